Context: an optimization exercise on an open-source flow, tuned for a short achievable clock period and few clock cycles. The choices shown serve that exercise and are no tape-out recipe.
RTL that was checked went through simulation tests only; none was proved equivalent to the original.
The runs stand in the order in which they began. Some may have run side by side, so a run need not build on the results above it, and the first need not be the original design.
The series may have gaps, and a smaller design here may also do less where the tests do not look.
Function not checked in runs 1 to 4, 6, 10, 11, 13, 16 to 18, 20 and 21: the RTL went through the layout flow alone.
The clock port is modelled as an ideal driver; clocking choices that lean on that would not hold on a real chip.
Power figures rest on the tool's default switching activity, not on a simulated workload.

==> design/flow/design.v <==
`timescale 1ns/1ps
package rv_isa_pkg;
	typedef enum logic [6:0] {
		OPC_OP     = 7'b0110011,  
		OPC_OP_IMM = 7'b0010011,  
		OPC_LUI    = 7'b0110111,
		OPC_LOAD   = 7'b0000011,
		OPC_STORE  = 7'b0100011,
		OPC_BRANCH = 7'b1100011,
		OPC_JAL    = 7'b1101111
	} opcode_e;
	typedef enum logic [2:0] {
		F3_ADD_BEQ_SB = 3'b000,
		F3_BNE_SH     = 3'b001,
		F3_SLT_SW     = 3'b010,
		F3_XOR        = 3'b100,
		F3_OR         = 3'b110,
		F3_AND        = 3'b111
	} funct3_e;
	typedef struct packed {
		logic [6:0] funct7;
		logic [4:0] rs2;
		logic [4:0] rs1;
		funct3_e    funct3;
		logic [4:0] rd;
		opcode_e    opcode;
	} r_fmt_t;
	typedef struct packed {
		logic [11:0] imm;
		logic [4:0]  rs1;
		funct3_e     funct3;
		logic [4:0]  rd;
		opcode_e     opcode;
	} i_fmt_t;
	typedef struct packed {
		logic [6:0] imm_hi;
		logic [4:0] rs2;
		logic [4:0] rs1;
		funct3_e    funct3;
		logic [4:0] imm_lo;
		opcode_e    opcode;
	} s_fmt_t;
	typedef struct packed {
		logic       imm_12;
		logic [5:0] imm_10_5;
		logic [4:0] rs2;
		logic [4:0] rs1;
		funct3_e    funct3;
		logic [3:0] imm_4_1;
		logic       imm_11;
		opcode_e    opcode;
	} b_fmt_t;
	typedef struct packed {
		logic [19:0] imm;
		logic [4:0]  rd;
		opcode_e     opcode;
	} u_fmt_t;
	typedef struct packed {
		logic       imm_20;
		logic [9:0] imm_10_1;
		logic       imm_11;
		logic [7:0] imm_19_12;
		logic [4:0] rd;
		opcode_e    opcode;
	} j_fmt_t;
	typedef union packed {
		r_fmt_t r_fmt;
		i_fmt_t i_fmt;
		s_fmt_t s_fmt;
		b_fmt_t b_fmt;
		u_fmt_t u_fmt;
		j_fmt_t j_fmt;
	} instr_u;
endpackage
`timescale 1ns/1ps
package cpu_ctrl_pkg;
	typedef enum logic [3:0] {
		S_IDLE,
		S_FETCH_SETUP,
		S_FETCH_ACCESS,
		S_DECODE,
		S_EXECUTE,
		S_MEM_SETUP,
		S_MEM_ACCESS,
		S_WRITEBACK,
		S_HALT
	} cpu_state_e;
	typedef enum logic [2:0] {
		ALU_ADD,
		ALU_SUB,
		ALU_AND,
		ALU_OR,
		ALU_XOR,
		ALU_SLT  
	} alu_op_e;
	typedef enum logic [1:0] {
		WB_ALU,
		WB_MEM,
		WB_PC4,
		WB_IMM
	} wb_sel_e;
endpackage
`timescale 1ns/1ps
`timescale 1ns/1ps
`timescale 1ns/1ps
`timescale 1ns/1ps
`timescale 1ns/1ps
module cpu (
	input  logic                       APB_PCLK,
	input  logic                       APB_PRESETn,
	output logic [32-1:0] paddr,
	output logic [32-1:0] pwdata,
	input  logic [32-1:0] prdata,
	output logic                       psel,
	output logic                       penable,
	output logic                       pwrite,
	output logic [3:0]                 pstrb,
	input  logic                       pready,
	output logic                       halted,
	output logic [32-1:0] pc
);
	logic s_idle, s_fs, s_fa, s_ms, s_ma, s_halt;
	logic [31:0] iw;
	logic [6:0]  opc;
	logic [2:0]  f3;
	logic        d_op, d_opi, d_lui, d_ld, d_st, d_br, d_jal, d_mem, d_halt;
	assign iw   = prdata;
	assign opc  = iw[6:0];
	assign f3   = iw[14:12];
	assign d_op   = opc[4] & ~opc[2] & opc[5];
	assign d_opi  = opc[4] & ~opc[2] & ~opc[5];
	assign d_lui  = opc[4] & opc[2];
	assign d_ld   = ~opc[4] & ~opc[6] & ~opc[5];
	assign d_st   = ~opc[4] & ~opc[6] & opc[5];
	assign d_br   = ~opc[4] & opc[6] & ~opc[2];
	assign d_jal  = ~opc[4] & opc[6] & opc[2];
	assign d_mem  = ~opc[4] & ~opc[6];
	assign d_halt = (iw == 32'h0000_0000);
	logic fa_done;
	assign fa_done = s_fa & pready;
	logic [31:0] pc_q, pc4_q, tgt_q;
	logic [31:0] a_q, b_q, s_q;
	logic        cin_q;
	logic        sel_sum_q, sel_slt_q, sel_xor_q, sel_or_q, sel_and_q, sel_b_q, sel_ld_q;
	logic        jal_q, br_q, bne_q, st_q, ld_q;
	logic [1:0]  sz_q;
	logic [31:1] rd1h_q;
	logic        go_alu_q, go_ld_q;
	logic [31:0] raw_q;
	logic [31:0] addr_q;
	logic [3:0]  strb_q;
	logic [31:1][31:0] rf;
	logic [31:0][31:0] regs;
	logic [31:0] rs1_val, rs2_val;
	assign regs = {rf, 32'd0};
	assign rs1_val = regs[iw[19:15]];
	assign rs2_val = regs[iw[24:20]];
	logic [31:0] imm_i, imm_s, imm_u, imm_b, imm_j;
	assign imm_i = {{20{iw[31]}}, iw[31:20]};
	assign imm_s = {{20{iw[31]}}, iw[31:25], iw[11:7]};
	assign imm_u = {iw[31:12], 12'b0};
	assign imm_b = {{19{iw[31]}}, iw[31], iw[7], iw[30:25], iw[11:8], 1'b0};
	assign imm_j = {{11{iw[31]}}, iw[31], iw[19:12], iw[20], iw[30:21], 1'b0};
	logic [31:0] pc_plus4;
	assign pc_plus4 = pc_q + 32'd4;
	logic        use_rs2, inv;
	logic [31:0] b_early;
	assign use_rs2 = d_op;
	assign inv     = (d_op & f3 == 3'b000 & iw[30]) | ((d_op | d_opi) & f3 == 3'b010);
	always_comb begin
		if (d_st)       b_early = imm_s;
		else if (d_lui) b_early = imm_u;
		else if (d_jal) b_early = pc_plus4;
		else            b_early = imm_i;
	end
	always_ff @(posedge APB_PCLK) begin
		if (s_fa) begin
			a_q   <= rs1_val;
			s_q   <= rs2_val;
			b_q   <= use_rs2 ? (rs2_val ^ {32{inv}}) : (b_early ^ {32{inv}});
			cin_q <= inv;
			tgt_q <= pc_q + (d_jal ? imm_j : imm_b);
			sel_sum_q <= (d_op | d_opi) & f3 == 3'b000;
			sel_slt_q <= (d_op | d_opi) & f3 == 3'b010;
			sel_xor_q <= (d_op | d_opi) & f3 == 3'b100;
			sel_or_q  <= (d_op | d_opi) & f3 == 3'b110;
			sel_and_q <= (d_op | d_opi) & f3 == 3'b111;
			sel_b_q   <= d_lui | d_jal;
			sel_ld_q  <= d_ld;
			bne_q <= f3[0];
			st_q  <= d_st;
			ld_q  <= d_ld;
			sz_q  <= f3[1:0];
			for (int r = 1; r < 32; r++) rd1h_q[r] <= (iw[11:7] == 5'(r));
		end
	end
	always_ff @(posedge APB_PCLK) begin
		if (!APB_PRESETn) begin
			jal_q <= 1'b0;
			br_q  <= 1'b0;
			pc4_q <= 32'h0000_0000;
		end else if (s_fa) begin
			jal_q <= d_jal;
			br_q  <= d_br;
			pc4_q <= pc_plus4;
		end
	end
	logic [31:0] sum, res;
	logic        lt, eq, take;
	assign sum = a_q + b_q + {31'd0, cin_q};
	assign lt  = (a_q[31] == b_q[31]) ? a_q[31] : sum[31];
	assign eq  = (a_q == s_q);
	assign take = jal_q | (br_q & (eq ^ bne_q));
	assign res = ({32{sel_sum_q}} & sum) |
		{31'd0, sel_slt_q & lt} |
		({32{sel_xor_q}} & (a_q ^ b_q)) |
		({32{sel_or_q}} & (a_q | b_q)) |
		({32{sel_and_q}} & (a_q & b_q)) |
		({32{sel_b_q}} & b_q) |
		({32{sel_ld_q}} & raw_q);
	logic go;
	assign go = go_alu_q | go_ld_q;
	always_ff @(posedge APB_PCLK) begin
		for (int r = 1; r < 32; r++) begin
			if (go & rd1h_q[r]) rf[r] <= res;
		end
	end
	always_ff @(posedge APB_PCLK) begin
		raw_q <= prdata;
	end
	logic [3:0] strb_c;
	always_comb begin
		case (sz_q)
			2'b00:   strb_c = 4'b0001 << sum[1:0];
			2'b01:   strb_c = sum[1] ? 4'b1100 : 4'b0011;
			default: strb_c = 4'b1111;
		endcase
	end
	always_comb begin
		case (sz_q)
			2'b00:   pwdata = {4{s_q[7:0]}};
			2'b01:   pwdata = {2{s_q[15:0]}};
			default: pwdata = s_q;
		endcase
	end
	logic [31:0] next_pc;
	assign next_pc = take ? tgt_q : pc4_q;
	always_ff @(posedge APB_PCLK) begin
		if (s_fs) pc_q <= next_pc;
		if (s_ms) begin
			addr_q <= sum;
			strb_q <= strb_c;
		end
	end
	always_ff @(posedge APB_PCLK) begin
		if (!APB_PRESETn) begin
			s_idle   <= 1'b1;
			s_fs     <= 1'b0;
			s_fa     <= 1'b0;
			s_ms     <= 1'b0;
			s_ma     <= 1'b0;
			s_halt   <= 1'b0;
			go_alu_q <= 1'b0;
			go_ld_q  <= 1'b0;
		end else begin
			s_idle   <= 1'b0;
			s_fs     <= s_idle | (fa_done & ~d_halt & ~d_mem) | (s_ma & pready);
			s_fa     <= s_fs | (s_fa & ~pready);
			s_ms     <= fa_done & ~d_halt & d_mem;
			s_ma     <= s_ms | (s_ma & ~pready);
			s_halt   <= s_halt | (fa_done & d_halt);
			go_alu_q <= fa_done & ~d_halt & (d_op | d_opi | d_lui | d_jal);
			go_ld_q  <= s_ma & pready & ld_q;
		end
	end
	assign psel    = s_fs | s_fa | s_ms | s_ma;
	assign penable = s_fa | s_ma;
	assign pwrite  = (s_ms | s_ma) & st_q;
	assign halted  = s_halt;
	assign pc      = pc_q;
	assign pstrb   = s_ms ? strb_c : strb_q;
	assign paddr   = s_fs ? next_pc : s_ms ? sum : s_fa ? pc_q : addr_q;
endmodule
==> design/flow/run.sh <==
#!/bin/bash
# synth_recipe.tcl (not shown) runs the flow's synth.tcl, then flattens the netlist and writes it again
# the make line also repeats each setting of config.mk as NAME=value (left out here)
make -C /OpenROAD-flow-scripts/flow DESIGN_CONFIG=/design/flow/config.mk WORK_HOME=/design/flow/orfs CLKGATE_MAP_FILE= SYNTH_SCRIPT=/design/flow/synth_recipe.tcl finish
==> design/flow/config.mk <==
export PLATFORM = sky130hd
export DESIGN_NAME = cpu
export DESIGN_NICKNAME = cpu
export VERILOG_FILES = /design/flow/design.v
export SDC_FILE = /design/flow/constraint.sdc
export NUM_CORES = 4
export LEC_CHECK = 0
export ABC_CLOCK_PERIOD_IN_PS = 3000
export CAP_MARGIN = 20
export CORE_MARGIN = 2
export CORE_UTILIZATION = 40
export SETUP_SLACK_MARGIN = 3.5
export SLEW_MARGIN = 20
==> design/flow/constraint.sdc <==
create_clock -name core_clock -period 7.0 [get_ports {APB_PCLK}]
set_input_delay 1.4000 -clock core_clock [delete_from_list [all_inputs] [get_ports {APB_PCLK}]]
set_output_delay 1.4000 -clock core_clock [all_outputs]
set_load 0.01 [all_outputs]
==> summary.txt, run 1 <==
status=finished clean; Synth Flop Type=edfxtp_1; Worst R2R End=rf[176]; Worst Hold End=s_fs; number of port buffers=138; P_leak=26.24 nW; worst hold-check path type=flip-flop to flip-flop; Root Buffer=clkbuf_16; Initial Util=40.18%; Synth Register Bits=1304; worst-case vdd ir drop=0.2704 mV; critical path cell sequence=buf_6, fa_2, fa_2, a211oi_4, nor4_4, o41ai_2, buf_4, o31a_1, buf_6, o21ai_4, xor2_2, a21o_1, mux2_4, buf_6; Async S/R FF share, synth=0%; critical path type=flip-flop to output port; initial antenna violation count=5; CTS tree=built; CTS clock-pin slew for the worst setup and hold paths=0.06 ns; GP Congestion=0.9295; Min-Delay Path Depth=2; routed vias=41091; Final Skew=0.03218 ns; Post-synth EDFFs=1226; largest net degree at the start of global routing=95; max-slew violations=0; drt total wl=221800 µm; endpoints failing hold=0; Startpoint Class=flip-flop; syn avg cell area=16.66 µm²; DRC Markers=0; placed cells=5986; H-tree levels=4; slowest CP cell=edfxtp_1; Syn Inst Count=3864; crit path launch=a_q[0]; Seq/Total Area, Yosys=59.62%; Skew-Pair Late Insertion Delay=0.81 ns; die width=405.1 µm; PD cells=245.3 nW/µm²; reg2reg start=a_q[0]; final net count=4360; Syn. warnings=1; ratio of cells with drive above 1 in the final layout=39.15%; crit path DAT=4.04 ns; max incr delay on CP=0.40 ns; P&R area growth vs syn=22.22%; drt first pass iters=6; Slew headroom=9.324%; per-cell routed wire length=34.10 µm; Die ar.=164100 µm²; Num CTS Buffers=141; fin crit period=5.442 ns; Crit path required time=5.60 ns; Least-Margin Pin Slew=1.346 ns; period utilisation layout=77.74%; FMAX=0.1838 GHz; CP max FO=3; non-filler cells in the finished layout=6504; vias in the first global route=39377; RSZ-0062 raised after global routing=true; total grt overflow=0; clock buffer depth=3; boundary pin count=139; post-DP HPWL=122300 µm; Die Span Y=405.1 µm; fin util=49.11%; hold path startpoint=s_idle; post-placement setup slack=1.268 ns; R2R Setup Slk=2.53 ns; clock sinks=1304; via/cell ratio=6.318; Cell Area, Synth=64370 µm²; most used cell, CP=buf_6; Setup TNS Final=0 ns; max-capacitance violation count=0; Register-to-Register Path Depth=27; global-route wire length before repair=304000 µm; Core Box Area=160200 µm²; filler instances=13264; Crit. End Element=output port; Antenna Nets Post-Route=0; Initial DRC Count=5166; post-route setup slack=1.558 ns; Yosys cell types=72; Overall Global Routing Usage=26.36%; final setup fails=0; row count=147
-- cells in the final DEF, fill, tap and decap left out, drive strengths merged, types with 7 or more instances in the layout --
master,synthesis,routed
clkdlybuf4s50,0,53
xor2,69,69
nor2b,38,38
o21bai,14,14
bufinv,0,15
nor3,25,25
inv,94,103
clkinv,2,55
bufbuf,0,9
and3,16,16
nand3b,8,8
a222oi,7,7
mux4,576,576
nand4,17,17
xnor2,79,79
edfxtp,1226,1226
a2bb2oi,8,8
o21ai,101,101
a31oi,12,12
a22oi,22,22
mux2,170,170
or2,8,8
nor2,159,159
o211ai,24,24
nand2,165,165
nand2b,9,9
a211oi,53,53
a221oi,12,12
nand3,51,64
ha,95,95
buf,101,394
a21o,44,53
a22o,48,48
or3,7,10
nor4,15,15
clkbuf,189,197
dfxtp,78,78
mux2i,69,69
a21oi,170,171
-- metrics by stage --
stage | power, mW | cell area (µm²) | hold WS [ns]
floorplan | 10.47 | 65490 | 0.4130
global placement | 11.24 | 68940 | 0.4295
detailed placement | 11.25 | 68970 | 0.4356
CTS | 19.11 | 76610 | 0.4485
global route | 19.79 | 78670 | 0.5030
finish | 19.30 | 78670 | 0.4435
-- sequential cells by signal (all words and copies together), names as in the netlist, 2 cells and up --
signal / cells
b_q: 32
rd1h_q: 31
s_q: 32
pc_q: 32
rf: 992
tgt_q: 32
sz_q: 2
addr_q: 32
strb_q: 4
pc4_q: 32
raw_q: 32
a_q: 32
-- metal layers --
metal  track usage [%]  share of wire, %  wire (µm)  vias up
met5                 0                 0          0        -
met4             10.62               4.6      10120        0
met3             4.368               9.9      21930      408
met2             40.53                46     101000     2349
met1             37.45                40      88740    21777
li1                  -                 -          -    16557
-- how the worst max path moves through the flow --
stage / to / slack, ns / cells after the start
after floorplan: tgt_q[30] / 2.57 / 16
after global placement: paddr[1] / 1.28 / 10
after detailed placement: paddr[1] / 1.27 / 10
after CTS: paddr[24] / 1.39 / 14
after global routing: paddr[30] / 1.47 / 12
final: paddr[24] / 1.56 / 14
-- area by class of cell --
type                       count  area [µm²]  share of cell area [%]
sequential                  1304       38390                   48.79
multi-input combinational   2200       27220                   34.60
timing repair buffer         484        5358                   6.810
clock buffer                 179        3775                   4.798
tap                         2160        2703                   3.435
clock inverter                79       859.6                   1.093
inverter                      96       365.4                  0.4644
antenna                        2       5.005                0.006362
-- what timing repair did --
item	in CTS	in global routing
hold buffers	0	0
hold endpoints to repair	0	0
setup buffers	117	81
cloned	34	22
setup endpoints to repair	815	655
pin swaps	73	95
resized for setup	560	284
-- cell usage after synthesis, types with 53 or more instances --
cell         n  area share (%)
buf_1       56            0.33
xnor2_1     79             1.1
mux4_2     576              20
dfxtp_1     78             2.4
clkbuf_1   189             1.1
ha_1        95             1.8
edfxtp_1  1226              57
inv_1       94            0.55
mux2i_1     69             1.1
mux2_2     170             3.0
a211oi_1    53            0.62
xor2_1      69            0.94
o21ai_0    100            0.78
a21oi_1    170             1.3
nand2_1    165            0.96
nor2_1     159            0.93
-- where the power goes --
part           switching [mW]  total [mW]  leakage, nW  internal (mW)
registers               0.104        8.88         11.5           8.78
logic                    1.58        2.81         12.5           1.23
clock network            3.21        7.60         2.26           4.40
-- critical path, delay by kind of cell (launching register included) --
kind | cells | cell delay (ns)
AO/OA/AOI/OAI | 5 | 0.96
adder cells (fa/ha/maj) | 2 | 0.74
buffers and inverters | 4 | 0.58
flip-flops | 1 | 0.40
multiplexers | 1 | 0.28
XOR/XNOR | 1 | 0.18
AND/OR/NAND/NOR | 1 | 0.09
-- cell families after synthesis --
kind of cell / count (synthesis) / synth area share, %
flip-flops: 1304 / 59.62
buffers and inverters: 386 / 2.414
adder cells (fa/ha/maj): 98 / 1.940
AND/OR/NAND/NOR: 540 / 3.925
multiplexers: 815 / 24.20
XOR/XNOR: 148 / 2.014
AO/OA/AOI/OAI: 573 / 5.884
==> run 2, diff against run 1 <==
--- a/design/flow/design.v
+++ b/design/flow/design.v
@@ -122,2 +122,3 @@
 	logic s_idle, s_fs, s_fa, s_ms, s_ma, s_halt;
+	logic psel_q, penable_q, pwrite_q;
 	logic [31:0] iw;
@@ -138,15 +139,5 @@
 	assign d_halt = (iw == 32'h0000_0000);
-	logic fa_done;
+	logic fa_done, ma_done;
 	assign fa_done = s_fa & pready;
-	logic [31:0] pc_q, pc4_q, tgt_q;
-	logic [31:0] a_q, b_q, s_q;
-	logic        cin_q;
-	logic        sel_sum_q, sel_slt_q, sel_xor_q, sel_or_q, sel_and_q, sel_b_q, sel_ld_q;
-	logic        jal_q, br_q, bne_q, st_q, ld_q;
-	logic [1:0]  sz_q;
-	logic [31:1] rd1h_q;
-	logic        go_alu_q, go_ld_q;
-	logic [31:0] raw_q;
-	logic [31:0] addr_q;
-	logic [3:0]  strb_q;
+	assign ma_done = s_ma & pready;
 	logic [31:1][31:0] rf;
@@ -157,3 +148,3 @@
 	assign rs2_val = regs[iw[24:20]];
-	logic [31:0] imm_i, imm_s, imm_u, imm_b, imm_j;
+	logic [31:0] imm_i, imm_s, imm_u, imm_b, imm_j, imm_m;
 	assign imm_i = {{20{iw[31]}}, iw[31:20]};
@@ -163,11 +154,11 @@
 	assign imm_j = {{11{iw[31]}}, iw[31], iw[19:12], iw[20], iw[30:21], 1'b0};
+	assign imm_m = opc[5] ? imm_s : imm_i;
+	logic [31:0] pc_q;
 	logic [31:0] pc_plus4;
 	assign pc_plus4 = pc_q + 32'd4;
-	logic        use_rs2, inv;
+	logic        inv;
 	logic [31:0] b_early;
-	assign use_rs2 = d_op;
-	assign inv     = (d_op & f3 == 3'b000 & iw[30]) | ((d_op | d_opi) & f3 == 3'b010);
+	assign inv = (d_op & f3 == 3'b000 & iw[30]) | ((d_op | d_opi) & f3 == 3'b010);
 	always_comb begin
-		if (d_st)       b_early = imm_s;
-		else if (d_lui) b_early = imm_u;
+		if (d_lui)      b_early = imm_u;
 		else if (d_jal) b_early = pc_plus4;
@@ -175,9 +166,39 @@
 	end
-	always_ff @(posedge APB_PCLK) begin
-		if (s_fa) begin
+	logic eq, take;
+	assign eq   = (rs1_val == rs2_val);
+	assign take = d_jal | (d_br & (eq ^ f3[0]));
+	logic [16:0] alo;
+	logic [15:0] ahi0, ahi1;
+	assign alo  = {1'b0, rs1_val[15:0]} + {1'b0, imm_m[15:0]};
+	assign ahi0 = rs1_val[31:16] + imm_m[31:16];
+	assign ahi1 = rs1_val[31:16] + imm_m[31:16] + 16'd1;
+	logic [3:0]  strb_c;
+	logic [31:0] wdat_c;
+	always_comb begin
+		case (f3[1:0])
+			2'b00:   strb_c = 4'b0001 << alo[1:0];
+			2'b01:   strb_c = alo[1] ? 4'b1100 : 4'b0011;
+			default: strb_c = 4'b1111;
+		endcase
+		case (f3[1:0])
+			2'b00:   wdat_c = {4{rs2_val[7:0]}};
+			2'b01:   wdat_c = {2{rs2_val[15:0]}};
+			default: wdat_c = rs2_val;
+		endcase
+	end
+	logic [31:0] a_q, b_q;
+	logic        cin_q;
+	logic        sel_sum_q, sel_slt_q, sel_xor_q, sel_or_q, sel_and_q, sel_b_q, sel_ld_q;
+	logic        ld_q;
+	logic [31:1] rd1h_q;
+	logic [31:0] tgt_q, pc4_q;
+	logic [15:0] alo_q, ahi0_q, ahi1_q;
+	logic [31:0] wdat_q;
+	logic [3:0]  strb_q;
+	logic        as_tgt_q, as_pc4_q, as_mem_q, as_hi0_q, as_hi1_q;
+	always_ff @(posedge APB_PCLK) begin
+		if (fa_done) begin
 			a_q   <= rs1_val;
-			s_q   <= rs2_val;
-			b_q   <= use_rs2 ? (rs2_val ^ {32{inv}}) : (b_early ^ {32{inv}});
+			b_q   <= d_op ? (rs2_val ^ {32{inv}}) : (b_early ^ {32{inv}});
 			cin_q <= inv;
-			tgt_q <= pc_q + (d_jal ? imm_j : imm_b);
 			sel_sum_q <= (d_op | d_opi) & f3 == 3'b000;
@@ -189,7 +210,10 @@
 			sel_ld_q  <= d_ld;
-			bne_q <= f3[0];
-			st_q  <= d_st;
-			ld_q  <= d_ld;
-			sz_q  <= f3[1:0];
+			ld_q      <= d_ld;
 			for (int r = 1; r < 32; r++) rd1h_q[r] <= (iw[11:7] == 5'(r));
+			tgt_q  <= pc_q + (d_jal ? imm_j : imm_b);
+			alo_q  <= alo[15:0];
+			ahi0_q <= ahi0;
+			ahi1_q <= ahi1;
+			wdat_q <= wdat_c;
+			strb_q <= strb_c;
 		end
@@ -198,17 +222,33 @@
 		if (!APB_PRESETn) begin
-			jal_q <= 1'b0;
-			br_q  <= 1'b0;
-			pc4_q <= 32'h0000_0000;
-		end else if (s_fa) begin
-			jal_q <= d_jal;
-			br_q  <= d_br;
-			pc4_q <= pc_plus4;
+			pc4_q    <= 32'h0000_0000;
+			as_tgt_q <= 1'b0;
+			as_pc4_q <= 1'b1;
+			as_mem_q <= 1'b0;
+			as_hi0_q <= 1'b0;
+			as_hi1_q <= 1'b0;
+		end else if (fa_done) begin
+			pc4_q    <= pc_plus4;
+			as_tgt_q <= ~d_mem & take;
+			as_pc4_q <= ~d_mem & ~take;
+			as_mem_q <= d_mem;
+			as_hi0_q <= d_mem & ~alo[16];
+			as_hi1_q <= d_mem & alo[16];
+		end else if (ma_done) begin
+			as_tgt_q <= 1'b0;
+			as_pc4_q <= 1'b1;
+			as_mem_q <= 1'b0;
+			as_hi0_q <= 1'b0;
+			as_hi1_q <= 1'b0;
 		end
 	end
+	assign paddr = ({32{as_tgt_q}} & tgt_q) | ({32{as_pc4_q}} & pc4_q) |
+		{({16{as_hi0_q}} & ahi0_q) | ({16{as_hi1_q}} & ahi1_q), {16{as_mem_q}} & alo_q};
+	always_ff @(posedge APB_PCLK) begin
+		if (s_fs) pc_q <= paddr;
+	end
+	logic [31:0] raw_q;
 	logic [31:0] sum, res;
-	logic        lt, eq, take;
+	logic        lt;
 	assign sum = a_q + b_q + {31'd0, cin_q};
 	assign lt  = (a_q[31] == b_q[31]) ? a_q[31] : sum[31];
-	assign eq  = (a_q == s_q);
-	assign take = jal_q | (br_q & (eq ^ bne_q));
 	assign res = ({32{sel_sum_q}} & sum) |
@@ -220,3 +260,3 @@
 		({32{sel_ld_q}} & raw_q);
-	logic go;
+	logic go_alu_q, go_ld_q, go;
 	assign go = go_alu_q | go_ld_q;
@@ -230,54 +270,41 @@
 	end
-	logic [3:0] strb_c;
-	always_comb begin
-		case (sz_q)
-			2'b00:   strb_c = 4'b0001 << sum[1:0];
-			2'b01:   strb_c = sum[1] ? 4'b1100 : 4'b0011;
-			default: strb_c = 4'b1111;
-		endcase
-	end
-	always_comb begin
-		case (sz_q)
-			2'b00:   pwdata = {4{s_q[7:0]}};
-			2'b01:   pwdata = {2{s_q[15:0]}};
-			default: pwdata = s_q;
-		endcase
-	end
-	logic [31:0] next_pc;
-	assign next_pc = take ? tgt_q : pc4_q;
-	always_ff @(posedge APB_PCLK) begin
-		if (s_fs) pc_q <= next_pc;
-		if (s_ms) begin
-			addr_q <= sum;
-			strb_q <= strb_c;
+	logic n_fs, n_fa, n_ms, n_ma;
+	assign n_fs = s_idle | (fa_done & ~d_halt & ~d_mem) | ma_done;
+	assign n_fa = s_fs | (s_fa & ~pready);
+	assign n_ms = fa_done & ~d_halt & d_mem;
+	assign n_ma = s_ms | (s_ma & ~pready);
+	always_ff @(posedge APB_PCLK) begin
+		if (!APB_PRESETn) begin
+			s_idle    <= 1'b1;
+			s_fs      <= 1'b0;
+			s_fa      <= 1'b0;
+			s_ms      <= 1'b0;
+			s_ma      <= 1'b0;
+			s_halt    <= 1'b0;
+			psel_q    <= 1'b0;
+			penable_q <= 1'b0;
+			pwrite_q  <= 1'b0;
+			go_alu_q  <= 1'b0;
+			go_ld_q   <= 1'b0;
+		end else begin
+			s_idle    <= 1'b0;
+			s_fs      <= n_fs;
+			s_fa      <= n_fa;
+			s_ms      <= n_ms;
+			s_ma      <= n_ma;
+			s_halt    <= s_halt | (fa_done & d_halt);
+			psel_q    <= n_fs | n_fa | n_ms | n_ma;
+			penable_q <= n_fa | n_ma;
+			pwrite_q  <= fa_done ? (d_st & ~d_halt) : ma_done ? 1'b0 : pwrite_q;
+			go_alu_q  <= fa_done & ~d_halt & (d_op | d_opi | d_lui | d_jal);
+			go_ld_q   <= ma_done & ld_q;
 		end
 	end
-	always_ff @(posedge APB_PCLK) begin
-		if (!APB_PRESETn) begin
-			s_idle   <= 1'b1;
-			s_fs     <= 1'b0;
-			s_fa     <= 1'b0;
-			s_ms     <= 1'b0;
-			s_ma     <= 1'b0;
-			s_halt   <= 1'b0;
-			go_alu_q <= 1'b0;
-			go_ld_q  <= 1'b0;
-		end else begin
-			s_idle   <= 1'b0;
-			s_fs     <= s_idle | (fa_done & ~d_halt & ~d_mem) | (s_ma & pready);
-			s_fa     <= s_fs | (s_fa & ~pready);
-			s_ms     <= fa_done & ~d_halt & d_mem;
-			s_ma     <= s_ms | (s_ma & ~pready);
-			s_halt   <= s_halt | (fa_done & d_halt);
-			go_alu_q <= fa_done & ~d_halt & (d_op | d_opi | d_lui | d_jal);
-			go_ld_q  <= s_ma & pready & ld_q;
-		end
-	end
-	assign psel    = s_fs | s_fa | s_ms | s_ma;
-	assign penable = s_fa | s_ma;
-	assign pwrite  = (s_ms | s_ma) & st_q;
+	assign psel    = psel_q;
+	assign penable = penable_q;
+	assign pwrite  = pwrite_q;
 	assign halted  = s_halt;
 	assign pc      = pc_q;
-	assign pstrb   = s_ms ? strb_c : strb_q;
-	assign paddr   = s_fs ? next_pc : s_ms ? sum : s_fa ? pc_q : addr_q;
+	assign pstrb   = strb_q;
+	assign pwdata  = wdat_q;
 endmodule
--- a/design/flow/config.mk
+++ b/design/flow/config.mk
@@ -11,3 +11,3 @@
 export CORE_UTILIZATION = 40
-export SETUP_SLACK_MARGIN = 3.5
+export SETUP_SLACK_MARGIN = 4.0
 export SLEW_MARGIN = 20
==> run 2 against run 1 <==
  * The layout now fails its checks (max-capacitance violations, max-slew violations)
  * Via count is 15% higher
  * Final cell count is 11% higher
  * Synthesized cell count rose by 9.5%
  * Final area rose by 6.5%
  * Clock skew rose by 0.0098 ns
  * Routed wire length rose by 15%
  * Critical endpoint is now ahi1_q[15]
==> summary.txt, run 2 <==
status=finished with violations; Fail Reasons=max-capacitance violations, max-slew violations; boundary pin count=139 (unchanged); Final Skew=0.04202 ns (+0.009845 ns); Slew headroom=-2.106% (-11 points); post-DP HPWL=138700 µm (+13%); final setup fails=0 (unchanged); area leader, netlist=edfxtp_1; P_leak=29.44 nW (+12%); max-capacitance violation count=1 (+1); filler instances=13174 (-0.68%); Initial Util=40.21% (about the same); fin util=51.52% (+2.4 points); number of port buffers=138 (unchanged); ratio of cells with drive above 1 in the final layout=36.37% (-2.8 points); Crit path required time=7.54 ns (+1.94 ns); Largest Register=rf; Syn. warnings=1 (unchanged); crit path DAT=5.45 ns (+1.41 ns); max reg flops=992 (unchanged); Top Family by Delay on Critical Path=compound AO/OA/AOI/OAI gates; largest cells by area after synthesis=edfxtp_1 57%, mux4_2 13%, mux2i_1 3.2%, dfxtp_1 2.4%, ha_1 2.4%; Initial DRC Count=7696 (+49%); FF/Latch Area=38950 µm² (+1.5%); drt first pass iters=8 (+2); Die Span Y=408.3 µm (+0.77%); vias in the first global route=44988 (+14%); Seq/Total Area, Yosys=59.55% (-0.072 points); Crit. End Element=flip-flop; critical path cell sequence=buf_16, buf_6, buf_16, buf_8, mux2i_4, a221oi_4, o31ai_4, o22ai_4, ha_1, a21o_1, a21oi_2, o21bai_2, a211oi_2, buf_4, o31ai_4, o41ai_2, buf_4, buf_6, buf_6, xnor2_4, and3_4, nand3_2, xnor2_1; slowest CP cell=a221oi_4; row count=148 (+0.68%); Antenna Nets Post-Route=0 (unchanged); top-count cell post-synth=edfxtp_1; Post-synth EDFFs=1243 (+1.4%); total grt overflow=0 (unchanged); most frequent cells in the layout=1243 x edfxtp_1, 390 x mux4_2, 348 x buf_4; max-slew violations=9 (+9); CP max FO=6 (+3); GP Congestion=0.8940 (-3.8%); period utilisation layout=70.18% (-7.6 points); Synth Flop Type=edfxtp_1; Syn Inst Count=4232 (+9.5%); CTS tree=built; Startpoint Class=input pin; R2R Setup Slk=2.69 ns (+0.16 ns); die width=408.3 µm (+0.77%); Num CTS Buffers=144 (+2.1%); Setup TNS Final=0 ns (unchanged); post-synth top area share=57.10% (-0.096 points); initial antenna violation count=8 (+3); endpoints failing hold=0 (unchanged); final net count=5075 (+16%); drt total wl=254500 µm (+15%); Async S/R FF share, synth=0% (unchanged); CTS clock-pin slew for the worst setup and hold paths=0.06 ns (about the same); clock sinks=1323 (+1.5%); Least-Margin Pin Slew=1.526 ns (+0.1798 ns); Synth Register Bits=1323 (+1.5%); syn avg cell area=15.45 µm² (-7.3%); Yosys cell types=83 (+15%); most common cell after layout, fill and taps aside=edfxtp_1; CP Buf/Inv Count=8 (+4); global-route wire length before repair=346200 µm (+14%); worst-case vdd ir drop=0.2200 mV (-19%); routed vias=47127 (+15%); clock buffer depth=3 (unchanged); DRC Markers=0 (unchanged); Die ar.=166700 µm² (+1.5%); max incr delay on CP=0.38 ns (-0.02 ns); Cell Area, Synth=65370 µm² (+1.6%); Core Box Area=162600 µm² (+1.5%); H-tree levels=4 (unchanged); area of the multi-input gates=27720 µm² (+1.8%); most used cell, CP=buf_6; critical path type=input pin to flip-flop; total power=19.76 mW (+2.4%); PD cells=235.9 nW/µm² (-3.8%); Root Buffer=clkbuf_16; fin crit period=4.913 ns (-0.5290 ns); RSZ-0062 raised after global routing=true; Hold Slack=0.4604 ns (+0.01690 ns); worst hold-check path type=flip-flop to flip-flop; top cells by count, synth=1243 x edfxtp_1, 388 x mux4_2, 210 x mux2i_1; Ant. Diodes=0 (-2); FMAX=0.2036 GHz (+11%); Overall Global Routing Usage=29.37% (+3.0 points); largest net degree at the start of global routing=64 (-33%); per-cell routed wire length=35.35 µm (+3.7%); via/cell ratio=6.547 (+3.6%); Skew-Pair Late Insertion Delay=0.81 ns (about the same); P&R area growth vs syn=28.13%
[run 2: area by class of cell]
| cell class | count | area share (%) |
|---|---|---|
| tap | 2175 | 3.249 |
| clock buffer | 177 | 4.589 |
| timing repair buffer | 782 | 10.92 |
| multi-input combinational | 2514 | 33.09 |
| clock inverter | 84 | 0.9605 |
| sequential | 1323 | 46.50 |
| timing repair inverter | 1 | 0.01046 |
| inverter | 142 | 0.6812 |
[run 2: worst paths after layout]
kind                                 start    endpoint  cells after the start
worst min-delay path              pc4_q[1]    pc4_q[1]                      2
worst max-delay path            prdata[15]  ahi1_q[15]                     23
worst max register to register     rf[144]  ahi1_q[15]                     17
worst min register to register    pc4_q[1]    pc4_q[1]                      2
[run 2: metrics by stage]
stage | worst slack [ns] | area (µm²) | instances
global placement | 0.3841 | 70250 | 6471
global route | 1.999 | 83760 | 7198
finish | 2.087 | 83760 | 7198
detailed placement | 0.4578 | 70270 | 6472
CTS | 2.256 | 81120 | 7070
floorplan | 1.474 | 66080 | 4232
[run 2: power breakdown]
group / leakage, nW / switching [mW] / total (mW) / internal (mW)
combinational: 15.3 / 1.82 / 3.25 / 1.43
sequential: 11.8 / 0.0453 / 8.86 / 8.81
clock: 2.25 / 3.29 / 7.66 / 4.36
total: 29.4 / 5.15 / 19.8 / 14.6
[run 2: cell families (layout without fill, tap and decap cells)]
| group | count (synthesis) | count (layout) | share of synthesized area [%] |
|---|---|---|---|
| muxes | 678 | 678 | 18.30 |
| and+or+nand+nor | 653 | 669 | 4.749 |
| AOI/OAI and AO/OA | 858 | 866 | 9.134 |
| xor gates and xnor gates | 169 | 169 | 2.264 |
| DFF | 1323 | 1323 | 59.55 |
| adders and majority gates | 132 | 132 | 2.584 |
| buffers and inverters | 419 | 1186 | 3.419 |
[run 2: repair_timing]
action	4_1_cts	5_1_grt
gates resized for setup	740	285
hold buffers	0	0
endpoints found under the hold margin	0	0
pin swaps	167	127
endpoints found under the setup margin	1196	928
cloned	64	29
setup buffers	273	94
[run 2: routing by layer]
layer	part of all wire [%]	up-vias	track usage [%]
li1	-	18563	-
met1	37	24205	38.85
met2	44	3582	44.34
met3	13	771	7.833
met4	6.4	6	15.57
met5	0.018	-	0
[run 2: worst min-delay path, cell delays in order (launching register included)]
cell and delay (ns):
dfxtp_1 0.31, nand2_1 0.05, a21oi_1 0.05
==> run 3, diff against run 2 <==
--- a/design/flow/design.v
+++ b/design/flow/design.v
@@ -103,2 +103,29 @@
 `timescale 1ns/1ps
+module ks_add32 (
+	input  logic [31:0] a,
+	input  logic [31:0] b,
+	input  logic        cin,
+	output logic [31:0] s,
+	output logic        cout
+);
+	logic [31:0] g [0:5];
+	logic [31:0] p [0:5];
+	logic [31:0] c;
+	assign g[0] = {a[31:1] & b[31:1], (a[0] & b[0]) | ((a[0] ^ b[0]) & cin)};
+	assign p[0] = a ^ b;
+	for (genvar l = 0; l < 5; l++) begin : lvl
+		for (genvar i = 0; i < 32; i++) begin : bitl
+			if (i >= (1 << l)) begin : comb
+				assign g[l + 1][i] = g[l][i] | (p[l][i] & g[l][i - (1 << l)]);
+				assign p[l + 1][i] = p[l][i] & p[l][i - (1 << l)];
+			end else begin : pass
+				assign g[l + 1][i] = g[l][i];
+				assign p[l + 1][i] = p[l][i];
+			end
+		end
+	end
+	assign c    = {g[5][30:0], cin};
+	assign s    = p[0] ^ c;
+	assign cout = g[5][31];
+endmodule
 `timescale 1ns/1ps
@@ -157,3 +184,3 @@
 	logic [31:0] pc_plus4;
-	assign pc_plus4 = pc_q + 32'd4;
+	ks_add32 u_padd (.a(pc_q), .b(32'd4), .cin(1'b0), .s(pc_plus4), .cout());
 	logic        inv;
@@ -169,7 +196,6 @@
 	assign take = d_jal | (d_br & (eq ^ f3[0]));
-	logic [16:0] alo;
-	logic [15:0] ahi0, ahi1;
-	assign alo  = {1'b0, rs1_val[15:0]} + {1'b0, imm_m[15:0]};
-	assign ahi0 = rs1_val[31:16] + imm_m[31:16];
-	assign ahi1 = rs1_val[31:16] + imm_m[31:16] + 16'd1;
+	logic [31:0] maddr;
+	ks_add32 u_madd (.a(rs1_val), .b(imm_m), .cin(1'b0), .s(maddr), .cout());
+	logic [31:0] tgt_c;
+	ks_add32 u_tadd (.a(pc_q), .b(d_jal ? imm_j : imm_b), .cin(1'b0), .s(tgt_c), .cout());
 	logic [3:0]  strb_c;
@@ -178,4 +204,4 @@
 		case (f3[1:0])
-			2'b00:   strb_c = 4'b0001 << alo[1:0];
-			2'b01:   strb_c = alo[1] ? 4'b1100 : 4'b0011;
+			2'b00:   strb_c = 4'b0001 << maddr[1:0];
+			2'b01:   strb_c = maddr[1] ? 4'b1100 : 4'b0011;
 			default: strb_c = 4'b1111;
@@ -193,7 +219,6 @@
 	logic [31:1] rd1h_q;
-	logic [31:0] tgt_q, pc4_q;
-	logic [15:0] alo_q, ahi0_q, ahi1_q;
+	logic [31:0] maddr_q;
 	logic [31:0] wdat_q;
 	logic [3:0]  strb_q;
-	logic        as_tgt_q, as_pc4_q, as_mem_q, as_hi0_q, as_hi1_q;
+	logic        mem_q;
 	always_ff @(posedge APB_PCLK) begin
@@ -212,8 +237,5 @@
 			for (int r = 1; r < 32; r++) rd1h_q[r] <= (iw[11:7] == 5'(r));
-			tgt_q  <= pc_q + (d_jal ? imm_j : imm_b);
-			alo_q  <= alo[15:0];
-			ahi0_q <= ahi0;
-			ahi1_q <= ahi1;
-			wdat_q <= wdat_c;
-			strb_q <= strb_c;
+			maddr_q <= maddr;
+			wdat_q  <= wdat_c;
+			strb_q  <= strb_c;
 		end
@@ -222,28 +244,11 @@
 		if (!APB_PRESETn) begin
-			pc4_q    <= 32'h0000_0000;
-			as_tgt_q <= 1'b0;
-			as_pc4_q <= 1'b1;
-			as_mem_q <= 1'b0;
-			as_hi0_q <= 1'b0;
-			as_hi1_q <= 1'b0;
-		end else if (fa_done) begin
-			pc4_q    <= pc_plus4;
-			as_tgt_q <= ~d_mem & take;
-			as_pc4_q <= ~d_mem & ~take;
-			as_mem_q <= d_mem;
-			as_hi0_q <= d_mem & ~alo[16];
-			as_hi1_q <= d_mem & alo[16];
-		end else if (ma_done) begin
-			as_tgt_q <= 1'b0;
-			as_pc4_q <= 1'b1;
-			as_mem_q <= 1'b0;
-			as_hi0_q <= 1'b0;
-			as_hi1_q <= 1'b0;
+			pc_q  <= 32'h0000_0000;
+			mem_q <= 1'b0;
+		end else begin
+			if (fa_done & ~d_halt) pc_q <= take ? tgt_c : pc_plus4;
+			if (fa_done) mem_q <= d_mem & ~d_halt;
+			else if (ma_done) mem_q <= 1'b0;
 		end
 	end
-	assign paddr = ({32{as_tgt_q}} & tgt_q) | ({32{as_pc4_q}} & pc4_q) |
-		{({16{as_hi0_q}} & ahi0_q) | ({16{as_hi1_q}} & ahi1_q), {16{as_mem_q}} & alo_q};
-	always_ff @(posedge APB_PCLK) begin
-		if (s_fs) pc_q <= paddr;
-	end
+	assign paddr = mem_q ? maddr_q : pc_q;
 	logic [31:0] raw_q;
@@ -251,3 +256,3 @@
 	logic        lt;
-	assign sum = a_q + b_q + {31'd0, cin_q};
+	ks_add32 u_alu_add (.a(a_q), .b(b_q), .cin(cin_q), .s(sum), .cout());
 	assign lt  = (a_q[31] == b_q[31]) ? a_q[31] : sum[31];
--- a/design/flow/config.mk
+++ b/design/flow/config.mk
@@ -7,6 +7,6 @@
 export LEC_CHECK = 0
-export ABC_CLOCK_PERIOD_IN_PS = 3000
+export ABC_CLOCK_PERIOD_IN_PS = 2500
 export CAP_MARGIN = 20
 export CORE_MARGIN = 2
-export CORE_UTILIZATION = 40
+export CORE_UTILIZATION = 55
 export SETUP_SLACK_MARGIN = 4.0
==> run 3 against run 2 <==
  * Still fails the layout checks on max-capacitance violations, max-slew violations
  * First-iteration DRC count up 0.56%
  * Clock skew is 0.0017 ns lower
  * Synthesized area decreased by 2.3%
  * Worst setup slack got worse by 0.014 ns
  * Critical path type unchanged
  * Highest routed layer unchanged
==> summary.txt, run 3 <==
status=finished with violations; Fail Reasons=max-capacitance violations, max-slew violations; row count=125 (-16%); post-DP HPWL=153400 µm (+11%); initial antenna violation count=16 (+8); R2R Setup Slk=2.72 ns (+0.03 ns); Worst Setup EP=maddr_q[30]; Syn Inst Count=4435 (+4.8%); Setup TNS Final=0 ns (unchanged); GP Congestion=1.004 (+12%); global-route wire length before repair=364100 µm (+5.2%); most frequent cells in the layout=1163 x edfxtp_1, 412 x buf_4, 334 x mux4_2; CP max FO=10 (+4); Root Buffer=clkbuf_16; vias in the first global route=46355 (+3.0%); Cell Area, Synth=63880 µm² (-2.3%); Num CTS Buffers=136 (-5.6%); endpoints failing hold=0 (unchanged); clock buffer depth=3 (unchanged); Register-to-Register Path Depth=19 (+2); crit path DAT=5.55 ns (+0.10 ns); Crit. End Element=flip-flop; H-tree levels=4 (unchanged); Startpoint Class=input pin; CTS clock-pin slew for the worst setup and hold paths=0.06 ns (about the same); Synth Register Bits=1238 (-6.4%); clock sinks=1238 (-6.4%); FMAX=0.2030 GHz (-0.27%); DRC Markers=0 (unchanged); per-cell routed wire length=40.45 µm (+14%); Largest Register=rf; drt total wl=277300 µm (+9.0%); worst hold-check path type=flip-flop to flip-flop; total grt overflow=0 (unchanged); drt first pass iters=7 (-1); max-slew violations=5 (-4); top cells by count, synth=1163 x edfxtp_1, 320 x mux4_2, 276 x nand2_1; post-synth top area share=54.67% (-2.4 points); most common cell after layout, fill and taps aside=edfxtp_1; Die ar.=118900 µm² (-29%); critical path type=input pin to flip-flop; crit path launch=prdata[16]; Yosys cell types=90 (+8.4%); reg2reg start=rf[224]; Final Skew=0.04036 ns (-0.001663 ns); Antenna Nets Post-Route=0 (unchanged); area leader, netlist=edfxtp_1; period utilisation layout=70.37% (+0.19 points); Initial Util=55.19% (+15 points); max reg flops=992 (unchanged); largest net degree at the start of global routing=82 (+28%); P_leak=30.21 nW (+2.6%); Least-Margin Pin Slew=2.159 ns (+0.6336 ns); Core Box Area=115700 µm² (-29%); Post-synth EDFFs=1163 (-6.4%); top-count cell post-synth=edfxtp_1; syn avg cell area=14.40 µm² (-6.8%); Overall Global Routing Usage=44.89% (+16 points); Skew-Pair Late Insertion Delay=0.79 ns (-0.02 ns); Seq/Total Area, Yosys=57.02% (-2.5 points); die width=344.8 µm (-16%); Syn. warnings=4 (+3); fin util=72.48% (+21 points); boundary pin count=139 (unchanged); Die Span Y=344.8 µm (-16%); fin crit period=4.926 ns (+0.01353 ns); Synth Flop Type=edfxtp_1; hold_buf cts=0 (unchanged); filler instances=7490 (-43%); via/cell ratio=7.290 (+11%); Crit path required time=7.63 ns (+0.09 ns); max-capacitance violation count=1 (unchanged); Async S/R FF share, synth=0% (unchanged); Initial DRC Count=7739 (+0.56%); ratio of cells with drive above 1 in the final layout=40.59% (+4.2 points); worst-case vdd ir drop=0.2229 mV (+1.3%); routed vias=49966 (+6.0%); Slew headroom=-45.47% (-43 points); final net count=5368 (+5.8%); final setup fails=0 (unchanged); PD cells=224.4 nW/µm² (-4.9%); P&R area growth vs syn=31.32%; Worst R2R End=maddr_q[30]; number of port buffers=137 (-0.72%); largest cells by area after synthesis=edfxtp_1 55%, mux4_2 11%, mux2i_1 3.5%, mux2_2 2.8%, ha_1 2.5%; CTS tree=built; RSZ-0062 raised after global routing=true
## run 3: layout make-up
type | instances | area (µm²) | area share [%]
clock buffer | 164 | 3530 | 4.208
antenna | 18 | 45.04 | 0.05370
clock inverter | 83 | 849.6 | 1.013
timing repair buffer | 892 | 10590 | 12.62
inverter | 131 | 544.3 | 0.6488
sequential | 1238 | 36540 | 43.55
multi-input combinational | 2803 | 29880 | 35.62
tap | 1524 | 1907 | 2.273
timing repair inverter | 1 | 5.005 | 0.005966
## run 3: stage by stage
step	setup slack [ns]	hold WS, ns	instance area, µm²	total power, mW	instances
3_5_place_dp	0.4606	0.4603	68580	10.63	6025
4_1_cts	2.217	0.4684	79930	18.32	6623
6_report	2.074	0.4661	83890	18.83	6854
3_3_place_gp	0.2633	0.4531	68550	10.62	6023
2_1_floorplan	1.578	0.4374	65420	9.798	4435
5_1_grt	2.021	0.4768	83850	19.18	6839
## run 3: what timing repair did
item / 4_1_cts / 5_1_grt
pin swaps: 169 / 180
cloned: 72 / 32
resized for setup: 814 / 487
setup buffers: 279 / 165
endpoints found under the setup margin: 1279 / 1113
## run 3: cell families (layout without fill, tap and decap cells)
kind of cell / Yosys count / count (layout) / synth area share, %
AOI/OAI and AO/OA: 901 / 914 / 9.696
xor gates and xnor gates: 137 / 137 / 1.878
DFF: 1238 / 1238 / 57.02
adders and majority gates: 130 / 130 / 2.593
muxes: 729 / 729 / 18.62
buffers and inverters: 432 / 1271 / 3.506
and+or+nand+nor: 867 / 892 / 6.683
other: 1 / 19 / 0.005870
## run 3: how the worst min path moves through the flow
stage,depth (start not counted),end,from
after global placement,1,s_halt,s_halt
after detailed placement,1,s_halt,s_halt
after floorplan,2,s_fa,s_fs
final,1,s_halt,s_halt
after global routing,1,s_halt,s_halt
after CTS,1,s_halt,s_halt
## run 3: report_power, final
part	switching (mW)	total [mW]	internal [mW]
Clock	3.10	7.20	4.10
Sequential	0.0476	8.25	8.20
Combinational	1.93	3.37	1.44
Total	5.08	18.8	13.7
## run 3: worst max-delay path: stages
cell	delay (ns)
buf_16	0.13
nor4bb_4	0.18
buf_4	0.16
o2bb2ai_2	0.12
a211oi_2	0.28
nand4_1	0.30
inv_2	0.18
ha_4	0.15
inv_2	0.04
fa_2	0.39
nor2b_1	0.12
o21a_1	0.17
o21ai_2	0.08
a21oi_2	0.21
o2111ai_2	0.20
a21oi_2	0.25
o2111ai_2	0.17
a211o_1	0.36
and3_4	0.16
or4_4	0.40
o211ai_1	0.09
## run 3: routing by layer
| metal | up-vias | share of wire [%] | GRT usage [%] |
|---|---|---|---|
| met5 | - | 0.023 | 0 |
| met4 | 10 | 7.9 | 28.45 |
| met3 | 1080 | 15 | 15.28 |
| li1 | 19460 | - | - |
| met1 | 25235 | 34 | 57.26 |
| met2 | 4181 | 43 | 66.06 |
==> run 4, diff against run 3 <==
--- a/design/flow/design.v
+++ b/design/flow/design.v
@@ -103,2 +103,42 @@
 `timescale 1ns/1ps
+module ks_pg32 (
+	input  logic [31:0] p,
+	input  logic [31:0] g,
+	input  logic        cin,
+	output logic [31:0] s
+);
+	logic [31:0] gl [0:5];
+	logic [31:0] pl [0:5];
+	assign gl[0] = g;
+	assign pl[0] = p;
+	for (genvar l = 0; l < 5; l++) begin : lvl
+		localparam int D = 1 << l;
+		for (genvar i = 0; i < 32; i++) begin : bitl
+			if (i < D) begin : pass
+				c_inv u_g (.a(gl[l][i]), .y(gl[l + 1][i]));
+				assign pl[l + 1][i] = 1'b0;  
+			end else begin : comb
+				if (l % 2 == 0) begin : t
+					c_a21oi u_g (.a1(pl[l][i]), .a2(gl[l][i - D]), .b1(gl[l][i]), .y(gl[l + 1][i]));
+					if (i >= 2 * D) begin : pp
+						c_nand2 u_p (.a(pl[l][i]), .b(pl[l][i - D]), .y(pl[l + 1][i]));
+					end else begin : np
+						assign pl[l + 1][i] = 1'b0;  
+					end
+				end else begin : n
+					c_o21ai u_g (.a1(pl[l][i]), .a2(gl[l][i - D]), .b1(gl[l][i]), .y(gl[l + 1][i]));
+					if (i >= 2 * D) begin : pp
+						c_nor2 u_p (.a(pl[l][i]), .b(pl[l][i - D]), .y(pl[l + 1][i]));
+					end else begin : np
+						assign pl[l + 1][i] = 1'b0;  
+					end
+				end
+			end
+		end
+	end
+	c_xor2 u_s0 (.a(p[0]), .b(cin), .y(s[0]));
+	for (genvar i = 1; i < 32; i++) begin : sm
+		c_xnor2 u_s (.a(p[i]), .b(gl[5][i - 1]), .y(s[i]));
+	end
+endmodule
 module ks_add32 (
@@ -106,19 +146,26 @@
 	input  logic [31:0] b,
-	input  logic        cin,
-	output logic [31:0] s,
-	output logic        cout
+	output logic [31:0] s
+);
+	logic [31:0] p, g;
+	for (genvar i = 0; i < 32; i++) begin : pg
+		c_xor2 u_p (.a(a[i]), .b(b[i]), .y(p[i]));
+		c_and2 u_g (.a(a[i]), .b(b[i]), .y(g[i]));
+	end
+	ks_pg32 u_ks (.p(p), .g(g), .cin(1'b0), .s(s));
+endmodule
+module inc4_32 (
+	input  logic [31:0] a,
+	output logic [31:0] s
 );
-	logic [31:0] g [0:5];
-	logic [31:0] p [0:5];
-	logic [31:0] c;
-	assign g[0] = {a[31:1] & b[31:1], (a[0] & b[0]) | ((a[0] ^ b[0]) & cin)};
-	assign p[0] = a ^ b;
+	logic [29:0] al [0:5];
+	assign al[0] = a[31:2];
 	for (genvar l = 0; l < 5; l++) begin : lvl
-		for (genvar i = 0; i < 32; i++) begin : bitl
-			if (i >= (1 << l)) begin : comb
-				assign g[l + 1][i] = g[l][i] | (p[l][i] & g[l][i - (1 << l)]);
-				assign p[l + 1][i] = p[l][i] & p[l][i - (1 << l)];
-			end else begin : pass
-				assign g[l + 1][i] = g[l][i];
-				assign p[l + 1][i] = p[l][i];
+		localparam int D = 1 << l;
+		for (genvar i = 0; i < 30; i++) begin : bitl
+			if (i < D) begin : pass
+				c_inv u_a (.a(al[l][i]), .y(al[l + 1][i]));
+			end else if (l % 2 == 0) begin : t
+				c_nand2 u_a (.a(al[l][i]), .b(al[l][i - D]), .y(al[l + 1][i]));
+			end else begin : n
+				c_nor2 u_a (.a(al[l][i]), .b(al[l][i - D]), .y(al[l + 1][i]));
 			end
@@ -126,8 +173,77 @@
 	end
-	assign c    = {g[5][30:0], cin};
-	assign s    = p[0] ^ c;
-	assign cout = g[5][31];
+	assign s[1:0] = a[1:0];
+	c_inv u_s0 (.a(a[2]), .y(s[2]));
+	for (genvar i = 1; i < 30; i++) begin : sm
+		c_xnor2 u_s (.a(a[i + 2]), .b(al[5][i - 1]), .y(s[i + 2]));
+	end
 endmodule
 `timescale 1ns/1ps
+module rf_read (
+	input  logic [31:1][31:0] rf,
+	input  logic [4:0]        idx,
+	output logic [31:0]       v
+);
+	logic [31:0] oh;
+	rf_dec u_dec (.idx(idx), .oh(oh));
+	for (genvar b = 0; b < 32; b++) begin : bitr
+		logic [15:0] l1;
+		logic [3:0]  l2;
+		logic [1:0]  l3;
+		c_nand2 u_p0 (.a(rf[1][b]), .b(oh[1]), .y(l1[0]));
+		for (genvar k = 1; k < 16; k++) begin : pr
+			c_a22oi u_p (.a1(rf[2 * k][b]), .a2(oh[2 * k]), .b1(rf[2 * k + 1][b]),
+				.b2(oh[2 * k + 1]), .y(l1[k]));
+		end
+		for (genvar k = 0; k < 4; k++) begin : q
+			c_nand4 u_q (.a(l1[4 * k]), .b(l1[4 * k + 1]), .c(l1[4 * k + 2]), .d(l1[4 * k + 3]),
+				.y(l2[k]));
+		end
+		c_nor2  u_h0 (.a(l2[0]), .b(l2[1]), .y(l3[0]));
+		c_nor2  u_h1 (.a(l2[2]), .b(l2[3]), .y(l3[1]));
+		c_nand2 u_o  (.a(l3[0]), .b(l3[1]), .y(v[b]));
+	end
+endmodule
+module rf_dec (
+	input  logic [4:0]  idx,
+	output logic [31:0] oh
+);
+	assign oh = 32'd1 << idx;
+endmodule
 `timescale 1ns/1ps
+module c_inv (input logic a, output logic y);
+	assign y = ~a;
+endmodule
+module c_nand2 (input logic a, b, output logic y);
+	assign y = ~(a & b);
+endmodule
+module c_nor2 (input logic a, b, output logic y);
+	assign y = ~(a | b);
+endmodule
+module c_nand4 (input logic a, b, c, d, output logic y);
+	assign y = ~(a & b & c & d);
+endmodule
+module c_xor2 (input logic a, b, output logic y);
+	assign y = a ^ b;
+endmodule
+module c_xnor2 (input logic a, b, output logic y);
+	assign y = ~(a ^ b);
+endmodule
+module c_a22oi (input logic a1, a2, b1, b2, output logic y);
+	assign y = ~((a1 & a2) | (b1 & b2));
+endmodule
+module c_a21oi (input logic a1, a2, b1, output logic y);
+	assign y = ~((a1 & a2) | b1);
+endmodule
+module c_o21ai (input logic a1, a2, b1, output logic y);
+	assign y = ~((a1 | a2) & b1);
+endmodule
+module c_a21o (input logic a1, a2, b1, output logic y);
+	assign y = (a1 & a2) | b1;
+endmodule
+module c_and2 (input logic a, b, output logic y);
+	assign y = a & b;
+endmodule
+module c_a222oi (input logic a1, a2, b1, b2, c1, c2, output logic y);
+	assign y = ~((a1 & a2) | (b1 & b2) | (c1 & c2));
+endmodule
 `timescale 1ns/1ps
@@ -148,3 +264,3 @@
 );
-	logic s_idle, s_fs, s_fa, s_ms, s_ma, s_halt;
+	logic s_idle, s_fs, s_fa, s_bb, s_bm, s_ms, s_ma, s_halt;
 	logic psel_q, penable_q, pwrite_q;
@@ -170,8 +286,6 @@
 	logic [31:1][31:0] rf;
-	logic [31:0][31:0] regs;
 	logic [31:0] rs1_val, rs2_val;
-	assign regs = {rf, 32'd0};
-	assign rs1_val = regs[iw[19:15]];
-	assign rs2_val = regs[iw[24:20]];
-	logic [31:0] imm_i, imm_s, imm_u, imm_b, imm_j, imm_m;
+	rf_read u_rd1 (.rf(rf), .idx(iw[19:15]), .v(rs1_val));
+	rf_read u_rd2 (.rf(rf), .idx(iw[24:20]), .v(rs2_val));
+	logic [31:0] imm_i, imm_s, imm_u, imm_b, imm_j;
 	assign imm_i = {{20{iw[31]}}, iw[31:20]};
@@ -181,22 +295,33 @@
 	assign imm_j = {{11{iw[31]}}, iw[31], iw[19:12], iw[20], iw[30:21], 1'b0};
-	assign imm_m = opc[5] ? imm_s : imm_i;
 	logic [31:0] pc_q;
-	logic [31:0] pc_plus4;
-	ks_add32 u_padd (.a(pc_q), .b(32'd4), .cin(1'b0), .s(pc_plus4), .cout());
-	logic        inv;
-	logic [31:0] b_early;
-	assign inv = (d_op & f3 == 3'b000 & iw[30]) | ((d_op | d_opi) & f3 == 3'b010);
-	always_comb begin
-		if (d_lui)      b_early = imm_u;
-		else if (d_jal) b_early = pc_plus4;
-		else            b_early = imm_i;
-	end
-	logic eq, take;
-	assign eq   = (rs1_val == rs2_val);
-	assign take = d_jal | (d_br & (eq ^ f3[0]));
-	logic [31:0] maddr;
-	ks_add32 u_madd (.a(rs1_val), .b(imm_m), .cin(1'b0), .s(maddr), .cout());
-	logic [31:0] tgt_c;
-	ks_add32 u_tadd (.a(pc_q), .b(d_jal ? imm_j : imm_b), .cin(1'b0), .s(tgt_c), .cout());
-	logic [3:0]  strb_c;
+	logic [31:0] pc_plus4, tgt_j, tgt_b;
+	inc4_32  u_padd (.a(pc_q), .s(pc_plus4));
+	ks_add32 u_jadd (.a(pc_q), .b(imm_j), .s(tgt_j));
+	ks_add32 u_badd (.a(pc_q), .b(imm_b), .s(tgt_b));
+	logic        inv, use_rs2, s_a, s_b, s_c;
+	logic [31:0] b_imm, bimm_x, b_pass;
+	logic [31:0] pg_x, pg_xn, pg_y, pg_pn, pg_p, pg_g, pg_in, rs1_n, rs2_n;
+	assign inv     = (d_op & f3 == 3'b000 & iw[30]) | ((d_op | d_opi) & f3 == 3'b010);
+	assign use_rs2 = d_op | d_br;
+	assign b_imm   = d_st ? imm_s : imm_i;
+	assign bimm_x  = b_imm ^ {32{inv}};
+	assign s_a     = use_rs2 & ~inv;
+	assign s_b     = use_rs2 & inv;
+	assign s_c     = ~use_rs2;
+	for (genvar i = 0; i < 32; i++) begin : pgb
+		c_xor2   u_x  (.a(rs1_val[i]), .b(rs2_val[i]), .y(pg_x[i]));
+		c_xnor2  u_xn (.a(rs1_val[i]), .b(rs2_val[i]), .y(pg_xn[i]));
+		c_xor2   u_y  (.a(rs1_val[i]), .b(bimm_x[i]), .y(pg_y[i]));
+		c_a222oi u_pn (.a1(pg_x[i]), .a2(s_a), .b1(pg_xn[i]), .b2(s_b), .c1(pg_y[i]), .c2(s_c),
+			.y(pg_pn[i]));
+		c_inv    u_p  (.a(pg_pn[i]), .y(pg_p[i]));
+		c_inv    u_r1 (.a(rs1_val[i]), .y(rs1_n[i]));
+		c_inv    u_r2 (.a(rs2_val[i]), .y(rs2_n[i]));
+		c_a222oi u_in (.a1(rs2_val[i]), .a2(s_a), .b1(rs2_n[i]), .b2(s_b), .c1(bimm_x[i]), .c2(s_c),
+			.y(pg_in[i]));
+		c_nor2   u_g  (.a(rs1_n[i]), .b(pg_in[i]), .y(pg_g[i]));
+	end
+	logic g0_c;
+	c_a21o u_g0 (.a1(pg_p[0]), .a2(inv), .b1(pg_g[0]), .y(g0_c));
+	assign b_pass  = d_lui ? imm_u : pc_plus4;
 	logic [31:0] wdat_c;
@@ -204,7 +329,2 @@
 		case (f3[1:0])
-			2'b00:   strb_c = 4'b0001 << maddr[1:0];
-			2'b01:   strb_c = maddr[1] ? 4'b1100 : 4'b0011;
-			default: strb_c = 4'b1111;
-		endcase
-		case (f3[1:0])
 			2'b00:   wdat_c = {4{rs2_val[7:0]}};
@@ -214,15 +334,15 @@
 	end
-	logic [31:0] a_q, b_q;
+	logic [31:0] p_q, g_q, b_q;
 	logic        cin_q;
 	logic        sel_sum_q, sel_slt_q, sel_xor_q, sel_or_q, sel_and_q, sel_b_q, sel_ld_q;
-	logic        ld_q;
+	logic        ld_q, bne_q;
+	logic [1:0]  sz_q;
 	logic [31:1] rd1h_q;
-	logic [31:0] maddr_q;
+	logic [31:0] pc4_q, tgt_q;
 	logic [31:0] wdat_q;
-	logic [3:0]  strb_q;
-	logic        mem_q;
 	always_ff @(posedge APB_PCLK) begin
 		if (fa_done) begin
-			a_q   <= rs1_val;
-			b_q   <= d_op ? (rs2_val ^ {32{inv}}) : (b_early ^ {32{inv}});
+			p_q   <= pg_p;
+			g_q   <= {pg_g[31:1], g0_c};
+			b_q   <= b_pass;
 			cin_q <= inv;
@@ -236,31 +356,66 @@
 			ld_q      <= d_ld;
+			bne_q     <= f3[0];
+			sz_q      <= f3[1:0];
 			for (int r = 1; r < 32; r++) rd1h_q[r] <= (iw[11:7] == 5'(r));
-			maddr_q <= maddr;
-			wdat_q  <= wdat_c;
-			strb_q  <= strb_c;
+			pc4_q  <= pc_plus4;
+			tgt_q  <= tgt_b;
+			wdat_q <= wdat_c;
 		end
 	end
+	logic [31:0] sum;
+	ks_pg32 u_add (.p(p_q), .g(g_q), .cin(cin_q), .s(sum));
+	logic        take;
+	logic [31:0] maddr;
+	assign take  = (p_q == 32'd0) ^ bne_q;
+	assign maddr = sum;
+	logic [3:0] strb_c;
+	always_comb begin
+		case (sz_q)
+			2'b00:   strb_c = 4'b0001 << maddr[1:0];
+			2'b01:   strb_c = maddr[1] ? 4'b1100 : 4'b0011;
+			default: strb_c = 4'b1111;
+		endcase
+	end
+	logic [31:0] paddr_q;
+	logic [3:0]  strb_q;
+	logic        direct;
+	assign direct = fa_done & ~d_halt & ~d_br & ~d_mem;
 	always_ff @(posedge APB_PCLK) begin
 		if (!APB_PRESETn) begin
-			pc_q  <= 32'h0000_0000;
-			mem_q <= 1'b0;
+			pc_q    <= 32'h0000_0000;
+			paddr_q <= 32'h0000_0000;
 		end else begin
-			if (fa_done & ~d_halt) pc_q <= take ? tgt_c : pc_plus4;
-			if (fa_done) mem_q <= d_mem & ~d_halt;
-			else if (ma_done) mem_q <= 1'b0;
+			if (direct) begin
+				pc_q    <= d_jal ? tgt_j : pc_plus4;
+				paddr_q <= d_jal ? tgt_j : pc_plus4;
+			end else if (s_bb) begin
+				pc_q    <= take ? tgt_q : pc4_q;
+				paddr_q <= take ? tgt_q : pc4_q;
+			end else if (s_bm) begin
+				paddr_q <= maddr;
+			end else if (ma_done) begin
+				pc_q    <= pc4_q;
+				paddr_q <= pc4_q;
+			end
 		end
 	end
-	assign paddr = mem_q ? maddr_q : pc_q;
+	always_ff @(posedge APB_PCLK) begin
+		if (s_bm) strb_q <= strb_c;
+	end
 	logic [31:0] raw_q;
-	logic [31:0] sum, res;
-	logic        lt;
-	ks_add32 u_alu_add (.a(a_q), .b(b_q), .cin(cin_q), .s(sum), .cout());
-	assign lt  = (a_q[31] == b_q[31]) ? a_q[31] : sum[31];
-	assign res = ({32{sel_sum_q}} & sum) |
-		{31'd0, sel_slt_q & lt} |
-		({32{sel_xor_q}} & (a_q ^ b_q)) |
-		({32{sel_or_q}} & (a_q | b_q)) |
-		({32{sel_and_q}} & (a_q & b_q)) |
+	logic [31:0] res;
+	logic [31:0] res_e;
+	logic        k1, k2n, res0_n;
+	assign res_e = ({32{sel_xor_q}} & p_q) |
+		({32{sel_or_q}} & (p_q | g_q)) |
+		({32{sel_and_q}} & g_q) |
 		({32{sel_b_q}} & b_q) |
 		({32{sel_ld_q}} & raw_q);
+	assign k1  = sel_slt_q & p_q[31];
+	assign k2n = ~((sel_slt_q & ~p_q[31] & g_q[31]) | res_e[0]);
+	c_a22oi u_r0a (.a1(sum[0]), .a2(sel_sum_q), .b1(sum[31]), .b2(k1), .y(res0_n));
+	c_nand2 u_r0b (.a(res0_n), .b(k2n), .y(res[0]));
+	for (genvar i = 1; i < 32; i++) begin : rs
+		c_a21o u_r (.a1(sum[i]), .a2(sel_sum_q), .b1(res_e[i]), .y(res[i]));
+	end
 	logic go_alu_q, go_ld_q, go;
@@ -275,6 +430,8 @@
 	end
-	logic n_fs, n_fa, n_ms, n_ma;
-	assign n_fs = s_idle | (fa_done & ~d_halt & ~d_mem) | ma_done;
+	logic n_fs, n_fa, n_bb, n_bm, n_ms, n_ma;
+	assign n_fs = s_idle | direct | s_bb | ma_done;
 	assign n_fa = s_fs | (s_fa & ~pready);
-	assign n_ms = fa_done & ~d_halt & d_mem;
+	assign n_bb = fa_done & ~d_halt & d_br;
+	assign n_bm = fa_done & ~d_halt & d_mem;
+	assign n_ms = s_bm;
 	assign n_ma = s_ms | (s_ma & ~pready);
@@ -285,2 +442,4 @@
 			s_fa      <= 1'b0;
+			s_bb      <= 1'b0;
+			s_bm      <= 1'b0;
 			s_ms      <= 1'b0;
@@ -297,2 +456,4 @@
 			s_fa      <= n_fa;
+			s_bb      <= n_bb;
+			s_bm      <= n_bm;
 			s_ms      <= n_ms;
@@ -303,3 +464,3 @@
 			pwrite_q  <= fa_done ? (d_st & ~d_halt) : ma_done ? 1'b0 : pwrite_q;
-			go_alu_q  <= fa_done & ~d_halt & (d_op | d_opi | d_lui | d_jal);
+			go_alu_q  <= direct & (d_op | d_opi | d_lui | d_jal);
 			go_ld_q   <= ma_done & ld_q;
@@ -313,2 +474,3 @@
 	assign pstrb   = strb_q;
+	assign paddr   = paddr_q;
 	assign pwdata  = wdat_q;
==> design/flow/config.mk (replaced) <==
export PLATFORM = sky130hd
export DESIGN_NAME = cpu
export DESIGN_NICKNAME = cpu
export VERILOG_FILES = /design/flow/design.v
export SDC_FILE = /design/flow/constraint.sdc
export NUM_CORES = 4
export LEC_CHECK = 0
export CAP_MARGIN = 30
export CORE_MARGIN = 2
export CORE_UTILIZATION = 55
export SETUP_SLACK_MARGIN = 4.3
export SLEW_MARGIN = 30
export SYNTH_HIERARCHICAL = 1
export SYNTH_MINIMUM_KEEP_SIZE = 0
==> run 4 against run 3 <==
  * The run now finishes clean
  * Routed wire length rose by 16%
  * Clock skew barely moved
  * Sequential share of layout area fell by 1.7 points
  * Die area rose by 9.1%
  * Non-clock buffer count rose by 153
  * Sequential power rose by 8.2%
  * Synthesized cell count rose by 23%
  * Hold slack improved by 0.029 ns
  * Critical endpoint is now p_q[10]
  * Largest power group unchanged
  * Highest routed layer unchanged
==> summary.txt, run 4 <==
status=finished clean; CTS clock-pin slew for the worst setup and hold paths=0.06 ns (about the same); worst-case vdd ir drop=0.2825 mV (+27%); logic gate share of total power=15.4% (-2.5 points); Die Span Y=360.1 µm (+4.4%); total power=19.71 mW (+4.7%); period utilisation layout=51.36% (-19 points); internal power=14.35 mW (+4.4%); most frequent cells in the layout=1229 x edfxtp_1, 961 x a22oi_2, 503 x buf_4; max reg flops=992 (unchanged); drt total wl=321000 µm (+16%); Switching Fraction=27.19% (+0.21 points); Antenna Nets Post-Route=0 (unchanged); post-route setup slack=3.405 ns (+1.331 ns); CP max FO=14 (+4); worst hold-check path type=flip-flop to flip-flop; Syn. warnings=14 (+10); GP Congestion=1.039 (+3.5%); max-capacitance violation count=0 (-1); Num CTS Buffers=146 (+7.4%); FF/Latch Area=39240 µm² (+7.4%); filler instances=7991 (+6.7%); R2R Setup Slk=3.95 ns (+1.23 ns); Largest Register=rf; DRC Markers=0 (unchanged); Least-Margin Pin Slew=0.9950 ns (-1.164 ns); Die ar.=129600 µm² (+9.1%); H-tree levels=4 (unchanged); boundary pin count=139 (unchanged); syn avg cell area=12.79 µm² (-11%); area of the multi-input gates=34670 µm² (+16%); Initial Util=55.46% (+0.27 points); total grt overflow=0 (unchanged); initial antenna violation count=18 (+2); FMAX=0.2781 GHz (+37%); ratio of cells with drive above 1 in the final layout=49.56% (+9.0 points); via/cell ratio=7.295 (about the same); endpoints failing hold=0 (unchanged); P&R area growth vs syn=34.56%; post-DP HPWL=194300 µm (+27%); number of port buffers=138 (+0.73%); Initial DRC Count=10318 (+33%); Slew headroom=33.66% (+79 points); per-cell routed wire length=38.64 µm (-4.5%); Cell Area, Synth=69730 µm² (+9.2%); vias in the first global route=55619 (+20%); Syn Inst Count=5452 (+23%); row count=130 (+4.0%); Final Skew=0.03998 ns (-0.0003820 ns); Root Buffer=clkbuf_16; largest net degree at the start of global routing=103 (+26%); Crit. End Element=flip-flop; clock power share=39.3% (+1.0 points); clock buffer depth=3 (unchanged); Setup TNS Final=0 ns (unchanged); CTS tree=built; clock sinks=1338 (+8.1%); PD cells=210.1 nW/µm² (-6.4%); Core Box Area=125700 µm² (+8.6%); Sw Pwr=5.359 mW (+5.5%); Skew-Pair Late Insertion Delay=0.83 ns (+0.04 ns); crit path DAT=4.15 ns (-1.40 ns); drt first pass iters=15 (+8); routed vias=60603 (+21%); die width=360.1 µm (+4.4%); Final Cell Area=93830 µm² (+12%); global-route wire length before repair=431500 µm (+19%); most common cell after layout, fill and taps aside=edfxtp_1; Overall Global Routing Usage=47.42% (+2.5 points); final net count=6565 (+22%); post-placement setup slack=1.026 ns (+0.5652 ns); critical path type=input pin to flip-flop; Flop pwr share=45.3% (+1.5 points); dpl cell area=77220 µm² (+13%); Crit path required time=7.56 ns (-0.07 ns); P_leak=31.21 nW (+3.3%); max-slew violations=0 (-5); fin crit period=3.595 ns (-1.331 ns); Startpoint Class=input pin; RSZ-0062 raised after global routing=true; final setup fails=0 (unchanged)
[run 4: worst paths after layout]
path,startpoint,to,cells past startpoint
min,pwrite_q,pwrite_q,2
max reg2reg,g_q[14],paddr_q[29],10
max,prdata[18],p_q[10],13
min reg2reg,pwrite_q,pwrite_q,2
[run 4: stage by stage]
| step | hold WS [ns] | utilization (%) | instances |
|---|---|---|---|
| after floorplan | 0.4341 | - | 5455 |
| after global placement | 0.4515 | 61.28 | 7364 |
| after detailed placement | 0.4721 | 61.41 | 7370 |
| after CTS | 0.4919 | 72.41 | 8134 |
| after global routing | 0.5114 | 74.61 | 8298 |
| final | 0.4951 | 74.63 | 8308 |
[run 4: area by class of cell]
class | count | share of cell area (%)
antenna | 10 | 0.02667
tap | 1650 | 2.200
inverter | 319 | 1.333
sequential | 1338 | 41.82
timing repair inverter | 1 | 0.008001
multi-input combinational | 3679 | 36.95
timing repair buffer | 1045 | 12.68
clock buffer | 187 | 4.205
clock inverter | 79 | 0.7841
[run 4: worst max-delay path: stages]
cell      delay (ns)
buf_12          0.13
or3b_4          0.30
buf_6           0.12
nor2_4          0.06
buf_4           0.15
buf_12          0.15
a22oi_2         0.16
nand4_1         0.44
nor2_4          0.43
nand2_4         0.11
xor2_1          0.19
a222oi_1        0.38
inv_1           0.08
[run 4: per-layer routing]
layer  part of all wire [%]  global-route usage [%]  wire length [µm]  up-vias
met5                  0.058                       0               186        -
met1                     35                   60.84            111400    30268
met4                    8.6                   31.15             27460       14
met2                     41                   67.07            133000     5335
li1                       -                       -                 -    23733
met3                     15                   17.82             49020     1253
[run 4: what timing repair did]
| action | 4_1_cts | 5_1_grt |
|---|---|---|
| pin swaps | 467 | 234 |
| gates resized for setup | 1620 | 265 |
| cloned | 42 | 13 |
| setup buffers | 456 | 150 |
| setup endpoints to repair | 1225 | 937 |
| hold buffers | 0 | 0 |
[run 4: power groups by stage]
| stage | sequential [mW] | combinational [mW] | clock (mW) |
|---|---|---|---|
| final | 8.93 | 3.03 | 7.75 |
| after global routing | 8.92 | 3.04 | 8.04 |
| after CTS | 8.92 | 2.69 | 7.71 |
| after detailed placement | 9.11 | 2.07 | 0 |
| after global placement | 9.11 | 2.05 | 0 |
| after floorplan | 9.09 | 1.16 | 0 |
==> run 5, diff against run 4 <==
--- a/design/flow/design.v
+++ b/design/flow/design.v
@@ -179,2 +179,38 @@
 endmodule
+module ks_pg32c (
+	input  logic [31:0] p,
+	input  logic [31:0] g,
+	input  logic        cin,
+	output logic [31:0] s
+);
+	logic [31:0] gl [0:5];
+	logic [31:0] pl [0:5];
+	assign gl[0] = g;
+	assign pl[0] = p;
+	for (genvar l = 0; l < 5; l++) begin : lvl
+		localparam int D = 1 << l;
+		for (genvar i = 0; i < 32; i++) begin : bitl
+			if (i < D) begin : pass
+				c_inv u_g (.a(gl[l][i]), .y(gl[l + 1][i]));
+				c_inv u_p (.a(pl[l][i]), .y(pl[l + 1][i]));
+			end else if (l % 2 == 0) begin : t
+				c_a21oi u_g (.a1(pl[l][i]), .a2(gl[l][i - D]), .b1(gl[l][i]), .y(gl[l + 1][i]));
+				c_nand2 u_p (.a(pl[l][i]), .b(pl[l][i - D]), .y(pl[l + 1][i]));
+			end else begin : n
+				c_o21ai u_g (.a1(pl[l][i]), .a2(gl[l][i - D]), .b1(gl[l][i]), .y(gl[l + 1][i]));
+				c_nor2  u_p (.a(pl[l][i]), .b(pl[l][i - D]), .y(pl[l + 1][i]));
+			end
+		end
+	end
+	logic        cin_n;
+	logic [31:0] c;
+	c_inv u_ci (.a(cin), .y(cin_n));
+	assign c[0] = cin;
+	for (genvar i = 1; i < 32; i++) begin : cy
+		c_o21ai u_c (.a1(pl[5][i - 1]), .a2(cin_n), .b1(gl[5][i - 1]), .y(c[i]));
+	end
+	for (genvar i = 0; i < 32; i++) begin : sm
+		c_xor2 u_s (.a(p[i]), .b(c[i]), .y(s[i]));
+	end
+endmodule
 `timescale 1ns/1ps
@@ -183,2 +219,6 @@
 	input  logic [4:0]        idx,
+	input  logic [31:1]       fwd_m,   
+	input  logic [4:0]        fwd_rd,  
+	input  logic              fwd_en,  
+	input  logic [31:0]       fwd_v,
 	output logic [31:0]       v
@@ -186,3 +226,4 @@
 	logic [31:0] oh;
-	rf_dec u_dec (.idx(idx), .oh(oh));
+	logic        fsel;
+	rf_dec u_dec (.idx(idx), .fwd_m(fwd_m), .fwd_rd(fwd_rd), .fwd_en(fwd_en), .oh(oh), .fsel(fsel));
 	for (genvar b = 0; b < 32; b++) begin : bitr
@@ -191,3 +232,3 @@
 		logic [1:0]  l3;
-		c_nand2 u_p0 (.a(rf[1][b]), .b(oh[1]), .y(l1[0]));
+		c_a22oi u_p0 (.a1(rf[1][b]), .a2(oh[1]), .b1(fwd_v[b]), .b2(fsel), .y(l1[0]));
 		for (genvar k = 1; k < 16; k++) begin : pr
@@ -207,5 +248,33 @@
 	input  logic [4:0]  idx,
-	output logic [31:0] oh
+	input  logic [31:1] fwd_m,
+	input  logic [4:0]  fwd_rd,
+	input  logic        fwd_en,
+	output logic [31:0] oh,
+	output logic        fsel
 );
-	assign oh = 32'd1 << idx;
+	logic [4:0] idx_n;
+	logic [7:0] lo_n;
+	logic [3:0] hi_n;
+	for (genvar i = 0; i < 5; i++) begin : iv
+		c_inv u_i (.a(idx[i]), .y(idx_n[i]));
+	end
+	for (genvar k = 0; k < 8; k++) begin : lo
+		c_nand3 u_l (.a(k[0] ? idx[0] : idx_n[0]), .b(k[1] ? idx[1] : idx_n[1]),
+			.c(k[2] ? idx[2] : idx_n[2]), .y(lo_n[k]));
+	end
+	for (genvar h = 0; h < 4; h++) begin : hi
+		c_nand2 u_h (.a(h[0] ? idx[3] : idx_n[3]), .b(h[1] ? idx[4] : idx_n[4]), .y(hi_n[h]));
+	end
+	assign oh[0] = 1'b0;
+	for (genvar r = 1; r < 32; r++) begin : ln
+		c_nor3 u_o (.a(hi_n[r >> 3]), .b(lo_n[r & 7]), .c(fwd_m[r]), .y(oh[r]));
+	end
+	logic [4:0] eqb;
+	logic [1:0] fn;
+	for (genvar i = 0; i < 5; i++) begin : eq
+		c_xnor2 u_e (.a(idx[i]), .b(fwd_rd[i]), .y(eqb[i]));
+	end
+	c_nand3 u_f0 (.a(eqb[0]), .b(eqb[1]), .c(eqb[2]), .y(fn[0]));
+	c_nand3 u_f1 (.a(eqb[3]), .b(eqb[4]), .c(fwd_en), .y(fn[1]));
+	c_nor2  u_f2 (.a(fn[0]), .b(fn[1]), .y(fsel));
 endmodule
@@ -248,2 +317,8 @@
 endmodule
+module c_nand3 (input logic a, b, c, output logic y);
+	assign y = ~(a & b & c);
+endmodule
+module c_nor3 (input logic a, b, c, output logic y);
+	assign y = ~(a | b | c);
+endmodule
 `timescale 1ns/1ps
@@ -286,5 +361,20 @@
 	logic [31:1][31:0] rf;
+	logic [31:1]       rd1h_q;
+	logic [31:0]       res_q;
+	logic              pend_q;
+	logic [4:0]        rdb_q;
+	logic [31:1]       fwd_m;
+	logic              fwd_en;
+	assign fwd_m  = rd1h_q & {31{pend_q}};
+	assign fwd_en = pend_q & (rdb_q != 5'd0);
+	always_ff @(posedge APB_PCLK) begin
+		for (int r = 1; r < 32; r++) begin
+			if (pend_q & rd1h_q[r]) rf[r] <= res_q;
+		end
+	end
 	logic [31:0] rs1_val, rs2_val;
-	rf_read u_rd1 (.rf(rf), .idx(iw[19:15]), .v(rs1_val));
-	rf_read u_rd2 (.rf(rf), .idx(iw[24:20]), .v(rs2_val));
+	rf_read u_rd1 (.rf(rf), .idx(iw[19:15]), .fwd_m(fwd_m), .fwd_rd(rdb_q), .fwd_en(fwd_en),
+		.fwd_v(res_q), .v(rs1_val));
+	rf_read u_rd2 (.rf(rf), .idx(iw[24:20]), .fwd_m(fwd_m), .fwd_rd(rdb_q), .fwd_en(fwd_en),
+		.fwd_v(res_q), .v(rs2_val));
 	logic [31:0] imm_i, imm_s, imm_u, imm_b, imm_j;
@@ -296,9 +386,7 @@
 	logic [31:0] pc_q;
-	logic [31:0] pc_plus4, tgt_j, tgt_b;
-	inc4_32  u_padd (.a(pc_q), .s(pc_plus4));
-	ks_add32 u_jadd (.a(pc_q), .b(imm_j), .s(tgt_j));
-	ks_add32 u_badd (.a(pc_q), .b(imm_b), .s(tgt_b));
+	logic [31:0] pc_plus4;
+	inc4_32 u_padd (.a(pc_q), .s(pc_plus4));
 	logic        inv, use_rs2, s_a, s_b, s_c;
 	logic [31:0] b_imm, bimm_x, b_pass;
-	logic [31:0] pg_x, pg_xn, pg_y, pg_pn, pg_p, pg_g, pg_in, rs1_n, rs2_n;
+	logic [31:0] pg_x, pg_xn, pg_y, pg_p, pg_g, rs2_n;
 	assign inv     = (d_op & f3 == 3'b000 & iw[30]) | ((d_op | d_opi) & f3 == 3'b010);
@@ -310,2 +398,3 @@
 	assign s_c     = ~use_rs2;
+	logic [31:0] pg_t1, pg_t2, pg_u1, pg_u2, pg_in;
 	for (genvar i = 0; i < 32; i++) begin : pgb
@@ -314,50 +403,42 @@
 		c_xor2   u_y  (.a(rs1_val[i]), .b(bimm_x[i]), .y(pg_y[i]));
-		c_a222oi u_pn (.a1(pg_x[i]), .a2(s_a), .b1(pg_xn[i]), .b2(s_b), .c1(pg_y[i]), .c2(s_c),
-			.y(pg_pn[i]));
-		c_inv    u_p  (.a(pg_pn[i]), .y(pg_p[i]));
-		c_inv    u_r1 (.a(rs1_val[i]), .y(rs1_n[i]));
+		c_a22oi  u_t1 (.a1(pg_x[i]), .a2(s_a), .b1(pg_xn[i]), .b2(s_b), .y(pg_t1[i]));
+		c_nand2  u_t2 (.a(pg_y[i]), .b(s_c), .y(pg_t2[i]));
+		c_nand2  u_p  (.a(pg_t1[i]), .b(pg_t2[i]), .y(pg_p[i]));
 		c_inv    u_r2 (.a(rs2_val[i]), .y(rs2_n[i]));
-		c_a222oi u_in (.a1(rs2_val[i]), .a2(s_a), .b1(rs2_n[i]), .b2(s_b), .c1(bimm_x[i]), .c2(s_c),
-			.y(pg_in[i]));
-		c_nor2   u_g  (.a(rs1_n[i]), .b(pg_in[i]), .y(pg_g[i]));
-	end
-	logic g0_c;
-	c_a21o u_g0 (.a1(pg_p[0]), .a2(inv), .b1(pg_g[0]), .y(g0_c));
-	assign b_pass  = d_lui ? imm_u : pc_plus4;
-	logic [31:0] wdat_c;
-	always_comb begin
-		case (f3[1:0])
-			2'b00:   wdat_c = {4{rs2_val[7:0]}};
-			2'b01:   wdat_c = {2{rs2_val[15:0]}};
-			default: wdat_c = rs2_val;
-		endcase
+		c_a22oi  u_u1 (.a1(rs2_val[i]), .a2(s_a), .b1(rs2_n[i]), .b2(s_b), .y(pg_u1[i]));
+		c_nand2  u_u2 (.a(bimm_x[i]), .b(s_c), .y(pg_u2[i]));
+		c_nand2  u_in (.a(pg_u1[i]), .b(pg_u2[i]), .y(pg_in[i]));
+		c_and2   u_g  (.a(rs1_val[i]), .b(pg_in[i]), .y(pg_g[i]));
 	end
-	logic [31:0] p_q, g_q, b_q;
+	assign b_pass = d_lui ? imm_u : pc_plus4;
+	logic [31:0] p_q, g_q, b_q, s_q, imm_q;
 	logic        cin_q;
-	logic        sel_sum_q, sel_slt_q, sel_xor_q, sel_or_q, sel_and_q, sel_b_q, sel_ld_q;
-	logic        ld_q, bne_q;
+	logic        sel_sum_q, sel_slt_q, sel_xor_q, sel_or_q, sel_and_q, sel_b_q;
+	logic        jal_q, bne_q;
 	logic [1:0]  sz_q;
-	logic [31:1] rd1h_q;
-	logic [31:0] pc4_q, tgt_q;
-	logic [31:0] wdat_q;
+	always_ff @(posedge APB_PCLK) begin
+		p_q   <= pg_p;
+		g_q   <= pg_g;
+		b_q   <= b_pass;
+		s_q   <= rs2_val;
+		imm_q <= d_jal ? imm_j : imm_b;
+		cin_q <= inv;
+		sel_sum_q <= (d_op | d_opi) & f3 == 3'b000;
+		sel_slt_q <= (d_op | d_opi) & f3 == 3'b010;
+		sel_xor_q <= (d_op | d_opi) & f3 == 3'b100;
+		sel_or_q  <= (d_op | d_opi) & f3 == 3'b110;
+		sel_and_q <= (d_op | d_opi) & f3 == 3'b111;
+		sel_b_q   <= d_lui | d_jal;
+		jal_q <= d_jal;
+		bne_q <= f3[0];
+		sz_q  <= f3[1:0];
+	end
+	logic ld_q;
+	logic [31:0] pc4_q;
 	always_ff @(posedge APB_PCLK) begin
 		if (fa_done) begin
-			p_q   <= pg_p;
-			g_q   <= {pg_g[31:1], g0_c};
-			b_q   <= b_pass;
-			cin_q <= inv;
-			sel_sum_q <= (d_op | d_opi) & f3 == 3'b000;
-			sel_slt_q <= (d_op | d_opi) & f3 == 3'b010;
-			sel_xor_q <= (d_op | d_opi) & f3 == 3'b100;
-			sel_or_q  <= (d_op | d_opi) & f3 == 3'b110;
-			sel_and_q <= (d_op | d_opi) & f3 == 3'b111;
-			sel_b_q   <= d_lui | d_jal;
-			sel_ld_q  <= d_ld;
-			ld_q      <= d_ld;
-			bne_q     <= f3[0];
-			sz_q      <= f3[1:0];
-			for (int r = 1; r < 32; r++) rd1h_q[r] <= (iw[11:7] == 5'(r));
+			ld_q   <= d_ld;
 			pc4_q  <= pc_plus4;
-			tgt_q  <= tgt_b;
-			wdat_q <= wdat_c;
+			rdb_q  <= iw[11:7];
+			for (int r = 1; r < 32; r++) rd1h_q[r] <= (iw[11:7] == 5'(r));
 		end
@@ -365,14 +446,20 @@
 	logic [31:0] sum;
-	ks_pg32 u_add (.p(p_q), .g(g_q), .cin(cin_q), .s(sum));
+	ks_pg32c u_add (.p(p_q), .g(g_q), .cin(cin_q), .s(sum));
 	logic        take;
-	logic [31:0] maddr;
-	assign take  = (p_q == 32'd0) ^ bne_q;
-	assign maddr = sum;
-	logic [3:0] strb_c;
+	logic [31:0] tgt;
+	assign take = jal_q | ((p_q == 32'd0) ^ bne_q);
+	ks_add32 u_tadd (.a(pc_q), .b(imm_q), .s(tgt));
+	logic [3:0]  strb_c;
+	logic [31:0] wdat_c;
 	always_comb begin
 		case (sz_q)
-			2'b00:   strb_c = 4'b0001 << maddr[1:0];
-			2'b01:   strb_c = maddr[1] ? 4'b1100 : 4'b0011;
+			2'b00:   strb_c = 4'b0001 << sum[1:0];
+			2'b01:   strb_c = sum[1] ? 4'b1100 : 4'b0011;
 			default: strb_c = 4'b1111;
 		endcase
+		case (sz_q)
+			2'b00:   wdat_c = {4{s_q[7:0]}};
+			2'b01:   wdat_c = {2{s_q[15:0]}};
+			default: wdat_c = s_q;
+		endcase
 	end
@@ -380,4 +467,5 @@
 	logic [3:0]  strb_q;
+	logic [31:0] wdat_q;
 	logic        direct;
-	assign direct = fa_done & ~d_halt & ~d_br & ~d_mem;
+	assign direct = fa_done & ~d_halt & ~d_br & ~d_jal & ~d_mem;
 	always_ff @(posedge APB_PCLK) begin
@@ -388,9 +476,9 @@
 			if (direct) begin
-				pc_q    <= d_jal ? tgt_j : pc_plus4;
-				paddr_q <= d_jal ? tgt_j : pc_plus4;
+				pc_q    <= pc_plus4;
+				paddr_q <= pc_plus4;
 			end else if (s_bb) begin
-				pc_q    <= take ? tgt_q : pc4_q;
-				paddr_q <= take ? tgt_q : pc4_q;
+				pc_q    <= take ? tgt : pc4_q;
+				paddr_q <= take ? tgt : pc4_q;
 			end else if (s_bm) begin
-				paddr_q <= maddr;
+				paddr_q <= sum;
 			end else if (ma_done) begin
@@ -402,7 +490,9 @@
 	always_ff @(posedge APB_PCLK) begin
-		if (s_bm) strb_q <= strb_c;
+		if (s_bm) begin
+			strb_q <= strb_c;
+			wdat_q <= wdat_c;
+		end
 	end
 	logic [31:0] raw_q;
-	logic [31:0] res;
-	logic [31:0] res_e;
+	logic [31:0] res, res_e;
 	logic        k1, k2n, res0_n;
@@ -411,4 +501,3 @@
 		({32{sel_and_q}} & g_q) |
-		({32{sel_b_q}} & b_q) |
-		({32{sel_ld_q}} & raw_q);
+		({32{sel_b_q}} & b_q);
 	assign k1  = sel_slt_q & p_q[31];
@@ -420,11 +509,8 @@
 	end
-	logic go_alu_q, go_ld_q, go;
-	assign go = go_alu_q | go_ld_q;
 	always_ff @(posedge APB_PCLK) begin
-		for (int r = 1; r < 32; r++) begin
-			if (go & rd1h_q[r]) rf[r] <= res;
-		end
+		raw_q <= prdata;
 	end
+	logic go_alu_q, go_ld_q;
 	always_ff @(posedge APB_PCLK) begin
-		raw_q <= prdata;
+		if (go_alu_q | go_ld_q) res_q <= go_ld_q ? raw_q : res;
 	end
@@ -433,3 +519,3 @@
 	assign n_fa = s_fs | (s_fa & ~pready);
-	assign n_bb = fa_done & ~d_halt & d_br;
+	assign n_bb = fa_done & ~d_halt & (d_br | d_jal);
 	assign n_bm = fa_done & ~d_halt & d_mem;
@@ -452,2 +538,3 @@
 			go_ld_q   <= 1'b0;
+			pend_q    <= 1'b0;
 		end else begin
@@ -464,4 +551,5 @@
 			pwrite_q  <= fa_done ? (d_st & ~d_halt) : ma_done ? 1'b0 : pwrite_q;
-			go_alu_q  <= direct & (d_op | d_opi | d_lui | d_jal);
+			go_alu_q  <= fa_done & ~d_halt & (d_op | d_opi | d_lui | d_jal);
 			go_ld_q   <= ma_done & ld_q;
+			pend_q    <= go_alu_q | go_ld_q;
 		end
==> run 5 against run 4 <==
  * Final area shrank 9.7%
  * Sequential share of layout area grew 4.6 points
  * Flip-flop and latch count grew 50
  * Via count shrank 12%
  * Synthesized cell count shrank 7.3%
  * Critical path depth grew 3
==> summary.txt, run 5 <==
Top Family by Delay on Critical Path=simple AND/OR/NAND/NOR gates; Setup TNS Final=0 ns (unchanged); syn avg cell area=13.43 µm² (+5.0%); CTS tree=built; most common cell after layout, fill and taps aside=edfxtp_1; most frequent cells in the layout=1129 x edfxtp_1, 1089 x a22oi_2, 337 x nand2_1; dpl cell area=73370 µm² (-5.0%); FMAX=0.3073 GHz (+10%); Initial DRC Count=8482 (-18%); critical path cell sequence=buf_12, clkinvlp_4, buf_6, buf_6, nand3_4, nor3_4, buf_12, buf_12, buf_6, a22oi_2, nand4_1, nor2_4, nand2_4, xor2_2, a22oi_2, nand2_1; number of port buffers=138 (unchanged); GP Congestion=1.020 (-1.8%); initial antenna violation count=13 (-5); ratio of cells with drive above 1 in the final layout=44.65% (-4.9 points); Root Buffer=clkbuf_16; per-cell routed wire length=37.72 µm (-2.4%); vias in the first global route=49299 (-11%); max incr delay on CP=0.41 ns (-0.03 ns); fin crit period=3.254 ns (-0.3416 ns); P_leak=27.65 nW (-11%); Skew-Pair Late Insertion Delay=0.81 ns (-0.02 ns); max reg flops=992 (unchanged); P&R area growth vs syn=24.81%; worst-case vdd ir drop=0.2966 mV (+5.0%); clock buffer depth=3 (unchanged); CTS clock-pin slew for the worst setup and hold paths=0.06 ns (about the same); period utilisation layout=46.48% (-4.9 points); die width=355.3 µm (-1.3%); DRC Markers=0 (unchanged); RSZ-0062 raised after global routing=true; Final Cell Area=84730 µm² (-9.7%); non-filler cells in the finished layout=7523 (-9.4%); worst hold-check path type=flip-flop to flip-flop; Final Skew=0.02931 ns (-0.01067 ns); largest net degree at the start of global routing=77 (-25%); total grt overflow=0 (unchanged); hold_buf cts=0 (unchanged); Startpoint Class=input pin; via/cell ratio=7.102 (-2.6%); drt total wl=283700 µm (-12%); Crit. End Element=flip-flop; critical path type=input pin to flip-flop; CP max FO=5 (-9); Initial Util=55.56% (+0.097 points); status=finished clean; clock sinks=1388 (+3.7%); Syn. warnings=18 (+4); Num CTS Buffers=149 (+2.1%); Antenna Nets Post-Route=0 (unchanged); routed vias=53425 (-12%); Cell Area, Synth=67890 µm² (-2.6%); filler instances=8469 (+6.0%); slowest CP cell=nand4_1; Core Box Area=122200 µm² (-2.8%); boundary pin count=139 (unchanged); CP Buf/Inv Count=7 (+2); crit path DAT=3.95 ns (-0.20 ns); Die Span Y=355.3 µm (-1.3%); Least-Margin Pin Slew=1.022 ns (+0.02737 ns); max-capacitance violation count=0 (unchanged); Largest Register=rf; H-tree levels=4 (unchanged); total power=19.71 mW (about the same); Overall Global Routing Usage=42.79% (-4.6 points); row count=128 (-1.5%); PD cells=232.6 nW/µm² (+11%); post-DP HPWL=170800 µm (-12%); Slew headroom=31.84% (-1.8 points); Syn Inst Count=5056 (-7.3%); drt first pass iters=9 (-6); final setup fails=0 (unchanged); endpoints failing hold=0 (unchanged); placed cells=6923 (-6.1%); Crit path required time=7.70 ns (+0.14 ns); global-route wire length before repair=380200 µm (-12%); max-slew violations=0 (unchanged); Die ar.=126300 µm² (-2.6%); final net count=5801 (-12%)
-- run 5: cell types whose count changed in the layout (fill, tap and decap cells not counted), moves of 89 or more --
| cell | before | now |
|---|---|---|
| buf_6 | 214 | 125 |
| nor2_4 | 164 | 71 |
| a22oi_2 | 961 | 1089 |
| edfxtp_1 | 1229 | 1129 |
| buf_4 | 503 | 259 |
| dfxtp_1 | 46 | 169 |
-- run 5: report_power, final --
part	switching (mW)	leakage [nW]	internal (mW)
Clock	3.43	2.28	4.33
Combinational	1.59	13.0	0.881
Sequential	0.435	12.4	9.04
Total	5.46	27.7	14.2
-- run 5: routing by layer --
| layer | global-route usage (%) | vias to the layer above | routed length, µm |
|---|---|---|---|
| met2 | 63.31 | 4004 | 123600 |
| met1 | 57.05 | 26923 | 103700 |
| li1 | - | 21637 | - |
| met4 | 23.36 | 2 | 18730 |
| met3 | 12.13 | 859 | 37710 |
| met5 | 0 | - | 13 |
-- run 5: area by class of cell --
cell class,count,area (µm²),area share (%)
clock inverters,64,573.1,0.6763
diodes,10,25.02,0.02953
well taps,1625,2033,2.400
clock buffers,209,4126,4.870
repair buffers,654,7840,9.253
flip-flops and latches,1388,39330,46.41
multi-input cells,3355,29960,35.36
inverters,218,843.3,0.9953
-- run 5: worst min-delay path: stages (launching register included) --
cell     delay (ns)
dfxtp_1        0.31
nand3_1        0.07
o21ai_2        0.05
-- run 5: worst paths after layout --
check	start	endpoint	slack [ns]	cells past startpoint
min reg2reg	pwrite_q	pwrite_q	0.47	2
max	prdata[20]	p_q[0]	3.75	16
min	pwrite_q	pwrite_q	0.47	2
max reg2reg	pend_q	p_q[16]	3.89	15
-- run 5: metrics by stage --
| step | hold WS (ns) | utilization (%) | setup slack [ns] |
|---|---|---|---|
| global route | 0.4856 | 69.32 | 3.749 |
| finish | 0.4683 | 69.34 | 3.746 |
| CTS | 0.4701 | 67.46 | 4.050 |
| global placement | 0.4490 | 59.96 | 1.590 |
| detailed placement | 0.4640 | 60.04 | 1.557 |
| floorplan | 0.4303 | - | 2.663 |
-- run 5: what timing repair did --
item | CTS | global route
resized for setup | 1158 | 233
gates cloned | 27 | 23
endpoints found under the setup margin | 287 | 216
pin swaps | 198 | 242
setup buffers | 182 | 85
Testbench counts for the RTL of run 5, summed over its fixed seeds: cycles 56,255.
==> run 6, diff against run 5 <==
--- a/design/flow/design.v
+++ b/design/flow/design.v
@@ -390,3 +390,3 @@
 	logic [31:0] b_imm, bimm_x, b_pass;
-	logic [31:0] pg_x, pg_xn, pg_y, pg_p, pg_g, rs2_n;
+	logic [31:0] rs2_n;
 	assign inv     = (d_op & f3 == 3'b000 & iw[30]) | ((d_op | d_opi) & f3 == 3'b010);
@@ -398,18 +398,11 @@
 	assign s_c     = ~use_rs2;
-	logic [31:0] pg_t1, pg_t2, pg_u1, pg_u2, pg_in;
-	for (genvar i = 0; i < 32; i++) begin : pgb
-		c_xor2   u_x  (.a(rs1_val[i]), .b(rs2_val[i]), .y(pg_x[i]));
-		c_xnor2  u_xn (.a(rs1_val[i]), .b(rs2_val[i]), .y(pg_xn[i]));
-		c_xor2   u_y  (.a(rs1_val[i]), .b(bimm_x[i]), .y(pg_y[i]));
-		c_a22oi  u_t1 (.a1(pg_x[i]), .a2(s_a), .b1(pg_xn[i]), .b2(s_b), .y(pg_t1[i]));
-		c_nand2  u_t2 (.a(pg_y[i]), .b(s_c), .y(pg_t2[i]));
-		c_nand2  u_p  (.a(pg_t1[i]), .b(pg_t2[i]), .y(pg_p[i]));
+	logic [31:0] bb_u1, bb_u2, bb;
+	for (genvar i = 0; i < 32; i++) begin : bbm
 		c_inv    u_r2 (.a(rs2_val[i]), .y(rs2_n[i]));
-		c_a22oi  u_u1 (.a1(rs2_val[i]), .a2(s_a), .b1(rs2_n[i]), .b2(s_b), .y(pg_u1[i]));
-		c_nand2  u_u2 (.a(bimm_x[i]), .b(s_c), .y(pg_u2[i]));
-		c_nand2  u_in (.a(pg_u1[i]), .b(pg_u2[i]), .y(pg_in[i]));
-		c_and2   u_g  (.a(rs1_val[i]), .b(pg_in[i]), .y(pg_g[i]));
+		c_a22oi  u_u1 (.a1(rs2_val[i]), .a2(s_a), .b1(rs2_n[i]), .b2(s_b), .y(bb_u1[i]));
+		c_nand2  u_u2 (.a(bimm_x[i]), .b(s_c), .y(bb_u2[i]));
+		c_nand2  u_bb (.a(bb_u1[i]), .b(bb_u2[i]), .y(bb[i]));
 	end
 	assign b_pass = d_lui ? imm_u : pc_plus4;
-	logic [31:0] p_q, g_q, b_q, s_q, imm_q;
+	logic [31:0] a_q, bb_q, b_q, s_q, imm_q;
 	logic        cin_q;
@@ -419,4 +412,4 @@
 	always_ff @(posedge APB_PCLK) begin
-		p_q   <= pg_p;
-		g_q   <= pg_g;
+		a_q   <= rs1_val;
+		bb_q  <= bb;
 		b_q   <= b_pass;
@@ -445,3 +438,7 @@
 	end
-	logic [31:0] sum;
+	logic [31:0] sum, p_q, g_q;
+	for (genvar i = 0; i < 32; i++) begin : pg
+		c_xor2 u_p (.a(a_q[i]), .b(bb_q[i]), .y(p_q[i]));
+		c_and2 u_g (.a(a_q[i]), .b(bb_q[i]), .y(g_q[i]));
+	end
 	ks_pg32c u_add (.p(p_q), .g(g_q), .cin(cin_q), .s(sum));
==> design/flow/flow/run.sh (new file) <==
#!/bin/bash
# The standard ORFS layout, with gate resizing allowed to change a cell's footprint
# (the sky130hd platform otherwise limits the timing repair to same-footprint swaps).
# The synthesis step is the standard one, unchanged.
set -euo pipefail
bash standard.sh synth > synth.log 2>&1
bash standard.sh MATCH_CELL_FOOTPRINT=0 finish > layout.log 2>&1
==> design/flow/standard.sh (new file) <==
#!/bin/bash
# synth_recipe.tcl (not shown) runs the flow's synth.tcl, then flattens the netlist and writes it again
# the make line also repeats each setting of config.mk as NAME=value (left out here)
make -C /OpenROAD-flow-scripts/flow DESIGN_CONFIG=/design/flow/config.mk WORK_HOME=/design/flow/orfs CLKGATE_MAP_FILE= SYNTH_SCRIPT=/design/flow/synth_recipe.tcl "${@:-finish}"
removed: design/flow/run.sh
==> run 6 against run 5 <==
  * Count of clock-buffer cells in the layout is 8 lower
  * Final cell count is 0.74% lower
  * Via count is 1.1% higher
  * Flip-flop and latch count stayed put
  * Non-clock buffer count is 118 higher
  * Sequential power is 2.1% lower
  * Highest routed layer unchanged
==> summary.txt, run 6 <==
most common cell after layout, fill and taps aside=edfxtp_1; RSZ-0062 raised after global routing=true; Initial DRC Count=9288 (+9.5%); die width=352.2 µm (-0.88%); max-capacitance violation count=0 (unchanged); global-route wire length before repair=388600 µm (+2.2%); Least-Margin Pin Slew=1.015 ns (-0.007795 ns); placed cells=6747 (-2.5%); via/cell ratio=7.231 (+1.8%); fin crit period=3.194 ns (-0.05962 ns); Setup TNS Final=0 ns (unchanged); worst hold-check path type=flip-flop to flip-flop; final net count=5758 (-0.74%); initial antenna violation count=13 (unchanged); max-slew violations=0 (unchanged); syn avg cell area=13.62 µm² (+1.4%); Final Skew=0.06812 ns (+0.03881 ns); row count=127 (-0.78%); Largest Register=rf; ratio of cells with drive above 1 in the final layout=47.33% (+2.7 points); vias in the first global route=49855 (+1.1%); dpl cell area=72030 µm² (-1.8%); number of port buffers=138 (unchanged); Startpoint Class=input pin; fin util=70.74% (+1.4 points); CP max FO=7 (+2); drt first pass iters=9 (unchanged); worst-case vdd ir drop=0.3145 mV (+6.0%); crit path DAT=3.90 ns (-0.05 ns); Crit. End Element=flip-flop; DRC Markers=0 (unchanged); clock sinks=1388 (unchanged); status=finished clean; period utilisation layout=45.63% (-0.85 points); Skew-Pair Late Insertion Delay=0.82 ns (about the same); Hold Slack=0.4712 ns (+0.002905 ns); Final Cell Area=84980 µm² (+0.30%); P&R area growth vs syn=27.44%; Slew headroom=31.87% (+0.034 points); Cell Area, Synth=66690 µm² (-1.8%); Syn Inst Count=4896 (-3.2%); drt total wl=293300 µm (+3.4%); total power=19.82 mW (+0.55%); post-DP HPWL=174000 µm (+1.9%); PD cells=233.2 nW/µm² (+0.25%); largest net degree at the start of global routing=77 (unchanged); total grt overflow=0 (unchanged); Syn. warnings=18 (unchanged); clock buffer depth=3 (unchanged); Die Span Y=352.2 µm (-0.88%); endpoints failing hold=0 (unchanged); per-cell routed wire length=39.28 µm (+4.1%); critical path type=input pin to flip-flop; Initial Util=55.51% (about the same); max reg flops=992 (unchanged); final setup fails=0 (unchanged); Die ar.=124000 µm² (-1.8%); FMAX=0.3131 GHz (+1.9%); CTS clock-pin slew for the worst setup and hold paths=0.06 ns (about the same); Overall Global Routing Usage=44.53% (+1.7 points); Root Buffer=clkbuf_16; Crit path required time=7.71 ns (about the same); P_leak=27.88 nW (+0.82%); post-placement setup slack=1.429 ns (-0.1278 ns); Core Box Area=120100 µm² (-1.7%); post-route setup slack=3.806 ns (+0.05962 ns); Antenna Nets Post-Route=0 (unchanged); Num CTS Buffers=147 (-1.3%); CTS tree=built; R2R Setup Slk=3.92 ns (+0.03 ns); most frequent cells in the layout=1129 x edfxtp_1, 1057 x a22oi_2, 346 x buf_4; GP Congestion=1.011 (-0.84%); non-filler cells in the finished layout=7467 (-0.74%); hold_buf cts=0 (unchanged); H-tree levels=4 (unchanged); boundary pin count=139 (unchanged); routed vias=53991 (+1.1%)
## run 6: cell types whose count changed in the layout (fill, tap and decap cells not counted), moves of 31 or more
cell	delta
a22oi_2	-32
buf_2	-50
buf_4	+87
clkbuf_2	+50
nand2_1	-42
xnor2_1	-31
xor2_1	-62
## run 6: worst max-delay path, cell delays in order
cell        delay, ns
buf_12           0.09
clkinvlp_4       0.15
buf_6            0.16
nand3_4          0.08
buf_12           0.14
nor3_4           0.05
buf_12           0.14
clkbuf_16        0.19
a22oi_2          0.14
nand4_1          0.49
nor2_2           0.43
nand2_2          0.14
a22oi_2          0.20
nand2_1          0.07
## run 6: area by class of cell
| class | count | area, µm² |
|---|---|---|
| Antenna cell | 9 | 22.52 |
| Multi-Input combinational cell | 3196 | 29360 |
| Fill cell | 8260 | 35150 |
| Inverter | 218 | 855.8 |
| Clock inverter | 71 | 559.3 |
| Timing Repair Buffer | 772 | 8715 |
| Sequential cell | 1388 | 39320 |
| Clock buffer | 201 | 4130 |
| Tap cell | 1612 | 2017 |
## run 6: repair_timing
action	4_1_cts	5_1_grt
gates cloned	26	16
setup endpoints to repair	310	237
setup buffers	272	125
resized for setup	1104	317
pin swaps	241	144
## run 6: worst paths after layout
check / to / cells after the start / start
max: bb_q[16] / 14 / prdata[22]
min: pwrite_q / 2 / pwrite_q
max reg2reg: bb_q[16] / 12 / pend_q
min reg2reg: pwrite_q / 2 / pwrite_q
## run 6: where the power goes
part	internal [mW]	switching, mW	leakage, nW
clock	4.28	3.42	2.31
sequential	9.02	0.258	12.4
combinational	0.978	1.86	13.2
## run 6: per-layer routing
| layer | up-vias | global-route usage [%] | part of all wire (%) | wire [µm] |
|---|---|---|---|---|
| met2 | 4642 | 63.60 | 42 | 122300 |
| li1 | 21314 | - | - | - |
| met4 | 10 | 26.05 | 7.5 | 21920 |
| met3 | 1023 | 15.32 | 15 | 43860 |
| met5 | - | 0 | 0.053 | 155 |
| met1 | 27002 | 58.92 | 36 | 105100 |
==> run 7, diff against run 6 <==
--- a/design/flow/design.v
+++ b/design/flow/design.v
@@ -225,6 +225,13 @@
 );
-	logic [31:0] oh;
-	logic        fsel;
-	rf_dec u_dec (.idx(idx), .fwd_m(fwd_m), .fwd_rd(fwd_rd), .fwd_en(fwd_en), .oh(oh), .fsel(fsel));
+	logic [3:0][31:0] ohg;
+	logic [3:0]       fselg;
+	for (genvar d = 0; d < 4; d++) begin : dg
+		rf_dec u_dec (.idx(idx), .fwd_m(fwd_m), .fwd_rd(fwd_rd), .fwd_en(fwd_en), .oh(ohg[d]),
+			.fsel(fselg[d]));
+	end
 	for (genvar b = 0; b < 32; b++) begin : bitr
+		logic [31:0] oh;
+		logic        fsel;
+		assign oh   = ohg[b / 8];
+		assign fsel = fselg[b / 8];
 		logic [15:0] l1;
@@ -323,2 +330,5 @@
 endmodule
+module c_mux2 (input logic a0, a1, s, output logic y);
+	assign y = s ? a1 : a0;
+endmodule
 `timescale 1ns/1ps
@@ -388,2 +398,4 @@
 	inc4_32 u_padd (.a(pc_q), .s(pc_plus4));
+	logic [31:0] tgt_j;
+	ks_add32 u_jadd (.a(pc_q), .b(imm_j), .s(tgt_j));
 	logic        inv, use_rs2, s_a, s_b, s_c;
@@ -409,3 +421,3 @@
 	logic        sel_sum_q, sel_slt_q, sel_xor_q, sel_or_q, sel_and_q, sel_b_q;
-	logic        jal_q, bne_q;
+	logic        bne_q;
 	logic [1:0]  sz_q;
@@ -416,3 +428,3 @@
 		s_q   <= rs2_val;
-		imm_q <= d_jal ? imm_j : imm_b;
+		imm_q <= imm_b;
 		cin_q <= inv;
@@ -424,3 +436,2 @@
 		sel_b_q   <= d_lui | d_jal;
-		jal_q <= d_jal;
 		bne_q <= f3[0];
@@ -446,3 +457,3 @@
 	logic [31:0] tgt;
-	assign take = jal_q | ((p_q == 32'd0) ^ bne_q);
+	assign take = (p_q == 32'd0) ^ bne_q;
 	ks_add32 u_tadd (.a(pc_q), .b(imm_q), .s(tgt));
@@ -466,31 +477,42 @@
 	logic        direct;
+	logic        jump;
 	assign direct = fa_done & ~d_halt & ~d_br & ~d_jal & ~d_mem;
+	assign jump   = fa_done & ~d_halt & d_jal;
+	logic        a_dir, a_jmp, a_tgt, a_pc4, a_sum, a_hold_p, a_hold_a;
+	logic [31:0] pc_nxt, paddr_nxt;
+	assign a_dir    = APB_PRESETn & direct;
+	assign a_jmp    = APB_PRESETn & jump;
+	assign a_tgt    = APB_PRESETn & s_bb & take;
+	assign a_pc4    = APB_PRESETn & ((s_bb & ~take) | ma_done);
+	assign a_sum    = APB_PRESETn & s_bm;
+	assign a_hold_p = APB_PRESETn & ~(direct | jump | s_bb | ma_done);
+	assign a_hold_a = APB_PRESETn & ~(direct | jump | s_bb | s_bm | ma_done);
+	for (genvar i = 0; i < 32; i++) begin : pcn
+		logic n1, n2, n3, n4, m1, m3;
+		c_a22oi u_n1 (.a1(tgt[i]), .a2(a_tgt), .b1(pc4_q[i]), .b2(a_pc4), .y(n1));
+		c_a22oi u_n2 (.a1(pc_plus4[i]), .a2(a_dir), .b1(sum[i]), .b2(a_sum), .y(n2));
+		c_nand2 u_n3 (.a(paddr_q[i]), .b(a_hold_a), .y(n3));
+		c_nand2 u_n4 (.a(tgt_j[i]), .b(a_jmp), .y(n4));
+		c_nand4 u_a  (.a(n1), .b(n2), .c(n3), .d(n4), .y(paddr_nxt[i]));
+		c_nand2 u_m1 (.a(pc_plus4[i]), .b(a_dir), .y(m1));
+		c_nand2 u_m3 (.a(pc_q[i]), .b(a_hold_p), .y(m3));
+		c_nand4 u_p  (.a(n1), .b(m1), .c(m3), .d(n4), .y(pc_nxt[i]));
+	end
 	always_ff @(posedge APB_PCLK) begin
-		if (!APB_PRESETn) begin
-			pc_q    <= 32'h0000_0000;
-			paddr_q <= 32'h0000_0000;
-		end else begin
-			if (direct) begin
-				pc_q    <= pc_plus4;
-				paddr_q <= pc_plus4;
-			end else if (s_bb) begin
-				pc_q    <= take ? tgt : pc4_q;
-				paddr_q <= take ? tgt : pc4_q;
-			end else if (s_bm) begin
-				paddr_q <= sum;
-			end else if (ma_done) begin
-				pc_q    <= pc4_q;
-				paddr_q <= pc4_q;
-			end
-		end
+		pc_q    <= pc_nxt;
+		paddr_q <= paddr_nxt;
+	end
+	logic [35:0] sw_nxt;
+	for (genvar i = 0; i < 36; i++) begin : swm
+		c_mux2 u_m (.a0(i < 32 ? wdat_q[i % 32] : strb_q[i % 4]), .a1(i < 32 ? wdat_c[i % 32] : strb_c[i % 4]),
+			.s(s_bm), .y(sw_nxt[i]));
 	end
 	always_ff @(posedge APB_PCLK) begin
-		if (s_bm) begin
-			strb_q <= strb_c;
-			wdat_q <= wdat_c;
-		end
+		wdat_q <= sw_nxt[31:0];
+		strb_q <= sw_nxt[35:32];
 	end
 	logic [31:0] raw_q;
-	logic [31:0] res, res_e;
-	logic        k1, k2n, res0_n;
+	logic [31:0] res_e, res_o;
+	logic        go_alu_q, go_ld_q;
+	logic        k_sum, k1, k2n, res0_n;
 	assign res_e = ({32{sel_xor_q}} & p_q) |
@@ -499,8 +521,12 @@
 		({32{sel_b_q}} & b_q);
-	assign k1  = sel_slt_q & p_q[31];
-	assign k2n = ~((sel_slt_q & ~p_q[31] & g_q[31]) | res_e[0]);
-	c_a22oi u_r0a (.a1(sum[0]), .a2(sel_sum_q), .b1(sum[31]), .b2(k1), .y(res0_n));
-	c_nand2 u_r0b (.a(res0_n), .b(k2n), .y(res[0]));
+	assign res_o = ({32{go_alu_q}} & res_e) | ({32{go_ld_q}} & raw_q) |
+		({32{~(go_alu_q | go_ld_q)}} & res_q);
+	assign k_sum = go_alu_q & sel_sum_q;
+	assign k1    = go_alu_q & sel_slt_q & p_q[31];
+	assign k2n   = ~((go_alu_q & sel_slt_q & ~p_q[31] & g_q[31]) | res_o[0]);
+	logic [31:0] res_nxt;
+	c_a22oi u_r0a (.a1(sum[0]), .a2(k_sum), .b1(sum[31]), .b2(k1), .y(res0_n));
+	c_nand2 u_r0b (.a(res0_n), .b(k2n), .y(res_nxt[0]));
 	for (genvar i = 1; i < 32; i++) begin : rs
-		c_a21o u_r (.a1(sum[i]), .a2(sel_sum_q), .b1(res_e[i]), .y(res[i]));
+		c_a21o u_r (.a1(sum[i]), .a2(k_sum), .b1(res_o[i]), .y(res_nxt[i]));
 	end
@@ -509,10 +535,9 @@
 	end
-	logic go_alu_q, go_ld_q;
 	always_ff @(posedge APB_PCLK) begin
-		if (go_alu_q | go_ld_q) res_q <= go_ld_q ? raw_q : res;
+		res_q <= res_nxt;
 	end
 	logic n_fs, n_fa, n_bb, n_bm, n_ms, n_ma;
-	assign n_fs = s_idle | direct | s_bb | ma_done;
+	assign n_fs = s_idle | direct | jump | s_bb | ma_done;
 	assign n_fa = s_fs | (s_fa & ~pready);
-	assign n_bb = fa_done & ~d_halt & (d_br | d_jal);
+	assign n_bb = fa_done & ~d_halt & d_br;
 	assign n_bm = fa_done & ~d_halt & d_mem;
==> run 7 against run 6 <==
  * Still clean on timing, DRC and antenna
  * First-iteration DRC count is 2.7% lower
  * Synthesized area increased by 5.4%
  * Clock power rose by 6.6%
  * Critical path depth down 4
  * Sequential share of layout area down 4.4 points
  * Non-clock buffer count rose by 26
==> summary.txt, run 7 <==
most common cell after layout, fill and taps aside=a22oi_2; initial antenna violation count=25 (+12); Root Buffer=clkbuf_16; syn avg cell area=12.87 µm² (-5.5%); Die ar.=130700 µm² (+5.4%); worst-case vdd ir drop=0.2661 mV (-15%); Slew headroom=27.82% (-4.1 points); post-route setup slack=3.795 ns (-0.01127 ns); largest net degree at the start of global routing=41 (-47%); Worst R2R End=a_q[16]; per-cell routed wire length=36.19 µm (-7.9%); max-slew violations=0 (unchanged); clock sinks=1374 (-1.0%); Initial DRC Count=9041 (-2.7%); Flop pwr share=45.2% (-1.6 points); final setup fails=0 (unchanged); ratio of cells with drive above 1 in the final layout=49.48% (+2.1 points); slowest CP cell=nor2_1; critical path type=input pin to flip-flop; final net count=6421 (+12%); post-placement setup slack=2.236 ns (+0.8070 ns); global-route wire length before repair=397200 µm (+2.2%); via/cell ratio=7.114 (-1.6%); drt first pass iters=10 (+1); hold path startpoint=paddr_q[28]; crit path DAT=3.82 ns (-0.08 ns); FMAX=0.3120 GHz (-0.35%); Largest Register=rf; status=finished clean; P&R area growth vs syn=30.38%; CTS tree=built; Worst Hold End=paddr_q[28]; R2R Setup Slk=3.99 ns (+0.07 ns); worst hold-check path type=flip-flop to flip-flop; fin crit period=3.205 ns (+0.01127 ns); Initial Util=55.27% (-0.24 points); period utilisation layout=45.79% (+0.16 points); total grt overflow=0 (unchanged); filler instances=8293 (+0.40%); Sw Pwr=5.794 mW (+4.6%); Num CTS Buffers=149 (+1.4%); placed cells=7343 (+8.8%); Skew-Pair Late Insertion Delay=0.82 ns (about the same); CTS clock-pin slew for the worst setup and hold paths=0.06 ns (about the same); Crit. End Element=flip-flop; Startpoint Class=input pin; CP max FO=15 (+8); Hold Slack=0.4728 ns (+0.001577 ns); non-filler cells in the finished layout=8187 (+9.6%); logic gate share of total power=15.0% (+0.7 points); max incr delay on CP=0.58 ns (+0.09 ns); reg2reg start=rd1h_q[26]; RSZ-0062 raised after global routing=true; drt total wl=296300 µm (+1.0%); Overall Global Routing Usage=42.58% (-2.0 points); Die Span Y=361.5 µm (+2.6%); clock buffer depth=3 (unchanged); H-tree levels=4 (unchanged); Register-to-Register Path Depth=9 (-3); critical path cell sequence=buf_12, buf_16, clkinvlp_4, buf_4, nand3_4, nor3_4, a22oi_2, nand4_1, nor2_1, nand2_1; Syn. warnings=20 (+2); Least-Margin Pin Slew=1.079 ns (+0.06408 ns); Min-Delay Path Depth=2 (unchanged); most frequent cells in the layout=1121 x a22oi_2, 1061 x edfxtp_1, 486 x nand2_1; PD cells=225.0 nW/µm² (-3.5%); internal power=14.83 mW (+3.9%); P_leak=29.64 nW (+6.3%); max-capacitance violation count=0 (unchanged); DRC Markers=0 (unchanged); Antenna Nets Post-Route=0 (unchanged); Syn Inst Count=5462 (+12%); Setup TNS Final=0 ns (unchanged); row count=131 (+3.1%); boundary pin count=139 (unchanged); clock power share=39.8% (+0.9 points); Switching Fraction=28.09% (+0.14 points); GP Congestion=1.033 (+2.1%); endpoints failing hold=0 (unchanged); number of port buffers=138 (unchanged); routed vias=58239 (+7.9%); Core Box Area=127200 µm² (+5.9%); vias in the first global route=54118 (+8.6%); Crit path required time=7.61 ns (-0.10 ns); max reg flops=992 (unchanged); die width=361.5 µm (+2.6%); Cell Area, Synth=70300 µm² (+5.4%); post-DP HPWL=187400 µm (+7.7%); Final Skew=0.04306 ns (-0.02505 ns)
run 7: cell types whose count changed in the layout (fill, tap and decap cells not counted), sizes merged, moves of 64 or more:
cell and delta:
o21ai +66, a22oi +96, buf +65, nor3 +188
a31oi -66, nand2 +200, edfxtp -68, o221ai -64
run 7: worst max-delay path by stage:
stage / start / to / slack (ns)
2_1_floorplan: prdata[4] / paddr_q[0] / 3.35
3_3_place_gp: prdata[9] / paddr_q[14] / 2.27
3_5_place_dp: prdata[23] / bb_q[3] / 2.24
4_1_cts: prdata[20] / bb_q[25] / 4.19
5_1_grt: prdata[17] / a_q[16] / 3.91
6_report: prdata[16] / a_q[16] / 3.79
run 7: final cells by class:
| cell class | count | area (µm²) | share of cell area (%) |
|---|---|---|---|
| Sequential cell | 1374 | 38380 | 41.87 |
| Multi-Input combinational cell | 3824 | 35780 | 39.03 |
| Timing Repair Buffer | 798 | 9340 | 10.19 |
| Clock buffer | 202 | 4333 | 4.727 |
| Tap cell | 1662 | 2079 | 2.269 |
| Inverter | 238 | 957.2 | 1.044 |
| Clock inverter | 69 | 738.2 | 0.8053 |
| Antenna cell | 19 | 47.55 | 0.05187 |
| Timing Repair inverter | 1 | 7.507 | 0.008190 |
run 7: what timing repair did:
item,CTS,global route
pin swaps,226,173
setup endpoints to repair,497,170
hold buffers,0,0
setup buffers,349,170
resized for setup,1203,272
cloned,20,14
run 7: per-stage QoR:
| step | power (mW) | cell area (µm²) | util [%] |
|---|---|---|---|
| 4_1_cts | 20.17 | 88220 | 69.36 |
| 3_5_place_dp | 11.82 | 74780 | 58.80 |
| 5_1_grt | 20.99 | 91640 | 72.04 |
| 3_3_place_gp | 11.80 | 74600 | 58.65 |
| 2_1_floorplan | 10.69 | 70490 | - |
| 6_report | 20.63 | 91670 | 72.07 |
run 7: power groups by stage:
| stage | clock [mW] | combinational, mW | sequential [mW] |
|---|---|---|---|
| after floorplan | 0 | 1.20 | 9.49 |
| after global placement | 0 | 2.35 | 9.44 |
| after detailed placement | 0 | 2.37 | 9.45 |
| after CTS | 8.20 | 2.68 | 9.29 |
| after global routing | 8.52 | 3.15 | 9.32 |
| final | 8.21 | 3.10 | 9.31 |
run 7: critical path, delay by kind of cell:
family          cells  cell delay (ns)
buf+inv             4             0.79
simple gates        5             1.33
compound gates      1             0.22
run 7: routing by layer:
metal	vias to the layer above	GRT usage, %	wire length [µm]
li1	23427	-	-
met1	29091	57.59	109500
met2	4702	61.33	126100
met3	1003	14.07	41740
met4	16	21.45	18670
met5	-	0	341
Testbench counts for the RTL of run 7, summed over its fixed seeds: cycles 54,967.
==> run 8, diff against run 7 <==
==> design/flow/run.sh (new file) <==
#!/bin/bash
# synth_recipe.tcl (not shown) runs the flow's synth.tcl, then flattens the netlist and writes it again
# the make line also repeats each setting of config.mk as NAME=value (left out here)
make -C /OpenROAD-flow-scripts/flow DESIGN_CONFIG=/design/flow/config.mk WORK_HOME=/design/flow/orfs CLKGATE_MAP_FILE= SYNTH_SCRIPT=/design/flow/synth_recipe.tcl finish
removed: design/flow/flow/run.sh
removed: design/flow/standard.sh
==> run 8 against run 7 <==
  * Still clean on timing, DRC and antenna
  * Synthesized cell count unchanged
  * Synthesized area did not move
  * Count of clock-buffer cells in the layout down 3
  * Total power down 0.72%
  * Worst setup slack improved by 0.23 ns
  * Largest cell class unchanged
  * Largest power group unchanged
==> summary.txt, run 8 <==
worst-case vdd ir drop=0.2599 mV (-2.3%); total power=20.48 mW (-0.72%); Syn Inst Count=5462 (unchanged); drt first pass iters=12 (+2); clock buffer depth=3 (unchanged); H-tree levels=4 (unchanged); Initial DRC Count=8761 (-3.1%); max-capacitance violation count=0 (unchanged); CTS tree=built; global-route wire length before repair=395600 µm (-0.42%); Final Skew=0.03874 ns (-0.004324 ns); post-DP HPWL=183600 µm (-2.0%); Overall Global Routing Usage=42.29% (-0.29 points); Sw Pwr=5.757 mW (-0.63%); Skew-Pair Late Insertion Delay=0.80 ns (-0.02 ns); max reg flops=992 (unchanged); placed cells=7357 (+0.19%); largest net degree at the start of global routing=41 (unchanged); RSZ-0062 raised after global routing=true; CP max FO=8 (-7); drt total wl=292100 µm (-1.4%); clock power share=39.1% (-0.7 points); Crit path required time=7.61 ns (about the same); internal power=14.72 mW (-0.76%); status=finished clean; syn avg cell area=12.87 µm² (unchanged); final net count=6389 (-0.50%); non-filler cells in the finished layout=8147 (-0.49%); Die ar.=130700 µm² (unchanged); final setup fails=0 (unchanged); Slew headroom=35.74% (+7.9 points); clock sinks=1374 (unchanged); crit path launch=prdata[15]; Cell Area, Synth=70300 µm² (unchanged); Setup TNS Final=0 ns (unchanged); most frequent cells in the layout=1121 x a22oi_2, 1061 x edfxtp_1, 488 x nand2_1; Largest Register=rf; most common cell after layout, fill and taps aside=a22oi_2; CP Buf/Inv Count=4 (unchanged); P&R area growth vs syn=29.74%; max-slew violations=0 (unchanged); crit path DAT=3.58 ns (-0.24 ns); initial antenna violation count=21 (-16%); hold path startpoint=s_idle; period utilisation layout=42.48% (-3.3 points); Register-to-Register Path Depth=10 (+1); R2R Setup Slk=4.11 ns (+0.12 ns); per-cell routed wire length=35.85 µm (-0.94%); max incr delay on CP=0.44 ns (-0.14 ns); Syn. warnings=20 (unchanged); FMAX=0.3363 GHz (+7.8%); Min-Delay Path Depth=2 (unchanged); Least-Margin Pin Slew=0.9639 ns (-0.1148 ns); Num CTS Buffers=147 (-1.3%); routed vias=57367 (-1.5%); Startpoint Class=input pin; CTS clock-pin slew for the worst setup and hold paths=0.06 ns (about the same); slowest CP cell=nor2_1; reg2reg start=pend_q; P_leak=29.41 nW (-0.78%); critical path type=input pin to flip-flop; die width=361.5 µm (unchanged); Die Span Y=361.5 µm (unchanged); Antenna Nets Post-Route=0 (unchanged); PD cells=224.5 nW/µm² (-0.23%); Switching Fraction=28.11% (about the same); Initial Util=55.27% (unchanged); Worst R2R End=a_q[20]; fin crit period=2.973 ns (-0.2321 ns); Crit. End Element=flip-flop; ratio of cells with drive above 1 in the final layout=48.91% (-0.57 points); DRC Markers=0 (unchanged); total grt overflow=0 (unchanged); hold_buf cts=0 (unchanged); endpoints failing hold=0 (unchanged); Flop pwr share=45.6% (+0.4 points); boundary pin count=139 (unchanged); Worst Hold End=s_fs; GP Congestion=1.017 (-1.5%); critical path cell sequence=buf_6, buf_16, inv_1, nand3_2, nor3_4, buf_12, a22oi_2, nand4_1, nor2_1, nand2_1; logic gate share of total power=15.4% (+0.4 points); Hold Slack=0.4651 ns (-0.007669 ns); Root Buffer=clkbuf_16; row count=131 (unchanged); worst hold-check path type=flip-flop to flip-flop; Top Family by Delay on Critical Path=simple AND/OR/NAND/NOR gates; number of port buffers=138 (unchanged); via/cell ratio=7.041 (-1.0%); vias in the first global route=54106 (-0.022%); Core Box Area=127200 µm² (unchanged)
==> run 8: repair_timing <==
item,CTS,global route
gates resized for setup,1270,311
pin swaps,239,173
gates cloned,15,13
setup buffers,344,137
endpoints found under the hold margin,0,0
setup endpoints to repair,453,164
==> run 8: cell type report <==
cell class                      count  area [µm²]
Tap cell                         1662        2079
Clock inverter                     69       793.3
Timing Repair inverter              1       5.005
Timing Repair Buffer              773        9010
Fill cell                        8472       35980
Sequential cell                  1374       38380
Inverter                          238       949.7
Multi-Input combinational cell   3819       35850
Clock buffer                      199        4114
Antenna cell                       12       30.03
==> run 8: worst register-to-register path, cell delays in order (launching register included) <==
cell and delay [ns]:
dfxtp_4 0.46, buf_6 0.20, and2_4 0.22, buf_6 0.33, buf_6 0.31, nor3_4 0.10
buf_4 0.19, a22oi_2 0.14, nand4_1 0.10, nor2_1 0.42, nand2_1 0.22
==> run 8: worst max-delay path by stage <==
| stage | end | cells after the start |
|---|---|---|
| after global routing | a_q[20] | 10 |
| after detailed placement | bb_q[29] | 10 |
| after CTS | bb_q[3] | 12 |
| final | a_q[20] | 10 |
| after global placement | bb_q[16] | 8 |
| after floorplan | paddr_q[0] | 6 |
==> run 8: metal layers <==
layer	GRT usage (%)	up-vias	routed length (µm)
li1	-	23332	-
met1	57.06	28672	107000
met2	61.36	4367	123700
met3	12.10	986	39530
met4	23.78	10	21720
met5	0	-	112
==> run 8: metrics by stage <==
step | worst slack, ns | area (µm²) | util (%)
after floorplan | 3.347 | 70480 | -
after global placement | 2.405 | 74720 | 58.74
after detailed placement | 2.328 | 74990 | 58.96
after CTS | 4.199 | 87800 | 69.03
after global routing | 4.124 | 91200 | 71.71
final | 4.027 | 91210 | 71.71
==> run 8: power by group through the flow <==
| stage | sequential [mW] | clock (mW) | combinational, mW |
|---|---|---|---|
| finish | 9.33 | 8.00 | 3.15 |
| global route | 9.34 | 8.35 | 3.20 |
| CTS | 9.30 | 8.04 | 2.66 |
| detailed placement | 9.46 | 0 | 2.37 |
| global placement | 9.46 | 0 | 2.35 |
| floorplan | 9.49 | 0 | 1.20 |
==> run 9, diff against run 8 <==
==> design/flow/flow/run.sh (new file) <==
#!/bin/bash
# The standard ORFS layout with two changes to the timing repair: gate resizing may change
# a cell's footprint (the sky130hd platform otherwise limits it to same-footprint swaps),
# and after clock tree synthesis extra repair passes run (flow/post_cts.tcl). The
# synthesis step is the standard one, unchanged.
set -euo pipefail
bash standard.sh synth > synth.log 2>&1
bash standard.sh MATCH_CELL_FOOTPRINT=0 POST_CTS_TCL="$PWD/flow/post_cts.tcl" finish > layout.log 2>&1
==> design/flow/flow/post_cts.tcl (new file) <==
# Extra setup repair after the standard post-CTS repair, then legalize again
estimate_parasitics -placement
repair_timing -setup -setup_margin $::env(SETUP_SLACK_MARGIN) -repair_tns 100 \
  -max_passes 1000 -verbose
estimate_parasitics -placement
repair_timing -setup -setup_margin $::env(SETUP_SLACK_MARGIN) -repair_tns 100 \
  -sequence "sizeup,swap,buffer" -max_passes 1000 -verbose
detailed_placement
check_placement -verbose
estimate_parasitics -placement
report_worst_slack -max
==> design/flow/standard.sh (new file) <==
#!/bin/bash
# synth_recipe.tcl (not shown) runs the flow's synth.tcl, then flattens the netlist and writes it again
# the make line also repeats each setting of config.mk as NAME=value (left out here)
make -C /OpenROAD-flow-scripts/flow DESIGN_CONFIG=/design/flow/config.mk WORK_HOME=/design/flow/orfs CLKGATE_MAP_FILE= SYNTH_SCRIPT=/design/flow/synth_recipe.tcl "${@:-finish}"
removed: design/flow/run.sh
==> run 9 against run 8 <==
  * Flip-flop and latch count is the same
  * Non-clock buffer count increased by 68
  * Utilization grew 0.93 points
  * Routed wire length increased by 2.4%
  * Critical path depth did not move
  * Final cell count up 0.93%
  * Sequential power about the same
  * Clock power is 2.6% higher
  * Sequential share of layout area is 0.53 points lower
  * Via count is 2.0% higher
  * Highest routed layer unchanged
==> summary.txt, run 9 <==
DRC Markers=0 (unchanged); Syn Inst Count=5462 (unchanged); slowest CP cell=nor2_1; endpoints failing hold=0 (unchanged); row count=131 (unchanged); Sw Pwr=5.807 mW (+0.86%); Final Skew=0.02941 ns (-0.009333 ns); crit path launch=prdata[17]; boundary pin count=139 (unchanged); clock sinks=1374 (unchanged); CP Buf/Inv Count=4 (unchanged); fin util=72.64% (+0.93 points); drt first pass iters=8 (-4); number of port buffers=138 (unchanged); Top Family by Delay on Critical Path=simple AND/OR/NAND/NOR gates; Startpoint Class=input pin; most frequent cells in the layout=1121 x a22oi_2, 1061 x edfxtp_1, 472 x nand2_1; max-capacitance violation count=0 (unchanged); syn avg cell area=12.87 µm² (unchanged); PD cells=223.6 nW/µm² (-0.39%); largest net degree at the start of global routing=41 (unchanged); hold path startpoint=s_idle; CTS clock-pin slew for the worst setup and hold paths=0.06 ns (about the same); routed vias=58497 (+2.0%); Overall Global Routing Usage=42.97% (+0.68 points); Syn. warnings=20 (unchanged); max-slew violations=0 (unchanged); max reg flops=992 (unchanged); Largest Register=rf; internal power=14.85 mW (+0.91%); max incr delay on CP=0.49 ns (+0.05 ns); period utilisation layout=43.91% (+1.4 points); vias in the first global route=54480 (+0.69%); Switching Fraction=28.11% (about the same); Core Box Area=127200 µm² (unchanged); final setup fails=0 (unchanged); ratio of cells with drive above 1 in the final layout=50.07% (+1.2 points); Skew-Pair Late Insertion Delay=0.81 ns (about the same); most common cell after layout, fill and taps aside=a22oi_2; initial antenna violation count=28 (+33%); CP max FO=15 (+7); CTS tree=built; total grt overflow=0 (unchanged); Crit path required time=7.62 ns (about the same); Flop pwr share=45.1% (-0.5 points); RSZ-0062 raised after global routing=true; Crit. End Element=flip-flop; worst hold-check path type=flip-flop to flip-flop; Die ar.=130700 µm² (unchanged); reg2reg start=pend_q; GP Congestion=1.033 (+1.6%); filler instances=8199 (-3.2%); post-DP HPWL=187400 µm (+2.1%); Least-Margin Pin Slew=0.9593 ns (-0.004633 ns); final net count=6464 (+1.2%); Setup TNS Final=0 ns (unchanged); P_leak=29.95 nW (+1.8%); via/cell ratio=7.114 (+1.0%); status=finished clean; clock power share=39.7% (+0.6 points); worst-case vdd ir drop=0.2659 mV (+2.3%); Initial Util=55.27% (unchanged); critical path cell sequence=buf_12, buf_16, clkinvlp_4, nand3_4, buf_4, nor3_4, a22oi_2, nand4_1, nor2_1, nand2_1; Antenna Nets Post-Route=0 (unchanged); global-route wire length before repair=400700 µm (+1.3%); Initial DRC Count=9282 (+5.9%); crit path DAT=3.69 ns (+0.11 ns); FMAX=0.3254 GHz (-3.3%); per-cell routed wire length=36.38 µm (+1.5%); critical path type=input pin to flip-flop; fin crit period=3.073 ns (+0.1001 ns); Die Span Y=361.5 µm (unchanged); die width=361.5 µm (unchanged); logic gate share of total power=15.2% (-0.2 points); total power=20.66 mW (+0.90%); drt total wl=299100 µm (+2.4%); Cell Area, Synth=70300 µm² (unchanged); P&R area growth vs syn=31.42%; Slew headroom=35.59% (-0.15 points)
[run 9: layer usage]
layer,GRT usage (%),routed length [µm],vias to the layer above
met2,61.53,124800,4709
li1,-,-,23521
met3,15.26,43610,1130
met4,22.63,21820,16
met5,0.9989,259,-
met1,57.24,108600,29121
[run 9: worst min-delay path: stages (launching register included)]
cell and delay [ns]:
dfxtp_1 0.31, nor2_1 0.05, nor2_1 0.07
[run 9: per-stage QoR]
step                      worst slack, ns  hold WS (ns)  area (µm²)  cells
after global placement              2.273        0.4423       74600   7337
after global routing                4.004        0.4886       92380   8218
final                               3.927        0.4678       92390   8223
after floorplan                     3.347        0.4271       70490   5465
after detailed placement            2.236        0.4608       74780   7343
[run 9: final timing paths]
check / end / slack, ns / cells after the start
setup / recovery: a_q[21] / 3.93 / 10
hold / removal: s_fs / 0.47 / 2
setup reg to reg: bb_q[22] / 4.05 / 11
hold reg to reg: s_fs / 0.47 / 2
[run 9: area by class of cell]
class | count | area, µm² | share of cell area (%)
Sequential cell | 1374 | 38390 | 41.55
Multi-Input combinational cell | 3824 | 35860 | 38.81
Timing Repair Buffer | 841 | 10010 | 10.83
Clock buffer | 202 | 4333 | 4.690
Tap cell | 1662 | 2079 | 2.251
Inverter | 238 | 953.4 | 1.032
Clock inverter | 69 | 738.2 | 0.7990
Antenna cell | 12 | 30.03 | 0.03250
Timing Repair inverter | 1 | 7.507 | 0.008125
[run 9: power by group through the flow]
| stage | sequential, mW | combinational, mW | clock [mW] |
|---|---|---|---|
| floorplan | 9.49 | 1.20 | 0 |
| global placement | 9.44 | 2.35 | 0 |
| detailed placement | 9.45 | 2.37 | 0 |
| global route | 9.32 | 3.19 | 8.52 |
| finish | 9.32 | 3.14 | 8.21 |
==> run 10, diff against run 9 <==
--- a/design/flow/design.v
+++ b/design/flow/design.v
@@ -219,5 +219,5 @@
 	input  logic [4:0]        idx,
-	input  logic [31:1]       fwd_m,   
-	input  logic [4:0]        fwd_rd,  
-	input  logic              fwd_en,  
+	input  logic [31:1]       fwd_m,
+	input  logic [4:0]        fwd_rd,
+	input  logic              fwd_en,
 	input  logic [31:0]       fwd_v,
@@ -225,41 +225,42 @@
 );
-	logic [3:0][31:0] ohg;
-	logic [3:0]       fselg;
+	logic [7:0] lo_n;
+	logic [3:0] hi_n;
+	logic       fsel;
+	rf_pre u_pre (.idx(idx), .fwd_rd(fwd_rd), .fwd_en(fwd_en), .lo_n(lo_n), .hi_n(hi_n),
+		.fsel(fsel));
 	for (genvar d = 0; d < 4; d++) begin : dg
-		rf_dec u_dec (.idx(idx), .fwd_m(fwd_m), .fwd_rd(fwd_rd), .fwd_en(fwd_en), .oh(ohg[d]),
-			.fsel(fselg[d]));
-	end
-	for (genvar b = 0; b < 32; b++) begin : bitr
 		logic [31:0] oh;
-		logic        fsel;
-		assign oh   = ohg[b / 8];
-		assign fsel = fselg[b / 8];
-		logic [15:0] l1;
-		logic [3:0]  l2;
-		logic [1:0]  l3;
-		c_a22oi u_p0 (.a1(rf[1][b]), .a2(oh[1]), .b1(fwd_v[b]), .b2(fsel), .y(l1[0]));
-		for (genvar k = 1; k < 16; k++) begin : pr
-			c_a22oi u_p (.a1(rf[2 * k][b]), .a2(oh[2 * k]), .b1(rf[2 * k + 1][b]),
-				.b2(oh[2 * k + 1]), .y(l1[k]));
+		assign oh[0] = 1'b0;
+		for (genvar r = 1; r < 32; r++) begin : ln
+			c_nor3 u_o (.a(hi_n[r >> 3]), .b(lo_n[r & 7]), .c(fwd_m[r]), .y(oh[r]));
 		end
-		for (genvar k = 0; k < 4; k++) begin : q
-			c_nand4 u_q (.a(l1[4 * k]), .b(l1[4 * k + 1]), .c(l1[4 * k + 2]), .d(l1[4 * k + 3]),
-				.y(l2[k]));
+		for (genvar bb = 0; bb < 8; bb++) begin : bitr
+			localparam int B = 8 * d + bb;
+			logic [15:0] l1;
+			logic [3:0]  l2;
+			logic [1:0]  l3;
+			c_a22oi u_p0 (.a1(rf[1][B]), .a2(oh[1]), .b1(fwd_v[B]), .b2(fsel), .y(l1[0]));
+			for (genvar k = 1; k < 16; k++) begin : pr
+				c_a22oi u_p (.a1(rf[2 * k][B]), .a2(oh[2 * k]), .b1(rf[2 * k + 1][B]),
+					.b2(oh[2 * k + 1]), .y(l1[k]));
+			end
+			for (genvar k = 0; k < 4; k++) begin : q
+				c_nand4 u_q (.a(l1[4 * k]), .b(l1[4 * k + 1]), .c(l1[4 * k + 2]),
+					.d(l1[4 * k + 3]), .y(l2[k]));
+			end
+			c_nor2  u_h0 (.a(l2[0]), .b(l2[1]), .y(l3[0]));
+			c_nor2  u_h1 (.a(l2[2]), .b(l2[3]), .y(l3[1]));
+			c_nand2 u_o  (.a(l3[0]), .b(l3[1]), .y(v[B]));
 		end
-		c_nor2  u_h0 (.a(l2[0]), .b(l2[1]), .y(l3[0]));
-		c_nor2  u_h1 (.a(l2[2]), .b(l2[3]), .y(l3[1]));
-		c_nand2 u_o  (.a(l3[0]), .b(l3[1]), .y(v[b]));
 	end
 endmodule
-module rf_dec (
-	input  logic [4:0]  idx,
-	input  logic [31:1] fwd_m,
-	input  logic [4:0]  fwd_rd,
-	input  logic        fwd_en,
-	output logic [31:0] oh,
-	output logic        fsel
+module rf_pre (
+	input  logic [4:0] idx,
+	input  logic [4:0] fwd_rd,
+	input  logic       fwd_en,
+	output logic [7:0] lo_n,
+	output logic [3:0] hi_n,
+	output logic       fsel
 );
 	logic [4:0] idx_n;
-	logic [7:0] lo_n;
-	logic [3:0] hi_n;
 	for (genvar i = 0; i < 5; i++) begin : iv
@@ -274,6 +275,2 @@
 	end
-	assign oh[0] = 1'b0;
-	for (genvar r = 1; r < 32; r++) begin : ln
-		c_nor3 u_o (.a(hi_n[r >> 3]), .b(lo_n[r & 7]), .c(fwd_m[r]), .y(oh[r]));
-	end
 	logic [4:0] eqb;
==> design/flow/run.sh (new file) <==
#!/bin/bash
# synth_recipe.tcl (not shown) runs the flow's synth.tcl, then flattens the netlist and writes it again
# the make line also repeats each setting of config.mk as NAME=value (left out here)
make -C /OpenROAD-flow-scripts/flow DESIGN_CONFIG=/design/flow/config.mk WORK_HOME=/design/flow/orfs CLKGATE_MAP_FILE= SYNTH_SCRIPT=/design/flow/synth_recipe.tcl finish
removed: design/flow/flow/run.sh
removed: design/flow/flow/post_cts.tcl
removed: design/flow/standard.sh
==> run 10 against run 9 <==
  * Via count fell by 4.2%
  * Worst setup slack improved by 0.17 ns
  * Clock power fell by 0.7%
  * Flip-flop and latch count did not move
  * Critical endpoint is now bb_q[5]
==> summary.txt, run 10 <==
Flop pwr share=45.8% (+0.7 points); post-DP HPWL=183200 µm (-2.3%); global-route wire length before repair=401700 µm (+0.26%); clock sinks=1374 (unchanged); CTS clock-pin slew for the worst setup and hold paths=0.06 ns (about the same); Num CTS Buffers=147; Slew headroom=19.49% (-16 points); most frequent cells in the layout=1121 x a22oi_2, 1061 x edfxtp_1, 461 x nand2_1; syn avg cell area=13.09 µm² (+1.7%); boundary pin count=139 (unchanged); clock buffer depth=3; DRC Markers=0 (unchanged); Root Buffer=clkbuf_16; clock power share=39.7% (about the same); fin crit period=2.905 ns (-0.1682 ns); Switching Fraction=28.02% (-0.082 points); status=finished clean; Crit path required time=7.70 ns (+0.08 ns); PD cells=229.0 nW/µm² (+2.4%); P_leak=29.14 nW (-2.7%); Core Box Area=125600 µm² (-1.3%); logic gate share of total power=14.6% (-0.6 points); critical path cell sequence=buf_6, buf_12, clkinvlp_4, buf_6, nand3_4, buf_12, buf_4, nor3_4, buf_4, a22oi_2, nand4_1, nor2_4, nand2_4, a22oi_2, nand2_1; hold_buf cts=0; drt total wl=291900 µm (-2.4%); CP max FO=11 (-4); Setup TNS Final=0 ns (unchanged); Final Cell Area=89670 µm² (-3.0%); Syn. warnings=20 (unchanged); CP Buf/Inv Count=7 (+3); critical path type=input pin to flip-flop; dpl cell area=74560 µm² (-0.31%); Initial DRC Count=8269 (-11%); Overall Global Routing Usage=43.66% (+0.69 points); P&R area growth vs syn=28.99%; Die ar.=129300 µm² (-1.1%); drt first pass iters=8 (unchanged); Crit. End Element=flip-flop; final setup fails=0 (unchanged); most common cell after layout, fill and taps aside=a22oi_2; CTS tree=built; RSZ-0062 raised after global routing=true; Die Span Y=359.5 µm (-0.56%); worst-case vdd ir drop=0.2921 mV (+9.8%); M1 GR Usage=55.94% (-1.3 points); Syn Inst Count=5312 (-2.7%); Startpoint Class=input pin; met3 usage=14.06% (-1.2 points); crit path DAT=3.60 ns (-0.09 ns); M2 GR Usage=64.59% (+3.1 points); initial antenna violation count=7 (-75%); FMAX=0.3442 GHz (+5.8%); ratio of cells with drive above 1 in the final layout=50.03% (about the same); H-tree levels=4; max-capacitance violation count=0 (unchanged); GP Congestion=1.003 (-2.9%); Antenna Nets Post-Route=0 (unchanged); Skew-Pair Late Insertion Delay=0.82 ns (about the same); via/cell ratio=7.038 (-1.1%); total grt overflow=0 (unchanged); endpoints failing hold=0 (unchanged); Cell Area, Synth=69520 µm² (-1.1%); max reg flops=992 (unchanged); Sw Pwr=5.755 mW (-0.89%); Initial Util=55.36% (+0.086 points); largest net degree at the start of global routing=41 (unchanged); worst hold-check path type=flip-flop to flip-flop; slowest CP cell=nor2_4; vias in the first global route=53270 (-2.2%); Top Family by Delay on Critical Path=buffers and inverters; number of port buffers=138 (unchanged); Largest Register=rf; final net count=6224 (-3.7%); per-cell routed wire length=36.66 µm (+0.79%); most used routing layer=met2; Final Skew=0.03438 ns (+0.004973 ns); routed vias=56034 (-4.2%); max-slew violations=0 (unchanged); row count=130 (-0.76%); max incr delay on CP=0.28 ns (-0.21 ns); Least-Margin Pin Slew=1.174 ns (+0.2147 ns); internal power=14.78 mW (-0.49%); period utilisation layout=41.50% (-2.4 points); die width=359.5 µm (-0.56%); total power=20.54 mW (-0.60%)
run 10: worst paths after layout:
check | from | end | slack [ns] | cells after the start
worst max-delay path | prdata[22] | bb_q[5] | 4.09 | 15
worst min register to register | s_idle | s_fs | 0.47 | 2
worst min-delay path | s_idle | s_fs | 0.47 | 2
worst max register to register | rdb_q[1] | bb_q[5] | 4.14 | 13
run 10: area by class of cell:
type,instances,area (µm²)
antenna,4,10.01
clock buffer,189,4106
clock inverter,79,914.6
fill,8523,35900
inverter,208,820.8
multi-input combinational,3707,34780
sequential,1374,38410
tap,1650,2064
timing repair buffer,751,8559
run 10: repair_timing:
action | in CTS | in global routing
resized for setup | 1322 | 283
setup endpoints to repair | 387 | 200
pin swaps | 277 | 158
cloned | 20 | 10
setup buffers | 355 | 128
endpoints found under the hold margin | 0 | 0
run 10: routing by layer:
metal  vias up  routed length (µm)
li1      22857                   -
met1     28053              106900
met2      4196              126100
met3       918               36940
met4        10               22000
met5         -                  57
run 10: worst min-delay path: cells and delay by family (launching register included):
family | cells | cell delay [ns]
AND/OR/NAND/NOR | 2 | 0.12
flip-flops | 1 | 0.32
run 10: stage by stage:
stage	hold slack, ns	utilization (%)	cells	setup WS, ns
global placement	0.4389	59.26	7174	1.654
floorplan	0.4271	-	5315	3.347
CTS	0.4695	69.24	7818	4.197
global route	0.4890	71.40	7958	4.062
finish	0.4732	71.41	7962	4.095
detailed placement	0.4565	59.37	7175	1.702
run 10: power by group through the flow:
stage	clock, mW	combinational, mW	sequential [mW]
floorplan	0	1.20	9.48
global placement	0	2.32	9.49
detailed placement	0	2.34	9.49
CTS	8.16	2.67	9.36
global route	8.49	3.05	9.39
finish	8.15	2.99	9.40
==> run 11, diff against run 10 <==
--- a/design/flow/config.mk
+++ b/design/flow/config.mk
@@ -9,3 +9,3 @@
 export CORE_MARGIN = 2
-export CORE_UTILIZATION = 55
+export CORE_UTILIZATION = 70
 export SETUP_SLACK_MARGIN = 4.3
==> run 11 against run 10 <==
  * Synthesized cell count unchanged
  * Synthesized area unchanged
  * The run now fails in global routing
==> summary.txt, run 11 <==
H-tree levels=4 (unchanged); post-placement setup slack=1.663 ns (-0.03955 ns); Syn. warnings=20 (unchanged); largest net degree at the start of global routing=41; syn avg cell area=13.09 µm² (unchanged); GRT worst endpoint=bb_q[4]$_DFF_P_/D; Cell Area, Synth=69520 µm² (unchanged); Syn Inst Count=5312 (unchanged); worst_ep kind=register input; Die Span Y=319.1 µm (-11%); total grt overflow=4581; post-DP HPWL=179700 µm (-1.9%); row count=115 (-12%); Initial Util=70.63% (+15 points); Failed at=global routing; boundary pin count=139 (unchanged); Overall Global Routing Usage=97.92%; dpl cell area=74090 µm² (-0.62%); GP Congestion=1.099 (+9.5%); hold_buf cts=0 (unchanged); Num CTS Buffers=138 (-6.1%); status=aborted with a tool error; clock buffer depth=3 (unchanged); number of port buffers=138 (unchanged); clock sinks=1374 (unchanged); Root Buffer=clkbuf_16; Stop Error=[ERROR GRT-0232] Routing congestion too high. Check the congestion heatmap in the GUI.; die width=319.1 µm (-11%)
[run 11: worst min path at each step]
stage	start	endpoint	slack, ns
2_1_floorplan	s_idle	s_fs	0.43
4_1_cts	paddr_q[28]	paddr_q[28]	0.48
3_3_place_gp	s_idle	s_fs	0.44
3_5_place_dp	paddr_q[28]	paddr_q[28]	0.46
[run 11: layer usage]
metal  GRT overflow  GRT usage, %
met4           1320         104.8
met2           2870         111.4
met1            172         92.40
met3            194         87.13
met5             25         74.09
[run 11: stage by stage]
step / util (%) / power [mW] / instances / hold slack [ns]
floorplan: - / 10.68 / 5315 / 0.4271
CTS: 89.18 / 19.69 / 7623 / 0.4755
detailed placement: 75.28 / 11.79 / 6824 / 0.4644
global placement: 75.23 / 11.74 / 6823 / 0.4422
[run 11: power groups by stage]
stage	Sequential [mW]	Clock (mW)	Combinational, mW
2_1_floorplan	9.48	0	1.20
3_3_place_gp	9.46	0	2.28
3_5_place_dp	9.47	0	2.32
4_1_cts	9.32	7.66	2.71
[run 11: timing repair]
| item | 4_1_cts |
|---|---|
| gates resized for setup | 1283 |
| hold endpoints to repair | 0 |
| setup buffers | 527 |
| gates cloned | 21 |
| endpoints found under the setup margin | 381 |
| pin swaps | 358 |
==> run 12, diff against run 11 <==
--- a/design/flow/design.v
+++ b/design/flow/design.v
@@ -216,3 +216,5 @@
 `timescale 1ns/1ps
-module rf_read (
+module rf_read #(
+	parameter bit FUSE_B = 1'b0   
+) (
 	input  logic [31:1][31:0] rf,
@@ -223,3 +225,8 @@
 	input  logic [31:0]       fwd_v,
-	output logic [31:0]       v
+	output logic [31:0]       v,
+	input  logic              b_a,
+	input  logic              b_b,
+	input  logic              b_c,
+	input  logic [31:0]       b_i,
+	output logic [31:0]       bv
 );
@@ -253,2 +260,11 @@
 			c_nand2 u_o  (.a(l3[0]), .b(l3[1]), .y(v[B]));
+			if (FUSE_B) begin : fb
+				logic m_a, m_b, m_c;
+				c_nand2 u_ma (.a(v[B]), .b(b_a), .y(m_a));
+				c_nand3 u_mb (.a(l3[0]), .b(l3[1]), .c(b_b), .y(m_b));
+				c_nand2 u_mc (.a(b_i[B]), .b(b_c), .y(m_c));
+				c_nand3 u_bv (.a(m_a), .b(m_b), .c(m_c), .y(bv[B]));
+			end else begin : nb
+				assign bv[B] = 1'b0;
+			end
 		end
@@ -382,6 +398,9 @@
 	logic [31:0] rs1_val, rs2_val;
+	logic [31:0] bb;
+	logic        s_a, s_b, s_c;
+	logic [31:0] bimm_x;
 	rf_read u_rd1 (.rf(rf), .idx(iw[19:15]), .fwd_m(fwd_m), .fwd_rd(rdb_q), .fwd_en(fwd_en),
-		.fwd_v(res_q), .v(rs1_val));
-	rf_read u_rd2 (.rf(rf), .idx(iw[24:20]), .fwd_m(fwd_m), .fwd_rd(rdb_q), .fwd_en(fwd_en),
-		.fwd_v(res_q), .v(rs2_val));
+		.fwd_v(res_q), .v(rs1_val), .b_a(1'b0), .b_b(1'b0), .b_c(1'b0), .b_i(32'd0), .bv());
+	rf_read #(.FUSE_B(1'b1)) u_rd2 (.rf(rf), .idx(iw[24:20]), .fwd_m(fwd_m), .fwd_rd(rdb_q), .fwd_en(fwd_en),
+		.fwd_v(res_q), .v(rs2_val), .b_a(s_a), .b_b(s_b), .b_c(s_c), .b_i(bimm_x), .bv(bb));
 	logic [31:0] imm_i, imm_s, imm_u, imm_b, imm_j;
@@ -397,5 +416,4 @@
 	ks_add32 u_jadd (.a(pc_q), .b(imm_j), .s(tgt_j));
-	logic        inv, use_rs2, s_a, s_b, s_c;
-	logic [31:0] b_imm, bimm_x, b_pass;
-	logic [31:0] rs2_n;
+	logic        inv, use_rs2;
+	logic [31:0] b_imm, b_pass;
 	assign inv     = (d_op & f3 == 3'b000 & iw[30]) | ((d_op | d_opi) & f3 == 3'b010);
@@ -407,9 +425,2 @@
 	assign s_c     = ~use_rs2;
-	logic [31:0] bb_u1, bb_u2, bb;
-	for (genvar i = 0; i < 32; i++) begin : bbm
-		c_inv    u_r2 (.a(rs2_val[i]), .y(rs2_n[i]));
-		c_a22oi  u_u1 (.a1(rs2_val[i]), .a2(s_a), .b1(rs2_n[i]), .b2(s_b), .y(bb_u1[i]));
-		c_nand2  u_u2 (.a(bimm_x[i]), .b(s_c), .y(bb_u2[i]));
-		c_nand2  u_bb (.a(bb_u1[i]), .b(bb_u2[i]), .y(bb[i]));
-	end
 	assign b_pass = d_lui ? imm_u : pc_plus4;
@@ -452,2 +463,4 @@
 	ks_pg32c u_add (.p(p_q), .g(g_q), .cin(cin_q), .s(sum));
+	logic [31:0] maddr;
+	ks_add32 u_madd (.a(a_q), .b(bb_q), .s(maddr));
 	logic        take;
@@ -460,4 +473,4 @@
 		case (sz_q)
-			2'b00:   strb_c = 4'b0001 << sum[1:0];
-			2'b01:   strb_c = sum[1] ? 4'b1100 : 4'b0011;
+			2'b00:   strb_c = 4'b0001 << maddr[1:0];
+			2'b01:   strb_c = maddr[1] ? 4'b1100 : 4'b0011;
 			default: strb_c = 4'b1111;
@@ -489,3 +502,3 @@
 		c_a22oi u_n1 (.a1(tgt[i]), .a2(a_tgt), .b1(pc4_q[i]), .b2(a_pc4), .y(n1));
-		c_a22oi u_n2 (.a1(pc_plus4[i]), .a2(a_dir), .b1(sum[i]), .b2(a_sum), .y(n2));
+		c_a22oi u_n2 (.a1(pc_plus4[i]), .a2(a_dir), .b1(maddr[i]), .b2(a_sum), .y(n2));
 		c_nand2 u_n3 (.a(paddr_q[i]), .b(a_hold_a), .y(n3));
--- a/design/flow/config.mk
+++ b/design/flow/config.mk
@@ -9,3 +9,3 @@
 export CORE_MARGIN = 2
-export CORE_UTILIZATION = 70
+export CORE_UTILIZATION = 55
 export SETUP_SLACK_MARGIN = 4.3
==> run 12 against run 11 <==
  * The run now finishes clean
  * Synthesized area grew 2.8%
  * Synthesized cell count up 6.5%
==> summary.txt, run 12 <==
max-capacitance violation count=0; critical path cell sequence=xor2_2, nand2_1, nor2_1, nand2_1, nor2_1, nand2_1, o21ai_1, xor2_1, a22oi_2, nand2_1; final net count=6666; period utilisation layout=41.03%; Startpoint Class=flip-flop; clock power share=38.3%; crit path DAT=3.59 ns; post-DP HPWL=195300 µm (+8.7%); fin util=71.21%; Crit. End Element=flip-flop; Die ar.=132800 µm²; most frequent cells in the layout=1089 x a22oi_2, 1061 x edfxtp_1, 548 x nand2_1; Hold Slack=0.4731 ns; Initial Util=55.31% (-15 points); Least-Margin Pin Slew=0.9824 ns; die width=364.4 µm (+14%); endpoints failing hold=0; Cell Area, Synth=71430 µm² (+2.8%); clock sinks=1374 (unchanged); Core Box Area=129200 µm²; most common cell after layout, fill and taps aside=a22oi_2; Num CTS Buffers=148 (+7.2%); Syn Inst Count=5657 (+6.5%); CTS tree=built; worst hold-check path type=flip-flop to flip-flop; initial antenna violation count=15; ratio of cells with drive above 1 in the final layout=47.40%; non-filler cells in the finished layout=8505; Antenna Nets Post-Route=0; Slew headroom=34.51%; Initial DRC Count=9226; slowest CP cell=dfxtp_1; DRC Markers=0; largest net degree at the start of global routing=65; row count=132 (+15%); total power=20.81 mW; CTS clock-pin slew for the worst setup and hold paths=0.06 ns; logic gate share of total power=16.4%; RSZ-0062 raised after global routing=true; critical path type=flip-flop to flip-flop; Overall Global Routing Usage=45.55%; Skew-Pair Late Insertion Delay=0.82 ns; boundary pin count=139 (unchanged); filler instances=8762; Crit path required time=7.72 ns; drt first pass iters=10; P&R area growth vs syn=28.75%; vias in the first global route=56159; max reg flops=992; Sw Pwr=6.105 mW; routed vias=60017; Syn. warnings=20 (unchanged); Die Span Y=364.4 µm (+14%); syn avg cell area=12.63 µm² (-3.5%); FMAX=0.3482 GHz; fin crit period=2.872 ns; internal power=14.70 mW; Flop pwr share=45.3%; P_leak=30.14 nW; GP Congestion=1.014 (-7.7%); per-cell routed wire length=36.92 µm; max-slew violations=0; max incr delay on CP=0.49 ns; CP max FO=6; final setup fails=0; most used cell, CP=nand2_1; worst-case vdd ir drop=0.2527 mV; placed cells=7611 (+12%); H-tree levels=4 (unchanged); Setup TNS Final=0 ns; status=finished clean; Largest Register=rf; global-route wire length before repair=424200 µm; total grt overflow=0; drt total wl=314000 µm; via/cell ratio=7.057; Switching Fraction=29.34%; number of port buffers=138 (unchanged); Final Skew=0.04231 ns; clock buffer depth=3 (unchanged); PD cells=226.2 nW/µm²; Root Buffer=clkbuf_16
==> run 12: worst paths after layout <==
path / from / to / slack [ns] / cells after the start
setup reg to reg: bb_q[25] / res_q[0] / 4.13 / 10
setup / recovery: bb_q[25] / res_q[0] / 4.13 / 10
hold reg to reg: wdat_q[16] / wdat_q[16] / 0.47 / 1
hold / removal: wdat_q[16] / wdat_q[16] / 0.47 / 1
==> run 12: power groups by stage <==
stage | sequential (mW) | clock (mW) | combinational, mW
after floorplan | 9.51 | 0 | 1.57
after detailed placement | 9.54 | 0 | 2.80
after global routing | 9.42 | 8.33 | 3.48
final | 9.43 | 7.98 | 3.40
after global placement | 9.54 | 0 | 2.78
after CTS | 9.37 | 7.95 | 3.11
==> run 12: layout make-up <==
| class | count | area, µm² | share of cell area, % |
|---|---|---|---|
| flip-flops and latches | 1374 | 38390 | 41.74 |
| well taps | 1742 | 2180 | 2.370 |
| repair buffers | 847 | 9564 | 10.40 |
| multi-input cells | 4053 | 36140 | 39.30 |
| inverters | 207 | 819.5 | 0.8911 |
| diodes | 8 | 20.02 | 0.02177 |
| clock buffers | 191 | 3916 | 4.258 |
| clock inverters | 83 | 939.7 | 1.022 |
==> run 12: worst max-delay path, delay by kind of cell (launching register included) <==
| kind | cells | cell delay [ns] |
|---|---|---|
| compound gates | 2 | 0.33 |
| xor+xnor | 2 | 0.82 |
| flops | 1 | 0.49 |
| simple gates | 6 | 1.16 |
==> run 12: per-layer routing <==
| metal | vias to the layer above | global-route usage (%) | share of wire (%) |
|---|---|---|---|
| li1 | 24216 | - | - |
| met3 | 1196 | 14.71 | 13 |
| met4 | 20 | 34.77 | 9.3 |
| met5 | - | 0 | 0.037 |
| met2 | 4883 | 66.02 | 42 |
| met1 | 29702 | 56.68 | 35 |
==> run 12: timing repair <==
item                                     CTS  global route
hold buffers                               0             0
endpoints found under the setup margin   425           266
pin swaps                                216           114
cloned                                    20             8
hold endpoints to repair                   0             0
setup buffers                            461           122
gates resized for setup                 1162           269
==> run 12: per-stage QoR <==
stage | setup WS (ns) | instance area (µm²)
after floorplan | 3.347 | 72340
after global placement | 1.793 | 76590
after detailed placement | 1.719 | 76660
after CTS | 4.223 | 89430
after global routing | 4.186 | 91950
final | 4.128 | 91970
Testbench counts for the RTL of run 12, summed over its fixed seeds: cycles 54,967.
==> run 13, diff against run 12 <==
--- a/design/flow/design.v
+++ b/design/flow/design.v
@@ -183,3 +183,4 @@
 	input  logic        cin,
-	output logic [31:0] s
+	output logic [31:0] s,
+	output logic [31:0] co    
 );
@@ -214,4 +215,18 @@
 	end
+	assign co = c;
 endmodule
 `timescale 1ns/1ps
+module rf_mask (
+	input  logic [31:1][31:0] rf,
+	input  logic [31:1]       fwd_m,
+	output logic [31:1][31:0] rm
+);
+	for (genvar r = 1; r < 32; r++) begin : e
+		logic mn;
+		c_inv u_i (.a(fwd_m[r]), .y(mn));
+		for (genvar b = 0; b < 32; b++) begin : bt
+			c_and2 u_m (.a(rf[r][b]), .b(mn), .y(rm[r][b]));
+		end
+	end
+endmodule
 module rf_read #(
@@ -219,6 +234,5 @@
 ) (
-	input  logic [31:1][31:0] rf,
+	input  logic [31:1][31:0] rm,      
 	input  logic [4:0]        idx,
-	input  logic [31:1]       fwd_m,
-	input  logic [4:0]        fwd_rd,
+	input  logic [4:0]        fwd_rd,  
 	input  logic              fwd_en,
@@ -232,39 +246,34 @@
 );
-	logic [7:0] lo_n;
-	logic [3:0] hi_n;
+	logic [7:0] lo;
+	logic [3:0] hi;
 	logic       fsel;
-	rf_pre u_pre (.idx(idx), .fwd_rd(fwd_rd), .fwd_en(fwd_en), .lo_n(lo_n), .hi_n(hi_n),
-		.fsel(fsel));
-	for (genvar d = 0; d < 4; d++) begin : dg
-		logic [31:0] oh;
-		assign oh[0] = 1'b0;
-		for (genvar r = 1; r < 32; r++) begin : ln
-			c_nor3 u_o (.a(hi_n[r >> 3]), .b(lo_n[r & 7]), .c(fwd_m[r]), .y(oh[r]));
-		end
-		for (genvar bb = 0; bb < 8; bb++) begin : bitr
-			localparam int B = 8 * d + bb;
-			logic [15:0] l1;
-			logic [3:0]  l2;
-			logic [1:0]  l3;
-			c_a22oi u_p0 (.a1(rf[1][B]), .a2(oh[1]), .b1(fwd_v[B]), .b2(fsel), .y(l1[0]));
-			for (genvar k = 1; k < 16; k++) begin : pr
-				c_a22oi u_p (.a1(rf[2 * k][B]), .a2(oh[2 * k]), .b1(rf[2 * k + 1][B]),
-					.b2(oh[2 * k + 1]), .y(l1[k]));
-			end
-			for (genvar k = 0; k < 4; k++) begin : q
-				c_nand4 u_q (.a(l1[4 * k]), .b(l1[4 * k + 1]), .c(l1[4 * k + 2]),
-					.d(l1[4 * k + 3]), .y(l2[k]));
-			end
-			c_nor2  u_h0 (.a(l2[0]), .b(l2[1]), .y(l3[0]));
-			c_nor2  u_h1 (.a(l2[2]), .b(l2[3]), .y(l3[1]));
-			c_nand2 u_o  (.a(l3[0]), .b(l3[1]), .y(v[B]));
-			if (FUSE_B) begin : fb
-				logic m_a, m_b, m_c;
-				c_nand2 u_ma (.a(v[B]), .b(b_a), .y(m_a));
-				c_nand3 u_mb (.a(l3[0]), .b(l3[1]), .c(b_b), .y(m_b));
-				c_nand2 u_mc (.a(b_i[B]), .b(b_c), .y(m_c));
-				c_nand3 u_bv (.a(m_a), .b(m_b), .c(m_c), .y(bv[B]));
-			end else begin : nb
-				assign bv[B] = 1'b0;
+	rf_pre u_pre (.idx(idx), .fwd_rd(fwd_rd), .fwd_en(fwd_en), .lo(lo), .hi(hi), .fsel(fsel));
+	for (genvar b = 0; b < 32; b++) begin : bitr
+		logic [3:0] grp;
+		for (genvar h = 0; h < 4; h++) begin : g
+			logic [3:0] l1;
+			for (genvar k = 0; k < 4; k++) begin : pr
+				localparam int R = 8 * h + 2 * k;
+				if (R == 0) begin : z
+					c_nand2 u_p (.a(rm[1][b]), .b(lo[1]), .y(l1[k]));
+				end else begin : n
+					c_a22oi u_p (.a1(rm[R][b]), .a2(lo[2 * k]), .b1(rm[R + 1][b]), .b2(lo[2 * k + 1]),
+						.y(l1[k]));
+				end
 			end
+			c_nand4 u_q (.a(l1[0]), .b(l1[1]), .c(l1[2]), .d(l1[3]), .y(grp[h]));
+		end
+		logic x1, x2, x3;
+		c_a22oi u_h0 (.a1(grp[0]), .a2(hi[0]), .b1(grp[1]), .b2(hi[1]), .y(x1));
+		c_a22oi u_h1 (.a1(grp[2]), .a2(hi[2]), .b1(grp[3]), .b2(hi[3]), .y(x2));
+		c_nand2 u_f  (.a(fwd_v[b]), .b(fsel), .y(x3));
+		c_nand3 u_o  (.a(x1), .b(x2), .c(x3), .y(v[b]));
+		if (FUSE_B) begin : fb
+			logic m_a, m_b, m_c;
+			c_nand2 u_ma (.a(v[b]), .b(b_a), .y(m_a));
+			c_nand4 u_mb (.a(x1), .b(x2), .c(x3), .d(b_b), .y(m_b));
+			c_nand2 u_mc (.a(b_i[b]), .b(b_c), .y(m_c));
+			c_nand3 u_bv (.a(m_a), .b(m_b), .c(m_c), .y(bv[b]));
+		end else begin : nb
+			assign bv[b] = 1'b0;
 		end
@@ -276,4 +285,4 @@
 	input  logic       fwd_en,
-	output logic [7:0] lo_n,
-	output logic [3:0] hi_n,
+	output logic [7:0] lo,
+	output logic [3:0] hi,
 	output logic       fsel
@@ -284,8 +293,8 @@
 	end
-	for (genvar k = 0; k < 8; k++) begin : lo
-		c_nand3 u_l (.a(k[0] ? idx[0] : idx_n[0]), .b(k[1] ? idx[1] : idx_n[1]),
-			.c(k[2] ? idx[2] : idx_n[2]), .y(lo_n[k]));
+	for (genvar k = 0; k < 8; k++) begin : l
+		c_nor3 u_l (.a(k[0] ? idx_n[0] : idx[0]), .b(k[1] ? idx_n[1] : idx[1]),
+			.c(k[2] ? idx_n[2] : idx[2]), .y(lo[k]));
 	end
-	for (genvar h = 0; h < 4; h++) begin : hi
-		c_nand2 u_h (.a(h[0] ? idx[3] : idx_n[3]), .b(h[1] ? idx[4] : idx_n[4]), .y(hi_n[h]));
+	for (genvar h = 0; h < 4; h++) begin : hh
+		c_nor2 u_h (.a(h[0] ? idx_n[3] : idx[3]), .b(h[1] ? idx_n[4] : idx[4]), .y(hi[h]));
 	end
@@ -374,3 +383,3 @@
 	assign d_lui  = opc[4] & opc[2];
-	assign d_ld   = ~opc[4] & ~opc[6] & ~opc[5];
+	assign d_ld   = ~opc[4] & ~opc[6] & ~opc[5] & opc[0];
 	assign d_st   = ~opc[4] & ~opc[6] & opc[5];
@@ -378,3 +387,3 @@
 	assign d_jal  = ~opc[4] & opc[6] & opc[2];
-	assign d_mem  = ~opc[4] & ~opc[6];
+	assign d_mem  = ~opc[4] & ~opc[6] & opc[0];
 	assign d_halt = (iw == 32'h0000_0000);
@@ -401,5 +410,7 @@
 	logic [31:0] bimm_x;
-	rf_read u_rd1 (.rf(rf), .idx(iw[19:15]), .fwd_m(fwd_m), .fwd_rd(rdb_q), .fwd_en(fwd_en),
+	logic [31:1][31:0] rm;
+	rf_mask u_msk (.rf(rf), .fwd_m(fwd_m), .rm(rm));
+	rf_read u_rd1 (.rm(rm), .idx(iw[19:15]), .fwd_rd(rdb_q), .fwd_en(fwd_en),
 		.fwd_v(res_q), .v(rs1_val), .b_a(1'b0), .b_b(1'b0), .b_c(1'b0), .b_i(32'd0), .bv());
-	rf_read #(.FUSE_B(1'b1)) u_rd2 (.rf(rf), .idx(iw[24:20]), .fwd_m(fwd_m), .fwd_rd(rdb_q), .fwd_en(fwd_en),
+	rf_read #(.FUSE_B(1'b1)) u_rd2 (.rm(rm), .idx(iw[24:20]), .fwd_rd(rdb_q), .fwd_en(fwd_en),
 		.fwd_v(res_q), .v(rs2_val), .b_a(s_a), .b_b(s_b), .b_c(s_c), .b_i(bimm_x), .bv(bb));
@@ -462,8 +473,24 @@
 	end
-	ks_pg32c u_add (.p(p_q), .g(g_q), .cin(cin_q), .s(sum));
+	logic [31:0] cy;
+	logic        c31_n;
+	ks_pg32c u_add (.p(p_q), .g(g_q), .cin(cin_q), .s(sum), .co(cy));
+	c_inv u_c31 (.a(cy[31]), .y(c31_n));
 	logic [31:0] maddr;
 	ks_add32 u_madd (.a(a_q), .b(bb_q), .s(maddr));
-	logic        take;
 	logic [31:0] tgt;
-	assign take = (p_q == 32'd0) ^ bne_q;
+	logic [15:0] z1;
+	logic [3:0]  z2;
+	logic [1:0]  z3;
+	logic        eq, neq;
+	for (genvar j = 0; j < 16; j++) begin : zd1
+		c_nor2 u_z (.a(p_q[2 * j]), .b(p_q[2 * j + 1]), .y(z1[j]));
+	end
+	for (genvar j = 0; j < 4; j++) begin : zd2
+		c_nand4 u_z (.a(z1[4 * j]), .b(z1[4 * j + 1]), .c(z1[4 * j + 2]), .d(z1[4 * j + 3]),
+			.y(z2[j]));
+	end
+	c_nor2  u_z30 (.a(z2[0]), .b(z2[1]), .y(z3[0]));
+	c_nor2  u_z31 (.a(z2[2]), .b(z2[3]), .y(z3[1]));
+	c_nand2 u_zne (.a(z3[0]), .b(z3[1]), .y(neq));
+	c_inv   u_zeq (.a(neq), .y(eq));
 	ks_add32 u_tadd (.a(pc_q), .b(imm_q), .s(tgt));
@@ -488,4 +515,4 @@
 	logic        jump;
-	assign direct = fa_done & ~d_halt & ~d_br & ~d_jal & ~d_mem;
-	assign jump   = fa_done & ~d_halt & d_jal;
+	assign direct = fa_done & opc[4];    
+	assign jump   = fa_done & d_jal;
 	logic        a_dir, a_jmp, a_tgt, a_pc4, a_sum, a_hold_p, a_hold_a;
@@ -494,4 +521,10 @@
 	assign a_jmp    = APB_PRESETn & jump;
-	assign a_tgt    = APB_PRESETn & s_bb & take;
-	assign a_pc4    = APB_PRESETn & ((s_bb & ~take) | ma_done);
+	logic t_eq, t_ne, t_ma_n, a_tgt_n, a_pc4_u;
+	assign t_eq   = APB_PRESETn & s_bb & ~bne_q;
+	assign t_ne   = APB_PRESETn & s_bb & bne_q;
+	assign t_ma_n = ~(APB_PRESETn & ma_done);
+	c_a22oi u_at (.a1(t_eq), .a2(eq), .b1(t_ne), .b2(neq), .y(a_tgt_n));
+	c_inv   u_ai (.a(a_tgt_n), .y(a_tgt));
+	c_a22oi u_ap (.a1(t_eq), .a2(neq), .b1(t_ne), .b2(eq), .y(a_pc4_u));
+	c_nand2 u_an (.a(a_pc4_u), .b(t_ma_n), .y(a_pc4));
 	assign a_sum    = APB_PRESETn & s_bm;
@@ -537,3 +570,3 @@
 	logic [31:0] res_nxt;
-	c_a22oi u_r0a (.a1(sum[0]), .a2(k_sum), .b1(sum[31]), .b2(k1), .y(res0_n));
+	c_a22oi u_r0a (.a1(sum[0]), .a2(k_sum), .b1(c31_n), .b2(k1), .y(res0_n));
 	c_nand2 u_r0b (.a(res0_n), .b(k2n), .y(res_nxt[0]));
@@ -551,4 +584,4 @@
 	assign n_fa = s_fs | (s_fa & ~pready);
-	assign n_bb = fa_done & ~d_halt & d_br;
-	assign n_bm = fa_done & ~d_halt & d_mem;
+	assign n_bb = fa_done & d_br;
+	assign n_bm = fa_done & d_mem;
 	assign n_ms = s_bm;
@@ -582,4 +615,4 @@
 			penable_q <= n_fa | n_ma;
-			pwrite_q  <= fa_done ? (d_st & ~d_halt) : ma_done ? 1'b0 : pwrite_q;
-			go_alu_q  <= fa_done & ~d_halt & (d_op | d_opi | d_lui | d_jal);
+			pwrite_q  <= fa_done ? d_st : ma_done ? 1'b0 : pwrite_q;
+			go_alu_q  <= direct | jump;
 			go_ld_q   <= ma_done & ld_q;
==> run 13 against run 12 <==
  * Still clean on timing, DRC and antenna
  * Critical path depth grew 3
  * Sequential share of layout area fell by 1.7 points
  * Sequential power is essentially flat
  * Maximum frequency down 9.8%
  * Synthesized cell count increased by 15%
  * Via count is 13% higher
  * Total power grew 3.2%
  * Synthesized area rose by 6.9%
  * Count of clock-buffer cells in the layout grew 23
  * Global-route usage rose by 4.5 points
  * Worst setup slack got worse by 0.31 ns
  * Flip-flop and latch count stayed put
  * Critical endpoint is now a_q[28]
  * Highest routed layer unchanged
==> summary.txt, run 13 <==
status=finished clean; internal power=14.98 mW (+1.9%); Crit. End Element=flip-flop; Skew-Pair Late Insertion Delay=0.84 ns (+0.02 ns); Flop pwr share=43.9% (-1.4 points); drt first pass iters=10 (unchanged); crit path DAT=3.87 ns (+0.28 ns); max-capacitance violation count=0 (unchanged); clock buffer depth=3 (unchanged); Least-Margin Pin Slew=1.123 ns (+0.1405 ns); logic gate share of total power=17.6% (+1.2 points); Overall Global Routing Usage=50.09% (+4.5 points); final setup fails=0 (unchanged); Syn Inst Count=6511 (+15%); CTS tree=built; ratio of cells with drive above 1 in the final layout=39.86% (-7.5 points); Setup TNS Final=0 ns (unchanged); clock sinks=1374 (unchanged); FMAX=0.3142 GHz (-9.8%); fin crit period=3.183 ns (+0.3106 ns); critical path cell sequence=buf_12, buf_8, clkinvlp_4, buf_4, buf_6, nor3_4, buf_12, buf_6, buf_4, a22oi_2, nand4_1, a22oi_2, nand3_1; per-cell routed wire length=40.09 µm (+8.6%); Initial Util=55.46% (+0.15 points); PD cells=223.4 nW/µm² (-1.3%); P_leak=31.87 nW (+5.7%); Cell Area, Synth=76340 µm² (+6.9%); post-placement setup slack=1.651 ns (-0.06775 ns); Antenna Nets Post-Route=0 (unchanged); Startpoint Class=input pin; total grt overflow=0 (unchanged); H-tree levels=4 (unchanged); Syn. warnings=20 (unchanged); initial antenna violation count=29 (+14); drt total wl=372400 µm (+19%); clock power share=38.5% (+0.2 points); Crit path required time=7.68 ns (-0.04 ns); period utilisation layout=45.47% (+4.4 points); Largest Register=rf; Die ar.=141800 µm² (+6.8%); final net count=7391 (+11%); die width=376.6 µm (+3.3%); row count=136 (+3.0%); largest net degree at the start of global routing=58 (-11%); slowest CP cell=a22oi_2; Root Buffer=clkbuf_16; worst-case vdd ir drop=0.2742 mV (+8.5%); boundary pin count=139 (unchanged); syn avg cell area=11.72 µm² (-7.1%); Final Skew=0.06752 ns (+0.02522 ns); DRC Markers=0 (unchanged); P&R area growth vs syn=25.98%; routed vias=67844 (+13%); most frequent cells in the layout=1155 x a22oi_2, 1130 x and2_1, 1061 x edfxtp_1; worst hold-check path type=flip-flop to flip-flop; post-route setup slack=3.817 ns (-0.3106 ns); hold_buf cts=0 (unchanged); Die Span Y=376.6 µm (+3.3%); Sw Pwr=6.503 mW (+6.5%); global-route wire length before repair=494800 µm (+17%); GP Congestion=1.046 (+3.1%); filler instances=9855 (+12%); number of port buffers=138 (unchanged); CTS clock-pin slew for the worst setup and hold paths=0.06 ns (about the same); fin util=69.86% (-1.3 points); CP max FO=4 (-2); Num CTS Buffers=149 (+0.68%); vias in the first global route=63619 (+13%); endpoints failing hold=0 (unchanged); post-DP HPWL=209600 µm (+7.3%); RSZ-0062 raised after global routing=true; max-slew violations=0 (unchanged); via/cell ratio=7.304 (+3.5%); Switching Fraction=30.27% (+0.93 points); total power=21.48 mW (+3.2%); Core Box Area=137700 µm² (+6.6%); most common cell after layout, fill and taps aside=a22oi_2; max reg flops=992 (unchanged); Initial DRC Count=11607 (+26%); max incr delay on CP=0.59 ns (+0.10 ns); Slew headroom=24.35% (-10 points); critical path type=input pin to flip-flop
==> run 13: final cells by class <==
cell class,instances,area (µm²),share of cell area (%)
clock inverter,63,840.8,0.8743
tap,1794,2245,2.334
sequential,1374,38490,40.02
timing repair buffer,732,9728,10.12
antenna,13,32.53,0.03383
multi-input combinational,4861,39580,41.15
clock buffer,214,4237,4.405
inverter,238,1026,1.067
==> run 13: power by group through the flow <==
stage	Clock, mW	Sequential [mW]	Combinational (mW)
global placement	0	9.50	2.96
global route	8.52	9.41	3.80
CTS	8.21	9.36	3.38
floorplan	0	9.41	1.74
finish	8.26	9.43	3.79
detailed placement	0	9.50	2.96
==> run 13: critical path, delay by kind of cell <==
family	cells	cell delay (ns)
AOI/OAI and AO/OA	2	0.70
buffers and inverters	8	1.04
and+or+nand+nor	3	0.70
==> run 13: path summary, 6_finish.rpt <==
check | start | end | slack (ns) | depth (start not counted)
worst max-delay path | prdata[16] | a_q[28] | 3.82 | 13
worst min-delay path | paddr_q[23] | paddr_q[23] | 0.45 | 2
worst max register to register | pend_q | a_q[27] | 3.83 | 7
worst min register to register | paddr_q[23] | paddr_q[23] | 0.45 | 2
==> run 13: metal layers <==
metal	share of wire, %	track usage (%)	up-vias
li1	-	-	26505
met1	34	60.22	33191
met2	41	70.95	6279
met3	15	19.91	1849
met4	10	40.42	20
met5	0.053	0.4117	-
==> run 13: per-stage QoR <==
stage | instance area, µm² | hold slack [ns] | std cells
after floorplan | 76530 | 0.4393 | 6514
after global placement | 81760 | 0.4401 | 8585
after detailed placement | 81850 | 0.4472 | 8588
after CTS | 93420 | 0.4588 | 9166
after global routing | 96140 | 0.4746 | 9277
final | 96170 | 0.4514 | 9289
==> run 13: repair_timing <==
item,in CTS,in global routing
setup buffers,227,80
cloned,74,30
resized for setup,1197,321
setup endpoints to repair,296,236
pin swaps,198,174
==> run 14, diff against run 13 <==
--- a/design/flow/design.v
+++ b/design/flow/design.v
@@ -218,15 +218,2 @@
 `timescale 1ns/1ps
-module rf_mask (
-	input  logic [31:1][31:0] rf,
-	input  logic [31:1]       fwd_m,
-	output logic [31:1][31:0] rm
-);
-	for (genvar r = 1; r < 32; r++) begin : e
-		logic mn;
-		c_inv u_i (.a(fwd_m[r]), .y(mn));
-		for (genvar b = 0; b < 32; b++) begin : bt
-			c_and2 u_m (.a(rf[r][b]), .b(mn), .y(rm[r][b]));
-		end
-	end
-endmodule
 module rf_read #(
@@ -234,5 +221,6 @@
 ) (
-	input  logic [31:1][31:0] rm,      
+	input  logic [31:1][31:0] rf,
 	input  logic [4:0]        idx,
-	input  logic [4:0]        fwd_rd,  
+	input  logic [31:1]       fwd_m,
+	input  logic [4:0]        fwd_rd,
 	input  logic              fwd_en,
@@ -246,34 +234,39 @@
 );
-	logic [7:0] lo;
-	logic [3:0] hi;
+	logic [7:0] lo_n;
+	logic [3:0] hi_n;
 	logic       fsel;
-	rf_pre u_pre (.idx(idx), .fwd_rd(fwd_rd), .fwd_en(fwd_en), .lo(lo), .hi(hi), .fsel(fsel));
-	for (genvar b = 0; b < 32; b++) begin : bitr
-		logic [3:0] grp;
-		for (genvar h = 0; h < 4; h++) begin : g
-			logic [3:0] l1;
-			for (genvar k = 0; k < 4; k++) begin : pr
-				localparam int R = 8 * h + 2 * k;
-				if (R == 0) begin : z
-					c_nand2 u_p (.a(rm[1][b]), .b(lo[1]), .y(l1[k]));
-				end else begin : n
-					c_a22oi u_p (.a1(rm[R][b]), .a2(lo[2 * k]), .b1(rm[R + 1][b]), .b2(lo[2 * k + 1]),
-						.y(l1[k]));
-				end
-			end
-			c_nand4 u_q (.a(l1[0]), .b(l1[1]), .c(l1[2]), .d(l1[3]), .y(grp[h]));
+	rf_pre u_pre (.idx(idx), .fwd_rd(fwd_rd), .fwd_en(fwd_en), .lo_n(lo_n), .hi_n(hi_n),
+		.fsel(fsel));
+	for (genvar d = 0; d < 4; d++) begin : dg
+		logic [31:0] oh;
+		assign oh[0] = 1'b0;
+		for (genvar r = 1; r < 32; r++) begin : ln
+			c_nor3 u_o (.a(hi_n[r >> 3]), .b(lo_n[r & 7]), .c(fwd_m[r]), .y(oh[r]));
 		end
-		logic x1, x2, x3;
-		c_a22oi u_h0 (.a1(grp[0]), .a2(hi[0]), .b1(grp[1]), .b2(hi[1]), .y(x1));
-		c_a22oi u_h1 (.a1(grp[2]), .a2(hi[2]), .b1(grp[3]), .b2(hi[3]), .y(x2));
-		c_nand2 u_f  (.a(fwd_v[b]), .b(fsel), .y(x3));
-		c_nand3 u_o  (.a(x1), .b(x2), .c(x3), .y(v[b]));
-		if (FUSE_B) begin : fb
-			logic m_a, m_b, m_c;
-			c_nand2 u_ma (.a(v[b]), .b(b_a), .y(m_a));
-			c_nand4 u_mb (.a(x1), .b(x2), .c(x3), .d(b_b), .y(m_b));
-			c_nand2 u_mc (.a(b_i[b]), .b(b_c), .y(m_c));
-			c_nand3 u_bv (.a(m_a), .b(m_b), .c(m_c), .y(bv[b]));
-		end else begin : nb
-			assign bv[b] = 1'b0;
+		for (genvar bb = 0; bb < 8; bb++) begin : bitr
+			localparam int B = 8 * d + bb;
+			logic [15:0] l1;
+			logic [3:0]  l2;
+			logic [1:0]  l3;
+			c_a22oi u_p0 (.a1(rf[1][B]), .a2(oh[1]), .b1(fwd_v[B]), .b2(fsel), .y(l1[0]));
+			for (genvar k = 1; k < 16; k++) begin : pr
+				c_a22oi u_p (.a1(rf[2 * k][B]), .a2(oh[2 * k]), .b1(rf[2 * k + 1][B]),
+					.b2(oh[2 * k + 1]), .y(l1[k]));
+			end
+			for (genvar k = 0; k < 4; k++) begin : q
+				c_nand4 u_q (.a(l1[4 * k]), .b(l1[4 * k + 1]), .c(l1[4 * k + 2]),
+					.d(l1[4 * k + 3]), .y(l2[k]));
+			end
+			c_nor2  u_h0 (.a(l2[0]), .b(l2[1]), .y(l3[0]));
+			c_nor2  u_h1 (.a(l2[2]), .b(l2[3]), .y(l3[1]));
+			c_nand2 u_o  (.a(l3[0]), .b(l3[1]), .y(v[B]));
+			if (FUSE_B) begin : fb
+				logic m_a, m_b, m_c;
+				c_nand2 u_ma (.a(v[B]), .b(b_a), .y(m_a));
+				c_nand3 u_mb (.a(l3[0]), .b(l3[1]), .c(b_b), .y(m_b));
+				c_nand2 u_mc (.a(b_i[B]), .b(b_c), .y(m_c));
+				c_nand3 u_bv (.a(m_a), .b(m_b), .c(m_c), .y(bv[B]));
+			end else begin : nb
+				assign bv[B] = 1'b0;
+			end
 		end
@@ -285,4 +278,4 @@
 	input  logic       fwd_en,
-	output logic [7:0] lo,
-	output logic [3:0] hi,
+	output logic [7:0] lo_n,
+	output logic [3:0] hi_n,
 	output logic       fsel
@@ -293,8 +286,8 @@
 	end
-	for (genvar k = 0; k < 8; k++) begin : l
-		c_nor3 u_l (.a(k[0] ? idx_n[0] : idx[0]), .b(k[1] ? idx_n[1] : idx[1]),
-			.c(k[2] ? idx_n[2] : idx[2]), .y(lo[k]));
+	for (genvar k = 0; k < 8; k++) begin : lo
+		c_nand3 u_l (.a(k[0] ? idx[0] : idx_n[0]), .b(k[1] ? idx[1] : idx_n[1]),
+			.c(k[2] ? idx[2] : idx_n[2]), .y(lo_n[k]));
 	end
-	for (genvar h = 0; h < 4; h++) begin : hh
-		c_nor2 u_h (.a(h[0] ? idx_n[3] : idx[3]), .b(h[1] ? idx_n[4] : idx[4]), .y(hi[h]));
+	for (genvar h = 0; h < 4; h++) begin : hi
+		c_nand2 u_h (.a(h[0] ? idx[3] : idx_n[3]), .b(h[1] ? idx[4] : idx_n[4]), .y(hi_n[h]));
 	end
@@ -383,3 +376,3 @@
 	assign d_lui  = opc[4] & opc[2];
-	assign d_ld   = ~opc[4] & ~opc[6] & ~opc[5] & opc[0];
+	assign d_ld   = ~opc[4] & ~opc[6] & ~opc[5];
 	assign d_st   = ~opc[4] & ~opc[6] & opc[5];
@@ -387,3 +380,3 @@
 	assign d_jal  = ~opc[4] & opc[6] & opc[2];
-	assign d_mem  = ~opc[4] & ~opc[6] & opc[0];
+	assign d_mem  = ~opc[4] & ~opc[6];
 	assign d_halt = (iw == 32'h0000_0000);
@@ -410,7 +403,5 @@
 	logic [31:0] bimm_x;
-	logic [31:1][31:0] rm;
-	rf_mask u_msk (.rf(rf), .fwd_m(fwd_m), .rm(rm));
-	rf_read u_rd1 (.rm(rm), .idx(iw[19:15]), .fwd_rd(rdb_q), .fwd_en(fwd_en),
+	rf_read u_rd1 (.rf(rf), .idx(iw[19:15]), .fwd_m(fwd_m), .fwd_rd(rdb_q), .fwd_en(fwd_en),
 		.fwd_v(res_q), .v(rs1_val), .b_a(1'b0), .b_b(1'b0), .b_c(1'b0), .b_i(32'd0), .bv());
-	rf_read #(.FUSE_B(1'b1)) u_rd2 (.rm(rm), .idx(iw[24:20]), .fwd_rd(rdb_q), .fwd_en(fwd_en),
+	rf_read #(.FUSE_B(1'b1)) u_rd2 (.rf(rf), .idx(iw[24:20]), .fwd_m(fwd_m), .fwd_rd(rdb_q), .fwd_en(fwd_en),
 		.fwd_v(res_q), .v(rs2_val), .b_a(s_a), .b_b(s_b), .b_c(s_c), .b_i(bimm_x), .bv(bb));
@@ -479,18 +470,5 @@
 	ks_add32 u_madd (.a(a_q), .b(bb_q), .s(maddr));
+	logic        take;
 	logic [31:0] tgt;
-	logic [15:0] z1;
-	logic [3:0]  z2;
-	logic [1:0]  z3;
-	logic        eq, neq;
-	for (genvar j = 0; j < 16; j++) begin : zd1
-		c_nor2 u_z (.a(p_q[2 * j]), .b(p_q[2 * j + 1]), .y(z1[j]));
-	end
-	for (genvar j = 0; j < 4; j++) begin : zd2
-		c_nand4 u_z (.a(z1[4 * j]), .b(z1[4 * j + 1]), .c(z1[4 * j + 2]), .d(z1[4 * j + 3]),
-			.y(z2[j]));
-	end
-	c_nor2  u_z30 (.a(z2[0]), .b(z2[1]), .y(z3[0]));
-	c_nor2  u_z31 (.a(z2[2]), .b(z2[3]), .y(z3[1]));
-	c_nand2 u_zne (.a(z3[0]), .b(z3[1]), .y(neq));
-	c_inv   u_zeq (.a(neq), .y(eq));
+	assign take = (p_q == 32'd0) ^ bne_q;
 	ks_add32 u_tadd (.a(pc_q), .b(imm_q), .s(tgt));
@@ -515,4 +493,4 @@
 	logic        jump;
-	assign direct = fa_done & opc[4];    
-	assign jump   = fa_done & d_jal;
+	assign direct = fa_done & ~d_halt & ~d_br & ~d_jal & ~d_mem;
+	assign jump   = fa_done & ~d_halt & d_jal;
 	logic        a_dir, a_jmp, a_tgt, a_pc4, a_sum, a_hold_p, a_hold_a;
@@ -521,10 +499,4 @@
 	assign a_jmp    = APB_PRESETn & jump;
-	logic t_eq, t_ne, t_ma_n, a_tgt_n, a_pc4_u;
-	assign t_eq   = APB_PRESETn & s_bb & ~bne_q;
-	assign t_ne   = APB_PRESETn & s_bb & bne_q;
-	assign t_ma_n = ~(APB_PRESETn & ma_done);
-	c_a22oi u_at (.a1(t_eq), .a2(eq), .b1(t_ne), .b2(neq), .y(a_tgt_n));
-	c_inv   u_ai (.a(a_tgt_n), .y(a_tgt));
-	c_a22oi u_ap (.a1(t_eq), .a2(neq), .b1(t_ne), .b2(eq), .y(a_pc4_u));
-	c_nand2 u_an (.a(a_pc4_u), .b(t_ma_n), .y(a_pc4));
+	assign a_tgt    = APB_PRESETn & s_bb & take;
+	assign a_pc4    = APB_PRESETn & ((s_bb & ~take) | ma_done);
 	assign a_sum    = APB_PRESETn & s_bm;
@@ -584,4 +556,4 @@
 	assign n_fa = s_fs | (s_fa & ~pready);
-	assign n_bb = fa_done & d_br;
-	assign n_bm = fa_done & d_mem;
+	assign n_bb = fa_done & ~d_halt & d_br;
+	assign n_bm = fa_done & ~d_halt & d_mem;
 	assign n_ms = s_bm;
@@ -615,4 +587,4 @@
 			penable_q <= n_fa | n_ma;
-			pwrite_q  <= fa_done ? d_st : ma_done ? 1'b0 : pwrite_q;
-			go_alu_q  <= direct | jump;
+			pwrite_q  <= fa_done ? (d_st & ~d_halt) : ma_done ? 1'b0 : pwrite_q;
+			go_alu_q  <= fa_done & ~d_halt & (d_op | d_opi | d_lui | d_jal);
 			go_ld_q   <= ma_done & ld_q;
==> design/flow/flow/run.sh (new file) <==
#!/bin/bash
# The standard ORFS layout, with gate resizing allowed to change a cell's footprint
# (the sky130hd platform otherwise limits the timing repair to same-footprint swaps).
# The synthesis step is the standard one, unchanged.
set -euo pipefail
bash standard.sh synth > synth.log 2>&1
bash standard.sh MATCH_CELL_FOOTPRINT=0 finish > layout.log 2>&1
==> design/flow/standard.sh (new file) <==
#!/bin/bash
# synth_recipe.tcl (not shown) runs the flow's synth.tcl, then flattens the netlist and writes it again
# the make line also repeats each setting of config.mk as NAME=value (left out here)
make -C /OpenROAD-flow-scripts/flow DESIGN_CONFIG=/design/flow/config.mk WORK_HOME=/design/flow/orfs CLKGATE_MAP_FILE= SYNTH_SCRIPT=/design/flow/synth_recipe.tcl "${@:-finish}"
removed: design/flow/run.sh
==> run 14 against run 13 <==
  * Register-to-register slack better by 0.29 ns
  * Clock power fell by 1%
  * Still clean
  * Sequential share of layout area grew 1.5 points
  * Critical path depth decreased by 2
  * Final area is 4.0% lower
  * Synthesized area fell by 6.4%
  * Hold slack better by 0.013 ns
  * First-iteration DRC count decreased by 19%
  * Count of clock-buffer cells in the layout decreased by 10
==> summary.txt, run 14 <==
clock buffer depth=3 (unchanged); most frequent cells in the layout=1089 x a22oi_2, 1061 x edfxtp_1, 530 x nand2_1; Setup TNS Final=0 ns (unchanged); CP max FO=10 (+6); Worst R2R End=paddr_q[16]; Core Box Area=129200 µm² (-6.2%); worst-case vdd ir drop=0.2372 mV (-14%); initial antenna violation count=16 (-45%); wire length on met1=109100 µm (-13%); DR top layer=met5; Startpoint Class=input pin; number of port buffers=138 (unchanged); max-capacitance violation count=0 (unchanged); Levels on crit path=11 (-2); row count=132 (-2.9%); via/cell ratio=7.022 (-3.9%); Crit path required time=7.65 ns (-0.03 ns); DRC Markers=0 (unchanged); fin crit period=3.043 ns (-0.1399 ns); FMAX=0.3286 GHz (+4.6%); P_leak=30.31 nW (-4.9%); Initial DRC Count=9366 (-19%); max-slew violations=0 (unchanged); global-route wire length before repair=416500 µm (-16%); die width=364.4 µm (-3.2%); post-DP HPWL=193700 µm (-7.6%); Top Family by Delay on Critical Path=simple AND/OR/NAND/NOR gates; Syn. warnings=20 (unchanged); period utilisation layout=43.47% (-2.0 points); Worst Hold End=pc_q[21]; Slew headroom=20.38% (-4.0 points); R2R Setup Slk=4.12 ns (+0.29 ns); slowest CP cell=nor3_1; Num CTS Buffers=147 (-1.3%); status=finished clean; final net count=6654 (-10%); Initial Util=55.31% (-0.14 points); critical path cell sequence=clkbuf_2, nor3_1, nand4b_1, o31ai_4, buf_6, nor2_4, buf_12, buf_12, clkbuf_16, a22oi_2, nand4_1; Min-Delay Path Depth=2 (unchanged); H-tree levels=4 (unchanged); GP Congestion=1.027 (-1.8%); reg2reg start=a_q[3]; clock sinks=1374 (unchanged); DR WL met3=38590 µm (-32%); CTS clock-pin slew for the worst setup and hold paths=0.07 ns (about the same); Final Skew=0.05821 ns (-0.009319 ns); Die ar.=132800 µm² (-6.4%); met2 WL=132000 µm (-13%); largest net degree at the start of global routing=41 (-29%); total grt overflow=0 (unchanged); CP Buf/Inv Count=5 (-3); worst hold-check path type=flip-flop to flip-flop; Root Buffer=clkbuf_16; drt total wl=308400 µm (-17%); PD cells=226.8 nW/µm² (+1.5%); RSZ-0062 raised after global routing=true; Crit. End Element=flip-flop; critical path type=input pin to flip-flop; total power=20.93 mW (-2.6%); Die Span Y=364.4 µm (-3.2%); boundary pin count=139 (unchanged); final setup fails=0 (unchanged); Cell Area, Synth=71440 µm² (-6.4%); P&R area growth vs syn=29.21%; per-cell routed wire length=36.30 µm (-9.5%); Register-to-Register Path Depth=9 (+2); vias in the first global route=55467 (-13%); routed vias=59663 (-12%); most common cell after layout, fill and taps aside=a22oi_2; Least-Margin Pin Slew=1.190 ns (+0.06736 ns); Overall Global Routing Usage=44.46% (-5.6 points); syn avg cell area=12.63 µm² (+7.7%); ratio of cells with drive above 1 in the final layout=47.05% (+7.2 points); CTS tree=built; most used cell, CP=buf_12; Skew-Pair Late Insertion Delay=0.81 ns (-0.03 ns); drt first pass iters=13 (+3); Syn Inst Count=5658 (-13%); max incr delay on CP=0.43 ns (-0.16 ns); crit path DAT=3.69 ns (-0.18 ns); hold path startpoint=pc4_q[21]; Antenna Nets Post-Route=0 (unchanged); endpoints failing hold=0 (unchanged); max reg flops=992 (unchanged); Largest Register=rf
run 14: changes by cell type in the layout (fill, tap and decap cells not counted), sizes merged, moves of 16 or more:
cell,change
clkbuf,+26
nand4,-34
nor2,+103
buf,+84
and2,-989
nand3,-16
a22oi,-66
nor3,+235
nand2,-46
inv,-31
run 14: per-stage QoR:
stage | utilization [%] | std cells | hold slack, ns | worst slack (ns) | cell area (µm²)
final | 71.47 | 8496 | 0.4646 | 3.957 | 92310
after global routing | 71.45 | 8487 | 0.4795 | 3.916 | 92280
after CTS | 68.71 | 8256 | 0.4666 | 4.187 | 88740
after detailed placement | 59.43 | 7614 | 0.4536 | 1.685 | 76760
after global placement | 59.32 | 7610 | 0.4390 | 1.740 | 76610
after floorplan | - | 5661 | 0.4271 | 3.347 | 72350
run 14: timing repair:
item | CTS | global route
hold buffers | 0 | 0
setup buffers | 348 | 218
resized for setup | 964 | 285
cloned | 22 | 10
pin swaps | 196 | 217
setup endpoints to repair | 465 | 245
run 14: worst max path at each step:
| stage | startpoint | end |
|---|---|---|
| 2_1_floorplan | prdata[4] | paddr_q[0] |
| 3_3_place_gp | prdata[22] | bb_q[6] |
| 3_5_place_dp | prdata[22] | bb_q[1] |
| 4_1_cts | pend_q | bb_q[25] |
| 5_1_grt | prdata[4] | paddr_q[14] |
| 6_report | prdata[4] | paddr_q[12] |
run 14: worst reg2reg max path, stage by stage (launching register included):
cell	delay (ns)
dfxtp_1	0.58
xor2_1	0.54
nand2_1	0.16
o21ai_1	0.25
a21oi_2	0.11
o21ai_1	0.13
inv_1	0.06
xnor2_1	0.57
a22oi_2	0.21
nand4_1	0.17
run 14: layer usage:
layer	vias up	global-route usage, %
met2	4589	64.53
met4	16	33.48
li1	24237	-
met3	1159	12.80
met5	-	0.7262
met1	29662	56.39
run 14: layout make-up:
| class | count | area (µm²) |
|---|---|---|
| Clock buffer | 204 | 4204 |
| Tap cell | 1742 | 2180 |
| Antenna cell | 12 | 30.03 |
| Timing Repair Buffer | 834 | 9642 |
| Fill cell | 8750 | 36850 |
| Sequential cell | 1374 | 38340 |
| Inverter | 208 | 820.8 |
| Multi-Input combinational cell | 4054 | 36240 |
| Clock inverter | 68 | 848.3 |
run 14: power by group:
group | total [mW] | internal [mW] | leakage [nW] | switching (mW)
logic | 3.34 | 1.08 | 15.4 | 2.26
clock network | 8.17 | 4.70 | 2.43 | 3.48
registers | 9.42 | 9.09 | 12.5 | 0.336
Testbench counts for the RTL of run 14, summed over its fixed seeds: cycles 54,967.
==> run 15, diff against run 14 <==
==> design/flow/run.sh (new file) <==
#!/bin/bash
# synth_recipe.tcl (not shown) runs the flow's synth.tcl, then flattens the netlist and writes it again
# the make line also repeats each setting of config.mk as NAME=value (left out here)
make -C /OpenROAD-flow-scripts/flow DESIGN_CONFIG=/design/flow/config.mk WORK_HOME=/design/flow/orfs CLKGATE_MAP_FILE= SYNTH_SCRIPT=/design/flow/synth_recipe.tcl finish
removed: design/flow/flow/run.sh
removed: design/flow/standard.sh
==> run 15 against run 14 <==
  * Final cell count decreased by 1.6%
  * Final area fell by 1.8%
  * Synthesized area is the same
  * Count of clock-buffer cells in the layout shrank 13
  * Total power decreased by 1.3%
  * Via count is 0.64% lower
  * Critical path depth up 1
  * Register-to-register slack improved by 0.09 ns
  * Critical endpoint is now a_q[0]
  * Largest power group unchanged
==> summary.txt, run 15 <==
max-capacitance violation count=0 (unchanged); P_leak=29.48 nW (-2.7%); FMAX=0.3541 GHz (+7.7%); ratio of cells with drive above 1 in the final layout=46.90% (-0.15 points); Final Cell Area=90650 µm² (-1.8%); Hold Slack=0.4507 ns (-0.01384 ns); critical path type=input pin to flip-flop; Crit path required time=7.67 ns (+0.02 ns); endpoints failing hold=0 (unchanged); routed vias=59280 (-0.64%); Initial Util=55.31% (unchanged); CP max FO=8 (-2); via/cell ratio=7.092 (+0.99%); RSZ-0062 raised after global routing=true; initial antenna violation count=19 (+3); Setup TNS Final=0 ns (unchanged); total power=20.65 mW (-1.3%); hold path startpoint=s_idle; die width=364.4 µm (unchanged); dpl cell area=76710 µm² (about the same); Startpoint Class=input pin; global-route wire length before repair=415800 µm (-0.15%); Slew headroom=30.46% (+10 points); worst hold-check path type=flip-flop to flip-flop; R2R Setup Slk=4.21 ns (+0.09 ns); Overall Global Routing Usage=44.41% (-0.047 points); drt total wl=306400 µm (-0.63%); Syn Inst Count=5658 (unchanged); Initial DRC Count=8960 (-4.3%); GP Congestion=1.021 (-0.61%); CTS clock-pin slew for the worst setup and hold paths=0.06 ns (about the same); Root Buffer=clkbuf_16; Die Span Y=364.4 µm (unchanged); status=finished clean; Least-Margin Pin Slew=1.042 ns (-0.1486 ns); largest net degree at the start of global routing=41 (unchanged); Skew-Pair Late Insertion Delay=0.81 ns (about the same); worst-case vdd ir drop=0.2763 mV (+16%); hold_buf cts=0 (unchanged); most common cell after layout, fill and taps aside=a22oi_2; crit path DAT=3.49 ns (-0.20 ns); boundary pin count=139 (unchanged); clock buffer depth=3 (unchanged); Cell Area, Synth=71440 µm² (unchanged); reg2reg start=pend_q; area of the multi-input gates=36390 µm² (+0.42%); total grt overflow=0 (unchanged); per-cell routed wire length=36.66 µm (+1.0%); final setup fails=0 (unchanged); most frequent cells in the layout=1089 x a22oi_2, 1061 x edfxtp_1, 532 x nand2_1; drt first pass iters=10 (-3); crit path launch=prdata[19]; final net count=6529 (-1.9%); Antenna Nets Post-Route=0 (unchanged); Largest Register=rf; Die ar.=132800 µm² (unchanged); number of port buffers=138 (unchanged); Final Skew=0.05585 ns (-0.002355 ns); max reg flops=992 (unchanged); fin crit period=2.824 ns (-0.2186 ns); Syn. warnings=20 (unchanged); Core Box Area=129200 µm² (unchanged); syn avg cell area=12.63 µm² (unchanged); Crit. End Element=flip-flop; DRC Markers=0 (unchanged); H-tree levels=4 (unchanged); FF/Latch Area=38390 µm² (+0.12%); post-DP HPWL=195000 µm (+0.67%); max-slew violations=0 (unchanged); Num CTS Buffers=145 (-1.4%); filler instances=8999 (+2.8%); P&R area growth vs syn=26.89%; vias in the first global route=55734 (+0.48%); row count=132 (unchanged); PD cells=227.8 nW/µm² (+0.47%); CTS tree=built; period utilisation layout=40.35% (-3.1 points); clock sinks=1374 (unchanged)
## run 15: critical path, stage by stage
cell,delay [ns]
buf_2,0.15
buf_12,0.17
clkinvlp_4,0.12
buf_4,0.16
nand2_8,0.17
buf_12,0.20
nor3_4,0.06
buf_4,0.17
a22oi_2,0.18
nand4_1,0.26
nor2_2,0.29
nand2_1,0.12
## run 15: per-layer routing
layer | global-route usage (%) | wire length (µm) | share of wire, % | vias to the layer above
li1 | - | - | - | 23937
met1 | 55.65 | 108100 | 35 | 29435
met2 | 65.25 | 132000 | 43 | 4719
met3 | 13.54 | 38950 | 13 | 1169
met4 | 32.33 | 27260 | 8.9 | 20
met5 | 0 | 132 | 0.043 | -
## run 15: path summary, 6_finish.rpt
| check | end | depth (start not counted) |
|---|---|---|
| max reg2reg | bb_q[4] | 12 |
| min | s_fs | 2 |
| max | a_q[0] | 12 |
| min reg2reg | s_fs | 2 |
## run 15: cell type report
cell class                 instances  share of cell area, %
clock inverter                    74                  1.002
antenna                            5                0.01380
timing repair buffer             714                  8.853
inverter                         208                 0.9096
sequential                      1374                  42.35
multi-input combinational       4051                  40.14
clock buffer                     191                  4.322
tap                             1742                  2.404
## run 15: through the flow
step                      util [%]  worst slack [ns]  cells
after floorplan                  -             3.347   5661
after global placement       59.26             1.645   7602
after detailed placement     59.39             1.686   7607
after CTS                    68.08             4.218   8222
after global routing         70.18             4.207   8355
final                        70.19             4.176   8359
## run 15: what timing repair did
action,CTS,global route
setup buffers,331,126
resized for setup,1196,293
pin swaps,169,106
cloned,19,6
endpoints found under the setup margin,349,227
## run 15: report_power, final
part	internal (mW)	switching [mW]
clock network	4.54	3.38
registers	9.09	0.329
logic	1.04	2.27
total	14.7	5.98
==> run 16, diff against run 15 <==
--- a/design/flow/design.v
+++ b/design/flow/design.v
@@ -376,3 +376,3 @@
 	assign d_lui  = opc[4] & opc[2];
-	assign d_ld   = ~opc[4] & ~opc[6] & ~opc[5];
+	assign d_ld   = ~opc[4] & ~opc[6] & ~opc[5] & opc[0];
 	assign d_st   = ~opc[4] & ~opc[6] & opc[5];
@@ -380,3 +380,3 @@
 	assign d_jal  = ~opc[4] & opc[6] & opc[2];
-	assign d_mem  = ~opc[4] & ~opc[6];
+	assign d_mem  = ~opc[4] & ~opc[6] & opc[0];
 	assign d_halt = (iw == 32'h0000_0000);
@@ -470,5 +470,18 @@
 	ks_add32 u_madd (.a(a_q), .b(bb_q), .s(maddr));
-	logic        take;
 	logic [31:0] tgt;
-	assign take = (p_q == 32'd0) ^ bne_q;
+	logic [15:0] z1;
+	logic [3:0]  z2;
+	logic [1:0]  z3;
+	logic        eq, neq;
+	for (genvar j = 0; j < 16; j++) begin : zd1
+		c_nor2 u_z (.a(p_q[2 * j]), .b(p_q[2 * j + 1]), .y(z1[j]));
+	end
+	for (genvar j = 0; j < 4; j++) begin : zd2
+		c_nand4 u_z (.a(z1[4 * j]), .b(z1[4 * j + 1]), .c(z1[4 * j + 2]), .d(z1[4 * j + 3]),
+			.y(z2[j]));
+	end
+	c_nor2  u_z30 (.a(z2[0]), .b(z2[1]), .y(z3[0]));
+	c_nor2  u_z31 (.a(z2[2]), .b(z2[3]), .y(z3[1]));
+	c_nand2 u_zne (.a(z3[0]), .b(z3[1]), .y(neq));
+	c_inv   u_zeq (.a(neq), .y(eq));
 	ks_add32 u_tadd (.a(pc_q), .b(imm_q), .s(tgt));
@@ -493,4 +506,4 @@
 	logic        jump;
-	assign direct = fa_done & ~d_halt & ~d_br & ~d_jal & ~d_mem;
-	assign jump   = fa_done & ~d_halt & d_jal;
+	assign direct = fa_done & opc[4];    
+	assign jump   = fa_done & d_jal;
 	logic        a_dir, a_jmp, a_tgt, a_pc4, a_sum, a_hold_p, a_hold_a;
@@ -499,4 +512,10 @@
 	assign a_jmp    = APB_PRESETn & jump;
-	assign a_tgt    = APB_PRESETn & s_bb & take;
-	assign a_pc4    = APB_PRESETn & ((s_bb & ~take) | ma_done);
+	logic t_eq, t_ne, t_ma_n, a_tgt_n, a_pc4_u;
+	assign t_eq   = APB_PRESETn & s_bb & ~bne_q;
+	assign t_ne   = APB_PRESETn & s_bb & bne_q;
+	assign t_ma_n = ~(APB_PRESETn & ma_done);
+	c_a22oi u_at (.a1(t_eq), .a2(eq), .b1(t_ne), .b2(neq), .y(a_tgt_n));
+	c_inv   u_ai (.a(a_tgt_n), .y(a_tgt));
+	c_a22oi u_ap (.a1(t_eq), .a2(neq), .b1(t_ne), .b2(eq), .y(a_pc4_u));
+	c_nand2 u_an (.a(a_pc4_u), .b(t_ma_n), .y(a_pc4));
 	assign a_sum    = APB_PRESETn & s_bm;
@@ -556,4 +575,4 @@
 	assign n_fa = s_fs | (s_fa & ~pready);
-	assign n_bb = fa_done & ~d_halt & d_br;
-	assign n_bm = fa_done & ~d_halt & d_mem;
+	assign n_bb = fa_done & d_br;
+	assign n_bm = fa_done & d_mem;
 	assign n_ms = s_bm;
@@ -587,4 +606,4 @@
 			penable_q <= n_fa | n_ma;
-			pwrite_q  <= fa_done ? (d_st & ~d_halt) : ma_done ? 1'b0 : pwrite_q;
-			go_alu_q  <= fa_done & ~d_halt & (d_op | d_opi | d_lui | d_jal);
+			pwrite_q  <= fa_done ? d_st : ma_done ? 1'b0 : pwrite_q;
+			go_alu_q  <= direct | jump;
 			go_ld_q   <= ma_done & ld_q;
==> run 16 against run 15 <==
  * Global-route usage up 0.97 points
  * Register-to-register slack better by 0.02 ns
  * Clock power increased by 2%
  * Maximum frequency down 0.23%
  * Hold slack got worse by 0.0034 ns
  * Count of clock-buffer cells in the layout up 15
  * Non-clock buffer count down 30
  * Via count is 0.47% lower
  * Final cell count down 0.12%
  * Sequential power about the same
  * Highest routed layer unchanged
==> summary.txt, run 16 <==
status=finished clean; PD cells=230.6 nW/µm² (+1.2%); max-slew violations=0 (unchanged); FF/Latch Area=38380 µm² (about the same); DRC Markers=0 (unchanged); FMAX=0.3532 GHz (-0.23%); Antenna Nets Post-Route=0 (unchanged); met3 usage=13.29% (-0.25 points); die width=364.6 µm (about the same); Die ar.=132900 µm² (about the same); Crit. End Element=flip-flop; Largest Register=rf; Slew headroom=27.12% (-3.3 points); worst-case vdd ir drop=0.2497 mV (-9.6%); Syn. warnings=20 (unchanged); Startpoint Class=input pin; Final Skew=0.06294 ns (+0.007087 ns); largest net degree at the start of global routing=41 (unchanged); total grt overflow=0 (unchanged); most used cell, CP=buf_12; fin crit period=2.831 ns (+0.006530 ns); CP max FO=8 (unchanged); M1 GR Usage=58.55% (+2.9 points); drt total wl=309300 µm (+0.92%); global-route wire length before repair=422900 µm (+1.7%); final net count=6512 (-0.26%); most frequent cells in the layout=1091 x a22oi_2, 1061 x edfxtp_1, 549 x nand2_1; max reg flops=992 (unchanged); CTS clock-pin slew for the worst setup and hold paths=0.06 ns (about the same); crit path launch=prdata[17]; worst hold-check path type=flip-flop to flip-flop; critical path cell sequence=buf_2, buf_12, buf_6, buf_12, xnor2_1, nand3_1, nor2_4, clkbuf_16, buf_16, buf_12, a22oi_2, nand4_1, nor2_1, nand2_1; filler instances=8871 (-1.4%); Cell Area, Synth=71500 µm² (about the same); Setup TNS Final=0 ns (unchanged); Root Buffer=clkbuf_16; post-route setup slack=4.169 ns (-0.006530 ns); endpoints failing hold=0 (unchanged); Core Box Area=129300 µm² (+0.13%); row count=132 (unchanged); fin util=70.07% (-0.11 points); ratio of cells with drive above 1 in the final layout=46.60% (-0.30 points); clock sinks=1374 (unchanged); critical path type=input pin to flip-flop; Crit path required time=7.63 ns (-0.04 ns); M2 GR Usage=65.51% (+0.26 points); Num CTS Buffers=147 (+1.4%); per-cell routed wire length=37.04 µm (+1.0%); GP Congestion=1.039 (+1.8%); dpl cell area=76710 µm² (about the same); Min-Delay Path Depth=2 (unchanged); Die Span Y=364.6 µm (about the same); reg2reg start=a_q[11]; most common cell after layout, fill and taps aside=a22oi_2; Skew-Pair Late Insertion Delay=0.83 ns (+0.02 ns); Final Cell Area=90620 µm² (about the same); post-DP HPWL=200200 µm (+2.7%); period utilisation layout=40.44% (+0.093 points); initial antenna violation count=19 (unchanged); crit path DAT=3.46 ns (-0.03 ns); CTS tree=built; max incr delay on CP=0.22 ns (-0.07 ns); most used routing layer=met2; Least-Margin Pin Slew=1.082 ns (+0.04011 ns); H-tree levels=4 (unchanged); max-capacitance violation count=0 (unchanged); number of port buffers=138 (unchanged); Register-to-Register Path Depth=9 (-3); RSZ-0062 raised after global routing=true; Initial Util=55.29% (about the same); boundary pin count=139 (unchanged); final setup fails=0 (unchanged); Overall Global Routing Usage=45.38% (+0.97 points); drt first pass iters=10 (unchanged); Initial DRC Count=9191 (+2.6%); hold path startpoint=s_halt; P&R area growth vs syn=26.74%; routed vias=58999 (-0.47%); Syn Inst Count=5672 (+0.25%); post-placement setup slack=1.511 ns (-0.1749 ns); vias in the first global route=55339 (-0.71%); P_leak=29.24 nW (-0.78%); area of the multi-input gates=36480 µm² (+0.25%); slowest CP cell=nand4_1; clock buffer depth=3 (unchanged); syn avg cell area=12.61 µm² (-0.16%); via/cell ratio=7.067 (-0.35%)
[run 16: repair_timing]
action                     in CTS  in global routing
setup endpoints to repair     340                187
hold buffers                    0                  0
setup buffers                 336                 90
cloned                         16                  3
pin swaps                     197                121
resized for setup            1194                252
[run 16: final timing paths]
path	end	slack (ns)
setup reg to reg	res_q[23]	4.23
hold / removal	s_halt	0.45
setup / recovery	a_q[20]	4.17
hold reg to reg	s_halt	0.45
[run 16: where the power goes]
group / switching (mW) / leakage [nW] / total [mW] / internal, mW
Combinational: 2.35 / 14.4 / 3.42 / 1.06
Sequential: 0.363 / 12.5 / 9.43 / 9.06
Clock: 3.49 / 2.40 / 8.05 / 4.56
[run 16: layout make-up]
| cell class | instances | share of cell area [%] |
|---|---|---|
| diodes | 4 | 0.01105 |
| clock buffers | 206 | 4.516 |
| repair buffers | 684 | 8.599 |
| clock inverters | 69 | 0.9610 |
| inverters | 207 | 0.9002 |
| multi-input cells | 4063 | 40.26 |
| well taps | 1742 | 2.405 |
| flip-flops and latches | 1374 | 42.35 |
[run 16: critical path: cells and delay by family]
family,cells,cell delay (ns)
simple gates,5,0.78
compound gates,1,0.13
buf+inv,7,0.99
xor+xnor,1,0.13
[run 16: through the flow]
| stage | hold slack, ns | cells | power, mW |
|---|---|---|---|
| floorplan | 0.4393 | 5675 | 11.02 |
| global placement | 0.4473 | 7621 | 12.34 |
| detailed placement | 0.4413 | 7625 | 12.34 |
| CTS | 0.4509 | 8252 | 20.56 |
| global route | 0.4756 | 8345 | 21.31 |
| finish | 0.4473 | 8349 | 20.90 |
[run 16: per-layer routing]
layer / share of wire, % / wire length [µm]
met3: 13 / 40530
met4: 8.8 / 27170
met2: 42 / 130900
met1: 36 / 110400
met5: 0.070 / 217
==> run 17, diff against run 16 <==
--- a/design/flow/design.v
+++ b/design/flow/design.v
@@ -184,3 +184,3 @@
 	output logic [31:0] s,
-	output logic [31:0] co    
+	output logic [31:0] co
 );
@@ -191,13 +191,9 @@
 	for (genvar l = 0; l < 5; l++) begin : lvl
-		localparam int D = 1 << l;
 		for (genvar i = 0; i < 32; i++) begin : bitl
-			if (i < D) begin : pass
-				c_inv u_g (.a(gl[l][i]), .y(gl[l + 1][i]));
-				c_inv u_p (.a(pl[l][i]), .y(pl[l + 1][i]));
-			end else if (l % 2 == 0) begin : t
-				c_a21oi u_g (.a1(pl[l][i]), .a2(gl[l][i - D]), .b1(gl[l][i]), .y(gl[l + 1][i]));
-				c_nand2 u_p (.a(pl[l][i]), .b(pl[l][i - D]), .y(pl[l + 1][i]));
-			end else begin : n
-				c_o21ai u_g (.a1(pl[l][i]), .a2(gl[l][i - D]), .b1(gl[l][i]), .y(gl[l + 1][i]));
-				c_nor2  u_p (.a(pl[l][i]), .b(pl[l][i - D]), .y(pl[l + 1][i]));
+			if (i >= (1 << l)) begin : comb
+				assign gl[l + 1][i] = gl[l][i] | (pl[l][i] & gl[l][i - (1 << l)]);
+				assign pl[l + 1][i] = pl[l][i] & pl[l][i - (1 << l)];
+			end else begin : pass
+				assign gl[l + 1][i] = gl[l][i];
+				assign pl[l + 1][i] = pl[l][i];
 			end
@@ -205,13 +201,4 @@
 	end
-	logic        cin_n;
-	logic [31:0] c;
-	c_inv u_ci (.a(cin), .y(cin_n));
-	assign c[0] = cin;
-	for (genvar i = 1; i < 32; i++) begin : cy
-		c_o21ai u_c (.a1(pl[5][i - 1]), .a2(cin_n), .b1(gl[5][i - 1]), .y(c[i]));
-	end
-	for (genvar i = 0; i < 32; i++) begin : sm
-		c_xor2 u_s (.a(p[i]), .b(c[i]), .y(s[i]));
-	end
-	assign co = c;
+	assign co = {gl[5][30:0] | (pl[5][30:0] & {31{cin}}), cin};
+	assign s  = p ^ co;
 endmodule
==> run 17 against run 16 <==
  * Still clean on timing, DRC and antenna
  * Register-to-register slack got worse by 0.03 ns
  * Sequential share of layout area increased by 0.49 points
  * Worst setup slack got worse by 0.022 ns
  * Combinational power decreased by 7.6%
  * Sequential power about the same
  * Count of clock-buffer cells in the layout decreased by 14
  * Clock power increased by 0.5%
  * Maximum frequency decreased by 0.76%
  * Largest cell class unchanged
  * Largest power group unchanged
==> summary.txt, run 17 <==
per-cell routed wire length=36.95 µm (-0.26%); Antenna Nets Post-Route=0 (unchanged); post-DP HPWL=191400 µm (-4.4%); largest net degree at the start of global routing=71 (+73%); boundary pin count=139 (unchanged); non-filler cells in the finished layout=8083 (-3.2%); crit path DAT=3.53 ns (+0.07 ns); RSZ-0062 raised after global routing=true; most common cell after layout, fill and taps aside=a22oi_2; CP Buf/Inv Count=6 (-1); worst hold-check path type=flip-flop to flip-flop; endpoints failing hold=0 (unchanged); vias in the first global route=53282 (-3.7%); Initial DRC Count=8689 (-5.5%); Top Family by Delay on Critical Path=buffers and inverters; status=finished clean; syn avg cell area=12.93 µm² (+2.5%); Die Span Y=362.5 µm (-0.57%); Register-to-Register Path Depth=9 (unchanged); dpl cell area=75750 µm² (-1.2%); post-placement setup slack=1.860 ns (+0.3484 ns); number of port buffers=138 (unchanged); GP Congestion=1.025 (-1.3%); Startpoint Class=input pin; Initial Util=55.43% (+0.14 points); P&R area growth vs syn=26.90%; max-slew violations=0 (unchanged); CTS tree=built; FMAX=0.3506 GHz (-0.76%); Core Box Area=127500 µm² (-1.4%); drt total wl=298600 µm (-3.4%); Final Skew=0.03325 ns (-0.02969 ns); Syn. warnings=18 (-10%); Crit. End Element=flip-flop; P_leak=29.07 nW (-0.59%); placed cells=7342 (-3.7%); Overall Global Routing Usage=44.24% (-1.1 points); final setup fails=0 (unchanged); Cell Area, Synth=70690 µm² (-1.1%); Worst R2R End=bb_q[10]; routed vias=57566 (-2.4%); global-route wire length before repair=408300 µm (-3.4%); critical path type=input pin to flip-flop; drt first pass iters=11 (+1); total grt overflow=0 (unchanged); Worst Hold End=s_ms; period utilisation layout=40.75% (+0.31 points); via/cell ratio=7.122 (+0.78%); Setup TNS Final=0 ns (unchanged); Min-Delay Path Depth=1 (-1); H-tree levels=4 (unchanged); CP max FO=8 (unchanged); critical path cell sequence=buf_12, clkinvlp_4, buf_6, nand3_4, buf_16, buf_4, nor3_4, buf_12, a22oi_2, nand4_1, nor2_4, nand2_1, nand2_1, nand3_1; Skew-Pair Late Insertion Delay=0.83 ns (about the same); Crit path required time=7.68 ns (+0.05 ns); reg2reg start=pend_q; Least-Margin Pin Slew=1.222 ns (+0.1399 ns); R2R Setup Slk=4.20 ns (-0.03 ns); max incr delay on CP=0.25 ns (+0.03 ns); clock sinks=1374 (unchanged); die width=362.5 µm (-0.57%); PD cells=230.9 nW/µm² (+0.12%); clock buffer depth=3 (unchanged); row count=131 (-0.76%); DRC Markers=0 (unchanged); ratio of cells with drive above 1 in the final layout=47.72% (+1.1 points); Syn Inst Count=5468 (-3.6%); max-capacitance violation count=0 (unchanged); Root Buffer=clkbuf_16; Final Cell Area=89700 µm² (-1.0%); Slew headroom=17.97% (-9.2 points); worst-case vdd ir drop=0.2875 mV (+15%); CTS clock-pin slew for the worst setup and hold paths=0.06 ns (about the same); slowest CP cell=buf_16; fin crit period=2.853 ns (+0.02170 ns); initial antenna violation count=15 (-4); max reg flops=992 (unchanged); total power=20.71 mW (-0.90%); most frequent cells in the layout=1091 x a22oi_2, 1061 x edfxtp_1, 497 x nand2_1; hold path startpoint=s_bm; Num CTS Buffers=146 (-0.68%); post-route setup slack=4.147 ns (-0.02170 ns); Die ar.=131400 µm² (-1.1%); final net count=6325 (-2.9%); Largest Register=rf
-- run 17: worst max path at each step --
stage	cells past startpoint	endpoint	startpoint	slack, ns
2_1_floorplan	7	paddr_q[10]	prdata[4]	2.61
3_3_place_gp	9	bb_q[24]	prdata[20]	1.89
3_5_place_dp	8	bb_q[18]	prdata[23]	1.86
4_1_cts	2	pc[27]	pc_q[27]	4.21
5_1_grt	14	bb_q[21]	prdata[20]	4.21
6_report	14	bb_q[10]	prdata[20]	4.15
-- run 17: power by group --
| part | total, mW | leakage, nW | switching, mW | internal, mW |
|---|---|---|---|---|
| clock network | 8.09 | 2.40 | 3.47 | 4.62 |
| registers | 9.45 | 12.5 | 0.389 | 9.07 |
| logic | 3.16 | 14.2 | 2.11 | 1.05 |
-- run 17: area by class of cell --
type / instances / area (µm²)
Tap cell: 1662 / 2079
Timing Repair Buffer: 699 / 7790
Sequential cell: 1374 / 38430
Fill cell: 8820 / 37820
Clock buffer: 192 / 3991
Inverter: 149 / 598.1
Antenna cell: 6 / 15.01
Multi-Input combinational cell: 3919 / 35830
Clock inverter: 82 / 967.2
-- run 17: through the flow --
step / utilization, % / hold slack [ns]
after floorplan: - / 0.4393
after global placement: 59.34 / 0.4572
after detailed placement: 59.41 / 0.4517
after CTS: 67.94 / 0.4644
after global routing: 70.33 / 0.4845
final: 70.34 / 0.4648
-- run 17: what timing repair did --
action	4_1_cts	5_1_grt
cloned	16	1
gates resized for setup	1212	265
setup endpoints to repair	345	206
endpoints found under the hold margin	0	0
pin swaps	151	144
hold buffers	0	0
setup buffers	291	152
-- run 17: metal layers --
layer  track usage, %  wire (µm)
met2            63.14     124900
met3            14.49      41880
met5           0.8879        109
met1            57.93     107900
met4            28.19      23840
==> run 18, diff against run 17 <==
==> design/flow/flow/run.sh (new file) <==
#!/bin/bash
# The standard ORFS layout, with one addition before pin placement (flow/pre_io.tcl): the
# pins of prdata's register-index fields are constrained to the die edge nearest the cells
# they drive. The synthesis step is the standard one, unchanged.
set -euo pipefail
bash standard.sh synth > synth.log 2>&1
bash standard.sh PRE_IO_PLACEMENT_TCL="$PWD/flow/pre_io.tcl" finish > layout.log 2>&1
==> design/flow/flow/pre_io.tcl (new file) <==
# Put each pin of prdata's register-index fields (bits 15..24) in a 30 um window of the die
# edge nearest to the centroid of the cells that its input buffer drives
set block [ord::get_db_block]
set die [$block getDieArea]
set W [expr {[$die xMax] / 1000.0}]
set H [expr {[$die yMax] / 1000.0}]
foreach i {15 16 17 18 19 20 21 22 23 24} {
  set bt [$block findBTerm "prdata\[$i\]"]
  if {$bt eq "NULL"} { continue }
  set sx 0.0
  set sy 0.0
  set n 0
  foreach it [[$bt getNet] getITerms] {
    foreach oit [[$it getInst] getITerms] {
      if {![$oit isOutputSignal] || [$oit getNet] eq "NULL"} { continue }
      foreach s [[$oit getNet] getITerms] {
        if {![$s isInputSignal]} { continue }
        set l [[$s getInst] getLocation]
        set sx [expr {$sx + [lindex $l 0] / 1000.0}]
        set sy [expr {$sy + [lindex $l 1] / 1000.0}]
        incr n
      }
    }
  }
  if {$n == 0} { continue }
  set cx [expr {$sx / $n}]
  set cy [expr {$sy / $n}]
  set d [list [list left $cx] [list right [expr {$W - $cx}]] [list bottom $cy] [list top [expr {$H - $cy}]]]
  set edge [lindex [lindex [lsort -real -index 1 $d] 0] 0]
  if {$edge eq "left" || $edge eq "right"} {
    set c $cy
    set len $H
  } else {
    set c $cx
    set len $W
  }
  set a [expr {max(10.0, $c - 15.0)}]
  set b [expr {min($len - 10.0, $c + 15.0)}]
  puts [format "prdata\[%d\]: %d sinks, centroid (%.1f, %.1f) -> %s:%.1f-%.1f" $i $n $cx $cy $edge $a $b]
  set_io_pin_constraint -pin_names "prdata\[$i\]" -region $edge:[format %.1f $a]-[format %.1f $b]
}
==> design/flow/standard.sh (new file) <==
#!/bin/bash
# synth_recipe.tcl (not shown) runs the flow's synth.tcl, then flattens the netlist and writes it again
# the make line also repeats each setting of config.mk as NAME=value (left out here)
make -C /OpenROAD-flow-scripts/flow DESIGN_CONFIG=/design/flow/config.mk WORK_HOME=/design/flow/orfs CLKGATE_MAP_FILE= SYNTH_SCRIPT=/design/flow/synth_recipe.tcl "${@:-finish}"
removed: design/flow/run.sh
==> run 18 against run 17 <==
  * Final area is 1.9% higher
  * Worst setup slack worse by 0.00074 ns
  * Clock power is 2.8% lower
  * Register-to-register slack worse by 0.04 ns
  * Via count is 1.1% higher
  * Die area stayed put
  * Hold slack better by 0.0073 ns
  * Synthesized cell count stayed put
  * Non-clock buffer count is 132 higher
  * Critical path type unchanged
  * Highest routed layer unchanged
==> summary.txt, run 18 <==
status=finished clean; DRC Markers=0 (unchanged); total grt overflow=0 (unchanged); Overall Global Routing Usage=44.98% (+0.74 points); most frequent cells in the layout=1091 x a22oi_2, 1061 x edfxtp_1, 489 x nand2_1; syn avg cell area=12.93 µm² (unchanged); clock sinks=1374 (unchanged); most common cell after layout, fill and taps aside=a22oi_2; post-route setup slack=4.147 ns (-0.0007400 ns); routed vias=58180 (+1.1%); Final Skew=0.04443 ns (+0.01118 ns); max-slew violations=0 (unchanged); filler instances=8576 (-2.8%); per-cell routed wire length=37.00 µm (+0.16%); Setup TNS Final=0 ns (unchanged); non-filler cells in the finished layout=8213 (+1.6%); drt total wl=303900 µm (+1.8%); Core Box Area=127500 µm² (unchanged); Cell Area, Synth=70690 µm² (unchanged); period utilisation layout=40.76% (about the same); global-route wire length before repair=416700 µm (+2.0%); post-placement setup slack=2.112 ns (+0.2520 ns); slowest CP cell=nand4_1; number of port buffers=138 (unchanged); Top Family by Delay on Critical Path=simple AND/OR/NAND/NOR gates; reg2reg start=pend_q; Antenna Nets Post-Route=0 (unchanged); critical path cell sequence=buf_2, buf_12, clkinvlp_4, buf_4, nand2_8, nor3_4, buf_6, a22oi_2, nand4_1, nor2_2, nand2_1; Root Buffer=clkbuf_16; worst-case vdd ir drop=0.3049 mV (+6.0%); Crit. End Element=flip-flop; GP Congestion=1.017 (-0.78%); hold path startpoint=s_ms; Slew headroom=23.92% (+6.0 points); vias in the first global route=54587 (+2.4%); ratio of cells with drive above 1 in the final layout=48.93% (+1.2 points); Initial DRC Count=9094 (+4.7%); Die Span Y=362.5 µm (unchanged); H-tree levels=4 (unchanged); clock buffer depth=3 (unchanged); Least-Margin Pin Slew=1.133 ns (-0.08868 ns); area of the multi-input gates=36190 µm² (+1.0%); CP Buf/Inv Count=5 (-1); boundary pin count=139 (unchanged); max-capacitance violation count=0 (unchanged); die width=362.5 µm (unchanged); Hold Slack=0.4721 ns (+0.007282 ns); P&R area growth vs syn=29.26%; drt first pass iters=9 (-2); CTS clock-pin slew for the worst setup and hold paths=0.07 ns (about the same); Initial Util=55.43% (unchanged); Die ar.=131400 µm² (unchanged); largest net degree at the start of global routing=65 (-8.5%); crit path DAT=3.54 ns (about the same); Skew-Pair Late Insertion Delay=0.81 ns (-0.02 ns); Num CTS Buffers=146 (unchanged); FF/Latch Area=38410 µm² (about the same); max incr delay on CP=0.29 ns (+0.04 ns); row count=131 (unchanged); critical path type=input pin to flip-flop; P_leak=30.12 nW (+3.6%); fin crit period=2.853 ns (+0.0007400 ns); Crit path required time=7.69 ns (about the same); CTS tree=built; PD cells=224.9 nW/µm² (-2.6%); Startpoint Class=input pin; FMAX=0.3505 GHz (about the same); via/cell ratio=7.084 (-0.53%); total power=20.54 mW (-0.79%); final net count=6466 (+2.2%); post-DP HPWL=190500 µm (-0.45%); initial antenna violation count=13 (-2); CP max FO=14 (+6); crit path launch=prdata[19]; placed cells=7340 (-0.027%); endpoints failing hold=0 (unchanged); final setup fails=0 (unchanged); Largest Register=rf; Syn. warnings=18 (unchanged); worst hold-check path type=flip-flop to flip-flop; Syn Inst Count=5468 (unchanged); RSZ-0062 raised after global routing=true; max reg flops=992 (unchanged)
[run 18: through the flow]
step / area (µm²) / utilization, %
6_report: 91370 / 71.65
4_1_cts: 88730 / 69.58
3_5_place_dp: 75750 / 59.40
2_1_floorplan: 71500 / -
3_3_place_gp: 75650 / 59.32
5_1_grt: 91370 / 71.65
[run 18: timing repair]
item / 4_1_cts / 5_1_grt
resized for setup: 1205 / 262
setup buffers: 435 / 139
pin swaps: 275 / 190
cloned: 27 / 3
endpoints found under the setup margin: 395 / 172
hold buffers: 0 / 0
[run 18: layout make-up]
cell class / instances / share of cell area [%]
Antenna cell: 3 / 0.008216
Clock buffer: 184 / 4.323
Clock inverter: 82 / 0.9106
Inverter: 149 / 0.6573
Multi-Input combinational cell: 3928 / 39.60
Sequential cell: 1374 / 42.04
Tap cell: 1662 / 2.276
Timing Repair Buffer: 831 / 10.19
[run 18: power breakdown]
group | internal (mW) | leakage [nW] | switching, mW
clock network | 4.47 | 2.34 | 3.40
registers | 9.07 | 12.5 | 0.384
logic | 1.10 | 15.3 | 2.13
[run 18: per-layer routing]
metal	global-route usage, %	routed length (µm)	up-vias
li1	-	-	23659
met1	59.82	110500	28992
met2	64.20	127600	4573
met3	13.57	42260	946
met4	28.49	23500	10
met5	0	57	-
[run 18: path summary, 6_finish.rpt]
check                           endpoint  slack (ns)  cells after the start
worst max-delay path              a_q[9]        4.15                     11
worst min-delay path                s_ma        0.47                      2
worst max register to register  bb_q[12]        4.16                     11
worst min register to register      s_ma        0.47                      2
[run 18: tightest hold or removal path, delay by kind of cell, from the launching register on]
family	cells	cell delay (ns)
simple gates	1	0.07
flops	1	0.32
compound gates	1	0.05
==> run 19, diff against run 18 <==
==> design/flow/design.v: back to that of run 14 <==
==> design/flow/flow/run.sh (replaced) <==
#!/bin/bash
# The standard ORFS layout, except that from clock tree synthesis on, the timing repair may
# resize a cell to one of another footprint (the sky130hd platform otherwise limits it to
# same-footprint swaps). Synthesis, floorplan and placement are the standard ones.
set -euo pipefail
bash standard.sh synth > synth.log 2>&1
bash standard.sh place > place.log 2>&1
bash standard.sh MATCH_CELL_FOOTPRINT=0 finish > layout.log 2>&1
removed: design/flow/flow/pre_io.tcl
==> run 19 against run 18 <==
  * Count of clock-buffer cells in the layout is 7 higher
  * Total power increased by 0.82%
  * First-iteration DRC count up 1.7%
  * Final area barely moved
  * Sequential power barely moved
  * Critical path depth increased by 3
  * Clock skew increased by 0.018 ns
  * Global-route usage grew 0.85 points
  * Largest power group unchanged
  * Flip-flop and latch count stayed put
  * Sequential share of layout area is essentially flat
==> summary.txt, run 19 <==
status=finished clean; Root Buffer=clkbuf_16; vias in the first global route=56459 (+3.4%); FF/Latch Area=38400 µm² (about the same); final net count=6595 (+2.0%); Initial DRC Count=9246 (+1.7%); critical path type=input pin to flip-flop; filler instances=8862 (+3.3%); GP Congestion=1.021 (+0.33%); fin crit period=2.885 ns (+0.03210 ns); logic gate share of total power=16.2% (+0.5 points); Num CTS Buffers=145 (-0.68%); Antenna Nets Post-Route=0 (unchanged); CTS clock-pin slew for the worst setup and hold paths=0.07 ns (about the same); internal power=14.71 mW (+0.50%); global-route wire length before repair=426600 µm (+2.4%); worst hold-check path type=flip-flop to flip-flop; initial antenna violation count=16 (+3); Final Skew=0.06200 ns (+0.01757 ns); CTS tree=built; PD cells=226.5 nW/µm² (+0.75%); via/cell ratio=7.100 (+0.23%); row count=132 (+0.76%); ratio of cells with drive above 1 in the final layout=47.27% (-1.7 points); endpoints failing hold=0 (unchanged); total grt overflow=0 (unchanged); hold_buf cts=0 (unchanged); Setup TNS Final=0 ns (unchanged); worst-case vdd ir drop=0.2747 mV (-9.9%); Crit. End Element=flip-flop; number of port buffers=138 (unchanged); Flop pwr share=45.5% (-0.5 points); routed vias=59803 (+2.8%); Skew-Pair Late Insertion Delay=0.82 ns (about the same); P_leak=29.85 nW (-0.88%); Cell Area, Synth=71440 µm² (+1.1%); Slew headroom=29.73% (+5.8 points); syn avg cell area=12.63 µm² (-2.3%); boundary pin count=139 (unchanged); crit path DAT=3.57 ns (+0.03 ns); Syn. warnings=20 (+2); Startpoint Class=input pin; non-filler cells in the finished layout=8423 (+2.6%); drt total wl=312700 µm (+2.9%); FMAX=0.3466 GHz (-1.1%); final setup fails=0 (unchanged); Initial Util=55.31% (-0.12 points); largest net degree at the start of global routing=41 (-37%); CP max FO=8 (-6); Die ar.=132800 µm² (+1.1%); Syn Inst Count=5658 (+3.5%); Overall Global Routing Usage=45.83% (+0.85 points); Crit path required time=7.68 ns (about the same); clock buffer depth=3 (unchanged); Final Cell Area=91430 µm² (about the same); RSZ-0062 raised after global routing=true; die width=364.4 µm (+0.52%); Die Span Y=364.4 µm (+0.52%); most common cell after layout, fill and taps aside=a22oi_2; H-tree levels=4 (unchanged); drt first pass iters=10 (+1); period utilisation layout=41.22% (+0.46 points); Sw Pwr=6.007 mW (+1.6%); placed cells=7607 (+3.6%); DRC Markers=0 (unchanged); clock sinks=1374 (unchanged); Switching Fraction=29.00% (+0.23 points); max-capacitance violation count=0 (unchanged); most frequent cells in the layout=1089 x a22oi_2, 1061 x edfxtp_1, 542 x nand2_1; max reg flops=992 (unchanged); Least-Margin Pin Slew=1.053 ns (-0.08044 ns); clock power share=38.3% (about the same); Largest Register=rf; max-slew violations=0 (unchanged); Hold Slack=0.4549 ns (-0.01723 ns); per-cell routed wire length=37.13 µm (+0.34%); dpl cell area=76710 µm² (+1.3%); area of the multi-input gates=36250 µm² (+0.19%); Core Box Area=129200 µm² (+1.3%); post-DP HPWL=195000 µm (+2.4%); P&R area growth vs syn=27.99%
[run 19: final timing paths]
path,to,cells after the start,from,slack (ns)
min,paddr_q[8],2,pc4_q[8],0.45
max reg2reg,res_q[17],9,a_q[1],4.15
max,bb_q[5],14,prdata[22],4.11
min reg2reg,paddr_q[8],2,pc4_q[8],0.45
[run 19: cell type report]
type	count	share of cell area, %
repair buffers	779	9.776
multi-input cells	4052	39.65
clock inverters	74	0.9935
well taps	1742	2.384
flip-flops and latches	1374	42.00
inverters	208	0.9018
clock buffers	191	4.285
diodes	3	0.008211
[run 19: timing repair]
| action | 4_1_cts | 5_1_grt |
|---|---|---|
| gates cloned | 21 | 7 |
| gates resized for setup | 1010 | 363 |
| pin swaps | 199 | 130 |
| setup buffers | 419 | 101 |
| endpoints found under the setup margin | 349 | 263 |
[run 19: power by group through the flow]
| stage | sequential, mW | combinational (mW) | clock [mW] |
|---|---|---|---|
| 6_report | 9.42 | 3.36 | 7.93 |
| 5_1_grt | 9.42 | 3.45 | 8.28 |
| 4_1_cts | 9.37 | 3.06 | 7.93 |
| 3_5_place_dp | 9.54 | 2.77 | 0 |
| 3_3_place_gp | 9.54 | 2.76 | 0 |
| 2_1_floorplan | 9.51 | 1.57 | 0 |
[run 19: worst max-delay path, stage by stage]
cell and delay (ns):
buf_16 0.12, clkinvlp_4 0.17, buf_6 0.17, nand3_4 0.18
buf_12 0.19, buf_4 0.14, nor3_4 0.04, buf_12 0.15
a22oi_2 0.20, nand4_1 0.20, nor2_2 0.27, nand2_1 0.12
nand2_1 0.10, nand3_1 0.09
[run 19: layer usage]
| layer | global-route usage (%) | vias up | wire (µm) |
|---|---|---|---|
| li1 | - | 24076 | - |
| met1 | 55.96 | 29459 | 107400 |
| met2 | 66.85 | 4991 | 133400 |
| met3 | 15.70 | 1259 | 42070 |
| met4 | 35.03 | 18 | 29720 |
| met5 | 0.4720 | - | 209 |
[run 19: metrics by stage]
stage,total power [mW],utilization (%),worst slack [ns]
3_3_place_gp,12.30,59.26,1.645
4_1_cts,20.36,68.84,4.218
6_report,20.71,70.79,4.115
5_1_grt,21.15,70.79,4.180
3_5_place_dp,12.31,59.39,1.686
2_1_floorplan,11.08,-,3.347
Testbench counts for the RTL of run 19, summed over its fixed seeds: cycles 54,967.
==> run 20, diff against run 19 <==
==> design/flow/design.v: back to that of run 16 <==
==> design/flow/run.sh (new file) <==
#!/bin/bash
# synth_recipe.tcl (not shown) runs the flow's synth.tcl, then flattens the netlist and writes it again
# the make line also repeats each setting of config.mk as NAME=value (left out here)
make -C /OpenROAD-flow-scripts/flow DESIGN_CONFIG=/design/flow/config.mk WORK_HOME=/design/flow/orfs CLKGATE_MAP_FILE= SYNTH_SCRIPT=/design/flow/synth_recipe.tcl finish
--- a/design/flow/config.mk
+++ b/design/flow/config.mk
@@ -9,3 +9,3 @@
 export CORE_MARGIN = 2
-export CORE_UTILIZATION = 55
+export CORE_UTILIZATION = 60
 export SETUP_SLACK_MARGIN = 4.3
removed: design/flow/flow/run.sh
removed: design/flow/standard.sh
==> run 20 against run 19 <==
  * Flip-flop and latch count did not move
  * Largest power group unchanged
  * Still clean
  * Synthesized cell count grew 0.25%
  * Combinational power is 4% lower
  * Critical path type unchanged
  * Critical path depth did not move
==> summary.txt, run 20 <==
reg2reg start=bb_q[27]; most common cell after layout, fill and taps aside=a22oi_2; max incr delay on CP=0.29 ns (+0.02 ns); largest net degree at the start of global routing=44 (+7.3%); Overall Global Routing Usage=47.19% (+1.4 points); fin crit period=2.884 ns (-0.001560 ns); number of port buffers=138 (unchanged); via/cell ratio=7.361 (+3.7%); syn avg cell area=12.61 µm² (-0.16%); CP Buf/Inv Count=6 (unchanged); max-capacitance violation count=0 (unchanged); initial antenna violation count=14 (-2); clock sinks=1374 (unchanged); period utilisation layout=41.20% (about the same); RSZ-0062 raised after global routing=true; H-tree levels=4 (unchanged); Startpoint Class=input pin; P&R area growth vs syn=25.14%; status=finished clean; Syn Inst Count=5672 (+0.25%); crit path launch=prdata[21]; max reg flops=992 (unchanged); Largest Register=rf; FMAX=0.3468 GHz (about the same); Least-Margin Pin Slew=1.074 ns (+0.02181 ns); Die ar.=121900 µm² (-8.2%); Levels on crit path=14 (unchanged); boundary pin count=139 (unchanged); most used cell, CP=buf_12; final net count=6473 (-1.8%); Die Span Y=349.2 µm (-4.2%); Register-to-Register Path Depth=9 (unchanged); hold_buf cts=0 (unchanged); vias in the first global route=56426 (-0.058%); Crit. End Element=flip-flop; PD cells=228.1 nW/µm² (+0.68%); ratio of cells with drive above 1 in the final layout=45.85% (-1.4 points); post-route setup slack=4.116 ns (+0.001560 ns); die width=349.2 µm (-4.2%); Top Family by Delay on Critical Path=simple AND/OR/NAND/NOR gates; drt total wl=297100 µm (-5.0%); Hold Slack=0.4790 ns (+0.02413 ns); most frequent cells in the layout=1091 x a22oi_2, 1061 x edfxtp_1, 533 x nand2_1; row count=126 (-4.5%); worst-case vdd ir drop=0.2764 mV (+0.64%); global-route wire length before repair=408800 µm (-4.2%); total grt overflow=0 (unchanged); post-DP HPWL=189000 µm (-3.1%); Crit path required time=7.69 ns (about the same); crit path DAT=3.57 ns (about the same); Antenna Nets Post-Route=0 (unchanged); Setup TNS Final=0 ns (unchanged); post-placement setup slack=1.633 ns (-0.05350 ns); filler instances=7192 (-19%); max-slew violations=0 (unchanged); R2R Setup Slk=4.16 ns (about the same); Initial DRC Count=10337 (+12%); final setup fails=0 (unchanged); endpoints failing hold=0 (unchanged); Core Box Area=118100 µm² (-8.6%); slowest CP cell=nand4_1; DRC Markers=0 (unchanged); clock buffer depth=3 (unchanged); worst hold-check path type=flip-flop to flip-flop; Root Buffer=clkbuf_16; GP Congestion=1.062 (+4.1%); Num CTS Buffers=144 (-0.69%); Worst R2R End=paddr_q[3]; Cell Area, Synth=71500 µm² (about the same); P_leak=28.80 nW (-3.5%); per-cell routed wire length=36.65 µm (-1.3%); critical path type=input pin to flip-flop; Worst Setup EP=bb_q[8]; CTS clock-pin slew for the worst setup and hold paths=0.06 ns (about the same); fin util=75.78% (+5.0 points); Syn. warnings=20 (unchanged); critical path cell sequence=buf_6, buf_12, buf_4, nand3_4, buf_12, buf_4, nor3_4, buf_12, a22oi_2, nand4_1, nor2_4, nand2_1, nand2_1, nand3_1; CTS tree=built; Skew-Pair Late Insertion Delay=0.82 ns (about the same); CP max FO=8 (unchanged); Initial Util=60.55% (+5.2 points); Final Skew=0.08166 ns (+0.01966 ns); Slew headroom=27.86% (-1.9 points); routed vias=59673 (-0.22%); drt first pass iters=15 (+5)
## run 20: cell count changes in the layout (fill, tap and decap cells not counted), moves of 9 or more
cell	previous run	this run
buf_16	16	6
buf_2	19	68
buf_4	397	312
buf_6	125	72
clkbuf_16	155	146
clkbuf_2	14	0
nand2_1	542	533
nand2_2	24	35
nor2_1	317	356
nor2_2	57	34
xor2_1	73	63
xor2_4	22	37
## run 20: power breakdown
group | leakage (nW) | internal, mW | switching (mW)
logic | 14.0 | 1.00 | 2.22
registers | 12.5 | 9.07 | 0.344
clock network | 2.29 | 4.37 | 3.41
## run 20: routing by layer
| metal | share of wire [%] | up-vias | global-route usage (%) | wire length (µm) |
|---|---|---|---|---|
| li1 | - | 23841 | - | - |
| met5 | 0.086 | - | 0 | 256 |
| met2 | 42 | 5171 | 68.57 | 126000 |
| met3 | 14 | 1405 | 15.87 | 41990 |
| met1 | 34 | 29240 | 57.79 | 99710 |
| met4 | 9.8 | 16 | 36.93 | 29170 |
## run 20: layout make-up
| cell class | instances | area [µm²] | share of cell area (%) |
|---|---|---|---|
| Inverter | 207 | 815.8 | 0.9117 |
| Sequential cell | 1374 | 38380 | 42.89 |
| Timing Repair Buffer | 648 | 7203 | 8.050 |
| Clock inverter | 78 | 834.6 | 0.9327 |
| Antenna cell | 11 | 27.53 | 0.03076 |
| Multi-Input combinational cell | 4063 | 36400 | 40.69 |
| Clock buffer | 190 | 3891 | 4.349 |
| Tap cell | 1536 | 1922 | 2.148 |
## run 20: through the flow
step / instance area (µm²) / instances / power, mW
floorplan: 72320 / 5675 / 11.02
global placement: 76280 / 7412 / 12.17
detailed placement: 76460 / 7415 / 12.19
CTS: 87140 / 7996 / 20.01
global route: 89450 / 8097 / 20.79
finish: 89480 / 8107 / 20.41
## run 20: how the worst min path moves through the flow
| stage | startpoint | end | slack [ns] | cells past startpoint |
|---|---|---|---|---|
| 2_1_floorplan | ld_q | go_ld_q | 0.44 | 2 |
| 3_3_place_gp | s_halt | s_halt | 0.46 | 2 |
| 3_5_place_dp | paddr_q[30] | paddr_q[30] | 0.47 | 2 |
| 4_1_cts | wdat_q[5] | wdat_q[5] | 0.48 | 1 |
| 5_1_grt | wdat_q[16] | wdat_q[16] | 0.49 | 1 |
| 6_report | wdat_q[3] | wdat_q[3] | 0.48 | 1 |
## run 20: what timing repair did
item / 4_1_cts / 5_1_grt
setup endpoints to repair: 339 / 184
gates resized for setup: 1136 / 227
pin swaps: 160 / 125
gates cloned: 14 / 3
endpoints found under the hold margin: 0 / 0
setup buffers: 299 / 97
==> run 21, diff against run 20 <==
--- a/design/flow/design.v
+++ b/design/flow/design.v
@@ -184,3 +184,3 @@
 	output logic [31:0] s,
-	output logic [31:0] co    
+	output logic [31:0] co
 );
@@ -191,13 +191,9 @@
 	for (genvar l = 0; l < 5; l++) begin : lvl
-		localparam int D = 1 << l;
 		for (genvar i = 0; i < 32; i++) begin : bitl
-			if (i < D) begin : pass
-				c_inv u_g (.a(gl[l][i]), .y(gl[l + 1][i]));
-				c_inv u_p (.a(pl[l][i]), .y(pl[l + 1][i]));
-			end else if (l % 2 == 0) begin : t
-				c_a21oi u_g (.a1(pl[l][i]), .a2(gl[l][i - D]), .b1(gl[l][i]), .y(gl[l + 1][i]));
-				c_nand2 u_p (.a(pl[l][i]), .b(pl[l][i - D]), .y(pl[l + 1][i]));
-			end else begin : n
-				c_o21ai u_g (.a1(pl[l][i]), .a2(gl[l][i - D]), .b1(gl[l][i]), .y(gl[l + 1][i]));
-				c_nor2  u_p (.a(pl[l][i]), .b(pl[l][i - D]), .y(pl[l + 1][i]));
+			if (i >= (1 << l)) begin : comb
+				assign gl[l + 1][i] = gl[l][i] | (pl[l][i] & gl[l][i - (1 << l)]);
+				assign pl[l + 1][i] = pl[l][i] & pl[l][i - (1 << l)];
+			end else begin : pass
+				assign gl[l + 1][i] = gl[l][i];
+				assign pl[l + 1][i] = pl[l][i];
 			end
@@ -205,13 +201,4 @@
 	end
-	logic        cin_n;
-	logic [31:0] c;
-	c_inv u_ci (.a(cin), .y(cin_n));
-	assign c[0] = cin;
-	for (genvar i = 1; i < 32; i++) begin : cy
-		c_o21ai u_c (.a1(pl[5][i - 1]), .a2(cin_n), .b1(gl[5][i - 1]), .y(c[i]));
-	end
-	for (genvar i = 0; i < 32; i++) begin : sm
-		c_xor2 u_s (.a(p[i]), .b(c[i]), .y(s[i]));
-	end
-	assign co = c;
+	assign co = {gl[5][30:0] | (pl[5][30:0] & {31{cin}}), cin};
+	assign s  = p ^ co;
 endmodule
==> run 21 against run 20 <==
  * Largest power group unchanged
  * Maximum frequency increased by 0.45%
  * Clock power grew 1%
  * Combinational power down 6%
  * Sequential power about the same
  * Still clean on timing, DRC and antenna
  * Routed wire length fell by 2.6%
  * Global-route usage is 0.69 points lower
  * Synthesized area shrank 1.1%
  * Sequential share of layout area rose by 0.19 points
  * First-iteration DRC count down 13%
  * Die area decreased by 1.1%
  * Largest cell class unchanged
  * Via count down 2.5%
  * Worst setup slack better by 0.013 ns
==> summary.txt, run 21 <==
Largest Register=rf; Die Span Y=347.2 µm (-0.57%); FMAX=0.3483 GHz (+0.45%); P&R area growth vs syn=26.05%; GP Congestion=1.037 (-2.4%); Setup TNS Final=0 ns (unchanged); number of port buffers=138 (unchanged); Syn. warnings=18 (-10%); Final Cell Area=89100 µm² (-0.42%); Num CTS Buffers=145 (+0.69%); row count=125 (-0.79%); DRC Markers=0 (unchanged); max reg flops=992 (unchanged); clock sinks=1374 (unchanged); reg2reg start=pend_q; worst-case vdd ir drop=0.2891 mV (+4.6%); max incr delay on CP=0.29 ns (about the same); boundary pin count=139 (unchanged); hold path startpoint=paddr_q[31]; final setup fails=0 (unchanged); Overall Global Routing Usage=46.50% (-0.69 points); hold_buf cts=0 (unchanged); initial antenna violation count=8 (-6); clock power share=38.7% (+0.6 points); ratio of cells with drive above 1 in the final layout=46.69% (+0.83 points); critical path cell sequence=clkbuf_4, buf_12, clkinvlp_4, buf_4, buf_12, nand2_8, buf_12, nor3_4, buf_12, a22oi_2, nand4_1, nor2_1, nand2_1; routed vias=58184 (-2.5%); Final Skew=0.03580 ns (-0.04586 ns); crit path DAT=3.55 ns (-0.02 ns); Flop pwr share=46.3% (+0.2 points); fin crit period=2.871 ns (-0.01303 ns); CTS tree=built; clock buffer depth=3 (unchanged); logic gate share of total power=15.0% (-0.8 points); PD cells=228.2 nW/µm² (about the same); critical path type=input pin to flip-flop; Crit path required time=7.68 ns (about the same); RSZ-0062 raised after global routing=true; Initial Util=60.66% (+0.11 points); final net count=6316 (-2.4%); R2R Setup Slk=4.22 ns (+0.06 ns); Antenna Nets Post-Route=0 (unchanged); total grt overflow=0 (unchanged); global-route wire length before repair=399200 µm (-2.3%); internal power=14.59 mW (+1.1%); most used cell, CP=buf_12; via/cell ratio=7.337 (-0.32%); Min-Delay Path Depth=2 (+1); filler instances=7123 (-0.96%); per-cell routed wire length=36.48 µm (-0.46%); largest net degree at the start of global routing=41 (-6.8%); Skew-Pair Late Insertion Delay=0.80 ns (-0.02 ns); Root Buffer=clkbuf_16; Startpoint Class=input pin; Register-to-Register Path Depth=11 (+2); Cell Area, Synth=70690 µm² (-1.1%); worst hold-check path type=flip-flop to flip-flop; Slew headroom=33.72% (+5.9 points); dpl cell area=75440 µm² (-1.3%); most frequent cells in the layout=1091 x a22oi_2, 1061 x edfxtp_1, 503 x nand2_1; Switching Fraction=28.23% (-1.0 points); Worst Hold End=paddr_q[31]; Syn Inst Count=5468 (-3.6%); total power=20.33 mW (-0.38%); slowest CP cell=nand4_1; drt first pass iters=10 (-5); period utilisation layout=41.01% (-0.19 points); drt total wl=289300 µm (-2.6%); most common cell after layout, fill and taps aside=a22oi_2; max-slew violations=0 (unchanged); Worst R2R End=bb_q[18]; H-tree levels=4 (unchanged); CP max FO=8 (unchanged); Initial DRC Count=8958 (-13%); endpoints failing hold=0 (unchanged); status=finished clean; post-DP HPWL=180400 µm (-4.5%); P_leak=28.94 nW (+0.49%); Least-Margin Pin Slew=0.9943 ns (-0.08010 ns); Core Box Area=116500 µm² (-1.3%); max-capacitance violation count=0 (unchanged); die width=347.2 µm (-0.57%); Die ar.=120600 µm² (-1.1%); Sw Pwr=5.739 mW (-3.9%); syn avg cell area=12.93 µm² (+2.5%); CTS clock-pin slew for the worst setup and hold paths=0.06 ns (about the same); Crit. End Element=flip-flop; vias in the first global route=54682 (-3.1%)
run 21: cell count changes in the layout (fill, tap and decap cells not counted), moves of 13 or more:
cell / before / now
a21oi_1: 5 / 26
a21oi_2: 287 / 216
buf_12: 157 / 170
buf_4: 312 / 332
dfxtp_2: 90 / 77
inv_1: 195 / 136
nand2_1: 533 / 503
nand2_2: 35 / 14
nor2_1: 356 / 311
o21ai_1: 224 / 142
run 21: per-layer routing:
| layer | share of wire [%] | vias to the layer above | global-route usage, % |
|---|---|---|---|
| li1 | - | 23349 | - |
| met1 | 34 | 28628 | 58.30 |
| met2 | 43 | 4923 | 68.63 |
| met3 | 14 | 1272 | 14.77 |
| met4 | 8.5 | 12 | 32.34 |
| met5 | 0.052 | - | 0 |
run 21: critical path: cells and delay by family:
family / cells / cell delay [ns]
buffers and inverters: 7 / 1.06
AND/OR/NAND/NOR: 5 / 0.91
AO/OA/AOI/OAI: 1 / 0.16
run 21: through the flow:
stage	utilization [%]	worst slack, ns	cells	hold slack [ns]
after floorplan	-	2.609	5471	0.4393
after CTS	74.28	4.266	7796	0.4723
after detailed placement	64.75	1.714	7189	0.4610
final	76.47	4.129	7930	0.4710
after global placement	64.69	1.740	7187	0.4585
after global routing	76.46	4.171	7926	0.4890
run 21: cell type report:
type / count / area [µm²] / area share, %
flip-flops and latches: 1374 / 38390 / 43.08
multi-input cells: 3920 / 35570 / 39.92
repair buffers: 690 / 7776 / 8.727
clock buffers: 192 / 4086 / 4.586
well taps: 1524 / 1907 / 2.140
clock inverters: 77 / 767.0 / 0.8608
inverters: 149 / 600.6 / 0.6740
diodes: 4 / 10.01 / 0.01123
run 21: worst max-delay path by stage:
| stage | startpoint | endpoint | slack [ns] | cells past startpoint |
|---|---|---|---|---|
| 2_1_floorplan | prdata[4] | paddr_q[10] | 2.61 | 7 |
| 3_3_place_gp | prdata[22] | bb_q[17] | 1.74 | 10 |
| 3_5_place_dp | prdata[22] | bb_q[17] | 1.71 | 11 |
| 4_1_cts | wdat_q[11] | pwdata[11] | 4.27 | 1 |
| 5_1_grt | prdata[21] | bb_q[6] | 4.17 | 13 |
| 6_report | prdata[19] | a_q[5] | 4.13 | 13 |
run 21: what timing repair did:
item | CTS | global route
cloned | 21 | 0
setup endpoints to repair | 315 | 170
resized for setup | 1107 | 242
pin swaps | 185 | 119
setup buffers | 317 | 129
run 21: power by group through the flow:
stage / logic [mW] / registers (mW) / clock network, mW
after floorplan: 1.45 / 9.46 / 0
after global placement: 2.45 / 9.52 / 0
after detailed placement: 2.47 / 9.52 / 0
after CTS: 2.75 / 9.35 / 7.87
after global routing: 3.11 / 9.41 / 8.22
final: 3.04 / 9.41 / 7.88
==> run 22, diff against run 21 <==
==> design/flow/design.v: back to that of run 14 <==
--- a/design/flow/config.mk
+++ b/design/flow/config.mk
@@ -9,4 +9,4 @@
 export CORE_MARGIN = 2
-export CORE_UTILIZATION = 60
-export SETUP_SLACK_MARGIN = 4.3
+export CORE_UTILIZATION = 55
+export SETUP_SLACK_MARGIN = 4.6
 export SLEW_MARGIN = 30
==> run 22 against run 21 <==
  * Die area rose by 10%
  * Combinational power grew about 20%
  * Largest cell class unchanged
  * Flip-flop and latch count did not move
  * Clock skew rose by 0.025 ns
  * Register-to-register slack is essentially flat
  * Non-clock buffer count rose by 241
  * Final cell count increased by 8.2%
  * Still clean on timing, DRC and antenna
  * Routed wire length up 12%
  * Synthesized cell count up 3.5%
==> summary.txt, run 22 <==
clock buffer depth=3 (unchanged); fin crit period=2.852 ns (-0.01875 ns); via/cell ratio=7.124 (-2.9%); Hold Slack=0.4524 ns (-0.01858 ns); global-route wire length before repair=441300 µm (+11%); Initial Util=55.31% (-5.4 points); clock sinks=1374 (unchanged); Final Cell Area=95260 µm² (+6.9%); Largest Register=rf; Skew-Pair Late Insertion Delay=0.82 ns (+0.02 ns); period utilisation layout=40.74% (-0.27 points); max-capacitance violation count=0 (unchanged); CTS clock-pin slew for the worst setup and hold paths=0.06 ns (about the same); hold_buf cts=0 (unchanged); clock power share=37.7% (-1.0 points); filler instances=8260 (+16%); Cell Area, Synth=71440 µm² (+1.1%); Sw Pwr=6.150 mW (+7.2%); Switching Fraction=29.24% (+1.0 points); number of port buffers=138 (unchanged); P_leak=31.35 nW (+8.4%); post-route setup slack=4.148 ns (+0.01875 ns); final net count=6747 (+6.8%); max-slew violations=0 (unchanged); reg2reg start=rdb_q[3]; crit path DAT=3.54 ns (about the same); Overall Global Routing Usage=47.43% (+0.93 points); most frequent cells in the layout=1089 x a22oi_2, 1061 x edfxtp_1, 497 x nand2_1; PD cells=220.8 nW/µm² (-3.2%); per-cell routed wire length=37.71 µm (+3.4%); largest net degree at the start of global routing=41 (unchanged); Core Box Area=129200 µm² (+11%); GP Congestion=1.021 (-1.5%); Root Buffer=clkbuf_16; Die Span Y=364.4 µm (+4.9%); Crit path required time=7.68 ns (about the same); ratio of cells with drive above 1 in the final layout=50.70% (+4.0 points); most common cell after layout, fill and taps aside=a22oi_2; post-placement setup slack=1.686 ns (-0.02781 ns); Die ar.=132800 µm² (+10%); logic gate share of total power=17.3% (+2.3 points); internal power=14.88 mW (+2.0%); post-DP HPWL=195000 µm (+8.1%); row count=132 (+5.6%); crit path launch=prdata[17]; vias in the first global route=58336 (+6.7%); Slew headroom=34.15% (+0.44 points); Flop pwr share=45.0% (-1.3 points); fin util=73.76% (-2.7 points); Syn. warnings=20 (+2); drt total wl=323400 µm (+12%); CTS tree=built; Startpoint Class=input pin; CP max FO=8 (unchanged); H-tree levels=4 (unchanged); endpoints failing hold=0 (unchanged); worst hold-check path type=flip-flop to flip-flop; final setup fails=0 (unchanged); Antenna Nets Post-Route=0 (unchanged); max reg flops=992 (unchanged); Setup TNS Final=0 ns (unchanged); Syn Inst Count=5658 (+3.5%); hold path startpoint=s_idle; critical path type=input pin to flip-flop; total grt overflow=0 (unchanged); dpl cell area=76710 µm² (+1.7%); R2R Setup Slk=4.23 ns (about the same); RSZ-0062 raised after global routing=true; drt first pass iters=10 (unchanged); DRC Markers=0 (unchanged); Least-Margin Pin Slew=0.9877 ns (-0.006533 ns); Crit. End Element=flip-flop; worst-case vdd ir drop=0.2761 mV (-4.5%); FMAX=0.3506 GHz (+0.66%); Num CTS Buffers=145 (unchanged); boundary pin count=139 (unchanged); routed vias=61103 (+5.0%); Final Skew=0.06050 ns (+0.02470 ns); P&R area growth vs syn=33.35%; Initial DRC Count=9733 (+8.7%); syn avg cell area=12.63 µm² (-2.3%); status=finished clean; die width=364.4 µm (+4.9%); initial antenna violation count=14 (+6)
[run 22: critical path: stages]
cell and delay, ns:
buf_6 0.08, buf_12 0.14, clkinvlp_4 0.18, buf_6 0.17, nand3_4 0.20, buf_12 0.24
buf_6 0.13, nor3_4 0.04, buf_12 0.16, a22oi_2 0.22, nand4_1 0.22, nor2_2 0.24
nand2_1 0.09
[run 22: power by group through the flow]
stage                     clock [mW]  sequential (mW)  combinational, mW
final                           7.93             9.46               3.64
after global routing            8.27             9.45               3.71
after CTS                       7.93             9.42               3.30
after detailed placement           0             9.54               2.77
after global placement             0             9.54               2.76
after floorplan                    0             9.51               1.57
[run 22: final cells by class]
class / count / area, µm² / area share (%)
tap: 1742 / 2180 / 2.288
multi-input combinational: 4052 / 37240 / 39.09
antenna: 5 / 12.51 / 0.01313
timing repair buffer: 931 / 11700 / 12.28
clock buffer: 191 / 3918 / 4.112
inverter: 208 / 827.0 / 0.8682
sequential: 1374 / 38480 / 40.39
clock inverter: 74 / 908.4 / 0.9536
[run 22: layer usage]
layer | track usage, % | part of all wire, %
met4 | 37.72 | 10
met5 | 0 | 0.057
met1 | 57.34 | 34
met3 | 16.49 | 13
met2 | 69.07 | 42
[run 22: final timing paths]
| check | cells after the start | end |
|---|---|---|
| hold reg to reg | 2 | s_fs |
| setup reg to reg | 13 | bb_q[5] |
| hold / removal | 2 | s_fs |
| setup / recovery | 13 | a_q[15] |
[run 22: repair_timing]
action	4_1_cts	5_1_grt
setup endpoints to repair	797	293
pin swaps	477	223
resized for setup	1685	233
setup buffers	580	82
gates cloned	34	3
[run 22: stage by stage]
| step | cells | power [mW] |
|---|---|---|
| finish | 8577 | 21.03 |
| global route | 8574 | 21.44 |
| CTS | 8486 | 20.65 |
| detailed placement | 7607 | 12.31 |
| global placement | 7602 | 12.30 |
| floorplan | 5661 | 11.08 |
Testbench counts for the RTL of run 22, summed over its fixed seeds: cycles 54,967.
==> run 23, diff against run 22 <==
--- a/design/flow/config.mk
+++ b/design/flow/config.mk
@@ -10,3 +10,4 @@
 export CORE_UTILIZATION = 55
-export SETUP_SLACK_MARGIN = 4.6
+export GPL_ROUTABILITY_DRIVEN = 0
+export SETUP_SLACK_MARGIN = 4.3
 export SLEW_MARGIN = 30
==> run 23 against run 22 <==
  * First-iteration DRC count down 7.4%
  * Global-route usage down 3.7 points
  * Register-to-register slack worse by 0.03 ns
  * Synthesized cell count unchanged
  * Highest routed layer unchanged
  * Non-clock buffer count down 156
  * Clock skew down 0.0042 ns
==> summary.txt, run 23 <==
drt first pass iters=12 (+2); filler instances=8871 (+7.4%); drt total wl=300000 µm (-7.2%); number of port buffers=138 (unchanged); fin crit period=2.872 ns (+0.01994 ns); Skew-Pair Late Insertion Delay=0.81 ns (about the same); Least-Margin Pin Slew=1.063 ns (+0.07551 ns); PD cells=228.2 nW/µm² (+3.4%); final setup fails=0 (unchanged); Hold Slack=0.4594 ns (+0.006918 ns); final net count=6587 (-2.4%); Startpoint Class=input pin; worst-case vdd ir drop=0.2746 mV (-0.52%); Crit. End Element=flip-flop; P_leak=29.94 nW (-4.5%); max-slew violations=0 (unchanged); global-route wire length before repair=410700 µm (-6.9%); ratio of cells with drive above 1 in the final layout=47.32% (-3.4 points); max-capacitance violation count=0 (unchanged); P&R area growth vs syn=28.07%; RSZ-0062 raised after global routing=true; CP Buf/Inv Count=6 (-1); via/cell ratio=7.022 (-1.4%); slowest CP cell=nor2_4; boundary pin count=139 (unchanged); post-DP HPWL=192700 µm (-1.2%); worst hold-check path type=flip-flop to flip-flop; Setup TNS Final=0 ns (unchanged); die width=364.4 µm (unchanged); total grt overflow=0 (unchanged); H-tree levels=4 (unchanged); crit path DAT=3.56 ns (+0.02 ns); max reg flops=992 (unchanged); fin util=70.84% (-2.9 points); critical path type=input pin to flip-flop; Num CTS Buffers=148 (+2.1%); CTS tree=built; Top Family by Delay on Critical Path=simple AND/OR/NAND/NOR gates; FMAX=0.3482 GHz (-0.69%); clock sinks=1374 (unchanged); Syn Inst Count=5658 (unchanged); hold_buf cts=0 (unchanged); initial antenna violation count=9 (-5); endpoints failing hold=0 (unchanged); Die Span Y=364.4 µm (unchanged); Antenna Nets Post-Route=0 (unchanged); Core Box Area=129200 µm² (unchanged); DRC Markers=0 (unchanged); Slew headroom=28.61% (-5.5 points); CP max FO=8 (unchanged); Initial Util=55.31% (unchanged); most frequent cells in the layout=1089 x a22oi_2, 1061 x edfxtp_1, 516 x nand2_1; Cell Area, Synth=71440 µm² (unchanged); largest net degree at the start of global routing=41 (unchanged); per-cell routed wire length=35.62 µm (-5.5%); period utilisation layout=41.03% (+0.28 points); most common cell after layout, fill and taps aside=a22oi_2; Final Cell Area=91490 µm² (-4.0%); CTS clock-pin slew for the worst setup and hold paths=0.06 ns (about the same); Largest Register=rf; status=finished clean; Overall Global Routing Usage=43.78% (-3.7 points); Root Buffer=clkbuf_16; Crit path required time=7.69 ns (about the same); Initial DRC Count=9010 (-7.4%); Syn. warnings=20 (unchanged); row count=132 (unchanged); max incr delay on CP=0.33 ns (+0.09 ns); clock buffer depth=3 (unchanged); routed vias=59139 (-3.2%); syn avg cell area=12.63 µm² (unchanged); vias in the first global route=55079 (-5.6%); dpl cell area=76750 µm² (about the same); critical path cell sequence=buf_16, clkinvlp_4, nand3_4, buf_6, buf_12, buf_12, nor3_4, buf_12, a22oi_2, nand4_1, nor2_4, nand2_2, nand2_1, nand3_1; most used cell, CP=buf_12; Final Skew=0.05634 ns (-0.004158 ns); Die ar.=132800 µm² (unchanged)
run 23: where the power goes:
group | internal [mW] | switching [mW] | leakage, nW
sequential | 9.09 | 0.369 | 12.5
combinational | 1.08 | 2.23 | 15.0
clock | 4.72 | 3.38 | 2.46
total | 14.9 | 5.98 | 29.9
run 23: worst paths after layout:
check                   from      end  slack (ns)  cells past startpoint
setup / recovery  prdata[20]  bb_q[1]        4.13                     14
hold / removal        s_idle     s_fs        0.46                      2
setup reg to reg      pend_q  bb_q[1]        4.20                     10
hold reg to reg       s_idle     s_fs        0.46                      2
run 23: layout make-up:
type / count / area [µm²] / share of cell area (%)
Antenna cell: 4 / 10.01 / 0.01094
Clock buffer: 215 / 4409 / 4.819
Clock inverter: 59 / 603.1 / 0.6592
Inverter: 208 / 824.5 / 0.9012
Multi-Input combinational cell: 4045 / 36280 / 39.65
Sequential cell: 1374 / 38380 / 41.95
Tap cell: 1742 / 2180 / 2.382
Timing Repair Buffer: 775 / 8807 / 9.626
run 23: worst register-to-register path, cell delays in order (launching register included):
cell and delay (ns):
dfxtp_4 0.56, and2_4 0.47, buf_8 0.36, nor3_4 0.11, buf_12 0.16, a22oi_2 0.15
nand4_1 0.30, nor2_4 0.33, nand2_2 0.09, nand2_1 0.09, nand3_1 0.08
run 23: timing repair:
| item | CTS | global route |
|---|---|---|
| pin swaps | 213 | 178 |
| cloned | 15 | 8 |
| setup endpoints to repair | 409 | 199 |
| gates resized for setup | 1182 | 293 |
| setup buffers | 364 | 137 |
run 23: stage by stage:
stage / std cells / power (mW) / setup slack (ns)
after floorplan: 5661 / 11.08 / 3.347
after global placement: 7618 / 12.29 / 1.689
after detailed placement: 7619 / 12.30 / 1.637
after CTS: 8272 / 20.53 / 4.234
after global routing: 8421 / 21.29 / 4.133
final: 8422 / 20.88 / 4.128
run 23: layer usage:
| layer | track usage [%] | share of wire (%) |
|---|---|---|
| met5 | 0 | 0.012 |
| met3 | 13.30 | 13 |
| met2 | 63.81 | 43 |
| met4 | 29.94 | 8.4 |
| met1 | 56.10 | 36 |

static timing again, ports no longer ideal:
How much do the figures lean on ideal ports? The routed layouts below were timed once more, with nothing changed but the port constraints.
Step 1, drivers: a clkbuf_16 drives APB_PCLK and a buf_2 each remaining input, both assumed.
Step 2 also shifts input and output timing later by t, the mid clock arrival at the registers, as if the neighbouring blocks saw the same clock.
Three values: ideal ports, drivers, drivers and shift; two values: the first two.
| run | shift t [ns] | setup WS [ns] | latest minus earliest clock arrival (ns) |
|---|---|---|---|
| run 1 | 0.865 | 1.558 / 1.479 / 2.344 | 0.040 / 0.040 |
| run 2 | 0.872 | 2.087 / 1.819 / 0.947 | 0.042 / 0.042 |
| run 3 | 0.839 | 2.074 / 1.750 / 0.911 | 0.042 / 0.042 |
| run 4 | 0.886 | 3.405 / 3.325 / 2.439 | 0.046 / 0.046 |
| run 5 | 0.884 | 3.746 / 3.746 / 2.862 | 0.039 / 0.038 |
| run 6 | 0.865 | 3.806 / 3.793 / 2.928 | 0.069 / 0.068 |
| run 7 | 0.873 | 3.795 / 3.789 / 2.916 | 0.047 / 0.048 |
| run 8 | 0.870 | 4.027 / 3.926 / 3.056 | 0.040 / 0.040 |
| run 9 | 0.871 | 3.927 / 3.791 / 2.920 | 0.033 / 0.034 |
| run 10 | 0.887 | 4.095 / 4.093 / 3.206 | 0.037 / 0.037 |
| run 12 | 0.876 | 4.128 / 4.128 / 3.253 | 0.044 / 0.044 |
| run 13 | 0.897 | 3.817 / 3.825 / 2.929 | 0.070 / 0.069 |
| run 14 | 0.857 | 3.957 / 4.011 / 3.154 | 0.061 / 0.061 |
| run 15 | 0.871 | 4.176 / 4.147 / 3.327 | 0.057 / 0.058 |
| run 16 | 0.881 | 4.169 / 4.159 / 3.291 | 0.071 / 0.071 |
| run 17 | 0.900 | 4.147 / 4.126 / 3.226 | 0.039 / 0.038 |
| run 18 | 0.872 | 4.147 / 4.096 / 3.224 | 0.046 / 0.046 |
| run 19 | 0.879 | 4.115 / 4.112 / 3.233 | 0.062 / 0.063 |
| run 20 | 0.855 | 4.116 / 4.095 / 3.241 | 0.083 / 0.083 |
| run 21 | 0.867 | 4.129 / 4.113 / 3.246 | 0.037 / 0.037 |
| run 22 | 0.874 | 4.148 / 4.154 / 3.311 | 0.064 / 0.064 |
| run 23 | 0.863 | 4.128 / 4.003 / 3.139 | 0.057 / 0.057 |
For run 3, which loses most, drivers alone change the setup slack by -0.324 ns; drivers and shift together by -1.163 ns.
